This is an optimization exercise on Yosys and OpenROAD, whose aim is small area, a short achievable clock period and few clock cycles, not a production implementation.
Where RTL was checked, it was by simulation tests only, not by an equivalence proof against the original.
Runs are listed by start time; runs that overlapped did not see each other's results, and the first one shown may already differ from the original design.
The series may have gaps, and a smaller design here may also do less where the tests do not look.
Only the layout flow was run in runs 1 to 5, 9 and 12; the RTL was not checked for function there.
No activity file was given, so power comes from the tool's default toggle rates.

## flow/design.v

```verilog
`timescale 1ns / 1ps
`default_nettype none
package rhpm_pkg;
   localparam logic [7:0] OPEN_MARK  = 8'h5B;
   localparam logic [7:0] CLOSE_MARK = 8'h5D;
   localparam logic [8:0]  SKIP_MAX  = 9'd511;
   localparam logic [15:0] TOTAL_MAX = 16'hFFFF;
endpackage
`default_nettype wire
`timescale 1ns / 1ps
`default_nettype none
module rolling_hash_pattern_marker_core (
   input  wire logic        clock,
   input  wire logic        reset,
   input  wire logic        req_valid,
   output logic             req_stall,
   input  wire logic [7:0]  req_text_byte,
   input  wire logic        req_end_of_line,
   input  wire logic        req_clear_total,
   output logic             rsp_valid,
   input  wire logic        rsp_stall,
   output logic [7:0]       rsp_out_byte,
   output logic             rsp_line_done,
   output logic             rsp_line_matched,
   output logic [15:0]      rsp_total_matches,
   input  wire logic        csr_valid,
   output logic             csr_ready,
   input  wire logic [2:0]  csr_index,
   input  wire logic [63:0] csr_data
);
   logic [7:0]  pat_ff [16];
   logic        pv_lo_ff, pv_hi_ff;
   logic [3:0]  mm1_ff;                  
   logic        sv_ff, hv_ff;
   logic [7:0]  sb_ff, hb_ff;
   logic        se_ff, sc_ff, he_ff, hc_ff;
   logic [7:0]  w_ff [16];
   logic [14:0] dv_ff;
   logic [3:0]  f_ff;                    
   logic [8:0]  skip_ff;
   logic        matched_ff;
   logic [15:0] total_ff;
   logic        busy_ff;
   logic        br_ff;                   
   logic        beol_ff;                 
   logic        bm_ff;                   
   logic [4:0]  r_ff;
   logic [3:0]  ki_ff;
   logic        ov_ff;
   logic [7:0]  ob_ff;
   logic        od_ff, om_ff;
   logic        csr_wr;
   assign csr_ready = !sv_ff;
   assign csr_wr    = csr_valid && !sv_ff;
   assign req_stall = hv_ff;
   logic        out_free, accept, proc, s_load, wait_c;
   logic [7:0]  c;
   logic        eol, clr;
   assign out_free = !ov_ff || !rsp_stall;
   assign accept   = req_valid && !hv_ff;
   assign c        = sb_ff;
   assign eol      = se_ff;
   assign clr      = sc_ff;
   logic [15:0] eq, dn;
   logic        cz, match, may_match;
   assign cz = (c == 8'd0);
   always_comb begin
      for (int i = 0; i < 16; i++) begin
         if ((i < 8) ? pv_lo_ff : pv_hi_ff) begin
            eq[i] = (c == pat_ff[i]);
         end else begin
            eq[i] = cz;
         end
      end
      dn[0] = eq[0];
      for (int i = 1; i < 16; i++) begin
         dn[i] = dv_ff[i-1] & eq[i];
      end
   end
   assign match     = dn[mm1_ff];
   assign may_match = (mm1_ff == 4'd0) || dv_ff[mm1_ff - 4'd1];
   logic        full, s_le_f, s_zero;
   logic [3:0]  fl_idx;
   logic [9:0]  skip_sum;
   logic [8:0]  skip_a;
   assign full     = (f_ff >= mm1_ff);
   assign s_zero   = (skip_ff == 9'd0);
   assign s_le_f   = (skip_ff[8:4] == 5'd0) && (skip_ff[3:0] <= f_ff);
   assign fl_idx   = f_ff - skip_ff[3:0];
   assign skip_sum = {1'b0, skip_ff} + {5'd0, mm1_ff} + 10'd1;
   assign skip_a   = skip_sum[9] ? rhpm_pkg::SKIP_MAX : skip_sum[8:0];
   assign wait_c = busy_ff && (may_match || clr || (eol ? s_le_f : (full && s_zero)));
   assign proc   = sv_ff && out_free && !wait_c;
   assign s_load = proc || !sv_ff;
   logic [7:0]  step_b;
   assign step_b = (mm1_ff == 4'd0) ? c : w_ff[mm1_ff - 4'd1];
   logic        ld;
   logic [7:0]  nb;
   logic        nd, nm;
   always_comb begin
      ld = 1'b0;
      nb = step_b;
      nd = 1'b0;
      nm = 1'b0;
      if (busy_ff) begin
         ld = out_free;
         if (r_ff == 5'd0) begin
            nb = rhpm_pkg::CLOSE_MARK;
            nd = beol_ff;
            nm = beol_ff;
         end else begin
            nb = w_ff[ki_ff];
            nd = !br_ff && (r_ff == 5'd1);
            nm = !br_ff && (r_ff == 5'd1) && bm_ff;
         end
      end else if (proc) begin
         if (match) begin
            ld = 1'b1;
            nb = rhpm_pkg::OPEN_MARK;
         end else begin
            ld = !eol && full && s_zero;
         end
      end
   end
   always_ff @(posedge clock) begin
      if (csr_wr && (csr_index == 3'd0)) begin
         for (int k = 0; k < 8; k++) pat_ff[k] <= csr_data[8*k +: 8];
      end
      if (csr_wr && (csr_index == 3'd1)) begin
         for (int k = 0; k < 8; k++) pat_ff[8+k] <= csr_data[8*k +: 8];
      end
   end
   always_ff @(posedge clock) begin
      if (reset) begin
         pv_lo_ff <= 1'b0;
         pv_hi_ff <= 1'b0;
         mm1_ff   <= 4'd0;
      end else if (csr_wr) begin
         case (csr_index)
            3'd0: pv_lo_ff <= 1'b1;
            3'd1: pv_hi_ff <= 1'b1;
            3'd2: begin
               if (csr_data[4:0] == 5'd0) mm1_ff <= 4'd0;
               else if (csr_data[4]) mm1_ff <= 4'd15;
               else mm1_ff <= csr_data[3:0] - 4'd1;
            end
            default: ;
         endcase
      end
   end
   always_ff @(posedge clock) begin
      if (reset) begin
         sv_ff <= 1'b0;
         hv_ff <= 1'b0;
      end else if (s_load) begin
         sv_ff <= hv_ff || accept;
         hv_ff <= 1'b0;
      end else if (accept) begin
         hv_ff <= 1'b1;
      end
      if (s_load) begin
         if (hv_ff) begin
            sb_ff <= hb_ff;
            se_ff <= he_ff;
            sc_ff <= hc_ff;
         end else begin
            sb_ff <= req_text_byte;
            se_ff <= req_end_of_line;
            sc_ff <= req_clear_total;
         end
      end
      if (accept) begin
         hb_ff <= req_text_byte;
         he_ff <= req_end_of_line;
         hc_ff <= req_clear_total;
      end
   end
   always_ff @(posedge clock) begin
      if (proc) begin
         w_ff[0] <= c;
         for (int i = 1; i < 16; i++) w_ff[i] <= w_ff[i-1];
      end
   end
   always_ff @(posedge clock) begin
      if (reset) begin
         dv_ff      <= '0;
         f_ff       <= '0;
         skip_ff    <= '0;
         matched_ff <= 1'b0;
         total_ff   <= '0;
      end else if (proc) begin
         if (clr && !match) begin
            total_ff <= '0;
         end else if (clr) begin
            total_ff <= 16'd1;
         end else if (match && (total_ff != rhpm_pkg::TOTAL_MAX)) begin
            total_ff <= total_ff + 16'd1;
         end
         if (eol) begin
            dv_ff      <= '0;
            f_ff       <= '0;
            skip_ff    <= '0;
            matched_ff <= 1'b0;
         end else begin
            dv_ff <= dn[14:0];
            if (!full) f_ff <= f_ff + 4'd1;
            if (match) begin
               matched_ff <= 1'b1;
               skip_ff    <= skip_a - 9'd1;
            end else if (full && !s_zero) begin
               skip_ff <= skip_ff - 9'd1;
            end
         end
      end
   end
   always_ff @(posedge clock) begin
      if (reset) begin
         busy_ff <= 1'b0;
      end else if (busy_ff) begin
         if (out_free && ((r_ff == 5'd0) || (!br_ff && (r_ff == 5'd1)))) begin
            busy_ff <= 1'b0;
         end
      end else if (proc) begin
         busy_ff <= match || (eol && s_le_f);
      end
      if (busy_ff) begin
         if (out_free && (r_ff != 5'd0)) begin
            r_ff <= r_ff - 5'd1;
            if (!proc) ki_ff <= ki_ff - 4'd1;
         end
      end else if (proc) begin
         br_ff   <= match;
         beol_ff <= eol;
         bm_ff   <= matched_ff;
         r_ff    <= match ? ({1'b0, mm1_ff} + 5'd1) : ({1'b0, fl_idx} + 5'd1);
         ki_ff   <= match ? mm1_ff : fl_idx;
      end
   end
   always_ff @(posedge clock) begin
      if (reset) begin
         ov_ff <= 1'b0;
      end else if (ld) begin
         ov_ff <= 1'b1;
      end else if (!rsp_stall) begin
         ov_ff <= 1'b0;
      end
      if (ld) begin
         ob_ff <= nb;
         od_ff <= nd;
         om_ff <= nm;
      end
   end
   assign rsp_valid         = ov_ff;
   assign rsp_out_byte      = ob_ff;
   assign rsp_line_done     = od_ff;
   assign rsp_line_matched  = om_ff;
   assign rsp_total_matches = total_ff;
endmodule
`default_nettype wire
```

## flow/run.sh

```bash
#!/bin/bash
# synth_recipe.tcl (not shown) runs the flow's synth.tcl, then flattens the netlist and writes it again
# the make line also repeats each setting of config.mk as NAME=value (left out here)
make -C /OpenROAD-flow-scripts/flow DESIGN_CONFIG=/design/flow/config.mk WORK_HOME=/design/flow/orfs CLKGATE_MAP_FILE= SYNTH_SCRIPT=/design/flow/synth_recipe.tcl finish
```

## flow/config.mk

```make
export PLATFORM = sky130hd
export DESIGN_NAME = rolling_hash_pattern_marker_core
export DESIGN_NICKNAME = rolling_hash_pattern_marker_core
export VERILOG_FILES = /design/flow/design.v
export SDC_FILE = /design/flow/constraint.sdc
export NUM_CORES = 4
export LEC_CHECK = 0
export CAP_MARGIN = 20
export CORE_MARGIN = 2
export CORE_UTILIZATION = 35
export PLACE_DENSITY = 0.5
export SLEW_MARGIN = 20
```

## flow/constraint.sdc

```tcl
create_clock -name core_clock -period 11.0 [get_ports {clock}]
set_input_delay 2.2000 -clock core_clock [delete_from_list [all_inputs] [get_ports {clock}]]
set_output_delay 2.2000 -clock core_clock [all_outputs]
set_load 0.01 [all_outputs]
```

==> impl_metrics.env, run 1 <==
export IMPL_synth_seq_cells=353
export IMPL_status="timing/DRC/antenna clean"
export IMPL_worst_slack_ns=5.657
export IMPL_worstSetupStartpoint="mm1_ff[0]"
export IMPL_sequentialPowerShare_pct=45.5
export IMPL_synth_async_reset_ratio_pct=0
export IMPL_synth_cell_type_count=78
export IMPL_syn_to_final_growth_pct=18.05
export IMPL_ant_nets=0
export IMPL_drt_iter0_drc=1130
export IMPL_r2r_setup_slack_ns=5.66
export IMPL_vias=11600
export IMPL_period_share_pct=48.57
export IMPL_worst_ep_required_time_ns=11.48
export IMPL_yosysTopAreaCell="edfxtp_1"
export IMPL_fin_skew_ns=0.01795
export IMPL_rsz0062_at_grt="no"
export IMPL_nNetsFinal=1543
export IMPL_cp_start_kind="flop"
export IMPL_start_util_pct=35.25
export IMPL_clockBufferDepth=3
export IMPL_overflow=0
export IMPL_synth_nets=1450
export IMPL_fillers=4431
export IMPL_antenna_cells=0
export IMPL_path_class="flop to flop"
export IMPL_wirelength_mm=46.28
export IMPL_synth_top_area_share_pct=53.39
export IMPL_cts_made_buffers=41
export IMPL_tns_ns=0
export IMPL_switching_power_mw=1.009
export IMPL_cts_tree="done"
export IMPL_post_place_ws_ns=5.562
export IMPL_fmax_ghz=0.1872
export IMPL_p_per_area_nw_per_um2=184.2
export IMPL_hold_viol_final=0
export IMPL_antenna_found_initial=0
export IMPL_htreeDepth=2
export IMPL_post_drt_wl_per_cell_um=22.31
export IMPL_drv_cap=0
export IMPL_crit_fanout=83
export IMPL_drc=0
export IMPL_num_io_pins=111
export IMPL_ys_seq_area_share_pct=59.96
export IMPL_r2r_end="dv_ff[2]"
export IMPL_synth_main_ff_cell="edfxtp_1"
export IMPL_pwr_share_comb_pct=17.3
export IMPL_leakagePower_nw=6.335
export IMPL_crit_path_end="dv_ff[2]"
export IMPL_synth_area_per_cell_sq_um=12.55
export IMPL_relSlewSlack_pct=31.97
export IMPL_gr_usage_all_layers_pct=18.42
export IMPL_dr_pass1_iters=6
export IMPL_p_int_mw=2.636
export IMPL_syn_area_sq_um=16760
export IMPL_clk_pin_slew_ns=0.06
export IMPL_core_area_sq_um=47550
export IMPL_gp_congestion=0.8574
export IMPL_mostFrequentLayoutCells="edfxtp_1, xnor2_1, clkdlybuf4s50_1, nand2_1, a21oi_1"
export IMPL_hpwl_mm=30.09
export IMPL_drive_gt1_share_pct=9.116
export IMPL_syn_inst=1336
export IMPL_num_rows=80
export IMPL_dieArea_sq_um=49660
export IMPL_clockPowerShare_pct=37.3
export IMPL_r2r_start="mm1_ff[0]"
export IMPL_ir_drop_mv=0.1013
export IMPL_via_per_inst=5.595
export IMPL_finalCriticalPeriod_ns=5.343
export IMPL_io_buffers=110
export IMPL_root_buffer="clkbuf_16"
export IMPL_grt_max_degree=84
export IMPL_die_h_um=222.8
export IMPL_ys_top_cells_by_area="edfxtp_1, xnor2_1, dfxtp_1"
export IMPL_grt_pass1_vias=11390
export IMPL_yosys_warnings=3
export IMPL_drv_slew=0
export IMPL_fin_util_pct=41.62
export IMPL_switching_share_pct=27.69
export IMPL_reg2reg_depth=12
export IMPL_report_final_setup_viol=0
export IMPL_holdBufCountCts=0
export IMPL_crit_arrival_ns=5.82
export IMPL_synth_edff_count=298
export IMPL_cts_sinks=353
export IMPL_post_cts_buffers=0
export IMPL_die_width_um=222.8
export IMPL_hold_class="flop to flop"
export IMPL_final_common_cell="edfxtp_1"
export IMPL_crit_path_end_kind="flop"
export IMPL_cts_resized=0
export IMPL_worstMarginPinSlew_ns=1.020
export IMPL_design_area_sq_um=19790
export IMPL_clock_latency_ns=0.56
export IMPL_placed_area_sq_um=18450
export IMPL_grt_pass1_wl_mm=69.99
-- power by group through the flow --
stage                     sequential, mW  combinational [mW]  clock [mW]
after floorplan                     1.65               0.426           0
after global placement              1.68               0.622           0
after detailed placement            1.68               0.626           0
after CTS                           1.66               0.628        1.40
after global routing                1.67               0.682        1.45
final                               1.66               0.629        1.36
-- area by class of cell --
type / count / area [sq um] / share of cell area (%)
Sequential cell: 353 / 10050 / 50.79
Tap cell: 615 / 769.5 / 3.889
Clock buffer: 50 / 1111 / 5.615
Clock inverter: 23 / 224.0 / 1.132
Timing Repair Buffer: 133 / 1274 / 6.437
Inverter: 35 / 133.9 / 0.6766
Multi-Input combinational cell: 865 / 6225 / 31.46
-- synth_stat cells, types with 20 or more instances --
library cell,number
a21oi_1,63
a221oi_1,26
a22o_1,23
a22oi_1,27
buf_2,28
clkbuf_1,45
dfxtp_1,55
edfxtp_1,298
ha_1,30
inv_1,31
mux2_2,26
nand2_1,89
nand3_1,23
nand4_1,47
nor2_1,61
nor3_1,20
o21ai_0,43
xnor2_1,140
xor2_1,21
-- through the flow --
step                      cells  hold slack [ns]  power, mW
final                      2074           0.4317      3.645
after global routing       2074           0.4402      3.798
after CTS                  2074           0.4353      3.683
after detailed placement   2001           0.4208      2.309
after global placement     2001           0.4170      2.304
after floorplan            1336           0.4090      2.079
-- cells by family after synthesis --
logic type | Yosys count | synth area share [%]
flip-flops | 353 | 59.96
AND/OR/NAND/NOR | 328 | 10.13
AO/OA/AOI/OAI | 299 | 12.80
XOR/XNOR | 161 | 8.413
buffers and inverters | 118 | 2.964
multiplexers | 45 | 3.255
adder cells (fa/ha/maj) | 32 | 2.478
-- registers in the layout, indices dropped and copies added, names as in the netlist, 4 cells and up --
signal    flops
pat_ff      128
w_ff        128
total_ff     16
dv_ff        15
skip_ff       9
hb_ff         8
ob_ff         8
sb_ff         8
r_ff          5
f_ff          4
ki_ff         4
mm1_ff        4
-- per-layer routing --
layer / global-route usage (%) / share of wire [%]
met1: 25.06 / 44
met3: 3.822 / 7.2
met5: 0 / 0
met2: 29.62 / 46
met4: 5.586 / 2.2
-- how the worst min path moves through the flow --
stage | slack (ns) | to | cells past startpoint | startpoint
after global routing | 0.44 | bm_ff | 0 | matched_ff
after CTS | 0.44 | bm_ff | 0 | matched_ff
after global placement | 0.42 | bm_ff | 0 | matched_ff
after floorplan | 0.41 | bm_ff | 0 | matched_ff
after detailed placement | 0.42 | bm_ff | 0 | matched_ff
final | 0.43 | bm_ff | 0 | matched_ff
-- critical path, cell delays in order, from the launching register on --
cell      delay [ns]
dfxtp_1         0.85
inv_1           0.32
ha_1            0.50
mux4_2          0.35
mux4_2          0.49
clkinv_1        0.08
o311ai_1        0.14
a221o_1         0.35
buf_4           0.29
inv_4           0.57
buf_4           0.88
nand4b_1        0.17
a21oi_1         0.19
==> run 2, diff against run 1 <==
--- a/flow/design.v
+++ b/flow/design.v
@@ -38,4 +38,8 @@
    logic [14:0] dv_ff;
    logic [3:0]  f_ff;                    
+   logic        full_ff;                 
+   logic        mm_ff;                   
+   logic        sz_ff;                   
+   logic        sle_ff;                  
    logic [8:0]  skip_ff;
    logic        matched_ff;
@@ -79,12 +83,12 @@
    end
    assign match     = dn[mm1_ff];
-   assign may_match = (mm1_ff == 4'd0) || dv_ff[mm1_ff - 4'd1];
+   assign may_match = mm_ff;
    logic        full, s_le_f, s_zero;
    logic [3:0]  fl_idx;
    logic [9:0]  skip_sum;
    logic [8:0]  skip_a;
-   assign full     = (f_ff >= mm1_ff);
-   assign s_zero   = (skip_ff == 9'd0);
-   assign s_le_f   = (skip_ff[8:4] == 5'd0) && (skip_ff[3:0] <= f_ff);
+   assign full     = full_ff;
+   assign s_zero   = sz_ff;
+   assign s_le_f   = sle_ff;
    assign fl_idx   = f_ff - skip_ff[3:0];
    assign skip_sum = {1'b0, skip_ff} + {5'd0, mm1_ff} + 10'd1;
@@ -93,6 +97,8 @@
    assign proc   = sv_ff && out_free && !wait_c;
    assign s_load = proc || !sv_ff;
-   logic [7:0]  step_b;
-   assign step_b = (mm1_ff == 4'd0) ? c : w_ff[mm1_ff - 4'd1];
+   logic [3:0]  widx;
+   logic [7:0]  wbyte;
+   assign widx  = busy_ff ? ki_ff : (mm1_ff - 4'd1);
+   assign wbyte = (!busy_ff && (mm1_ff == 4'd0)) ? c : w_ff[widx];
    logic        ld;
    logic [7:0]  nb;
@@ -100,5 +106,5 @@
    always_comb begin
       ld = 1'b0;
-      nb = step_b;
+      nb = wbyte;
       nd = 1'b0;
       nm = 1'b0;
@@ -110,5 +116,4 @@
             nm = beol_ff;
          end else begin
-            nb = w_ff[ki_ff];
             nd = !br_ff && (r_ff == 5'd1);
             nm = !br_ff && (r_ff == 5'd1) && bm_ff;
@@ -182,11 +187,23 @@
       end
    end
+   logic [3:0]  f_nx;
+   logic [8:0]  skip_nx;
+   assign f_nx    = full ? f_ff : (f_ff + 4'd1);
+   assign skip_nx = match ? (skip_a - 9'd1) :
+                    (full && !s_zero) ? (skip_ff - 9'd1) : skip_ff;
    always_ff @(posedge clock) begin
       if (reset) begin
          dv_ff      <= '0;
          f_ff       <= '0;
+         full_ff    <= 1'b1;
+         mm_ff      <= 1'b1;
+         sz_ff      <= 1'b1;
+         sle_ff     <= 1'b1;
          skip_ff    <= '0;
          matched_ff <= 1'b0;
          total_ff   <= '0;
+      end else if (csr_wr && (csr_index == 3'd2)) begin
+         full_ff <= (csr_data[4:0] <= 5'd1);
+         mm_ff   <= (csr_data[4:0] <= 5'd1);
       end else if (proc) begin
          if (clr && !match) begin
@@ -200,15 +217,19 @@
             dv_ff      <= '0;
             f_ff       <= '0;
+            full_ff    <= (mm1_ff == 4'd0);
+            mm_ff      <= (mm1_ff == 4'd0);
+            sz_ff      <= 1'b1;
+            sle_ff     <= 1'b1;
             skip_ff    <= '0;
             matched_ff <= 1'b0;
          end else begin
-            dv_ff <= dn[14:0];
-            if (!full) f_ff <= f_ff + 4'd1;
-            if (match) begin
-               matched_ff <= 1'b1;
-               skip_ff    <= skip_a - 9'd1;
-            end else if (full && !s_zero) begin
-               skip_ff <= skip_ff - 9'd1;
-            end
+            dv_ff   <= dn[14:0];
+            f_ff    <= f_nx;
+            full_ff <= (f_nx == mm1_ff);
+            mm_ff   <= (mm1_ff == 4'd0) || dn[mm1_ff - 4'd1];
+            skip_ff <= skip_nx;
+            sz_ff   <= (skip_nx == 9'd0);
+            sle_ff  <= (skip_nx <= {5'd0, f_nx});
+            if (match) matched_ff <= 1'b1;
          end
       end
==> run 2 against run 1 <==
Net effect:
- first-iteration DRC count is 26% lower
- design area is 0.50% lower
- clock skew is 0.0041 ns higher
- largest power group unchanged
- via count is 3.9% lower
- largest cell class unchanged
- critical endpoint is now sle_ff
==> impl_metrics.env, run 2 <==
export IMPL_status="timing/DRC/antenna clean"
export IMPL_post_cts_buffers=0
export IMPL_holdCritStartpoint="matched_ff"
export IMPL_holdBufCountCts=0
export IMPL_num_io_pins=111
export IMPL_gr_usage_all_layers_pct=17.81
export IMPL_synth_async_reset_ratio_pct=0
export IMPL_dr_pass1_iters=5
export IMPL_vias=11150
export IMPL_drv_slew=0
export IMPL_overflow=0
export IMPL_relSlewSlack_pct=31.27
export IMPL_grt_pass1_wl_mm=67.64
export IMPL_cts_sinks=357
export IMPL_crit_path_end_kind="flop"
export IMPL_htreeDepth=2
export IMPL_ant_nets=0
export IMPL_wirelength_mm=44.19
export IMPL_hold_ws_ns=0.4428
export IMPL_crit_fanout=19
export IMPL_clock_latency_ns=0.56
export IMPL_worst_ep_required_time_ns=11.50
export IMPL_synth_top_area_share_pct=54.39
export IMPL_ys_top_cells_by_area="edfxtp_1, dfxtp_1, xnor2_1"
export IMPL_seq_area_sq_um=10130
export IMPL_path_class="flop to flop"
export IMPL_core_area_sq_um=46460
export IMPL_gp_congestion=0.7940
export IMPL_synthTopCellsByCount="edfxtp_1, xnor2_1, xor2_1, nand2_1"
export IMPL_tns_ns=0
export IMPL_rsz0062_at_grt="no"
export IMPL_reg_largest_list="pat_ff (128), w_ff (128), total_ff (16)"
export IMPL_drt_iter0_drc=834
export IMPL_worst_slack_ns=6.332
export IMPL_post_drt_wl_per_cell_um=21.38
export IMPL_syn_to_final_growth_pct=19.66
export IMPL_worstMarginPinSlew_ns=1.031
export IMPL_mostFrequentLayoutCells="edfxtp_1, clkdlybuf4s50_1, xnor2_1, xor2_1, nand2_1"
export IMPL_clk_pin_slew_ns=0.06
export IMPL_io_buffers=110
export IMPL_synth_edff_count=298
export IMPL_layoutNonFillerInstCount=2067
export IMPL_cts_made_buffers=42
export IMPL_ir_drop_mv=0.1172
export IMPL_fin_util_pct=42.38
export IMPL_nNetsFinal=1532
export IMPL_via_per_inst=5.395
export IMPL_multiInputGateArea_sq_um=5934
export IMPL_cts_tree="done"
export IMPL_grt_max_degree=82
export IMPL_fin_skew_ns=0.02202
export IMPL_syn_area_sq_um=16450
export IMPL_leakagePower_nw=6.522
export IMPL_hpwl_mm=29.74
export IMPL_synth_area_per_cell_sq_um=12.53
export IMPL_crit_arrival_ns=5.16
export IMPL_clockBufferDepth=3
export IMPL_dieArea_sq_um=48760
export IMPL_hold_path_end="bm_ff"
export IMPL_fillers=4375
export IMPL_final_common_cell="edfxtp_1"
export IMPL_hold_class="flop to flop"
export IMPL_cp_start_kind="flop"
export IMPL_report_final_setup_viol=0
export IMPL_die_width_um=220.8
export IMPL_fmax_ghz=0.2142
export IMPL_drive_gt1_share_pct=8.836
export IMPL_cts_resized=0
export IMPL_p_per_area_nw_per_um2=174.6
export IMPL_post_place_ws_ns=5.963
export IMPL_antenna_cells=0
export IMPL_r2r_setup_slack_ns=6.33
export IMPL_placed_cells=1988
export IMPL_yosys_warnings=3
export IMPL_synth_cell_type_count=77
export IMPL_antenna_found_initial=0
export IMPL_drv_cap=0
export IMPL_period_share_pct=42.44
export IMPL_synth_seq_cells=357
export IMPL_synth_main_ff_cell="edfxtp_1"
export IMPL_yosysMostFrequentCell="edfxtp_1"
export IMPL_root_buffer="clkbuf_16"
export IMPL_r2r_end="sle_ff"
export IMPL_grt_pass1_vias=11210
export IMPL_min_path_cells=0
export IMPL_drc=0
export IMPL_num_rows=79
export IMPL_syn_inst=1313
export IMPL_reg2reg_depth=20
export IMPL_r2r_start="sb_ff[6]"
export IMPL_yosysTopAreaCell="edfxtp_1"
export IMPL_ys_seq_area_share_pct=61.57
export IMPL_start_util_pct=35.42
export IMPL_synth_nets=1419
export IMPL_finalCriticalPeriod_ns=4.668
export IMPL_hold_viol_final=0
export IMPL_die_h_um=220.8
run 2: cell count changes in the layout (fill, tap and decap cells not counted), moves of 11 or more:
cell      delta
nor4_1      +11
nand3_1     +11
xor2_1      +60
nor3_1      +18
nand2b_1    +14
a22o_1      -18
o211ai_1    +12
a222oi_1    -15
mux2_2      -13
a221oi_1    -16
xnor2_1     -58
a22oi_1     +12
nand2_1     -12
run 2: worst max-delay path by stage:
stage / start / endpoint / slack, ns / cells after the start
floorplan: csr_index[2] / pat_ff[10][0] / 3.30 / 3
global placement: rsp_stall / w_ff[9][4] / 6.03 / 5
detailed placement: rsp_stall / w_ff[11][5] / 5.96 / 5
CTS: sb_ff[6] / sle_ff / 6.37 / 20
global route: sb_ff[6] / sle_ff / 5.96 / 20
finish: sb_ff[6] / sle_ff / 6.33 / 20
run 2: final cells by class:
type	instances	area share (%)
clock inverter	23	1.474
multi-input combinational	859	30.14
tap	607	3.858
inverter	31	0.6038
timing repair buffer	135	6.508
clock buffer	55	5.961
sequential	357	51.45
run 2: stage by stage:
stage / area (sq um) / power, mW
after floorplan: 16450 / 1.840
after global placement: 18220 / 1.986
after detailed placement: 18220 / 1.990
after CTS: 19680 / 3.471
after global routing: 19690 / 3.558
final: 19690 / 3.438
run 2: kinds of logic (layout without fill, tap and decap cells):
group / Yosys count / in the layout / synth area share, %
adder cells (fa/ha/maj): 24 / 24 / 1.916
AO/OA/AOI/OAI: 273 / 273 / 11.50
buffers and inverters: 97 / 244 / 2.700
AND/OR/NAND/NOR: 370 / 370 / 11.78
XOR/XNOR: 163 / 163 / 8.677
multiplexers: 29 / 29 / 1.863
flip-flops: 357 / 357 / 61.57
run 2: worst max-delay path, cell delays in order (launching register included):
cell	delay, ns
edfxtp_1	0.32
buf_4	0.35
nor4_2	0.12
a21oi_1	0.54
nor4_1	0.16
o31a_1	0.35
a41oi_1	0.31
nor3b_4	0.13
nor2_2	0.16
clkinv_1	0.46
nor2_1	0.29
nor2_1	0.08
ha_1	0.29
nor2b_1	0.13
o21ai_0	0.14
nand2b_1	0.07
a21oi_1	0.15
a41o_1	0.14
nand4_1	0.10
mux2i_1	0.16
o32a_1	0.15
run 2: routing by layer:
layer / wire [um] / GRT usage [%]
met5: 0 / 0
met4: 935 / 5.153
met3: 2487 / 3.094
met2: 20570 / 28.67
met1: 20190 / 24.69
run 2: where the power goes:
| group | switching [mW] | leakage [nW] | internal, mW |
|---|---|---|---|
| logic | 0.219 | 2.56 | 0.134 |
| clock network | 0.564 | 0.709 | 0.916 |
| registers | 0.0466 | 3.25 | 1.56 |
==> run 3, diff against run 2 <==
--- a/flow/design.v
+++ b/flow/design.v
@@ -38,8 +38,4 @@
    logic [14:0] dv_ff;
    logic [3:0]  f_ff;                    
-   logic        full_ff;                 
-   logic        mm_ff;                   
-   logic        sz_ff;                   
-   logic        sle_ff;                  
    logic [8:0]  skip_ff;
    logic        matched_ff;
@@ -83,12 +79,12 @@
    end
    assign match     = dn[mm1_ff];
-   assign may_match = mm_ff;
+   assign may_match = (mm1_ff == 4'd0) || dv_ff[mm1_ff - 4'd1];
    logic        full, s_le_f, s_zero;
    logic [3:0]  fl_idx;
    logic [9:0]  skip_sum;
    logic [8:0]  skip_a;
-   assign full     = full_ff;
-   assign s_zero   = sz_ff;
-   assign s_le_f   = sle_ff;
+   assign full     = (f_ff >= mm1_ff);
+   assign s_zero   = (skip_ff == 9'd0);
+   assign s_le_f   = (skip_ff[8:4] == 5'd0) && (skip_ff[3:0] <= f_ff);
    assign fl_idx   = f_ff - skip_ff[3:0];
    assign skip_sum = {1'b0, skip_ff} + {5'd0, mm1_ff} + 10'd1;
@@ -187,23 +183,11 @@
       end
    end
-   logic [3:0]  f_nx;
-   logic [8:0]  skip_nx;
-   assign f_nx    = full ? f_ff : (f_ff + 4'd1);
-   assign skip_nx = match ? (skip_a - 9'd1) :
-                    (full && !s_zero) ? (skip_ff - 9'd1) : skip_ff;
    always_ff @(posedge clock) begin
       if (reset) begin
          dv_ff      <= '0;
          f_ff       <= '0;
-         full_ff    <= 1'b1;
-         mm_ff      <= 1'b1;
-         sz_ff      <= 1'b1;
-         sle_ff     <= 1'b1;
          skip_ff    <= '0;
          matched_ff <= 1'b0;
          total_ff   <= '0;
-      end else if (csr_wr && (csr_index == 3'd2)) begin
-         full_ff <= (csr_data[4:0] <= 5'd1);
-         mm_ff   <= (csr_data[4:0] <= 5'd1);
       end else if (proc) begin
          if (clr && !match) begin
@@ -217,19 +201,15 @@
             dv_ff      <= '0;
             f_ff       <= '0;
-            full_ff    <= (mm1_ff == 4'd0);
-            mm_ff      <= (mm1_ff == 4'd0);
-            sz_ff      <= 1'b1;
-            sle_ff     <= 1'b1;
             skip_ff    <= '0;
             matched_ff <= 1'b0;
          end else begin
-            dv_ff   <= dn[14:0];
-            f_ff    <= f_nx;
-            full_ff <= (f_nx == mm1_ff);
-            mm_ff   <= (mm1_ff == 4'd0) || dn[mm1_ff - 4'd1];
-            skip_ff <= skip_nx;
-            sz_ff   <= (skip_nx == 9'd0);
-            sle_ff  <= (skip_nx <= {5'd0, f_nx});
-            if (match) matched_ff <= 1'b1;
+            dv_ff <= dn[14:0];
+            if (!full) f_ff <= f_ff + 4'd1;
+            if (match) begin
+               matched_ff <= 1'b1;
+               skip_ff    <= skip_a - 9'd1;
+            end else if (full && !s_zero) begin
+               skip_ff <= skip_ff - 9'd1;
+            end
          end
       end
==> run 3 against run 2 <==
Net effect:
- sequential power about the same
- register-to-register slack got worse by 0.41 ns
- clock-buffer cell count shrank 5
- still clean
- synthesized area decreased by 4.4%
- clock power decreased by 12%
- flip-flop and latch count fell by 4
==> impl_metrics.env, run 3 <==
export IMPL_synth_fa_ha_area_share_pct=2.004
export IMPL_cts_sinks=353
export IMPL_busiest_layer="met2"
export IMPL_post_cts_buffers=0
export IMPL_hold_class="flop to flop"
export IMPL_ir_drop_mv=0.1406
export IMPL_p_int_mw=2.501
export IMPL_worst_ep_required_time_ns=11.19
export IMPL_yosysMostFrequentCell="edfxtp_1"
export IMPL_synth_comb_area_leader="simple AND/OR/NAND/NOR gates"
export IMPL_drv_slew=0
export IMPL_synth_nets=1295
export IMPL_post_drt_wl_per_cell_um=20.27
export IMPL_p_per_area_nw_per_um2=180.6
export IMPL_num_io_pins=111
export IMPL_finalCriticalPeriod_ns=5.077
export IMPL_cts_resized=0
export IMPL_yosysTopAreaCell="edfxtp_1"
export IMPL_grt_pass1_wl_mm=59.65
export IMPL_switching_share_pct=26.20
export IMPL_synth_main_ff_cell="edfxtp_1"
export IMPL_synth_mux_area_share_pct=2.259
export IMPL_synth_simple_area_share_pct=10.73
export IMPL_reg_largest_list="pat_ff (128), w_ff (128), total_ff (16)"
export IMPL_die_h_um=216.0
export IMPL_ys_top_cells_by_area="edfxtp_1, dfxtp_1, xnor2_1"
export IMPL_vias=9994
export IMPL_io_buffers=110
export IMPL_root_buffer="clkbuf_16"
export IMPL_core_area_sq_um=44320
export IMPL_ant_nets=0
export IMPL_clk_pin_slew_ns=0.06
export IMPL_start_util_pct=35.49
export IMPL_synthTopCellsByCount="edfxtp_1, xnor2_1, nand2_1, nor2_1, dfxtp_1"
export IMPL_hold_viol_final=0
export IMPL_final_common_cell="edfxtp_1"
export IMPL_syn_inst=1189
export IMPL_hold_ws_ns=0.4451
export IMPL_synth_xor_area_share_pct=8.909
export IMPL_fin_skew_ns=0.02512
export IMPL_holdBufCountCts=0
export IMPL_yosys_warnings=3
export IMPL_clockBufferDepth=3
export IMPL_synth_area_per_cell_sq_um=13.23
export IMPL_fmax_ghz=0.1970
export IMPL_design_area_sq_um=18770
export IMPL_crit_path_end_kind="flop"
export IMPL_cp_start_kind="flop"
export IMPL_cts_made_buffers=40
export IMPL_relSlewSlack_pct=19.76
export IMPL_switching_power_uw=888.2
export IMPL_htreeDepth=2
export IMPL_die_width_um=216.0
export IMPL_pwr_share_comb_pct=13.6
export IMPL_grt_max_degree=92
export IMPL_synth_edff_count=298
export IMPL_cts_tree="done"
export IMPL_syn_to_final_growth_pct=19.30
export IMPL_gr_usage_all_layers_pct=16.65
export IMPL_nNetsFinal=1418
export IMPL_drive_gt1_share_pct=8.935
export IMPL_grt_use_met2_pct=26.96
export IMPL_crit_fanout=91
export IMPL_via_per_inst=5.165
export IMPL_hpwl_mm=25.67
export IMPL_synth_cell_type_count=80
export IMPL_wirelength_mm=39.23
export IMPL_status="timing/DRC/antenna clean"
export IMPL_grt_pass1_vias=10040
export IMPL_placed_area_sq_um=17490
export IMPL_placed_cells=1862
export IMPL_layoutNonFillerInstCount=1935
export IMPL_synth_async_reset_ratio_pct=0
export IMPL_gr_usage_met3_pct=3.115
export IMPL_drt_iter0_drc=679
export IMPL_dr_pass1_iters=5
export IMPL_overflow=0
export IMPL_crit_arrival_ns=5.26
export IMPL_use_met1_pct=22.75
export IMPL_clockPowerShare_pct=38.3
export IMPL_dieArea_sq_um=46650
export IMPL_gp_congestion=0.8201
export IMPL_leakagePower_nw=6.136
export IMPL_period_share_pct=46.16
export IMPL_worstMarginPinSlew_ns=1.199
export IMPL_ys_seq_area_share_pct=63.89
export IMPL_synth_top_area_share_pct=56.89
export IMPL_path_class="flop to flop"
export IMPL_rsz0062_at_grt="no"
export IMPL_synth_seq_cells=353
export IMPL_drv_cap=0
export IMPL_tns_ns=0
export IMPL_drc=0
export IMPL_clock_latency_ns=0.57
export IMPL_mostFrequentLayoutCells="edfxtp_1, xnor2_1, clkdlybuf4s50_1, nand2_1, nor2_1"
export IMPL_report_final_setup_viol=0
export IMPL_antenna_cells=0
export IMPL_num_rows=77
export IMPL_power_mw=3.390
export IMPL_syn_area_sq_um=15730
export IMPL_antenna_found_initial=0
export IMPL_sequentialPowerShare_pct=48.2
export IMPL_synth_compound_area_share_pct=9.561
## run 3: logic make-up after synthesis
kind of cell	count (synthesis)
flip-flops	353
AND/OR/NAND/NOR	322
AO/OA/AOI/OAI	216
XOR/XNOR	160
buffers and inverters	85
multiplexers	29
adder cells (fa/ha/maj)	24
## run 3: final timing paths
kind | slack (ns) | cells past startpoint | endpoint | start
worst max register to register | 5.92 | 9 | w_ff[3][4] | mm1_ff[0]
worst min register to register | 0.45 | 0 | w_ff[11][4] | w_ff[10][4]
worst max-delay path | 5.92 | 9 | w_ff[3][4] | mm1_ff[0]
worst min-delay path | 0.45 | 0 | w_ff[11][4] | w_ff[10][4]
## run 3: area by class of cell
class                      count  area (sq um)
multi-input combinational    751          5290
inverter                      30         115.1
timing repair buffer         136          1300
clock inverter                23         231.5
tap                          592         740.7
fill                        4188         25550
clock buffer                  50          1039
sequential                   353         10050
## run 3: worst max-delay path, cell delays in order (launching register included)
cell	delay [ns]
dfxtp_1	0.83
inv_1	0.35
ha_1	0.58
mux4_2	0.36
mux4_2	0.48
nand4b_1	0.21
a21o_1	0.20
buf_4	0.26
inv_4	0.56
buf_6	0.71
## run 3: power by group through the flow
stage	Clock (mW)	Combinational (mW)	Sequential, mW
2_1_floorplan	0	0.302	1.64
3_3_place_gp	0	0.460	1.66
3_5_place_dp	0	0.462	1.66
4_1_cts	1.33	0.464	1.63
5_1_grt	1.39	0.505	1.64
6_report	1.30	0.459	1.63
## run 3: through the flow
stage / util, % / setup WS, ns
2_1_floorplan: - / 3.315
3_3_place_gp: 39.44 / 5.655
3_5_place_dp: 39.46 / 5.622
4_1_cts: 42.32 / 5.709
5_1_grt: 42.34 / 5.652
6_report: 42.34 / 5.923
## run 3: routing by layer
layer | wire length [um] | part of all wire, %
met5 | 0 | 0
met1 | 17960 | 46
met3 | 1900 | 4.8
met4 | 954 | 2.4
met2 | 18410 | 47
==> run 4, diff against run 3 <==
==> flow/design.v: back to that of run 2 <==
--- a/flow/config.mk
+++ b/flow/config.mk
@@ -9,4 +9,5 @@
 export CORE_MARGIN = 2
 export CORE_UTILIZATION = 35
+export GPL_TIMING_DRIVEN = 0
 export PLACE_DENSITY = 0.5
 export SLEW_MARGIN = 20
==> run 4 against run 3 <==
Net effect:
- still clean on timing, DRC and antenna
- routed wire length up 17%
- core utilization up 0.62 points
- synthesized cell count up 10%
- die area up 4.5%
- combinational power down 16%
- via count up 15%
- worst hold slack worse by 0.020 ns
- clock-buffer cell count down 2
- global-route usage up 2.0 points
- critical path type unchanged
- highest routed layer unchanged
==> impl_metrics.env, run 4 <==
export IMPL_overflow=0
export IMPL_ys_top_cells_by_area="edfxtp_1, dfxtp_1, xnor2_1"
export IMPL_cts_tree="done"
export IMPL_mostFrequentLayoutCells="edfxtp_1, clkdlybuf4s50_1, xnor2_1, xor2_1, nand2_1"
export IMPL_cts_sinks=357
export IMPL_antenna_found_initial=0
export IMPL_htreeDepth=2
export IMPL_post_cts_buffers=0
export IMPL_report_final_setup_viol=0
export IMPL_die_h_um=220.8
export IMPL_cpMaxStageDelayCell="o21ai_0"
export IMPL_antenna_cells=0
export IMPL_synth_async_reset_ratio_pct=0
export IMPL_hpwl_mm=33.03
export IMPL_dieArea_sq_um=48760
export IMPL_fin_skew_ns=0.03621
export IMPL_num_rows=79
export IMPL_gr_usage_all_layers_pct=18.66
export IMPL_hold_class="flop to flop"
export IMPL_clock_latency_ns=0.60
export IMPL_leakagePower_nw=6.645
export IMPL_clk_pin_slew_ns=0.06
export IMPL_synth_edff_count=298
export IMPL_worst_ep_required_time_ns=11.51
export IMPL_layoutNonFillerInstCount=2132
export IMPL_slowest_delay_ns=0.62
export IMPL_core_area_sq_um=46460
export IMPL_syn_to_final_growth_pct=21.32
export IMPL_via_per_inst=5.377
export IMPL_nNetsFinal=1597
export IMPL_p_per_area_nw_per_um2=166.9
export IMPL_post_place_ws_ns=5.709
export IMPL_synth_simple_area_share_pct=11.78
export IMPL_hold_viol_final=0
export IMPL_wirelength_mm=46.07
export IMPL_placed_area_sq_um=18620
export IMPL_cts_made_buffers=42
export IMPL_placed_cells=2054
export IMPL_root_buffer="clkbuf_16"
export IMPL_post_drt_wl_per_cell_um=21.61
export IMPL_relSlewSlack_pct=29.90
export IMPL_synth_comb_area_leader="simple AND/OR/NAND/NOR gates"
export IMPL_synth_fa_ha_area_share_pct=1.916
export IMPL_crit_arrival_ns=5.50
export IMPL_final_common_cell="edfxtp_1"
export IMPL_dr_pass1_iters=5
export IMPL_synth_nets=1419
export IMPL_yosysMostFrequentCell="edfxtp_1"
export IMPL_crit_path_end_kind="flop"
export IMPL_crit_fanout=10
export IMPL_drc=0
export IMPL_grt_pass1_wl_mm=70.60
export IMPL_synth_area_per_cell_sq_um=12.53
export IMPL_synth_xor_area_share_pct=8.677
export IMPL_period_share_pct=45.39
export IMPL_num_io_pins=111
export IMPL_io_buffers=109
export IMPL_fillers=4393
export IMPL_ant_nets=0
export IMPL_gp_congestion=0.8338
export IMPL_drv_cap=0
export IMPL_synth_main_ff_cell="edfxtp_1"
export IMPL_clockBufferDepth=3
export IMPL_r2r_setup_slack_ns=6.01
export IMPL_crit_chain="buf_4 -> buf_4 -> xnor2_1 -> nand4_1 -> o21ai_0 -> a221oi_1 -> nor3b_4 -> nor2_2 -> buf_2 -> nor3_1 -> nor2_1 -> ha_1 -> nor2b_1 -> o21ai_0 -> nand2b_1 -> a21oi_1 -> a41o_1 -> nand4_1 -> mux2i_1 -> o32a_1"
export IMPL_finalCriticalPeriod_ns=4.993
export IMPL_synthTopCellsByCount="edfxtp_1, xnor2_1, xor2_1, nand2_1"
export IMPL_worst_slack_ns=6.007
export IMPL_cts_resized=0
export IMPL_synth_cell_type_count=77
export IMPL_critPathTopFamily="simple AND/OR/NAND/NOR gates"
export IMPL_reg_largest_list="pat_ff (128), w_ff (128), total_ff (16)"
export IMPL_holdBufCountCts=0
export IMPL_syn_inst=1313
export IMPL_vias=11460
export IMPL_drv_slew=0
export IMPL_grt_pass1_vias=11610
export IMPL_grt_max_degree=52
export IMPL_path_class="flop to flop"
export IMPL_synth_top_area_share_pct=54.39
export IMPL_ir_drop_mv=0.09548
export IMPL_drt_iter0_drc=1045
export IMPL_synth_seq_cells=357
export IMPL_yosys_warnings=3
export IMPL_crit_buf_inv=3
export IMPL_synth_mux_area_share_pct=1.863
export IMPL_worstMarginPinSlew_ns=1.042
export IMPL_hold_ws_ns=0.4253
export IMPL_syn_area_sq_um=16450
export IMPL_status="timing/DRC/antenna clean"
export IMPL_cp_start_kind="flop"
export IMPL_drive_gt1_share_pct=9.639
export IMPL_start_util_pct=35.42
export IMPL_fmax_ghz=0.2003
export IMPL_fin_util_pct=42.97
export IMPL_ys_seq_area_share_pct=61.57
export IMPL_synth_compound_area_share_pct=11.50
export IMPL_yosysTopAreaCell="edfxtp_1"
export IMPL_rsz0062_at_grt="no"
export IMPL_die_width_um=220.8
export IMPL_design_area_sq_um=19960
-- run 4: changes by cell type after synthesis, moves of 11 or more --
cell / change
xnor2_1: -29
clkbuf_1: +13
nand4_1: -14
a21oi_1: +21
nor3_1: +30
xor2_1: +32
a22oi_1: +11
o21ai_1: -11
-- run 4: final timing paths --
| kind | cells after the start | end | startpoint |
|---|---|---|---|
| max | 20 | sle_ff | sb_ff[2] |
| min | 0 | w_ff[12][3] | w_ff[11][3] |
| max reg2reg | 20 | sle_ff | sb_ff[2] |
| min reg2reg | 0 | w_ff[12][3] | w_ff[11][3] |
-- run 4: per-layer routing --
metal  wire, um  vias to the layer above  GRT usage [%]
met1      21220                     5628          26.29
met5          0                        -              0
met4       1292                        0          6.343
met2      20980                      383          29.29
li1           -                     5380              -
met3       2576                       73          3.014
-- run 4: logic make-up (layout without fill, tap and decap cells) --
family	count (synthesis)	after routing
AOI/OAI and AO/OA	273	273
xor gates and xnor gates	163	163
adders and majority gates	24	24
buffers and inverters	97	309
DFF	357	357
muxes	29	29
and+or+nand+nor	370	370
-- run 4: layout make-up --
class	count	area, sq um	area share [%]
Tap cell	607	759.5	3.805
Clock inverter	30	262.8	1.316
Inverter	31	116.4	0.5829
Clock buffer	48	1074	5.378
Timing Repair Buffer	134	1338	6.701
Sequential cell	357	10130	50.75
Multi-Input combinational cell	859	5951	29.81
Buffer	66	331.6	1.661
-- run 4: power by group --
part | switching (mW) | leakage, nW | internal [mW]
Clock | 0.573 | 0.644 | 0.776
Combinational | 0.240 | 2.75 | 0.146
Sequential | 0.0387 | 3.25 | 1.56
-- run 4: metrics by stage --
stage	power (mW)	TNS (ns)
3_5_place_dp	2.010	0
3_3_place_gp	2.007	-8.770
6_report	3.331	0
4_1_cts	3.364	0
2_1_floorplan	1.840	0
5_1_grt	3.456	0
==> run 5, diff against run 4 <==
--- a/flow/config.mk
+++ b/flow/config.mk
@@ -9,4 +9,5 @@
 export CORE_MARGIN = 2
 export CORE_UTILIZATION = 35
+export CTS_BUF_LIST = sky130_fd_sc_hd__clkbuf_4 sky130_fd_sc_hd__clkbuf_8
 export GPL_TIMING_DRIVEN = 0
 export PLACE_DENSITY = 0.5
==> run 5 against run 4 <==
Net effect:
- final cell count is 1.9% higher
- register-to-register slack hardly changed
- non-clock buffer count stayed put
- highest routed layer unchanged
- still clean on timing, DRC and antenna
- clock power is 11% lower
- largest power group unchanged
- total power is 4.4% lower
- critical path depth stayed put
==> impl_metrics.env, run 5 <==
export IMPL_status="timing/DRC/antenna clean"
export IMPL_crit_arrival_ns=5.53
export IMPL_grt_pass1_vias=11760
export IMPL_crit_chain="buf_4 -> buf_4 -> xnor2_1 -> nand4_1 -> o21ai_0 -> a221oi_1 -> nor3b_4 -> nor2_2 -> buf_2 -> nor3_1 -> nor2_1 -> ha_1 -> nor2b_1 -> o21ai_0 -> nand2b_1 -> a21oi_1 -> a41o_1 -> nand4_1 -> mux2i_1 -> o32a_1"
export IMPL_num_io_pins=111
export IMPL_io_buffers=109
export IMPL_drc=0
export IMPL_dieArea_sq_um=48760
export IMPL_ys_seq_area_share_pct=61.57
export IMPL_hold_viol_final=0
export IMPL_num_rows=79
export IMPL_synth_nets=1419
export IMPL_drv_cap=0
export IMPL_final_common_cell="edfxtp_1"
export IMPL_die_h_um=220.8
export IMPL_grt_max_degree=52
export IMPL_antenna_found_initial=0
export IMPL_clockBufferDepth=3
export IMPL_gr_usage_all_layers_pct=18.81
export IMPL_hpwl_mm=33.03
export IMPL_post_cts_buffers=0
export IMPL_core_area_sq_um=46460
export IMPL_ys_top_cells_by_area="edfxtp_1, dfxtp_1, xnor2_1"
export IMPL_ir_drop_mv=0.08998
export IMPL_die_width_um=220.8
export IMPL_sequentialPowerShare_pct=50.1
export IMPL_holdBufCountCts=0
export IMPL_clk_pin_slew_ns=0.06
export IMPL_wirelength_mm=46.36
export IMPL_p_int_mw=2.338
export IMPL_overflow=0
export IMPL_switching_share_pct=26.59
export IMPL_fmax_ghz=0.2003
export IMPL_cts_tree="done"
export IMPL_drive_gt1_share_pct=11.82
export IMPL_drt_iter0_drc=1037
export IMPL_root_buffer="clkbuf_8"
export IMPL_synth_top_area_share_pct=54.39
export IMPL_hold_ws_ns=0.4326
export IMPL_finalCriticalPeriod_ns=4.993
export IMPL_nNetsFinal=1621
export IMPL_post_drt_wl_per_cell_um=21.34
export IMPL_path_class="flop to flop"
export IMPL_leakagePower_nw=6.642
export IMPL_report_final_setup_viol=0
export IMPL_synth_cell_type_count=77
export IMPL_worst_ep_required_time_ns=11.54
export IMPL_p_per_area_nw_per_um2=160.4
export IMPL_start_util_pct=35.42
export IMPL_synth_area_per_cell_sq_um=12.53
export IMPL_placed_cells=2054
export IMPL_syn_to_final_growth_pct=20.64
export IMPL_rsz0062_at_grt="no"
export IMPL_gp_congestion=0.8338
export IMPL_r2r_setup_slack_ns=6.01
export IMPL_pwr_share_comb_pct=12.1
export IMPL_drv_slew=0
export IMPL_mostFrequentLayoutCells="edfxtp_1, clkdlybuf4s50_1, xnor2_1, xor2_1, nand2_1"
export IMPL_placed_area_sq_um=18620
export IMPL_cts_sinks=357
export IMPL_slowest_delay_ns=0.61
export IMPL_antenna_cells=0
export IMPL_switching_power_uw=846.9
export IMPL_crit_path_end_kind="flop"
export IMPL_syn_inst=1313
export IMPL_yosys_warnings=3
export IMPL_design_area_sq_um=19850
export IMPL_synthTopCellsByCount="edfxtp_1, xnor2_1, xor2_1, nand2_1"
export IMPL_synth_seq_cells=357
export IMPL_dr_pass1_iters=5
export IMPL_hold_class="flop to flop"
export IMPL_layoutNonFillerInstCount=2172
export IMPL_reg_largest_list="pat_ff (128), w_ff (128), total_ff (16)"
export IMPL_period_share_pct=45.39
export IMPL_yosysMostFrequentCell="edfxtp_1"
export IMPL_clock_latency_ns=0.61
export IMPL_clockPowerShare_pct=37.8
export IMPL_post_place_ws_ns=5.709
export IMPL_worst_slack_ns=6.007
export IMPL_cts_made_buffers=66
export IMPL_fin_skew_ns=0.03168
export IMPL_relSlewSlack_pct=30.39
export IMPL_ant_nets=0
export IMPL_synth_main_ff_cell="edfxtp_1"
export IMPL_yosysTopAreaCell="edfxtp_1"
export IMPL_synth_async_reset_ratio_pct=0
export IMPL_syn_area_sq_um=16450
export IMPL_worstMarginPinSlew_ns=1.035
export IMPL_via_per_inst=5.348
export IMPL_power_mw=3.185
export IMPL_synth_edff_count=298
export IMPL_grt_pass1_wl_mm=70.81
export IMPL_cpMaxStageDelayCell="o21ai_0"
export IMPL_cts_resized=0
export IMPL_vias=11620
export IMPL_htreeDepth=3
export IMPL_crit_fanout=10
export IMPL_cp_start_kind="flop"
-- run 5: worst max-delay path: cells and delay by family (launching register included) --
kind            cells  cell delay (ns)
simple gates        8             1.56
compound gates      6             1.53
buf+inv             3             0.80
flops               1             0.35
fa+ha+maj           1             0.29
mux                 1             0.20
xor+xnor            1             0.16
-- run 5: worst paths after layout --
check / startpoint / endpoint / depth (start not counted)
max: sb_ff[3] / sle_ff / 20
min: matched_ff / bm_ff / 0
max reg2reg: sb_ff[3] / sle_ff / 20
min reg2reg: matched_ff / bm_ff / 0
-- run 5: per-stage QoR --
step	setup TNS [ns]	util [%]
after global placement	-8.770	39.40
after CTS	0	42.72
after floorplan	0	-
final	0	42.73
after global routing	0	42.73
after detailed placement	0	40.09
-- run 5: kinds of logic (layout without fill, tap and decap cells) --
group	Yosys count	in the layout	share of synthesized area (%)
mux	29	29	1.863
simple gates	370	370	11.78
flops	357	357	61.57
compound gates	273	273	11.50
xor+xnor	163	163	8.677
buf+inv	97	349	2.700
fa+ha+maj	24	24	1.916
-- run 5: per-layer routing --
layer	track usage [%]	up-vias	wire length, um
li1	-	5432	-
met1	26.25	5708	21420
met2	29.15	399	20980
met3	3.519	77	2698
met4	7.036	0	1253
met5	0	-	0
-- run 5: power by group through the flow --
stage	clock (mW)	sequential (mW)	combinational (mW)
floorplan	0	1.62	0.222
global placement	0	1.64	0.371
detailed placement	0	1.62	0.387
CTS	1.23	1.60	0.388
global route	1.30	1.60	0.420
finish	1.20	1.60	0.386
-- run 5: final cells by class --
cell class / instances / area, sq um
fillers: 4412 / 26610
repair buffers: 134 / 1338
inverters: 31 / 116.4
well taps: 607 / 759.5
clock inverters: 34 / 161.4
plain buffers: 66 / 331.6
flip-flops and latches: 357 / 10130
multi-input cells: 859 / 5951
clock buffers: 84 / 1062
==> run 6, diff against run 5 <==
--- a/flow/design.v
+++ b/flow/design.v
@@ -82,5 +82,15 @@
       end
    end
-   assign match     = dn[mm1_ff];
+   logic [15:0] sel_m, sel_p;
+   logic        eq_m, mm_nx;
+   always_comb begin
+      for (int i = 0; i < 16; i++) begin
+         sel_m[i] = (mm1_ff == 4'(i));
+         sel_p[i] = (mm1_ff == 4'(i + 1));
+      end
+   end
+   assign eq_m      = |(sel_m & eq);
+   assign match     = mm_ff && eq_m;
+   assign mm_nx     = (mm1_ff == 4'd0) || |(sel_p & dn);
    assign may_match = mm_ff;
    logic        full, s_le_f, s_zero;
@@ -188,8 +198,19 @@
    end
    logic [3:0]  f_nx;
-   logic [8:0]  skip_nx;
+   logic        full_nx;
+   logic [8:0]  skip_m, skip_nm, skip_nx;
+   logic        sz_nm, sle_nm, sz_nx, sle_nx;
    assign f_nx    = full ? f_ff : (f_ff + 4'd1);
-   assign skip_nx = match ? (skip_a - 9'd1) :
-                    (full && !s_zero) ? (skip_ff - 9'd1) : skip_ff;
+   assign full_nx = full || ((f_ff + 4'd1) == mm1_ff);
+   assign skip_m  = skip_a - 9'd1;
+   assign skip_nm = (full && !s_zero) ? (skip_ff - 9'd1) : skip_ff;
+   assign sz_nm   = s_zero || (full && (skip_ff == 9'd1));
+   assign sle_nm  = (skip_nm <= {5'd0, f_nx});
+   assign skip_nx = match ? skip_m : skip_nm;
+   assign sz_nx   = match ? (s_zero && (mm1_ff == 4'd0)) : sz_nm;
+   assign sle_nx  = match ? (s_zero && full_nx) : sle_nm;
+   logic [15:0] total_inc, total_nx;
+   assign total_inc = (total_ff == rhpm_pkg::TOTAL_MAX) ? total_ff : (total_ff + 16'd1);
+   assign total_nx  = clr ? {15'd0, match} : (match ? total_inc : total_ff);
    always_ff @(posedge clock) begin
       if (reset) begin
@@ -207,11 +228,5 @@
          mm_ff   <= (csr_data[4:0] <= 5'd1);
       end else if (proc) begin
-         if (clr && !match) begin
-            total_ff <= '0;
-         end else if (clr) begin
-            total_ff <= 16'd1;
-         end else if (match && (total_ff != rhpm_pkg::TOTAL_MAX)) begin
-            total_ff <= total_ff + 16'd1;
-         end
+         total_ff <= total_nx;
          if (eol) begin
             dv_ff      <= '0;
@@ -226,9 +241,9 @@
             dv_ff   <= dn[14:0];
             f_ff    <= f_nx;
-            full_ff <= (f_nx == mm1_ff);
-            mm_ff   <= (mm1_ff == 4'd0) || dn[mm1_ff - 4'd1];
+            full_ff <= full_nx;
+            mm_ff   <= mm_nx;
             skip_ff <= skip_nx;
-            sz_ff   <= (skip_nx == 9'd0);
-            sle_ff  <= (skip_nx <= {5'd0, f_nx});
+            sz_ff   <= sz_nx;
+            sle_ff  <= sle_nx;
             if (match) matched_ff <= 1'b1;
          end
==> flow/flow/run.sh (new file) <==
#!/bin/bash
set -euo pipefail
export SETUP_SLACK_MARGIN=6.5
export BUFFER_PORTS_ARGS="-buffer_cell sky130_fd_sc_hd__buf_2"
bash standard.sh > standard.log 2>&1
==> flow/standard.sh (new file) <==
#!/bin/bash
# synth_recipe.tcl (not shown) runs the flow's synth.tcl, then flattens the netlist and writes it again
# the make line also repeats each setting of config.mk as NAME=value (left out here)
make -C /OpenROAD-flow-scripts/flow DESIGN_CONFIG=/design/flow/config.mk WORK_HOME=/design/flow/orfs CLKGATE_MAP_FILE= SYNTH_SCRIPT=/design/flow/synth_recipe.tcl "${@:-finish}"
--- a/flow/config.mk
+++ b/flow/config.mk
@@ -9,6 +9,4 @@
 export CORE_MARGIN = 2
 export CORE_UTILIZATION = 35
-export CTS_BUF_LIST = sky130_fd_sc_hd__clkbuf_4 sky130_fd_sc_hd__clkbuf_8
-export GPL_TIMING_DRIVEN = 0
 export PLACE_DENSITY = 0.5
 export SLEW_MARGIN = 20
removed: flow/run.sh
==> run 6 against run 5 <==
Net effect:
- clock power about the same
- first-iteration DRC count down 19%
- register-to-register slack better by 0.77 ns
- setup slack better by 0.71 ns
- largest power group unchanged
- critical path depth down 12
- fmax up 16%
- synthesized cell count down 4.3%
- design area down 6.1%
- core utilization down 2.5 points
==> impl_metrics.env, run 6 <==
export IMPL_grt_pass1_vias=10530
export IMPL_drc=0
export IMPL_root_buffer="clkbuf_16"
export IMPL_hold_viol_final=0
export IMPL_synth_seq_cells=356
export IMPL_cpMaxStageDelayCell="buf_4"
export IMPL_worst_slack_ns=6.712
export IMPL_drv_cap=0
export IMPL_tns_ns=0
export IMPL_cts_sinks=356
export IMPL_power_mw=3.127
export IMPL_final_common_cell="edfxtp_1"
export IMPL_clock_latency_ns=0.56
export IMPL_gr_usage_all_layers_pct=17.35
export IMPL_period_share_pct=38.98
export IMPL_mostFrequentLayoutCells="edfxtp_1, xnor2_1, buf_2, nand2_1, dfxtp_1"
export IMPL_worstMarginPinSlew_ns=1.057
export IMPL_crit_arrival_ns=4.48
export IMPL_status="timing/DRC/antenna clean"
export IMPL_yosysTopAreaCell="edfxtp_1"
export IMPL_fin_skew_ns=0.02067
export IMPL_start_util_pct=35.25
export IMPL_ant_nets=0
export IMPL_synthTopCellsByCount="edfxtp_1, xnor2_1, nand2_1, dfxtp_1, a22oi_1"
export IMPL_r2r_setup_slack_ns=6.78
export IMPL_cts_tree="done"
export IMPL_dr_pass1_iters=5
export IMPL_drt_iter0_drc=839
export IMPL_layoutNonFillerInstCount=1995
export IMPL_syn_inst=1256
export IMPL_syn_to_final_growth_pct=14.03
export IMPL_cp_start_kind="input port"
export IMPL_r2r_start="sb_ff[1]"
export IMPL_worstSetupStartpoint="rsp_stall"
export IMPL_wirelength_mm=41.93
export IMPL_overflow=0
export IMPL_via_per_inst=5.358
export IMPL_synth_nets=1367
export IMPL_die_h_um=220.1
export IMPL_hold_path_end="w_ff[14][5]"
export IMPL_crit_path_end_kind="flop"
export IMPL_critPathTopFamily="buffers and inverters"
export IMPL_report_final_setup_viol=0
export IMPL_min_path_cells=0
export IMPL_nNetsFinal=1474
export IMPL_io_buffers=110
export IMPL_synth_cell_type_count=75
export IMPL_synth_area_per_cell_sq_um=13.01
export IMPL_syn_area_sq_um=16340
export IMPL_crit_chain="buf_2 -> nand2_1 -> nand2_1 -> a21o_1 -> buf_4 -> inv_4 -> buf_4 -> buf_6"
export IMPL_die_width_um=220.1
export IMPL_htreeDepth=2
export IMPL_synth_async_reset_ratio_pct=0
export IMPL_crit_buf_inv=5
export IMPL_synth_edff_count=298
export IMPL_finalCriticalPeriod_ns=4.288
export IMPL_synth_top_area_share_pct=54.75
export IMPL_clockBufferDepth=3
export IMPL_holdCritStartpoint="w_ff[13][5]"
export IMPL_cts_made_buffers=40
export IMPL_yosys_warnings=3
export IMPL_grt_pass1_wl_mm=63.36
export IMPL_post_place_ws_ns=5.917
export IMPL_worst_ep_required_time_ns=11.19
export IMPL_reg2reg_depth=13
export IMPL_ir_drop_mv=0.1134
export IMPL_relSlewSlack_pct=29.42
export IMPL_rsz0062_at_grt="no"
export IMPL_dieArea_sq_um=48440
export IMPL_fmax_ghz=0.2332
export IMPL_hold_ws_ns=0.4461
export IMPL_post_drt_wl_per_cell_um=21.02
export IMPL_hold_class="flop to flop"
export IMPL_ys_seq_area_share_pct=61.86
export IMPL_vias=10690
export IMPL_hpwl_mm=27.68
export IMPL_placed_cells=1927
export IMPL_drv_slew=0
export IMPL_design_area_sq_um=18640
export IMPL_post_cts_buffers=0
export IMPL_yosysMostFrequentCell="edfxtp_1"
export IMPL_path_class="input port to flop"
export IMPL_core_area_sq_um=46360
export IMPL_p_per_area_nw_per_um2=167.8
export IMPL_num_rows=79
export IMPL_ys_top_cells_by_area="edfxtp_1, dfxtp_1, xnor2_1"
export IMPL_leakagePower_nw=6.330
export IMPL_drive_gt1_share_pct=15.88
export IMPL_clk_pin_slew_ns=0.05
export IMPL_antenna_found_initial=5
export IMPL_fin_util_pct=40.20
export IMPL_slowest_delay_ns=0.67
export IMPL_synth_main_ff_cell="edfxtp_1"
export IMPL_crit_fanout=71
export IMPL_gp_congestion=0.8173
export IMPL_reg_largest_list="pat_ff (128), w_ff (128), total_ff (16)"
export IMPL_num_io_pins=111
export IMPL_placed_area_sq_um=17460
export IMPL_grt_max_degree=72
export IMPL_r2r_end="r_ff[2]"
==> run 6: cell types whose count changed in the layout (fill, tap and decap cells not counted), moves of 28 or more <==
| cell | previous run | this run |
|---|---|---|
| clkbuf_8 | 69 | 0 |
| clkbuf_16 | 0 | 42 |
| xor2_1 | 81 | 41 |
| clkdlybuf4s50_1 | 109 | 0 |
| clkbuf_1 | 38 | 10 |
| buf_2 | 4 | 110 |
| xnor2_1 | 82 | 125 |
==> run 6: area by class of cell <==
cell class                      instances  area (sq um)
Antenna cell                            3         7.507
Clock buffer                           52          1089
Clock inverter                         12         63.81
Fill cell                            4406         27720
Inverter                               25         96.34
Multi-Input combinational cell        807          5784
Sequential cell                       356         10110
Tap cell                              607         759.5
Timing Repair Buffer                  133         726.9
==> run 6: worst reg2reg max path: cells and delay by family (launching register included) <==
| family | cells | cell delay, ns |
|---|---|---|
| DFF | 1 | 0.34 |
| adders and majority gates | 1 | 0.23 |
| buffers and inverters | 1 | 0.37 |
| muxes | 1 | 0.41 |
| AOI/OAI and AO/OA | 7 | 1.94 |
| and+or+nand+nor | 2 | 0.49 |
| xor gates and xnor gates | 1 | 0.18 |
==> run 6: cell families after synthesis <==
family | after synthesis | share of synthesized area (%)
fa+ha+maj | 29 | 2.312
simple gates | 316 | 9.899
compound gates | 261 | 11.61
mux | 34 | 2.174
xor+xnor | 166 | 8.896
buf+inv | 94 | 3.246
flops | 356 | 61.86
==> run 6: where the power goes <==
group | switching [mW] | internal, mW | total [mW] | leakage (nW)
registers | 0.0445 | 1.55 | 1.60 | 3.24
logic | 0.202 | 0.111 | 0.313 | 2.53
clock network | 0.527 | 0.691 | 1.22 | 0.557
==> run 6: timing repair <==
item / CTS / global route
resized for setup: 0 / 2
endpoints found under the setup margin: 0 / 79
hold buffers: 0 / 0
==> run 6: worst max path at each step <==
| stage | endpoint | slack (ns) | depth (start not counted) |
|---|---|---|---|
| 3_5_place_dp | w_ff[0][1] | 5.92 | 8 |
| 5_1_grt | w_ff[2][1] | 6.53 | 8 |
| 3_3_place_gp | w_ff[13][1] | 5.96 | 8 |
| 4_1_cts | w_ff[15][1] | 6.53 | 8 |
| 2_1_floorplan | pat_ff[10][0] | 6.51 | 3 |
| 6_report | w_ff[7][5] | 6.71 | 8 |
==> run 6: per-layer routing <==
| metal | GRT usage [%] | share of wire, % |
|---|---|---|
| met4 | 5.369 | 2.3 |
| met5 | 0 | 0.072 |
| met1 | 24.13 | 46 |
| met3 | 3.326 | 5.6 |
| met2 | 27.37 | 46 |
Testbench counts for the RTL of run 6, summed over its fixed seeds: cycles 16,359.
==> run 7, diff against run 6 <==
==> flow/flow/run.sh (replaced) <==
#!/bin/bash
set -euo pipefail
export SETUP_SLACK_MARGIN=7.3
export BUFFER_PORTS_ARGS="-buffer_cell sky130_fd_sc_hd__buf_2"
bash standard.sh > standard.log 2>&1
==> run 7 against run 6 <==
Net effect:
- still clean on timing, DRC and antenna
- synthesized cell count is the same
- combinational power grew 8.6%
- largest power group unchanged
- non-clock buffer count grew 19
- worst hold slack lost 0.017 ns
- design area grew 2.5%
==> impl_metrics.env, run 7 <==
export IMPL_die_width_um=220.1
export IMPL_start_util_pct=35.25
export IMPL_die_h_um=220.1
export IMPL_gr_usage_all_layers_pct=17.65
export IMPL_synth_async_reset_ratio_pct=0
export IMPL_yosysTopAreaCell="edfxtp_1"
export IMPL_synthTopCellsByCount="edfxtp_1, xnor2_1, nand2_1, dfxtp_1, a22oi_1"
export IMPL_seq_area_sq_um=10120
export IMPL_cpMaxStageDelayCell="a2111o_1"
export IMPL_crit_fanout=25
export IMPL_fmax_ghz=0.2699
export IMPL_cp_start_kind="input port"
export IMPL_clk_pin_slew_ns=0.05
export IMPL_relSlewSlack_pct=28.40
export IMPL_fin_skew_ns=0.02335
export IMPL_gp_congestion=0.8035
export IMPL_synth_main_ff_cell="edfxtp_1"
export IMPL_syn_to_final_growth_pct=16.92
export IMPL_synth_top_area_share_pct=54.75
export IMPL_root_buffer="clkbuf_16"
export IMPL_critPathMostFrequentCell="nand2_1"
export IMPL_clock_latency_ns=0.58
export IMPL_critPathTopFamily="simple AND/OR/NAND/NOR gates"
export IMPL_multiInputGateArea_sq_um=5853
export IMPL_crit_arrival_ns=4.20
export IMPL_synth_edff_count=298
export IMPL_report_final_setup_viol=0
export IMPL_drt_iter0_drc=811
export IMPL_drv_slew=0
export IMPL_cts_sinks=356
export IMPL_p_per_area_nw_per_um2=170.4
export IMPL_nNetsFinal=1494
export IMPL_core_area_sq_um=46360
export IMPL_r2r_setup_slack_ns=7.32
export IMPL_num_io_pins=111
export IMPL_via_per_inst=5.287
export IMPL_io_buffers=110
export IMPL_syn_inst=1256
export IMPL_ant_nets=0
export IMPL_holdBufCountCts=0
export IMPL_cts_tree="done"
export IMPL_ys_top_cells_by_area="edfxtp_1, dfxtp_1, xnor2_1"
export IMPL_path_class="input port to flop"
export IMPL_crit_path_end_kind="flop"
export IMPL_reg_largest_list="pat_ff (128), w_ff (128), total_ff (16)"
export IMPL_mostFrequentLayoutCells="edfxtp_1, xnor2_1, buf_2, nand2_1"
export IMPL_synth_area_per_cell_sq_um=13.01
export IMPL_syn_area_sq_um=16340
export IMPL_dieArea_sq_um=48440
export IMPL_crit_buf_inv=1
export IMPL_worstMarginPinSlew_ns=1.072
export IMPL_r2r_start="sb_ff[6]"
export IMPL_period_share_pct=33.68
export IMPL_grt_pass1_wl_mm=64.23
export IMPL_yosysMostFrequentCell="edfxtp_1"
export IMPL_grt_max_degree=79
export IMPL_drive_gt1_share_pct=18.64
export IMPL_min_path_cells=0
export IMPL_drv_cap=0
export IMPL_tns_ns=0
export IMPL_hpwl_mm=27.85
export IMPL_ys_seq_area_share_pct=61.86
export IMPL_finalCriticalPeriod_ns=3.705
export IMPL_status="timing/DRC/antenna clean"
export IMPL_hold_viol_final=0
export IMPL_rsz0062_at_grt="yes"
export IMPL_r2r_end="r_ff[2]"
export IMPL_worst_slack_ns=7.295
export IMPL_dr_pass1_iters=6
export IMPL_reg2reg_depth=15
export IMPL_synth_cell_type_count=75
export IMPL_placed_area_sq_um=17490
export IMPL_vias=10690
export IMPL_hold_path_end="bm_ff"
export IMPL_grt_pass1_vias=10650
export IMPL_final_common_cell="edfxtp_1"
export IMPL_overflow=0
export IMPL_synth_nets=1367
export IMPL_hold_class="flop to flop"
export IMPL_ir_drop_mv=0.1181
export IMPL_hold_ws_ns=0.4287
export IMPL_cts_made_buffers=41
export IMPL_post_place_ws_ns=5.914
export IMPL_num_rows=79
export IMPL_slowest_delay_ns=0.51
export IMPL_leakagePower_nw=6.549
export IMPL_clockBufferDepth=3
export IMPL_crit_chain="buf_2 -> nand2_2 -> nand2_1 -> nor2_2 -> and2_1 -> o211ai_4 -> a2111o_1 -> nand2_1"
export IMPL_synth_seq_cells=356
export IMPL_design_area_sq_um=19110
export IMPL_worst_ep_required_time_ns=11.50
export IMPL_power_mw=3.255
export IMPL_yosys_warnings=3
export IMPL_wirelength_mm=42.57
export IMPL_drc=0
export IMPL_antenna_found_initial=3
export IMPL_fillers=4363
export IMPL_post_drt_wl_per_cell_um=21.06
export IMPL_holdCritStartpoint="matched_ff"
export IMPL_htreeDepth=2
## run 7: cell families after synthesis
family / Yosys count / share of synthesized area, %
flops: 356 / 61.86
simple gates: 316 / 9.899
xor+xnor: 166 / 8.896
fa+ha+maj: 29 / 2.312
buf+inv: 94 / 3.246
compound gates: 261 / 11.61
mux: 34 / 2.174
## run 7: final cells by class
cell class / count / share of cell area (%)
Antenna cell: 3 / 0.03929
Clock buffer: 54 / 5.736
Clock inverter: 17 / 0.9560
Inverter: 25 / 0.5697
Multi-Input combinational cell: 807 / 30.63
Sequential cell: 356 / 52.94
Tap cell: 607 / 3.975
Timing Repair Buffer: 152 / 5.153
## run 7: through the flow
stage / util, % / std cells
2_1_floorplan: - / 1256
3_3_place_gp: 37.73 / 1928
3_5_place_dp: 37.73 / 1928
4_1_cts: 41.03 / 2016
5_1_grt: 41.21 / 2020
6_report: 41.22 / 2021
## run 7: routing by layer
layer / vias to the layer above / GRT usage (%) / wire, um
li1: 5049 / - / -
met2: 282 / 27.99 / 19670
met5: - / 0 / 0
met4: 0 / 5.951 / 930
met1: 5298 / 24.22 / 19330
met3: 56 / 3.423 / 2633
## run 7: worst max path at each step
stage | start | end | slack [ns] | depth (start not counted)
4_1_cts | sb_ff[6] | r_ff[2] | 7.25 | 15
6_report | rsp_stall | total_ff[14] | 7.29 | 8
3_3_place_gp | rsp_stall | w_ff[13][4] | 5.98 | 8
2_1_floorplan | csr_index[2] | pat_ff[10][0] | 6.53 | 3
3_5_place_dp | rsp_stall | w_ff[14][2] | 5.91 | 8
5_1_grt | sb_ff[0] | r_ff[2] | 7.10 | 15
## run 7: power breakdown
group          internal, mW  switching (mW)  leakage, nW
Combinational         0.129           0.211         2.69
Clock                 0.772           0.549        0.617
Sequential             1.55          0.0437         3.24
Total                  2.45           0.804         6.55
## run 7: timing repair
action,CTS,global route
endpoints found under the setup margin,168,83
gates resized for setup,21,13
setup buffers,16,0
cloned,1,1
pin swaps,1,1
endpoints found under the hold margin,0,0
==> run 8, diff against run 7 <==
--- a/flow/config.mk
+++ b/flow/config.mk
@@ -9,4 +9,6 @@
 export CORE_MARGIN = 2
 export CORE_UTILIZATION = 35
+export CTS_CLUSTER_DIAMETER = 80
+export CTS_CLUSTER_SIZE = 20
 export PLACE_DENSITY = 0.5
 export SLEW_MARGIN = 20
==> run 8 against run 7 <==
Net effect:
- largest power group unchanged
- synthesized area unchanged
- setup slack worse by 0.00071 ns
- sequential power about the same
- register-to-register slack about the same
- worst hold slack better by 0.0094 ns
- clock skew down 0.0087 ns
- non-clock buffer count up 1
- via count down 0.98%
- global-route usage down 0.41 points
==> impl_metrics.env, run 8 <==
export IMPL_routed_top_layer="met4"
export IMPL_report_final_setup_viol=0
export IMPL_hold_viol_final=0
export IMPL_finalCriticalPeriod_ns=3.706
export IMPL_dr_pass1_iters=5
export IMPL_clk_pin_slew_ns=0.08
export IMPL_ys_top_cells_by_area="edfxtp_1, dfxtp_1, xnor2_1"
export IMPL_drc=0
export IMPL_crit_chain="buf_2 -> nand2_2 -> nand2_1 -> nor2_2 -> and2_1 -> o2111ai_1 -> or3_1 -> a21oi_1"
export IMPL_yosysTopAreaCell="edfxtp_1"
export IMPL_wirelength_mm=41.81
export IMPL_synth_async_reset_ratio_pct=0
export IMPL_drv_slew=0
export IMPL_r2r_end="r_ff[2]"
export IMPL_root_buffer="clkbuf_16"
export IMPL_drt_iter0_drc=819
export IMPL_core_area_sq_um=46360
export IMPL_worst_ep_required_time_ns=11.50
export IMPL_crit_fanout=10
export IMPL_cts_made_buffers=25
export IMPL_cts_tree="done"
export IMPL_syn_area_sq_um=16340
export IMPL_hold_path_end="bm_ff"
export IMPL_reg_largest_list="pat_ff (128), w_ff (128), total_ff (16)"
export IMPL_nNetsFinal=1479
export IMPL_fmax_ghz=0.2698
export IMPL_antenna_found_initial=2
export IMPL_placed_cells=1928
export IMPL_num_io_pins=111
export IMPL_yosys_warnings=3
export IMPL_vias=10580
export IMPL_r2r_setup_slack_ns=7.31
export IMPL_critPathTopFamily="simple AND/OR/NAND/NOR gates"
export IMPL_drv_cap=0
export IMPL_ant_nets=0
export IMPL_grt_pass1_vias=10570
export IMPL_min_path_cells=0
export IMPL_tns_ns=0
export IMPL_syn_inst=1256
export IMPL_leakagePower_nw=6.303
export IMPL_wl_met3_mm=2.393
export IMPL_dieArea_sq_um=48440
export IMPL_fin_skew_ns=0.01469
export IMPL_crit_buf_inv=1
export IMPL_status="timing/DRC/antenna clean"
export IMPL_routedLengthMet1_mm=18.90
export IMPL_htreeDepth=1
export IMPL_worstMarginPinSlew_ns=1.075
export IMPL_drive_gt1_share_pct=17.96
export IMPL_mostFrequentLayoutCells="edfxtp_1, xnor2_1, buf_2, nand2_1"
export IMPL_die_width_um=220.1
export IMPL_relSlewSlack_pct=28.21
export IMPL_synthTopCellsByCount="edfxtp_1, xnor2_1, nand2_1, dfxtp_1, a22oi_1"
export IMPL_hold_class="flop to flop"
export IMPL_slowest_delay_ns=0.44
export IMPL_worst_slack_ns=7.294
export IMPL_post_place_ws_ns=5.914
export IMPL_grt_pass1_wl_mm=63.64
export IMPL_r2r_start="sb_ff[2]"
export IMPL_final_common_cell="edfxtp_1"
export IMPL_clock_latency_ns=0.57
export IMPL_crit_arrival_ns=4.21
export IMPL_start_util_pct=35.25
export IMPL_hpwl_mm=27.85
export IMPL_period_share_pct=33.69
export IMPL_via_per_inst=5.317
export IMPL_cts_sinks=356
export IMPL_gp_congestion=0.8035
export IMPL_cp_start_kind="input port"
export IMPL_wl_met2_mm=19.78
export IMPL_layoutNonFillerInstCount=1990
export IMPL_ys_seq_area_share_pct=61.86
export IMPL_p_per_area_nw_per_um2=154.2
export IMPL_synth_seq_cells=356
export IMPL_synth_area_per_cell_sq_um=13.01
export IMPL_synth_cell_type_count=75
export IMPL_crit_path_end_kind="flop"
export IMPL_synth_nets=1367
export IMPL_syn_to_final_growth_pct=13.73
export IMPL_cpMaxStageDelayCell="nor2_2"
export IMPL_overflow=0
export IMPL_post_drt_wl_per_cell_um=21.01
export IMPL_grt_max_degree=79
export IMPL_yosysMostFrequentCell="edfxtp_1"
export IMPL_io_buffers=110
export IMPL_reg2reg_depth=13
export IMPL_holdCritStartpoint="matched_ff"
export IMPL_path_class="input port to flop"
export IMPL_num_rows=79
export IMPL_synth_main_ff_cell="edfxtp_1"
export IMPL_synth_top_area_share_pct=54.75
export IMPL_synth_edff_count=298
export IMPL_ir_drop_mv=0.1089
export IMPL_rsz0062_at_grt="yes"
export IMPL_power_mw=2.866
export IMPL_die_h_um=220.1
export IMPL_gr_usage_all_layers_pct=17.24
export IMPL_clockBufferDepth=3
run 8: through the flow:
stage          hold slack (ns)  utilization [%]  instance area, sq um
5_1_grt                 0.4558            40.10                 18590
2_1_floorplan           0.4090                -                 16430
3_3_place_gp            0.4173            37.73                 17490
4_1_cts                 0.4402            39.94                 18510
3_5_place_dp            0.4202            37.73                 17490
6_report                0.4381            40.10                 18590
run 8: how the worst max path moves through the flow:
stage,from,to,cells past startpoint
floorplan,csr_index[2],pat_ff[10][0],3
global placement,rsp_stall,w_ff[13][4],8
detailed placement,rsp_stall,w_ff[14][2],8
CTS,sb_ff[6],r_ff[2],15
global route,sb_ff[0],r_ff[2],15
finish,rsp_stall,total_ff[4],8
run 8: cells by family after synthesis:
logic type | after synthesis | synth area share (%)
fa+ha+maj | 29 | 2.312
xor+xnor | 166 | 8.896
flops | 356 | 61.86
simple gates | 316 | 9.899
mux | 34 | 2.174
compound gates | 261 | 11.61
buf+inv | 94 | 3.246
run 8: power by group:
group	switching, mW	internal [mW]	total [mW]
sequential	0.0440	1.55	1.59
combinational	0.210	0.129	0.339
clock	0.486	0.449	0.935
run 8: routing by layer:
layer  up-vias  global-route usage, %
li1       5002                      -
met1      5246                  24.00
met2       290                  28.04
met3        42                  2.705
met4         0                  4.497
met5         -                      0
run 8: layout make-up:
class | count | area [sq um]
Sequential cell | 356 | 10110
Inverter | 25 | 108.9
Tap cell | 607 | 759.5
Antenna cell | 2 | 5.005
Clock buffer | 25 | 625.6
Clock inverter | 15 | 145.1
Fill cell | 4417 | 27770
Timing Repair Buffer | 153 | 996.0
Multi-Input combinational cell | 807 | 5834
run 8: what timing repair did:
item | 4_1_cts | 5_1_grt
cloned | 1 | 1
setup buffers | 17 | 0
gates resized for setup | 21 | 10
setup endpoints to repair | 169 | 74
hold buffers | 0 | 0
pin swaps | 1 | 1
==> run 9, diff against run 8 <==
--- a/flow/design.v
+++ b/flow/design.v
@@ -35,5 +35,5 @@
    logic [7:0]  sb_ff, hb_ff;
    logic        se_ff, sc_ff, he_ff, hc_ff;
-   logic [7:0]  w_ff [16];
+   logic [7:0]  w_ff [15];
    logic [14:0] dv_ff;
    logic [3:0]  f_ff;                    
@@ -47,7 +47,8 @@
    logic        busy_ff;
    logic        br_ff;                   
+   logic        p0_ff;                   
    logic        beol_ff;                 
    logic        bm_ff;                   
-   logic [4:0]  r_ff;
+   logic [3:0]  r_ff;
    logic [3:0]  ki_ff;
    logic        ov_ff;
@@ -55,6 +56,6 @@
    logic        od_ff, om_ff;
    logic        csr_wr;
-   assign csr_ready = !sv_ff;
-   assign csr_wr    = csr_valid && !sv_ff;
+   assign csr_ready = !sv_ff && !(busy_ff && p0_ff);
+   assign csr_wr    = csr_valid && csr_ready;
    assign req_stall = hv_ff;
    logic        out_free, accept, proc, s_load, wait_c;
@@ -104,11 +105,14 @@
    assign skip_sum = {1'b0, skip_ff} + {5'd0, mm1_ff} + 10'd1;
    assign skip_a   = skip_sum[9] ? rhpm_pkg::SKIP_MAX : skip_sum[8:0];
-   assign wait_c = busy_ff && (may_match || clr || (eol ? s_le_f : (full && s_zero)));
+   assign wait_c = busy_ff && (may_match || clr || (eol ? s_le_f : (full && s_zero)) ||
+                               (p0_ff && (mm1_ff == 4'd15)));
    assign proc   = sv_ff && out_free && !wait_c;
    assign s_load = proc || !sv_ff;
-   logic [3:0]  widx;
-   logic [7:0]  wbyte;
-   assign widx  = busy_ff ? ki_ff : (mm1_ff - 4'd1);
-   assign wbyte = (!busy_ff && (mm1_ff == 4'd0)) ? c : w_ff[widx];
+   logic [3:0]  ix, widx;
+   logic [7:0]  wbyte, pat0;
+   assign ix    = eol ? fl_idx : mm1_ff;
+   assign widx  = busy_ff ? ki_ff : (ix - 4'd1);
+   assign wbyte = (!busy_ff && (ix == 4'd0)) ? c : w_ff[widx];
+   assign pat0  = pv_lo_ff ? pat_ff[0] : 8'd0;
    logic        ld;
    logic [7:0]  nb;
@@ -121,11 +125,13 @@
       if (busy_ff) begin
          ld = out_free;
-         if (r_ff == 5'd0) begin
+         if (p0_ff) begin
+            nb = pat0;
+         end else if (r_ff == 4'd0) begin
             nb = rhpm_pkg::CLOSE_MARK;
             nd = beol_ff;
             nm = beol_ff;
          end else begin
-            nd = !br_ff && (r_ff == 5'd1);
-            nm = !br_ff && (r_ff == 5'd1) && bm_ff;
+            nd = !br_ff && (r_ff == 4'd1);
+            nm = !br_ff && (r_ff == 4'd1) && bm_ff;
          end
       end else if (proc) begin
@@ -133,6 +139,10 @@
             ld = 1'b1;
             nb = rhpm_pkg::OPEN_MARK;
+         end else if (eol) begin
+            ld = s_le_f;
+            nd = (fl_idx == 4'd0);
+            nm = (fl_idx == 4'd0) && matched_ff;
          end else begin
-            ld = !eol && full && s_zero;
+            ld = full && s_zero;
          end
       end
@@ -194,5 +204,5 @@
       if (proc) begin
          w_ff[0] <= c;
-         for (int i = 1; i < 16; i++) w_ff[i] <= w_ff[i-1];
+         for (int i = 1; i < 15; i++) w_ff[i] <= w_ff[i-1];
       end
    end
@@ -254,21 +264,27 @@
          busy_ff <= 1'b0;
       end else if (busy_ff) begin
-         if (out_free && ((r_ff == 5'd0) || (!br_ff && (r_ff == 5'd1)))) begin
+         if (out_free && !p0_ff && ((r_ff == 4'd0) || (!br_ff && (r_ff == 4'd1)))) begin
             busy_ff <= 1'b0;
          end
       end else if (proc) begin
-         busy_ff <= match || (eol && s_le_f);
+         busy_ff <= match || (eol && s_le_f && (fl_idx != 4'd0));
       end
       if (busy_ff) begin
-         if (out_free && (r_ff != 5'd0)) begin
-            r_ff <= r_ff - 5'd1;
-            if (!proc) ki_ff <= ki_ff - 4'd1;
+         if (out_free) begin
+            if (p0_ff) begin
+               p0_ff <= 1'b0;
+               if (proc) ki_ff <= ki_ff + 4'd1;
+            end else if (r_ff != 4'd0) begin
+               r_ff <= r_ff - 4'd1;
+               if (!proc) ki_ff <= ki_ff - 4'd1;
+            end
          end
       end else if (proc) begin
          br_ff   <= match;
+         p0_ff   <= match;
          beol_ff <= eol;
          bm_ff   <= matched_ff;
-         r_ff    <= match ? ({1'b0, mm1_ff} + 5'd1) : ({1'b0, fl_idx} + 5'd1);
-         ki_ff   <= match ? mm1_ff : fl_idx;
+         r_ff    <= match ? mm1_ff : fl_idx;
+         ki_ff   <= match ? (mm1_ff - 4'd1) : (fl_idx - 4'd1);
       end
    end
--- a/flow/config.mk
+++ b/flow/config.mk
@@ -9,6 +9,4 @@
 export CORE_MARGIN = 2
 export CORE_UTILIZATION = 35
-export CTS_CLUSTER_DIAMETER = 80
-export CTS_CLUSTER_SIZE = 20
 export PLACE_DENSITY = 0.5
 export SLEW_MARGIN = 20
==> run 9 against run 8 <==
Net effect:
- critical path depth fell by 4
- clock-buffer cell count up 30
- critical path type is now flop to output pin
- largest power group unchanged
- non-clock buffer count is 33 higher
- critical endpoint is now csr_ready
- clock skew is 0.022 ns higher
- still clean
==> impl_metrics.env, run 9 <==
export IMPL_drt_iter0_drc=918
export IMPL_synth_area_per_cell_sq_um=12.16
export IMPL_min_path_cells=0
export IMPL_hold_viol_final=0
export IMPL_synth_simple_area_share_pct=11.55
export IMPL_reg2reg_depth=16
export IMPL_synth_fa_ha_area_share_pct=2.714
export IMPL_syn_to_final_growth_pct=20.71
export IMPL_report_final_setup_viol=0
export IMPL_routed_top_layer="met5"
export IMPL_cts_made_buffers=41
export IMPL_synth_top_area_share_pct=52.77
export IMPL_r2r_setup_slack_ns=7.34
export IMPL_synth_seq_cells=348
export IMPL_mostFrequentLayoutCells="edfxtp_1, xnor2_1, buf_2, nand2_1, a21oi_1"
export IMPL_ys_seq_area_share_pct=59.81
export IMPL_holdCritStartpoint="w_ff[9][1]"
export IMPL_crit_arrival_ns=1.52
export IMPL_rsz0062_at_grt="yes"
export IMPL_die_width_um=221.1
export IMPL_synth_nets=1473
export IMPL_yosysMostFrequentCell="edfxtp_1"
export IMPL_ys_top_cells_by_area="edfxtp_1, xnor2_1, dfxtp_1"
export IMPL_tns_ns=0
export IMPL_finalCriticalPeriod_ns=3.718
export IMPL_syn_inst=1357
export IMPL_post_drt_wl_per_cell_um=21.19
export IMPL_wl_met2_mm=20.95
export IMPL_cp_start_kind="flop"
export IMPL_worstMarginPinSlew_ns=0.9886
export IMPL_htreeDepth=2
export IMPL_core_area_sq_um=46560
export IMPL_cpMaxStageDelayCell="edfxtp_1"
export IMPL_gr_usage_all_layers_pct=18.19
export IMPL_crit_path_end_kind="output pin"
export IMPL_routedLengthMet1_mm=20.60
export IMPL_drv_cap=0
export IMPL_drv_slew=0
export IMPL_drive_gt1_share_pct=22.99
export IMPL_grt_pass1_vias=11520
export IMPL_wirelength_mm=45.63
export IMPL_dieArea_sq_um=48900
export IMPL_wl_met3_mm=2.877
export IMPL_via_per_inst=5.384
export IMPL_synth_edff_count=290
export IMPL_num_rows=79
export IMPL_fmax_ghz=0.2689
export IMPL_overflow=0
export IMPL_yosys_warnings=3
export IMPL_leakagePower_nw=6.970
export IMPL_critPathMostFrequentCell="nor2_4"
export IMPL_vias=11590
export IMPL_nNetsFinal=1628
export IMPL_multiInputGateArea_sq_um=6462
export IMPL_reg_largest_list="pat_ff (128), w_ff (120), total_ff (16)"
export IMPL_antenna_found_initial=3
export IMPL_start_util_pct=35.45
export IMPL_cts_sinks=348
export IMPL_synth_cell_type_count=80
export IMPL_top_register="pat_ff"
export IMPL_r2r_end="ob_ff[7]"
export IMPL_status="timing/DRC/antenna clean"
export IMPL_clk_pin_slew_ns=0.06
export IMPL_hold_path_end="w_ff[10][1]"
export IMPL_ant_nets=0
export IMPL_design_area_sq_um=19920
export IMPL_syn_area_sq_um=16500
export IMPL_synth_main_ff_cell="edfxtp_1"
export IMPL_synth_compound_area_share_pct=11.74
export IMPL_crit_chain="inv_2 -> nor2_4 -> nor2_4 -> buf_6"
export IMPL_final_common_cell="edfxtp_1"
export IMPL_num_io_pins=111
export IMPL_fillers=4385
export IMPL_relSlewSlack_pct=33.78
export IMPL_slowest_delay_ns=0.45
export IMPL_io_buffers=110
export IMPL_hpwl_mm=28.69
export IMPL_synthTopCellsByCount="edfxtp_1, xnor2_1, nand2_1, a21oi_1, nor2_1"
export IMPL_synth_xor_area_share_pct=8.598
export IMPL_hold_class="flop to flop"
export IMPL_fin_skew_ns=0.03697
export IMPL_die_h_um=221.1
export IMPL_yosysTopAreaCell="edfxtp_1"
export IMPL_grt_pass1_wl_mm=69.30
export IMPL_synth_async_reset_ratio_pct=0
export IMPL_dr_pass1_iters=6
export IMPL_synth_comb_area_leader="compound AO/OA/AOI/OAI gates"
export IMPL_drc=0
export IMPL_path_class="flop to output pin"
export IMPL_seq_area_sq_um=9883
export IMPL_period_share_pct=33.80
export IMPL_cts_tree="done"
export IMPL_ir_drop_mv=0.1242
export IMPL_clock_latency_ns=0.58
export IMPL_crit_fanout=2
export IMPL_p_per_area_nw_per_um2=170.8
export IMPL_root_buffer="clkbuf_16"
export IMPL_r2r_start="f_ff[0]"
export IMPL_placed_area_sq_um=17670
export IMPL_synth_mux_area_share_pct=2.449
export IMPL_grt_max_degree=78
export IMPL_clockBufferDepth=3
export IMPL_gp_congestion=0.8323
export IMPL_largest_reg_flops=128
export IMPL_worst_ep_required_time_ns=8.80
run 9: cell count changes after synthesis, moves of 10 or more:
cell / before / now
nor2_1: 46 / 75
xor2_1: 41 / 26
buf_4: 1 / 16
nand3_1: 23 / 53
xnor2_1: 125 / 136
a21oi_1: 38 / 78
o21ai_0: 42 / 63
a2111o_1: 12 / 0
buf_6: 12 / 2
a22oi_1: 55 / 23
nor3_1: 31 / 18
run 9: worst max path at each step:
stage / from / to / slack, ns / cells past startpoint
after global routing: f_ff[0] / ob_ff[7] / 7.21 / 16
after CTS: f_ff[0] / ob_ff[7] / 7.27 / 16
after detailed placement: rsp_stall / w_ff[10][0] / 5.91 / 5
after floorplan: rsp_stall / skip_ff[6] / 6.38 / 5
after global placement: rsp_stall / w_ff[10][0] / 5.98 / 5
final: p0_ff / csr_ready / 7.28 / 4
run 9: kinds of logic (layout without fill, tap and decap cells):
group | Yosys count | in the layout
compound gates | 293 | 293
xor+xnor | 162 | 162
fa+ha+maj | 34 | 34
buf+inv | 114 | 298
flops | 348 | 348
mux | 35 | 35
other cells | 0 | 2
simple gates | 371 | 374
run 9: cell type report:
cell class	count	share of cell area, %
flip-flops and latches	348	49.62
multi-input cells	898	32.44
repair buffers	186	6.533
clock buffers	55	5.779
well taps	607	3.813
clock inverters	20	1.018
inverters	35	0.7098
repair inverters	2	0.06281
diodes	2	0.02513
run 9: timing repair:
item	in CTS	in global routing
hold buffers	0	0
endpoints found under the setup margin	197	123
pin swaps	20	20
setup buffers	31	18
cloned	6	3
gates resized for setup	62	39
run 9: worst max-delay path, delay by kind of cell (launching register included):
kind | cells | cell delay (ns)
flip-flops | 1 | 0.45
buffers and inverters | 2 | 0.25
AND/OR/NAND/NOR | 2 | 0.24
run 9: layer usage:
layer  vias up  track usage, %
li1       5423               -
met1      5730           25.00
met2       370           28.86
met3        67           3.612
met4         2           5.910
met5         -               0
run 9: report_power, final:
part / leakage (nW) / switching (mW) / internal [mW] / total, mW
logic: 3.14 / 0.287 / 0.200 / 0.487
registers: 3.17 / 0.0407 / 1.51 / 1.55
clock network: 0.665 / 0.558 / 0.809 / 1.37
run 9: per-stage QoR:
step / std cells / power, mW / hold WS, ns / setup WS (ns) / utilization, %
final: 2153 / 3.402 / 0.4438 / 7.282 / 42.79
after global routing: 2152 / 3.533 / 0.4583 / 7.210 / 42.78
after CTS: 2130 / 3.394 / 0.4434 / 7.265 / 42.07
after detailed placement: 2018 / 1.964 / 0.4288 / 5.910 / 37.95
after global placement: 2017 / 1.960 / 0.4217 / 5.983 / 37.93
after floorplan: 1357 / 1.823 / 0.4168 / 6.377 / -
==> run 10, diff against run 9 <==
==> flow/design.v: back to that of run 6 <==
==> flow/flow/run.sh (replaced) <==
#!/bin/bash
set -euo pipefail
export SETUP_SLACK_MARGIN=7.6
export BUFFER_PORTS_ARGS="-buffer_cell sky130_fd_sc_hd__buf_2"
bash standard.sh > standard.log 2>&1
--- a/flow/config.mk
+++ b/flow/config.mk
@@ -9,4 +9,6 @@
 export CORE_MARGIN = 2
 export CORE_UTILIZATION = 35
+export CTS_CLUSTER_DIAMETER = 80
+export CTS_CLUSTER_SIZE = 20
 export PLACE_DENSITY = 0.5
 export SLEW_MARGIN = 20
==> run 10 against run 9 <==
Net effect:
- non-clock buffer count up 14
- worst hold slack worse by 0.0056 ns
- global-route usage down 0.81 points
- critical path depth up 10
- critical endpoint is now r_ff[2]
==> impl_metrics.env, run 10 <==
export IMPL_synth_async_reset_ratio_pct=0
export IMPL_leakagePower_nw=6.648
export IMPL_drive_gt1_share_pct=24.25
export IMPL_synth_main_ff_cell="edfxtp_1"
export IMPL_tns_ns=0
export IMPL_dieArea_sq_um=48440
export IMPL_antenna_found_initial=6
export IMPL_core_area_sq_um=46360
export IMPL_hold_class="flop to flop"
export IMPL_drc=0
export IMPL_post_drt_wl_per_cell_um=21.17
export IMPL_clk_pin_slew_ns=0.08
export IMPL_wl_met2_mm=20.11
export IMPL_yosysTopAreaCell="edfxtp_1"
export IMPL_num_io_pins=111
export IMPL_ant_nets=0
export IMPL_crit_arrival_ns=3.79
export IMPL_routedLengthMet1_mm=20.08
export IMPL_seq_area_sq_um=10130
export IMPL_drv_cap=0
export IMPL_synth_area_per_cell_sq_um=13.01
export IMPL_cp_start_kind="flop"
export IMPL_overflow=0
export IMPL_start_util_pct=35.25
export IMPL_clockBufferDepth=3
export IMPL_hold_viol_final=0
export IMPL_synth_seq_cells=356
export IMPL_rsz0062_at_grt="yes"
export IMPL_vias=10860
export IMPL_ys_top_cells_by_area="edfxtp_1, dfxtp_1, xnor2_1"
export IMPL_synth_nets=1367
export IMPL_die_h_um=220.1
export IMPL_yosysMostFrequentCell="edfxtp_1"
export IMPL_dr_pass1_iters=5
export IMPL_wirelength_mm=43.28
export IMPL_mostFrequentLayoutCells="edfxtp_1, xnor2_1, buf_2, nand2_1, buf_4"
export IMPL_relSlewSlack_pct=29.05
export IMPL_drt_iter0_drc=989
export IMPL_holdBufCountCts=0
export IMPL_nNetsFinal=1528
export IMPL_syn_inst=1256
export IMPL_multiInputGateArea_sq_um=6177
export IMPL_report_final_setup_viol=0
export IMPL_die_width_um=220.1
export IMPL_p_per_area_nw_per_um2=151.1
export IMPL_gp_congestion=0.8227
export IMPL_hpwl_mm=28.38
export IMPL_gr_usage_all_layers_pct=17.38
export IMPL_syn_to_final_growth_pct=18.76
export IMPL_fin_util_pct=41.87
export IMPL_power_mw=2.933
export IMPL_grt_pass1_wl_mm=64.53
export IMPL_synth_edff_count=298
export IMPL_wl_met3_mm=2.126
export IMPL_switching_power_uw=770.8
export IMPL_finalCriticalPeriod_ns=3.514
export IMPL_reg_largest_list="pat_ff (128), w_ff (128), total_ff (16)"
export IMPL_yosys_warnings=3
export IMPL_grt_max_degree=82
export IMPL_root_buffer="clkbuf_16"
export IMPL_syn_area_sq_um=16340
export IMPL_cts_made_buffers=25
export IMPL_clock_latency_ns=0.56
export IMPL_hold_ws_ns=0.4382
export IMPL_p_int_mw=2.162
export IMPL_io_buffers=110
export IMPL_routed_top_layer="met5"
export IMPL_synth_cell_type_count=75
export IMPL_clockPowerShare_pct=32.2
export IMPL_cts_sinks=356
export IMPL_grt_pass1_vias=10630
export IMPL_period_share_pct=31.95
export IMPL_drv_slew=0
export IMPL_switching_share_pct=26.28
export IMPL_crit_path_end_kind="flop"
export IMPL_htreeDepth=1
export IMPL_via_per_inst=5.315
export IMPL_fin_skew_ns=0.02367
export IMPL_cts_tree="done"
export IMPL_synth_top_area_share_pct=54.75
export IMPL_worst_ep_required_time_ns=11.28
export IMPL_num_rows=79
export IMPL_ir_drop_mv=0.09254
export IMPL_crit_fanout=7
export IMPL_pwr_share_comb_pct=13.4
export IMPL_final_common_cell="edfxtp_1"
export IMPL_sequentialPowerShare_pct=54.4
export IMPL_ys_seq_area_share_pct=61.86
export IMPL_worstMarginPinSlew_ns=1.062
export IMPL_status="timing/DRC/antenna clean"
export IMPL_synthTopCellsByCount="edfxtp_1, xnor2_1, nand2_1, dfxtp_1, a22oi_1"
export IMPL_fillers=4333
export IMPL_fmax_ghz=0.2846
export IMPL_path_class="flop to flop"
## run 10: cell types whose count changed in the layout (fill, tap and decap cells not counted), moves of 15 or more
cell       previous run  this run
xor2_1               26        41
o21ai_0              54        32
clkbuf_16            45        27
a21oi_1              74        32
nor2_1               64        42
nand3_1              52        22
a22oi_1              22        54
## run 10: worst paths after layout
check,from,endpoint,slack [ns],depth (start not counted)
setup reg to reg,sb_ff[5],r_ff[2],7.49,14
hold / removal,matched_ff,bm_ff,0.44,0
setup / recovery,sb_ff[5],r_ff[2],7.49,14
hold reg to reg,matched_ff,bm_ff,0.44,0
## run 10: cell families (layout without fill, tap and decap cells)
logic type | after synthesis | in the layout | synth area share (%)
flip-flops | 356 | 356 | 61.86
AND/OR/NAND/NOR | 316 | 317 | 9.899
AO/OA/AOI/OAI | 261 | 262 | 11.61
XOR/XNOR | 166 | 166 | 8.896
buffers and inverters | 94 | 271 | 3.246
multiplexers | 34 | 34 | 2.174
adder cells (fa/ha/maj) | 29 | 29 | 2.312
other | 0 | 2 | 0
## run 10: critical path, stage by stage (launching register included)
cell,delay [ns]
edfxtp_1,0.48
buf_12,0.19
buf_4,0.13
xnor2_1,0.11
nand4_1,0.08
o21ai_2,0.09
a22oi_2,0.27
a2111oi_4,0.11
a2111o_2,0.51
o21a_4,0.25
mux2_4,0.33
ha_4,0.17
or3_4,0.32
a21oi_2,0.15
a211oi_2,0.04
## run 10: repair_timing
item | CTS | global route
setup buffers | 29 | 39
resized for setup | 64 | 59
pin swaps | 8 | 20
gates cloned | 1 | 4
endpoints found under the setup margin | 148 | 148
## run 10: final cells by class
class	count	share of cell area, %
timing repair inverter	1	0.05802
clock inverter	8	0.4771
timing repair buffer	200	7.156
antenna	2	0.02579
clock buffer	37	3.565
sequential	356	52.21
inverter	25	0.7671
multi-input combinational	808	31.83
tap	607	3.913
## run 10: power by group through the flow
stage               combinational [mW]  clock [mW]  sequential [mW]
global route                     0.423        1.01             1.60
CTS                              0.358       0.968             1.60
finish                           0.392       0.945             1.60
detailed placement               0.310           0             1.63
floorplan                        0.224           0             1.60
global placement                 0.308           0             1.63
## run 10: per-layer routing
layer  up-vias  GRT usage (%)
li1       5115              -
met1      5415          24.61
met2       271          28.06
met3        54          2.774
met4         8          3.803
met5         -              0
## run 10: through the flow
step,setup WS (ns),std cells,area (sq um)
after CTS,7.414,1999,18810
after floorplan,6.531,1256,16500
after global placement,6.094,1924,17520
after detailed placement,6.042,1924,17520
after global routing,7.393,2042,19400
final,7.486,2044,19410
Testbench counts for the RTL of run 10, summed over its fixed seeds: cycles 16,359.
==> run 11, diff against run 10 <==
==> flow/flow/run.sh (replaced) <==
#!/bin/bash
set -euo pipefail
export SETUP_SLACK_MARGIN=7.3
export BUFFER_PORTS_ARGS="-buffer_cell sky130_fd_sc_hd__buf_1"
bash standard.sh > standard.log 2>&1
--- a/flow/config.mk
+++ b/flow/config.mk
@@ -8,7 +8,7 @@
 export CAP_MARGIN = 20
 export CORE_MARGIN = 2
-export CORE_UTILIZATION = 35
+export CORE_UTILIZATION = 55
 export CTS_CLUSTER_DIAMETER = 80
 export CTS_CLUSTER_SIZE = 20
-export PLACE_DENSITY = 0.5
+export PLACE_DENSITY = 0.65
 export SLEW_MARGIN = 20
==> run 11 against run 10 <==
Net effect:
- synthesized cell count unchanged
- critical path depth unchanged
- global-route usage rose by 6.6 points
- routed wire length down 14%
- via count decreased by 2.2%
- clock skew decreased by 0.010 ns
- sequential share of layout area increased by 3.5 points
- worst hold slack better by 0.012 ns
- final cell count fell by 13%
- largest power group unchanged
- highest routed layer unchanged
==> impl_metrics.env, run 11 <==
export IMPL_mostFrequentLayoutCells="edfxtp_1, xnor2_1, buf_1, nand2_1"
export IMPL_yosysTopAreaCell="edfxtp_1"
export IMPL_report_final_setup_viol=0
export IMPL_die_width_um=176.4
export IMPL_die_h_um=176.4
export IMPL_r2r_end="r_ff[2]"
export IMPL_clockBufferDepth=3
export IMPL_placed_cells=1708
export IMPL_ir_drop_mv=0.1281
export IMPL_finalCriticalPeriod_ns=3.663
export IMPL_final_common_cell="edfxtp_1"
export IMPL_clk_pin_slew_ns=0.09
export IMPL_fmax_ghz=0.2730
export IMPL_slowest_delay_ns=0.44
export IMPL_multiInputGateArea_sq_um=5954
export IMPL_hold_path_end="bm_ff"
export IMPL_reg2reg_depth=14
export IMPL_syn_inst=1256
export IMPL_num_io_pins=111
export IMPL_holdCritStartpoint="matched_ff"
export IMPL_grt_pass1_wl_mm=57.81
export IMPL_cts_sinks=356
export IMPL_placed_area_sq_um=17050
export IMPL_core_area_sq_um=29480
export IMPL_synth_edff_count=298
export IMPL_seq_area_sq_um=10120
export IMPL_drive_gt1_share_pct=10.37
export IMPL_holdBufCountCts=0
export IMPL_synth_cell_type_count=75
export IMPL_fillers=2397
export IMPL_yosysMostFrequentCell="edfxtp_1"
export IMPL_gp_congestion=0.8448
export IMPL_syn_to_final_growth_pct=11.02
export IMPL_crit_fanout=11
export IMPL_r2r_setup_slack_ns=7.34
export IMPL_ant_nets=0
export IMPL_ys_seq_area_share_pct=61.86
export IMPL_ys_top_cells_by_area="edfxtp_1, dfxtp_1, xnor2_1"
export IMPL_gr_usage_all_layers_pct=24.01
export IMPL_status="timing/DRC/antenna clean"
export IMPL_synth_top_area_share_pct=54.75
export IMPL_relSlewSlack_pct=33.63
export IMPL_tns_ns=0
export IMPL_hold_class="flop to flop"
export IMPL_drv_slew=0
export IMPL_root_buffer="clkbuf_16"
export IMPL_grt_max_degree=94
export IMPL_synth_main_ff_cell="edfxtp_1"
export IMPL_hpwl_mm=24.62
export IMPL_num_rows=63
export IMPL_fin_util_pct=61.55
export IMPL_cts_made_buffers=22
export IMPL_overflow=0
export IMPL_synth_seq_cells=356
export IMPL_fin_skew_ns=0.01360
export IMPL_leakagePower_nw=5.919
export IMPL_power_mw=2.764
export IMPL_drt_iter0_drc=917
export IMPL_clock_latency_ns=0.53
export IMPL_worst_ep_required_time_ns=11.26
export IMPL_drv_cap=0
export IMPL_synthTopCellsByCount="edfxtp_1, xnor2_1, nand2_1, dfxtp_1, a22oi_1"
export IMPL_nNetsFinal=1474
export IMPL_reg_largest_list="pat_ff (128), w_ff (128), total_ff (16)"
export IMPL_rsz0062_at_grt="yes"
export IMPL_vias=10620
export IMPL_synth_async_reset_ratio_pct=0
export IMPL_crit_path_end_kind="flop"
export IMPL_htreeDepth=1
export IMPL_wirelength_mm=37.28
export IMPL_cts_tree="done"
export IMPL_grt_pass1_vias=10340
export IMPL_antenna_found_initial=4
export IMPL_design_area_sq_um=18140
export IMPL_synth_area_per_cell_sq_um=13.01
export IMPL_drc=0
export IMPL_crit_arrival_ns=3.92
export IMPL_min_path_cells=0
export IMPL_synth_nets=1367
export IMPL_hold_viol_final=0
export IMPL_path_class="flop to flop"
export IMPL_post_drt_wl_per_cell_um=21.05
export IMPL_period_share_pct=33.30
export IMPL_yosys_warnings=3
export IMPL_crit_chain="buf_12 -> buf_4 -> xnor2_1 -> nand4_1 -> o21ai_0 -> a22oi_1 -> a31oi_1 -> o211a_4 -> o21a_4 -> mux2_2 -> ha_1 -> or3_1 -> a21oi_1 -> a211oi_1"
export IMPL_start_util_pct=55.44
export IMPL_p_per_area_nw_per_um2=152.3
export IMPL_layoutNonFillerInstCount=1771
export IMPL_cpMaxStageDelayCell="edfxtp_1"
export IMPL_cp_start_kind="flop"
export IMPL_r2r_start="sb_ff[4]"
export IMPL_via_per_inst=5.997
export IMPL_syn_area_sq_um=16340
export IMPL_dieArea_sq_um=31110
export IMPL_worstMarginPinSlew_ns=0.9873
export IMPL_dr_pass1_iters=5
export IMPL_io_buffers=110
-- run 11: worst max-delay path by stage --
| stage | start | endpoint | slack [ns] |
|---|---|---|---|
| floorplan | csr_index[2] | pat_ff[10][0] | 6.53 |
| global placement | rsp_stall | total_ff[13] | 6.03 |
| detailed placement | rsp_stall | total_ff[13] | 5.99 |
| CTS | sb_ff[7] | r_ff[2] | 7.24 |
| global route | sb_ff[5] | r_ff[2] | 7.20 |
| finish | sb_ff[4] | r_ff[2] | 7.34 |
-- run 11: logic make-up after synthesis --
logic type / after synthesis / share of synthesized area [%]
buffers and inverters: 94 / 3.246
AND/OR/NAND/NOR: 316 / 9.899
AO/OA/AOI/OAI: 261 / 11.61
flip-flops: 356 / 61.86
XOR/XNOR: 166 / 8.896
adder cells (fa/ha/maj): 29 / 2.312
multiplexers: 34 / 2.174
-- run 11: area by class of cell --
class	count	area share, %
diodes	2	0.02758
clock buffers	37	3.572
clock inverters	3	0.1586
inverters	25	0.6482
multi-input cells	807	32.82
flip-flops and latches	356	55.75
well taps	390	2.689
repair buffers	151	4.337
-- run 11: what timing repair did --
| item | 4_1_cts | 5_1_grt |
|---|---|---|
| setup buffers | 11 | 9 |
| gates cloned | 1 | 0 |
| pin swaps | 2 | 5 |
| gates resized for setup | 19 | 42 |
| setup endpoints to repair | 139 | 18 |
-- run 11: routing by layer --
| layer | part of all wire, % | vias up | global-route usage, % |
|---|---|---|---|
| met5 | 0.070 | - | 0 |
| met4 | 2.7 | 4 | 6.267 |
| met3 | 6.8 | 59 | 4.500 |
| met2 | 47 | 364 | 39.49 |
| met1 | 43 | 5196 | 33.10 |
| li1 | - | 4998 | - |
-- run 11: metrics by stage --
stage	hold WS, ns	worst slack [ns]
floorplan	0.4090	6.531
global route	0.4605	7.197
detailed placement	0.4263	5.990
global placement	0.4177	6.033
CTS	0.4467	7.238
finish	0.4502	7.337
-- run 11: critical path, delay by kind of cell, from the launching register on --
family	cells	cell delay, ns
fa+ha+maj	1	0.23
simple gates	2	0.51
xor+xnor	1	0.15
buf+inv	2	0.34
flops	1	0.44
mux	1	0.35
compound gates	7	1.37
-- run 11: power breakdown --
part | internal [mW] | switching, mW | leakage, nW
clock | 0.408 | 0.437 | 0.325
combinational | 0.122 | 0.204 | 2.35
sequential | 1.55 | 0.0452 | 3.24
==> run 12, diff against run 11 <==
--- a/flow/design.v
+++ b/flow/design.v
@@ -47,7 +47,8 @@
    logic        busy_ff;
    logic        br_ff;                   
+   logic        cl_ff;                   
    logic        beol_ff;                 
    logic        bm_ff;                   
-   logic [4:0]  r_ff;
+   logic [3:0]  r_ff;
    logic [3:0]  ki_ff;
    logic        ov_ff;
@@ -55,6 +56,7 @@
    logic        od_ff, om_ff;
    logic        csr_wr;
-   assign csr_ready = !sv_ff;
-   assign csr_wr    = csr_valid && !sv_ff;
+   logic        cr_ff;                   
+   assign csr_ready = cr_ff;
+   assign csr_wr    = csr_valid && cr_ff;
    assign req_stall = hv_ff;
    logic        out_free, accept, proc, s_load, wait_c;
@@ -121,11 +123,11 @@
       if (busy_ff) begin
          ld = out_free;
-         if (r_ff == 5'd0) begin
+         if (cl_ff) begin
             nb = rhpm_pkg::CLOSE_MARK;
             nd = beol_ff;
             nm = beol_ff;
          end else begin
-            nd = !br_ff && (r_ff == 5'd1);
-            nm = !br_ff && (r_ff == 5'd1) && bm_ff;
+            nd = !br_ff && (r_ff == 4'd0);
+            nm = !br_ff && (r_ff == 4'd0) && bm_ff;
          end
       end else if (proc) begin
@@ -167,7 +169,9 @@
       if (reset) begin
          sv_ff <= 1'b0;
+         cr_ff <= 1'b1;
          hv_ff <= 1'b0;
       end else if (s_load) begin
          sv_ff <= hv_ff || accept;
+         cr_ff <= !(hv_ff || accept);
          hv_ff <= 1'b0;
       end else if (accept) begin
@@ -254,5 +258,5 @@
          busy_ff <= 1'b0;
       end else if (busy_ff) begin
-         if (out_free && ((r_ff == 5'd0) || (!br_ff && (r_ff == 5'd1)))) begin
+         if (out_free && (cl_ff || (!br_ff && (r_ff == 4'd0)))) begin
             busy_ff <= 1'b0;
          end
@@ -261,13 +265,18 @@
       end
       if (busy_ff) begin
-         if (out_free && (r_ff != 5'd0)) begin
-            r_ff <= r_ff - 5'd1;
+         if (out_free && !cl_ff) begin
+            if (r_ff == 4'd0) begin
+               cl_ff <= 1'b1;
+            end else begin
+               r_ff <= r_ff - 4'd1;
+            end
             if (!proc) ki_ff <= ki_ff - 4'd1;
          end
-      end else if (proc) begin
+      end else begin
          br_ff   <= match;
+         cl_ff   <= 1'b0;
          beol_ff <= eol;
          bm_ff   <= matched_ff;
-         r_ff    <= match ? ({1'b0, mm1_ff} + 5'd1) : ({1'b0, fl_idx} + 5'd1);
+         r_ff    <= match ? mm1_ff : fl_idx;
          ki_ff   <= match ? mm1_ff : fl_idx;
       end
==> run 12 against run 11 <==
Net effect:
- synthesized cell count is 2.8% higher
- flip-flop and latch count is 1 higher
- global-route usage is 0.18 points higher
- fmax is 0.79% higher
- sequential share of layout area is 0.52 points higher
- total power is 2.8% higher
- critical path type is now input port to flop
- highest routed layer is now met4
==> impl_metrics.env, run 12 <==
export IMPL_status="timing/DRC/antenna clean"
export IMPL_r2r_start="mm1_ff[1]"
export IMPL_layoutNonFillerInstCount=1794
export IMPL_grt_pass1_vias=10360
export IMPL_drv_cap=0
export IMPL_htreeDepth=1
export IMPL_ir_drop_mv=0.1369
export IMPL_hold_class="flop to flop"
export IMPL_syn_to_final_growth_pct=9.731
export IMPL_grt_pass1_wl_mm=58.86
export IMPL_reg_largest_list="pat_ff (128), w_ff (128), total_ff (16)"
export IMPL_drv_slew=0
export IMPL_report_final_setup_viol=0
export IMPL_crit_path_end_kind="flop"
export IMPL_crit_arrival_ns=4.10
export IMPL_antenna_found_initial=1
export IMPL_post_place_ws_ns=5.975
export IMPL_drc=0
export IMPL_rsz0062_at_grt="no"
export IMPL_placed_cells=1747
export IMPL_cts_made_buffers=22
export IMPL_die_width_um=176.7
export IMPL_drive_gt1_share_pct=8.125
export IMPL_clockPowerShare_pct=29.9
export IMPL_crit_path_end="total_ff[6]"
export IMPL_dieArea_sq_um=31210
export IMPL_switching_share_pct=25.95
export IMPL_start_util_pct=55.61
export IMPL_synth_area_per_cell_sq_um=12.70
export IMPL_reg2reg_depth=11
export IMPL_worstMarginPinSlew_ns=0.9308
export IMPL_yosysMostFrequentCell="edfxtp_1"
export IMPL_yosys_warnings=3
export IMPL_final_common_cell="edfxtp_1"
export IMPL_drt_iter0_drc=1231
export IMPL_clockBufferDepth=3
export IMPL_grt_max_degree=67
export IMPL_fin_skew_ns=0.02500
export IMPL_synth_seq_cells=357
export IMPL_overflow=0
export IMPL_hold_viol_final=0
export IMPL_worstSetupStartpoint="rsp_stall"
export IMPL_clock_latency_ns=0.55
export IMPL_worst_ep_required_time_ns=11.46
export IMPL_vias=10850
export IMPL_num_rows=63
export IMPL_leakagePower_nw=5.696
export IMPL_p_int_mw=2.105
export IMPL_synthTopCellsByCount="edfxtp_1, xnor2_1, nand2_1, nor2_1, dfxtp_1"
export IMPL_syn_area_sq_um=16390
export IMPL_p_per_area_nw_per_um2=158.0
export IMPL_tns_ns=0
export IMPL_hpwl_mm=24.52
export IMPL_nNetsFinal=1496
export IMPL_clk_pin_slew_ns=0.08
export IMPL_cts_sinks=357
export IMPL_fillers=2385
export IMPL_r2r_setup_slack_ns=7.55
export IMPL_synth_main_ff_cell="edfxtp_1"
export IMPL_finalCriticalPeriod_ns=3.634
export IMPL_num_io_pins=111
export IMPL_mostFrequentLayoutCells="edfxtp_1, xnor2_1, buf_1, nand2_1, nor2_1"
export IMPL_crit_fanout=38
export IMPL_worst_slack_ns=7.366
export IMPL_synth_top_area_share_pct=54.40
export IMPL_sequentialPowerShare_pct=56.5
export IMPL_cp_start_kind="input port"
export IMPL_hold_ws_ns=0.4431
export IMPL_relSlewSlack_pct=37.95
export IMPL_io_buffers=110
export IMPL_via_per_inst=6.048
export IMPL_cts_tree="done"
export IMPL_ys_seq_area_share_pct=61.73
export IMPL_r2r_end="ob_ff[5]"
export IMPL_fmax_ghz=0.2751
export IMPL_yosysTopAreaCell="edfxtp_1"
export IMPL_core_area_sq_um=29480
export IMPL_holdCritStartpoint="matched_ff"
export IMPL_ant_nets=0
export IMPL_synth_async_reset_ratio_pct=0
export IMPL_syn_inst=1291
export IMPL_synth_cell_type_count=81
export IMPL_dr_pass1_iters=7
export IMPL_power_mw=2.842
export IMPL_wirelength_mm=37.50
export IMPL_gp_congestion=0.9062
export IMPL_synth_edff_count=297
export IMPL_ys_top_cells_by_area="edfxtp_1, xnor2_1, dfxtp_1"
export IMPL_gr_usage_all_layers_pct=24.19
export IMPL_synth_nets=1400
export IMPL_switching_power_uw=737.6
export IMPL_period_share_pct=33.04
export IMPL_path_class="input port to flop"
export IMPL_post_drt_wl_per_cell_um=20.90
export IMPL_root_buffer="clkbuf_16"
export IMPL_die_h_um=176.7
export IMPL_pwr_share_comb_pct=13.6
[run 12: cell types whose count changed after synthesis, moves of 9 or more]
cell | previous run | this run
a2111o_1 | 12 | 0
a21oi_1 | 38 | 56
a22oi_1 | 55 | 16
and3_1 | 27 | 16
buf_4 | 1 | 11
mux2i_1 | 22 | 13
nand3_1 | 23 | 43
nand4_1 | 44 | 56
nor2_1 | 46 | 64
nor4_1 | 13 | 3
or3_1 | 7 | 17
xnor2_1 | 125 | 148
xor2_1 | 41 | 11
[run 12: metrics by stage]
stage	util [%]	cell area [sq um]
final	61.02	17990
after CTS	60.87	17940
after floorplan	-	16580
after global placement	58.42	17220
after global routing	61.01	17990
after detailed placement	58.42	17220
[run 12: final cells by class]
type	count	area, sq um	area share, %
repair buffers	137	624.3	3.471
clock buffers	36	603.1	3.352
well taps	390	488.0	2.712
diodes	1	2.502	0.01391
multi-input cells	840	5928	32.95
inverters	26	123.9	0.6886
clock inverters	4	71.32	0.3964
flip-flops and latches	357	10120	56.27
repair inverters	3	26.28	0.1461
[run 12: critical path, stage by stage]
cell and delay (ns):
buf_1 0.16, nand2_8 0.12, o211ai_1 0.16, bufinv_16 0.27, nand2_8 0.17, or4_1 0.56, or3_1 0.32, a21oi_1 0.12
[run 12: worst min path at each step]
| stage | endpoint | slack [ns] | cells past startpoint |
|---|---|---|---|
| 2_1_floorplan | bm_ff | 0.41 | 0 |
| 3_3_place_gp | w_ff[1][6] | 0.42 | 0 |
| 3_5_place_dp | bm_ff | 0.42 | 0 |
| 4_1_cts | w_ff[7][2] | 0.43 | 0 |
| 5_1_grt | w_ff[7][2] | 0.46 | 0 |
| 6_report | bm_ff | 0.44 | 0 |
[run 12: kinds of logic after synthesis]
family	share of synthesized area [%]
AO/OA/AOI/OAI	11.07
XOR/XNOR	8.494
adder cells (fa/ha/maj)	2.152
buffers and inverters	2.961
flip-flops	61.73
multiplexers	1.824
AND/OR/NAND/NOR	11.77
[run 12: power by group through the flow]
stage / Sequential (mW) / Combinational [mW] / Clock, mW
floorplan: 1.62 / 0.272 / 0
global placement: 1.63 / 0.371 / 0
detailed placement: 1.64 / 0.374 / 0
CTS: 1.60 / 0.381 / 0.872
global route: 1.61 / 0.421 / 0.920
finish: 1.61 / 0.386 / 0.851
[run 12: repair_timing]
action,CTS,global route
hold buffers,0,0
endpoints found under the setup margin,54,12
pin swaps,1,2
resized for setup,8,5
gates cloned,2,1
setup buffers,1,2
[run 12: per-layer routing]
layer  track usage (%)  routed length [um]  vias to the layer above
li1                  -                   -                     5110
met1             33.81               15980                     5255
met2             39.14               17550                      432
met3             4.124                2842                       54
met4             7.128                1127                        0
met5                 0                   0                        -
==> run 13, diff against run 12 <==
==> flow/design.v: back to that of run 6 <==
==> flow/flow/run.sh (replaced) <==
#!/bin/bash
set -euo pipefail
export SETUP_SLACK_MARGIN=7.5
export BUFFER_PORTS_ARGS="-buffer_cell sky130_fd_sc_hd__buf_1"
bash standard.sh > standard.log 2>&1
--- a/flow/config.mk
+++ b/flow/config.mk
@@ -8,7 +8,7 @@
 export CAP_MARGIN = 20
 export CORE_MARGIN = 2
-export CORE_UTILIZATION = 55
+export CORE_UTILIZATION = 65
 export CTS_CLUSTER_DIAMETER = 80
 export CTS_CLUSTER_SIZE = 20
-export PLACE_DENSITY = 0.65
+export PLACE_DENSITY = 0.75
 export SLEW_MARGIN = 20
==> run 13 against run 12 <==
Net effect:
- global-route usage up 4.0 points
- die area shrank 15%
- synthesized cell count decreased by 2.7%
- synthesized area is 0.31% lower
- fmax is 0.11% higher
- critical path type is now flop to flop
==> impl_metrics.env, run 13 <==
export IMPL_hold_viol_final=0
export IMPL_drc=0
export IMPL_finalCriticalPeriod_ns=3.630
export IMPL_placed_cells=1650
export IMPL_power_mw=2.742
export IMPL_fmax_ghz=0.2754
export IMPL_clock_latency_ns=0.52
export IMPL_syn_area_sq_um=16340
export IMPL_leakagePower_nw=6.059
export IMPL_ant_nets=0
export IMPL_cpMaxStageDelayCell="a2111o_2"
export IMPL_relSlewSlack_pct=34.11
export IMPL_drive_gt1_share_pct=12.46
export IMPL_cp_start_kind="flop"
export IMPL_fin_util_pct=73.63
export IMPL_synth_top_area_share_pct=54.75
export IMPL_reg_largest_list="pat_ff (128), w_ff (128), total_ff (16)"
export IMPL_synth_async_reset_ratio_pct=0
export IMPL_gr_usage_all_layers_pct=28.15
export IMPL_dr_pass1_iters=7
export IMPL_antenna_cells=0
export IMPL_num_io_pins=111
export IMPL_rsz0062_at_grt="yes"
export IMPL_drt_iter0_drc=1064
export IMPL_die_h_um=162.6
export IMPL_p_per_area_nw_per_um2=149.2
export IMPL_cts_sinks=356
export IMPL_num_rows=58
export IMPL_slowest_delay_ns=0.48
export IMPL_die_width_um=162.6
export IMPL_synthTopCellsByCount="edfxtp_1, xnor2_1, nand2_1, dfxtp_1, a22oi_1"
export IMPL_synth_seq_cells=356
export IMPL_cts_tree="done"
export IMPL_dieArea_sq_um=26430
export IMPL_period_share_pct=33.00
export IMPL_hold_class="flop to flop"
export IMPL_yosysMostFrequentCell="edfxtp_1"
export IMPL_syn_inst=1256
export IMPL_clockBufferDepth=3
export IMPL_synth_cell_type_count=75
export IMPL_worstMarginPinSlew_ns=0.9830
export IMPL_crit_chain="buf_6 -> buf_6 -> clkbuf_16 -> buf_4 -> xnor2_1 -> nand4_1 -> o21ai_2 -> mux2i_1 -> nor4_2 -> a2111o_2 -> o21a_4 -> buf_6 -> mux2i_4 -> ha_2 -> or3_1 -> a21oi_2 -> a211oi_1"
export IMPL_hpwl_mm=24.75
export IMPL_crit_arrival_ns=3.89
export IMPL_critPathMostFrequentCell="buf_6"
export IMPL_grt_max_degree=91
export IMPL_crit_path_end_kind="flop"
export IMPL_tns_ns=0
export IMPL_drv_slew=0
export IMPL_grt_pass1_vias=10390
export IMPL_cts_made_buffers=21
export IMPL_core_area_sq_um=24960
export IMPL_overflow=0
export IMPL_start_util_pct=65.47
export IMPL_wirelength_mm=38.23
export IMPL_ys_top_cells_by_area="edfxtp_1, dfxtp_1, xnor2_1"
export IMPL_clk_pin_slew_ns=0.09
export IMPL_synth_nets=1367
export IMPL_vias=10940
export IMPL_yosysTopAreaCell="edfxtp_1"
export IMPL_worst_slack_ns=7.370
export IMPL_yosys_warnings=3
export IMPL_crit_fanout=9
export IMPL_mostFrequentLayoutCells="edfxtp_1, xnor2_1, buf_1, nand2_1, a22oi_1"
export IMPL_root_buffer="clkbuf_16"
export IMPL_post_place_ws_ns=6.181
export IMPL_antenna_found_initial=1
export IMPL_io_buffers=110
export IMPL_worst_ep_required_time_ns=11.26
export IMPL_r2r_setup_slack_ns=7.37
export IMPL_synth_main_ff_cell="edfxtp_1"
export IMPL_drv_cap=0
export IMPL_grt_pass1_wl_mm=57.51
export IMPL_post_drt_wl_per_cell_um=22.03
export IMPL_report_final_setup_viol=0
export IMPL_via_per_inst=6.306
export IMPL_synth_edff_count=298
export IMPL_layoutNonFillerInstCount=1735
export IMPL_gp_congestion=0.8952
export IMPL_htreeDepth=1
export IMPL_synth_area_per_cell_sq_um=13.01
export IMPL_path_class="flop to flop"
export IMPL_ys_seq_area_share_pct=61.86
export IMPL_syn_to_final_growth_pct=12.46
export IMPL_final_common_cell="edfxtp_1"
export IMPL_fin_skew_ns=0.01150
export IMPL_status="timing/DRC/antenna clean"
export IMPL_nNetsFinal=1502
export IMPL_ir_drop_mv=0.1658
[run 13: cell count changes in the layout (fill, tap and decap cells not counted), sizes merged, moves of 11 or more]
cell / change
a21oi: -18
nor2: -19
xnor2: -23
nand4: -13
a22oi: +38
and3: +11
a2111o: +13
buf: +39
xor2: +30
nand3: -20
[run 13: worst paths after layout]
path	startpoint	depth (start not counted)	to
worst max register to register	sb_ff[0]	17	r_ff[2]
worst max-delay path	sb_ff[0]	17	r_ff[2]
worst min register to register	matched_ff	0	bm_ff
worst min-delay path	matched_ff	0	bm_ff
[run 13: final cells by class]
type	count	area (sq um)
tap	330	412.9
multi-input combinational	808	6013
fill	1682	6584
inverter	25	126.4
timing repair buffer	179	1095
sequential	356	10130
clock buffer	37	606.8
[run 13: power breakdown]
part	internal (mW)	switching [mW]	total, mW
clock network	0.376	0.417	0.794
registers	1.55	0.0459	1.59
logic	0.140	0.216	0.356
[run 13: worst max-delay path, delay by kind of cell (launching register included)]
family	cells	cell delay, ns
compound gates	5	1.02
xor+xnor	1	0.13
fa+ha+maj	1	0.21
buf+inv	5	0.71
flops	1	0.38
mux	2	0.41
simple gates	3	0.52
[run 13: stage by stage]
step                      cell area, sq um  hold WS [ns]
final                                18380        0.4427
after global routing                 18380        0.4576
after CTS                            17940        0.4448
after detailed placement             17020        0.4235
after global placement               17020        0.4176
after floorplan                      16480        0.4090
[run 13: cell families after synthesis]
logic type / count (synthesis) / synth area share [%]
buffers and inverters: 94 / 3.246
multiplexers: 34 / 2.174
adder cells (fa/ha/maj): 29 / 2.312
AO/OA/AOI/OAI: 261 / 11.61
AND/OR/NAND/NOR: 316 / 9.899
XOR/XNOR: 166 / 8.896
flip-flops: 356 / 61.86
[run 13: metal layers]
metal	wire length, um	vias up	GRT usage, %	part of all wire [%]
met5	15	-	0	0.039
met4	1304	2	9.212	3.4
li1	-	5054	-	-
met3	2521	92	3.947	6.6
met1	15600	5328	38.46	41
met2	18790	465	47.18	49
[run 13: repair_timing]
action	CTS	global route
setup buffers	19	24
pin swaps	4	19
endpoints found under the setup margin	144	117
resized for setup	38	43
hold buffers	0	0
cloned	1	4
hold endpoints to repair	0	0
Testbench counts for the RTL of run 13, summed over its fixed seeds: cycles 16,359.
==> run 14, diff against run 13 <==
--- a/flow/design.v
+++ b/flow/design.v
@@ -47,7 +47,8 @@
    logic        busy_ff;
    logic        br_ff;                   
+   logic        cl_ff;                   
    logic        beol_ff;                 
    logic        bm_ff;                   
-   logic [4:0]  r_ff;
+   logic [3:0]  r_ff;
    logic [3:0]  ki_ff;
    logic        ov_ff;
@@ -55,6 +56,7 @@
    logic        od_ff, om_ff;
    logic        csr_wr;
-   assign csr_ready = !sv_ff;
-   assign csr_wr    = csr_valid && !sv_ff;
+   logic        cr_ff;                   
+   assign csr_ready = cr_ff;
+   assign csr_wr    = csr_valid && cr_ff;
    assign req_stall = hv_ff;
    logic        out_free, accept, proc, s_load, wait_c;
@@ -111,4 +113,6 @@
    assign widx  = busy_ff ? ki_ff : (mm1_ff - 4'd1);
    assign wbyte = (!busy_ff && (mm1_ff == 4'd0)) ? c : w_ff[widx];
+   logic        fsz;
+   assign fsz = full && s_zero;
    logic        ld;
    logic [7:0]  nb;
@@ -121,11 +125,11 @@
       if (busy_ff) begin
          ld = out_free;
-         if (r_ff == 5'd0) begin
+         if (cl_ff) begin
             nb = rhpm_pkg::CLOSE_MARK;
             nd = beol_ff;
             nm = beol_ff;
          end else begin
-            nd = !br_ff && (r_ff == 5'd1);
-            nm = !br_ff && (r_ff == 5'd1) && bm_ff;
+            nd = !br_ff && (r_ff == 4'd0);
+            nm = !br_ff && (r_ff == 4'd0) && bm_ff;
          end
       end else if (proc) begin
@@ -134,5 +138,7 @@
             nb = rhpm_pkg::OPEN_MARK;
          end else begin
-            ld = !eol && full && s_zero;
+            ld = full && s_zero;
+            nd = eol && (mm1_ff == 4'd0);
+            nm = eol && (mm1_ff == 4'd0) && matched_ff;
          end
       end
@@ -167,7 +173,9 @@
       if (reset) begin
          sv_ff <= 1'b0;
+         cr_ff <= 1'b1;
          hv_ff <= 1'b0;
       end else if (s_load) begin
          sv_ff <= hv_ff || accept;
+         cr_ff <= !(hv_ff || accept);
          hv_ff <= 1'b0;
       end else if (accept) begin
@@ -254,21 +262,26 @@
          busy_ff <= 1'b0;
       end else if (busy_ff) begin
-         if (out_free && ((r_ff == 5'd0) || (!br_ff && (r_ff == 5'd1)))) begin
+         if (out_free && (cl_ff || (!br_ff && (r_ff == 4'd0)))) begin
             busy_ff <= 1'b0;
          end
       end else if (proc) begin
-         busy_ff <= match || (eol && s_le_f);
+         busy_ff <= match || (eol && s_le_f && !(fsz && (mm1_ff == 4'd0)));
       end
       if (busy_ff) begin
-         if (out_free && (r_ff != 5'd0)) begin
-            r_ff <= r_ff - 5'd1;
+         if (out_free && !cl_ff) begin
+            if (r_ff == 4'd0) begin
+               cl_ff <= 1'b1;
+            end else begin
+               r_ff <= r_ff - 4'd1;
+            end
             if (!proc) ki_ff <= ki_ff - 4'd1;
          end
-      end else if (proc) begin
+      end else begin
          br_ff   <= match;
+         cl_ff   <= 1'b0;
          beol_ff <= eol;
          bm_ff   <= matched_ff;
-         r_ff    <= match ? ({1'b0, mm1_ff} + 5'd1) : ({1'b0, fl_idx} + 5'd1);
-         ki_ff   <= match ? mm1_ff : fl_idx;
+         r_ff    <= match ? mm1_ff : fsz ? (mm1_ff - 4'd1) : fl_idx;
+         ki_ff   <= match ? mm1_ff : fsz ? (mm1_ff - 4'd1) : fl_idx;
       end
    end
==> flow/flow/run.sh (replaced) <==
#!/bin/bash
set -euo pipefail
export SETUP_SLACK_MARGIN=7.3
export BUFFER_PORTS_ARGS="-buffer_cell sky130_fd_sc_hd__buf_1"
bash standard.sh > standard.log 2>&1
--- a/flow/config.mk
+++ b/flow/config.mk
@@ -8,7 +8,7 @@
 export CAP_MARGIN = 20
 export CORE_MARGIN = 2
-export CORE_UTILIZATION = 65
+export CORE_UTILIZATION = 55
 export CTS_CLUSTER_DIAMETER = 80
 export CTS_CLUSTER_SIZE = 20
-export PLACE_DENSITY = 0.75
+export PLACE_DENSITY = 0.65
 export SLEW_MARGIN = 20
==> run 14 against run 13 <==
Net effect:
- setup slack improved by 0.038 ns
- non-clock buffer count fell by 28
- synthesized area barely moved
- combinational power fell by 16%
- largest power group unchanged
- still clean
- total power fell by 1.3%
- design area fell by 1.0%
- worst hold slack improved by 0.0082 ns
- via count fell by 0.70%
- critical endpoint is now total_ff[3]
==> impl_metrics.env, run 14 <==
export IMPL_relSlewSlack_pct=27.31
export IMPL_clock_latency_ns=0.56
export IMPL_gr_usage_all_layers_pct=23.97
export IMPL_yosysMostFrequentCell="edfxtp_1"
export IMPL_root_buffer="clkbuf_16"
export IMPL_fillers=2364
export IMPL_core_area_sq_um=29480
export IMPL_path_class="input port to flop"
export IMPL_num_io_pins=111
export IMPL_min_path_cells=0
export IMPL_post_drt_wl_per_cell_um=21.34
export IMPL_grt_pass1_wl_mm=57.58
export IMPL_drive_gt1_share_pct=10.22
export IMPL_cpMaxStageDelayCell="or4_1"
export IMPL_fmax_ghz=0.2783
export IMPL_cp_start_kind="input port"
export IMPL_finalCriticalPeriod_ns=3.593
export IMPL_post_place_ws_ns=5.805
export IMPL_synth_main_ff_cell="edfxtp_1"
export IMPL_cts_tree="done"
export IMPL_final_common_cell="edfxtp_1"
export IMPL_dr_pass1_iters=6
export IMPL_die_width_um=176.4
export IMPL_crit_path_end_kind="flop"
export IMPL_drv_slew=0
export IMPL_worst_slack_ns=7.407
export IMPL_tns_ns=0
export IMPL_r2r_setup_slack_ns=7.44
export IMPL_drv_cap=0
export IMPL_drt_iter0_drc=1354
export IMPL_vias=10860
export IMPL_io_buffers=110
export IMPL_gp_congestion=0.8628
export IMPL_synth_nets=1384
export IMPL_ir_drop_mv=0.1166
export IMPL_holdCritStartpoint="w_ff[12][6]"
export IMPL_ant_nets=0
export IMPL_crit_arrival_ns=4.08
export IMPL_r2r_end="ob_ff[1]"
export IMPL_cts_made_buffers=22
export IMPL_synth_cell_type_count=80
export IMPL_hold_path_end="w_ff[13][6]"
export IMPL_synth_seq_cells=357
export IMPL_yosysTopAreaCell="edfxtp_1"
export IMPL_syn_to_final_growth_pct=11.27
export IMPL_synth_async_reset_ratio_pct=0
export IMPL_syn_area_sq_um=16350
export IMPL_power_mw=2.706
export IMPL_syn_inst=1275
export IMPL_rsz0062_at_grt="yes"
export IMPL_slowest_delay_ns=0.52
export IMPL_grt_max_degree=87
export IMPL_hold_class="flop to flop"
export IMPL_crit_chain="buf_1 -> nand3b_1 -> or3b_4 -> and2_4 -> nand2_1 -> nand2b_4 -> or4_1 -> nand2_1"
export IMPL_report_final_setup_viol=0
export IMPL_die_h_um=176.4
export IMPL_fin_skew_ns=0.02708
export IMPL_ys_top_cells_by_area="edfxtp_1, xnor2_1, dfxtp_1"
export IMPL_p_per_area_nw_per_um2=148.8
export IMPL_clk_pin_slew_ns=0.08
export IMPL_via_per_inst=6.063
export IMPL_reg_largest_list="pat_ff (128), w_ff (128), total_ff (16)"
export IMPL_htreeDepth=1
export IMPL_hold_viol_final=0
export IMPL_worstMarginPinSlew_ns=1.084
export IMPL_dieArea_sq_um=31120
export IMPL_grt_pass1_vias=10100
export IMPL_synth_edff_count=297
export IMPL_reg2reg_depth=10
export IMPL_critPathMostFrequentCell="nand2_1"
export IMPL_synth_area_per_cell_sq_um=12.82
export IMPL_ys_seq_area_share_pct=61.90
export IMPL_hpwl_mm=24.97
export IMPL_start_util_pct=55.45
export IMPL_clockBufferDepth=3
export IMPL_crit_fanout=18
export IMPL_worst_ep_required_time_ns=11.49
export IMPL_nNetsFinal=1497
export IMPL_period_share_pct=32.66
export IMPL_overflow=0
export IMPL_yosys_warnings=3
export IMPL_mostFrequentLayoutCells="edfxtp_1, xnor2_1, buf_1, a21oi_1, nand2_1"
export IMPL_wirelength_mm=38.25
export IMPL_leakagePower_nw=5.840
export IMPL_synth_top_area_share_pct=54.55
export IMPL_drc=0
export IMPL_num_rows=63
export IMPL_antenna_found_initial=5
export IMPL_status="timing/DRC/antenna clean"
export IMPL_cts_sinks=357
export IMPL_synthTopCellsByCount="edfxtp_1, xnor2_1, a21oi_1, nand2_1, nor2_1"
export IMPL_r2r_start="mm1_ff[0]"
-- run 14: per-layer routing --
metal  global-route usage, %  share of wire, %
met1                   33.73                43
met2                   38.79                47
met3                   4.371               7.3
met4                   6.095               2.6
met5                       0             0.073
-- run 14: layout make-up --
class	instances	area [sq um]	area share, %
antenna	3	7.507	0.04127
inverter	33	128.9	0.7085
multi-input combinational	823	6020	33.09
clock buffer	28	583.1	3.205
clock inverter	7	47.55	0.2614
sequential	357	10120	55.65
timing repair buffer	151	793.3	4.361
tap	390	488.0	2.683
-- run 14: logic make-up (layout without fill, tap and decap cells) --
logic type	count (synthesis)	after routing	synth area share, %
AO/OA/AOI/OAI	294	295	12.04
XOR/XNOR	160	160	8.572
adder cells (fa/ha/maj)	27	27	2.158
buffers and inverters	97	219	3.199
flip-flops	357	357	61.90
multiplexers	26	26	1.875
other	0	3	0
AND/OR/NAND/NOR	314	315	10.26
-- run 14: report_power, final --
| group | total [mW] | leakage (nW) | switching, mW | internal [mW] |
|---|---|---|---|---|
| clock | 0.818 | 0.311 | 0.440 | 0.378 |
| sequential | 1.59 | 3.25 | 0.0419 | 1.55 |
| combinational | 0.299 | 2.28 | 0.189 | 0.111 |
| total | 2.71 | 5.84 | 0.671 | 2.04 |
-- run 14: how the worst max path moves through the flow --
stage                             from            end  slack [ns]  cells past startpoint
after global placement       rsp_stall       dv_ff[7]        5.89                      9
after global routing         mm1_ff[0]       ob_ff[0]        7.27                     11
final                     csr_index[2]    total_ff[3]        7.41                      8
after floorplan           csr_index[2]  pat_ff[10][0]        6.41                      2
after CTS                    mm1_ff[1]       ob_ff[2]        7.29                     11
after detailed placement     rsp_stall       dv_ff[7]        5.80                      9
-- run 14: critical path, delay by kind of cell --
family / cells / cell delay [ns]
buffers and inverters: 1 / 0.06
AND/OR/NAND/NOR: 7 / 1.81
-- run 14: repair_timing --
item | 4_1_cts | 5_1_grt
gates cloned | 0 | 4
setup buffers | 12 | 6
pin swaps | 6 | 5
hold buffers | 0 | 0
resized for setup | 32 | 20
endpoints found under the setup margin | 143 | 40
-- run 14: per-stage QoR --
step / utilization (%) / cells / hold slack (ns) / cell area (sq um)
finish: 61.70 / 1792 / 0.4508 / 18190
global placement: 57.97 / 1732 / 0.4303 / 17090
floorplan: - / 1275 / 0.4208 / 16460
detailed placement: 57.97 / 1732 / 0.4323 / 17090
global route: 61.68 / 1790 / 0.4585 / 18180
CTS: 60.96 / 1779 / 0.4460 / 17970
Testbench counts for the RTL of run 14, summed over its fixed seeds: cycles 16,069.
==> run 15, diff against run 14 <==
==> flow/flow/run.sh (replaced) <==
#!/bin/bash
set -euo pipefail
export SETUP_SLACK_MARGIN=7.9
export BUFFER_PORTS_ARGS="-buffer_cell sky130_fd_sc_hd__buf_1"
bash standard.sh > standard.log 2>&1
==> run 15 against run 14 <==
Net effect:
- worst hold slack better by 0.0033 ns
- sequential share of layout area is 6.1 points lower
- global-route usage is 2.6 points higher
- final cell count is 7.1% higher
- combinational power is 39% higher
- setup slack better by 0.24 ns
- non-clock buffer count is 120 higher
- core utilization is 7.9 points higher
- sequential power hardly changed
- critical path type unchanged
- largest cell class unchanged
- highest routed layer unchanged
==> impl_metrics.env, run 15 <==
export IMPL_status="timing/DRC/antenna clean"
export IMPL_synth_cell_type_count=80
export IMPL_grt_pass1_vias=11050
export IMPL_sequentialPowerShare_pct=56.2
export IMPL_vias=11800
export IMPL_crit_fanout=5
export IMPL_layoutNonFillerInstCount=1920
export IMPL_cts_sinks=357
export IMPL_syn_to_final_growth_pct=25.49
export IMPL_io_buffers=110
export IMPL_start_util_pct=55.45
export IMPL_nNetsFinal=1625
export IMPL_num_io_pins=111
export IMPL_synth_area_per_cell_sq_um=12.82
export IMPL_clockBufferDepth=3
export IMPL_path_class="input port to flop"
export IMPL_fin_skew_ns=0.02747
export IMPL_synth_edff_count=297
export IMPL_fmax_ghz=0.2980
export IMPL_hold_class="flop to flop"
export IMPL_p_int_mw=2.111
export IMPL_pwr_share_comb_pct=14.7
export IMPL_die_width_um=176.4
export IMPL_clockPowerShare_pct=29.1
export IMPL_hold_viol_final=0
export IMPL_critPathMostFrequentCell="buf_12"
export IMPL_crit_arrival_ns=3.84
export IMPL_synth_async_reset_ratio_pct=0
export IMPL_p_per_area_nw_per_um2=138.0
export IMPL_drv_slew=0
export IMPL_antenna_cells=0
export IMPL_dieArea_sq_um=31120
export IMPL_hpwl_mm=25.63
export IMPL_slowest_delay_ns=0.55
export IMPL_grt_pass1_wl_mm=63.37
export IMPL_syn_inst=1275
export IMPL_clock_latency_ns=0.55
export IMPL_cts_tree="done"
export IMPL_r2r_setup_slack_ns=7.80
export IMPL_final_common_cell="edfxtp_1"
export IMPL_core_area_sq_um=29480
export IMPL_gp_congestion=0.8878
export IMPL_root_buffer="clkbuf_16"
export IMPL_gr_usage_all_layers_pct=26.54
export IMPL_ant_nets=0
export IMPL_holdBufCountCts=0
export IMPL_synth_main_ff_cell="edfxtp_1"
export IMPL_ir_drop_mv=0.1287
export IMPL_rsz0062_at_grt="yes"
export IMPL_period_share_pct=30.50
export IMPL_crit_path_end_kind="flop"
export IMPL_synth_nets=1384
export IMPL_report_final_setup_viol=0
export IMPL_crit_chain="buf_8 -> nand2_8 -> nand2_4 -> a21oi_4 -> buf_12 -> and2_4 -> buf_12 -> nand4_1 -> or4_1 -> nand2_1"
export IMPL_dr_pass1_iters=7
export IMPL_drv_cap=0
export IMPL_mostFrequentLayoutCells="edfxtp_1, xnor2_1, buf_4, buf_1, nand2_1"
export IMPL_ys_seq_area_share_pct=61.90
export IMPL_leakagePower_nw=6.901
export IMPL_synth_seq_cells=357
export IMPL_cts_made_buffers=22
export IMPL_reg_largest_list="pat_ff (128), w_ff (128), total_ff (16)"
export IMPL_overflow=0
export IMPL_drive_gt1_share_pct=26.47
export IMPL_relSlewSlack_pct=23.85
export IMPL_yosysMostFrequentCell="edfxtp_1"
export IMPL_grt_max_degree=52
export IMPL_worstMarginPinSlew_ns=1.142
export IMPL_htreeDepth=1
export IMPL_via_per_inst=6.147
export IMPL_antenna_found_initial=2
export IMPL_ys_top_cells_by_area="edfxtp_1, xnor2_1, dfxtp_1"
export IMPL_cpMaxStageDelayCell="or4_1"
export IMPL_post_drt_wl_per_cell_um=22.54
export IMPL_wirelength_mm=43.28
export IMPL_finalCriticalPeriod_ns=3.355
export IMPL_drt_iter0_drc=1256
export IMPL_num_rows=63
export IMPL_worst_ep_required_time_ns=11.49
export IMPL_tns_ns=0
export IMPL_placed_cells=1733
export IMPL_switching_power_uw=720.2
export IMPL_drc=0
export IMPL_synth_top_area_share_pct=54.55
export IMPL_synthTopCellsByCount="edfxtp_1, xnor2_1, a21oi_1, nand2_1, nor2_1"
export IMPL_switching_share_pct=25.44
export IMPL_syn_area_sq_um=16350
export IMPL_yosys_warnings=3
export IMPL_die_h_um=176.4
export IMPL_yosysTopAreaCell="edfxtp_1"
export IMPL_cp_start_kind="input port"
export IMPL_clk_pin_slew_ns=0.09
[run 15: final timing paths]
kind / start / end / cells after the start
min reg2reg: w_ff[2][2] / w_ff[3][2] / 0
max reg2reg: sb_ff[7] / total_ff[11] / 13
max: rsp_stall / total_ff[3] / 10
min: w_ff[2][2] / w_ff[3][2] / 0
[run 15: what timing repair did]
| item | in CTS | in global routing |
|---|---|---|
| resized for setup | 211 | 122 |
| gates cloned | 14 | 9 |
| setup buffers | 75 | 51 |
| setup endpoints to repair | 331 | 285 |
| pin swaps | 42 | 58 |
[run 15: per-layer routing]
metal / track usage (%) / vias to the layer above / share of wire [%]
li1: - / 5358 / -
met1: 36.45 / 5763 / 40
met2: 43.76 / 575 / 49
met3: 4.716 / 102 / 7.9
met4: 7.404 / 4 / 2.9
met5: 0 / - / 0.067
[run 15: layout make-up]
class	count	area, sq um
Inverter	33	143.9
Multi-Input combinational cell	831	6735
Tap cell	390	488.0
Clock buffer	34	595.6
Clock inverter	4	46.29
Fill cell	2051	8966
Timing Repair Buffer	271	2335
Sequential cell	357	10170
[run 15: critical path, delay by kind of cell]
kind,cells,cell delay (ns)
buf+inv,3,0.40
compound gates,1,0.17
simple gates,6,1.06
[run 15: kinds of logic after synthesis]
group | Yosys count | share of synthesized area [%]
multiplexers | 26 | 1.875
XOR/XNOR | 160 | 8.572
AND/OR/NAND/NOR | 314 | 10.26
adder cells (fa/ha/maj) | 27 | 2.158
flip-flops | 357 | 61.90
AO/OA/AOI/OAI | 294 | 12.04
buffers and inverters | 97 | 3.199
[run 15: stage by stage]
step | setup WS [ns] | cell area, sq um | power [mW] | hold slack, ns | util, %
finish | 7.645 | 20510 | 2.831 | 0.4541 | 69.59
global route | 7.603 | 20510 | 2.921 | 0.4565 | 69.59
CTS | 7.651 | 19550 | 2.796 | 0.4506 | 66.30
detailed placement | 5.975 | 17160 | 1.900 | 0.4344 | 58.21
global placement | 6.021 | 17160 | 1.895 | 0.4239 | 58.21
floorplan | 6.406 | 16540 | 1.812 | 0.4208 | -
[run 15: power by group through the flow]
stage          Clock, mW  Combinational, mW  Sequential, mW
2_1_floorplan          0              0.208            1.60
3_3_place_gp           0              0.274            1.62
3_5_place_dp           0              0.278            1.62
4_1_cts            0.831              0.377            1.59
5_1_grt            0.881              0.443            1.60
6_report           0.823              0.417            1.59
==> run 16, diff against run 15 <==
==> flow/flow/run.sh (replaced) <==
#!/bin/bash
set -euo pipefail
export SETUP_SLACK_MARGIN=7.6
export BUFFER_PORTS_ARGS="-buffer_cell sky130_fd_sc_hd__buf_1"
bash standard.sh > standard.log 2>&1
==> run 16 against run 15 <==
Net effect:
- worst hold slack got worse by 0.00094 ns
- setup slack better by 0.013 ns
- register-to-register slack got worse by 0.03 ns
- combinational power decreased by 22%
- global-route usage fell by 1.6 points
- via count down 6.3%
- clock-buffer cell count down 4
- fmax up 0.40%
- final cell count down 4.4%
- first-iteration DRC count decreased by 3.5%
- sequential share of layout area is 4.5 points higher
- routed wire length is 9.5% lower
- largest power group unchanged
==> impl_metrics.env, run 16 <==
export IMPL_synth_main_ff_cell="edfxtp_1"
export IMPL_clk_pin_slew_ns=0.08
export IMPL_synth_async_reset_ratio_pct=0
export IMPL_synthTopCellsByCount="edfxtp_1, xnor2_1, a21oi_1, nand2_1, nor2_1"
export IMPL_dr_pass1_iters=7
export IMPL_fin_skew_ns=0.02672
export IMPL_syn_area_sq_um=16350
export IMPL_synth_edff_count=297
export IMPL_synth_seq_cells=357
export IMPL_switching_share_pct=24.86
export IMPL_synth_top_area_share_pct=54.55
export IMPL_finalCriticalPeriod_ns=3.342
export IMPL_io_buffers=110
export IMPL_p_int_mw=2.050
export IMPL_leakagePower_nw=6.101
export IMPL_clockBufferDepth=3
export IMPL_antenna_found_initial=4
export IMPL_drc=0
export IMPL_relSlewSlack_pct=27.55
export IMPL_synth_area_per_cell_sq_um=12.82
export IMPL_worst_ep_required_time_ns=11.48
export IMPL_yosys_warnings=3
export IMPL_drv_cap=0
export IMPL_ant_nets=0
export IMPL_clock_latency_ns=0.55
export IMPL_die_h_um=176.4
export IMPL_drv_slew=0
export IMPL_yosysMostFrequentCell="edfxtp_1"
export IMPL_layoutNonFillerInstCount=1835
export IMPL_reg_largest_list="pat_ff (128), w_ff (128), total_ff (16)"
export IMPL_placed_area_sq_um=17160
export IMPL_cp_start_kind="input port"
export IMPL_yosysTopAreaCell="edfxtp_1"
export IMPL_post_place_ws_ns=5.870
export IMPL_r2r_setup_slack_ns=7.77
export IMPL_ir_drop_mv=0.1567
export IMPL_nNetsFinal=1539
export IMPL_report_final_setup_viol=0
export IMPL_mostFrequentLayoutCells="edfxtp_1, xnor2_1, buf_1, a21oi_1, buf_4"
export IMPL_seq_area_sq_um=10140
export IMPL_cts_tree="done"
export IMPL_drive_gt1_share_pct=14.84
export IMPL_grt_pass1_vias=10470
export IMPL_hold_viol_final=0
export IMPL_switching_power_uw=678.0
export IMPL_power_mw=2.728
export IMPL_gr_usage_all_layers_pct=24.89
export IMPL_grt_max_degree=88
export IMPL_ys_seq_area_share_pct=61.90
export IMPL_pwr_share_comb_pct=11.9
export IMPL_final_common_cell="edfxtp_1"
export IMPL_fmax_ghz=0.2992
export IMPL_grt_pass1_wl_mm=59.73
export IMPL_root_buffer="clkbuf_16"
export IMPL_core_area_sq_um=29480
export IMPL_vias=11060
export IMPL_dieArea_sq_um=31120
export IMPL_hold_class="flop to flop"
export IMPL_hpwl_mm=25.18
export IMPL_rsz0062_at_grt="no"
export IMPL_hold_ws_ns=0.4532
export IMPL_p_per_area_nw_per_um2=145.4
export IMPL_htreeDepth=1
export IMPL_sequentialPowerShare_pct=58.3
export IMPL_worst_slack_ns=7.658
export IMPL_design_area_sq_um=18760
export IMPL_num_rows=63
export IMPL_cts_made_buffers=22
export IMPL_ys_top_cells_by_area="edfxtp_1, xnor2_1, dfxtp_1"
export IMPL_crit_fanout=4
export IMPL_wirelength_mm=39.17
export IMPL_die_width_um=176.4
export IMPL_cts_sinks=357
export IMPL_post_drt_wl_per_cell_um=21.34
export IMPL_synth_cell_type_count=80
export IMPL_multiInputGateArea_sq_um=6206
export IMPL_start_util_pct=55.45
export IMPL_period_share_pct=30.38
export IMPL_clockPowerShare_pct=29.8
export IMPL_path_class="input port to flop"
export IMPL_num_io_pins=111
export IMPL_placed_cells=1733
export IMPL_crit_arrival_ns=3.82
export IMPL_crit_path_end_kind="flop"
export IMPL_drt_iter0_drc=1212
export IMPL_gp_congestion=0.8640
export IMPL_syn_to_final_growth_pct=14.76
export IMPL_syn_inst=1275
export IMPL_status="timing/DRC/antenna clean"
export IMPL_via_per_inst=6.028
export IMPL_synth_nets=1384
export IMPL_worstMarginPinSlew_ns=1.085
export IMPL_overflow=0
export IMPL_fin_util_pct=63.64
export IMPL_tns_ns=0
export IMPL_fillers=2336
==> run 16: kinds of logic after synthesis <==
kind of cell / share of synthesized area, %
fa+ha+maj: 2.158
xor+xnor: 8.572
simple gates: 10.26
flops: 61.90
buf+inv: 3.199
mux: 1.875
compound gates: 12.04
==> run 16: layout make-up <==
cell class | instances | area share, %
diodes | 3 | 0.04001
flip-flops and latches | 357 | 54.03
inverters | 33 | 0.7469
clock buffers | 30 | 3.094
well taps | 390 | 2.601
multi-input cells | 825 | 33.08
clock inverters | 6 | 0.2668
repair buffers | 191 | 6.142
==> run 16: layer usage <==
metal	up-vias	wire length, um	global-route usage, %
met1	5387	16770	35.25
met2	425	18470	40.13
met5	-	14	0
met3	64	2891	4.177
li1	5184	-	-
met4	2	1028	6.749
==> run 16: power groups by stage <==
stage                     Sequential [mW]  Combinational, mW  Clock (mW)
after floorplan                      1.60              0.207           0
after global placement               1.62              0.272           0
after detailed placement             1.62              0.275           0
after CTS                            1.59              0.315       0.831
after global routing                 1.60              0.352       0.876
final                                1.59              0.325       0.813
==> run 16: worst max-delay path, stage by stage <==
cell,delay [ns]
buf_1,0.06
nand3b_1,0.18
or3b_4,0.46
and2_4,0.17
nand2_2,0.09
nand2b_4,0.08
or4_1,0.50
nand2_1,0.08
==> run 16: path summary, 6_finish.rpt <==
| kind | from | to | depth (start not counted) |
|---|---|---|---|
| worst min register to register | w_ff[11][6] | w_ff[12][6] | 0 |
| worst max register to register | mm1_ff[1] | skip_ff[8] | 13 |
| worst max-delay path | csr_index[2] | total_ff[3] | 8 |
| worst min-delay path | w_ff[11][6] | w_ff[12][6] | 0 |
==> run 16: what timing repair did <==
| item | in CTS | in global routing |
|---|---|---|
| pin swaps | 13 | 12 |
| cloned | 6 | 0 |
| resized for setup | 65 | 33 |
| hold buffers | 0 | 0 |
| setup endpoints to repair | 262 | 145 |
| setup buffers | 35 | 22 |
==> run 17, diff against run 16 <==
--- a/flow/config.mk
+++ b/flow/config.mk
@@ -8,7 +8,7 @@
 export CAP_MARGIN = 20
 export CORE_MARGIN = 2
-export CORE_UTILIZATION = 55
+export CORE_UTILIZATION = 45
 export CTS_CLUSTER_DIAMETER = 80
 export CTS_CLUSTER_SIZE = 20
-export PLACE_DENSITY = 0.65
+export PLACE_DENSITY = 0.55
 export SLEW_MARGIN = 20
==> run 17 against run 16 <==
Net effect:
- sequential power hardly changed
- fmax is 1.8% lower
- register-to-register slack worse by 0.05 ns
- clock-buffer cell count stayed put
- synthesized area stayed put
- clock skew is 0.012 ns higher
- worst hold slack worse by 0.020 ns
- critical path depth is 3 higher
- core utilization is 10 points lower
- largest cell class unchanged
- global-route usage is 3.8 points lower
- routed wire length is 4.6% higher
- still clean
==> impl_metrics.env, run 17 <==
export IMPL_holdBufCountCts=0
export IMPL_root_buffer="clkbuf_16"
export IMPL_mostFrequentLayoutCells="edfxtp_1, xnor2_1, buf_1, buf_4, a21oi_1"
export IMPL_synth_seq_cells=357
export IMPL_drv_cap=0
export IMPL_hold_ws_ns=0.4333
export IMPL_cts_sinks=357
export IMPL_grt_max_degree=86
export IMPL_num_io_pins=111
export IMPL_antenna_found_initial=4
export IMPL_synth_top_area_share_pct=54.55
export IMPL_clockBufferDepth=3
export IMPL_cts_tree="done"
export IMPL_rsz0062_at_grt="yes"
export IMPL_syn_to_final_growth_pct=16.67
export IMPL_crit_buf_inv=4
export IMPL_yosysTopAreaCell="edfxtp_1"
export IMPL_ant_nets=0
export IMPL_worst_ep_required_time_ns=11.48
export IMPL_grt_pass1_wl_mm=62.25
export IMPL_post_drt_wl_per_cell_um=21.34
export IMPL_synth_cell_type_count=80
export IMPL_wirelength_mm=40.97
export IMPL_syn_area_sq_um=16350
export IMPL_synth_async_reset_ratio_pct=0
export IMPL_yosysMostFrequentCell="edfxtp_1"
export IMPL_cpMaxStageDelayCell="or4_1"
export IMPL_period_share_pct=30.94
export IMPL_reg2reg_depth=12
export IMPL_reg_largest_list="pat_ff (128), w_ff (128), total_ff (16)"
export IMPL_drv_slew=0
export IMPL_io_buffers=110
export IMPL_ys_seq_area_share_pct=61.90
export IMPL_tns_ns=0
export IMPL_dieArea_sq_um=37870
export IMPL_worstSetupStartpoint="rsp_stall"
export IMPL_r2r_start="sb_ff[6]"
export IMPL_grt_pass1_vias=10690
export IMPL_ir_drop_mv=0.1501
export IMPL_hold_viol_final=0
export IMPL_hold_class="flop to flop"
export IMPL_cts_made_buffers=23
export IMPL_yosys_warnings=3
export IMPL_crit_path_end="total_ff[6]"
export IMPL_ys_top_cells_by_area="edfxtp_1, xnor2_1, dfxtp_1"
export IMPL_finalCriticalPeriod_ns=3.403
export IMPL_synth_mux_area_share_pct=1.875
export IMPL_overflow=0
export IMPL_nNetsFinal=1553
export IMPL_die_h_um=194.6
export IMPL_fmax_ghz=0.2938
export IMPL_drc=0
export IMPL_synth_fa_ha_area_share_pct=2.158
export IMPL_cp_num_cells=11
export IMPL_final_common_cell="edfxtp_1"
export IMPL_r2r_setup_slack_ns=7.72
export IMPL_synth_nets=1384
export IMPL_clock_latency_ns=0.57
export IMPL_fin_util_pct=53.49
export IMPL_vias=11000
export IMPL_fin_skew_ns=0.03866
export IMPL_syn_inst=1275
export IMPL_gr_usage_all_layers_pct=21.08
export IMPL_worst_slack_ns=7.597
export IMPL_synth_main_ff_cell="edfxtp_1"
export IMPL_drive_gt1_share_pct=16.20
export IMPL_critPathTopFamily="simple AND/OR/NAND/NOR gates"
export IMPL_htreeDepth=1
export IMPL_hpwl_mm=26.63
export IMPL_synth_xor_area_share_pct=8.572
export IMPL_clk_pin_slew_ns=0.08
export IMPL_post_place_ws_ns=6.079
export IMPL_status="timing/DRC/antenna clean"
export IMPL_synth_simple_area_share_pct=10.26
export IMPL_synthTopCellsByCount="edfxtp_1, xnor2_1, a21oi_1, nand2_1, nor2_1"
export IMPL_crit_arrival_ns=3.88
export IMPL_cp_start_kind="input port"
export IMPL_leakagePower_nw=6.218
export IMPL_r2r_end="total_ff[5]"
export IMPL_seq_area_sq_um=10130
export IMPL_worstMarginPinSlew_ns=1.123
export IMPL_dr_pass1_iters=6
export IMPL_die_width_um=194.6
export IMPL_holdCritStartpoint="w_ff[8][7]"
export IMPL_synth_area_per_cell_sq_um=12.82
export IMPL_crit_chain="buf_8 -> nand2_8 -> nand2_4 -> a21oi_4 -> buf_6 -> and2_4 -> buf_6 -> buf_12 -> nand2_4 -> or4_1 -> nand2_1"
export IMPL_crit_fanout=8
export IMPL_power_mw=2.828
export IMPL_relSlewSlack_pct=24.67
export IMPL_drt_iter0_drc=933
export IMPL_multiInputGateArea_sq_um=6221
export IMPL_num_rows=69
export IMPL_synth_edff_count=297
export IMPL_path_class="input port to flop"
export IMPL_p_per_area_nw_per_um2=148.3
export IMPL_report_final_setup_viol=0
export IMPL_crit_path_end_kind="flop"
export IMPL_via_per_inst=5.731
export IMPL_start_util_pct=45.85
export IMPL_synth_comb_area_leader="compound AO/OA/AOI/OAI gates"
export IMPL_fillers=3082
export IMPL_synth_compound_area_share_pct=12.04
export IMPL_core_area_sq_um=35660
export IMPL_gp_congestion=0.8521
export IMPL_slowest_delay_ns=0.51
-- run 17: cell counts after synthesis --
No cell type changed its count.
-- run 17: kinds of logic after synthesis --
group           count (synthesis)
flops                         357
simple gates                  314
compound gates                294
xor+xnor                      160
buf+inv                        97
fa+ha+maj                      27
mux                            26
-- run 17: final cells by class --
| cell class | count | share of cell area, % |
|---|---|---|
| multi-input cells | 827 | 32.62 |
| clock buffers | 30 | 3.155 |
| flip-flops and latches | 357 | 53.14 |
| clock inverters | 8 | 0.6626 |
| repair buffers | 202 | 6.645 |
| diodes | 2 | 0.02624 |
| inverters | 33 | 0.7347 |
| well taps | 461 | 3.024 |
-- run 17: timing repair --
action                     CTS  global route
hold endpoints to repair     0             0
pin swaps                   16            24
setup buffers               30            41
cloned                       4             2
gates resized for setup     69            45
setup endpoints to repair  261           151
-- run 17: layer usage --
| metal | vias to the layer above | GRT usage, % | part of all wire, % |
|---|---|---|---|
| met3 | 59 | 3.158 | 5.8 |
| met5 | - | 0 | 0.068 |
| met1 | 5411 | 29.28 | 44 |
| met2 | 316 | 35.06 | 48 |
| li1 | 5214 | - | - |
| met4 | 4 | 4.900 | 2.3 |
-- run 17: stage by stage --
step / cell area (sq um) / instances
global route: 19070 / 1918
CTS: 18580 / 1875
finish: 19070 / 1920
global placement: 17230 / 1803
detailed placement: 17230 / 1803
floorplan: 16530 / 1275
-- run 17: worst min-delay path by stage --
stage	end	cells past startpoint	slack, ns
after detailed placement	w_ff[5][4]	0	0.43
after global routing	w_ff[9][7]	0	0.45
final	w_ff[9][7]	0	0.43
after CTS	w_ff[11][1]	0	0.43
after floorplan	w_ff[1][0]	0	0.42
after global placement	w_ff[1][0]	0	0.43
-- run 17: power breakdown --
part	internal (mW)	total [mW]	switching, mW
combinational	0.129	0.331	0.202
clock	0.443	0.909	0.466
sequential	1.55	1.59	0.0426
total	2.12	2.83	0.711
==> run 18, diff against run 17 <==
--- a/flow/config.mk
+++ b/flow/config.mk
@@ -8,7 +8,7 @@
 export CAP_MARGIN = 20
 export CORE_MARGIN = 2
-export CORE_UTILIZATION = 45
+export CORE_UTILIZATION = 65
 export CTS_CLUSTER_DIAMETER = 80
 export CTS_CLUSTER_SIZE = 20
-export PLACE_DENSITY = 0.55
+export PLACE_DENSITY = 0.75
 export SLEW_MARGIN = 20
==> run 18 against run 17 <==
Net effect:
- still clean
- synthesized cell count stayed put
- sequential power hardly changed
- worst hold slack better by 0.015 ns
- largest cell class unchanged
==> impl_metrics.env, run 18 <==
export IMPL_status="timing/DRC/antenna clean"
export IMPL_clockBufferDepth=3
export IMPL_crit_path_end_kind="output pin"
export IMPL_die_width_um=162.6
export IMPL_placed_cells=1672
export IMPL_wirelength_mm=38.32
export IMPL_hold_class="flop to flop"
export IMPL_yosysTopAreaCell="edfxtp_1"
export IMPL_num_io_pins=111
export IMPL_reg2reg_depth=12
export IMPL_leakagePower_nw=5.931
export IMPL_crit_chain="buf_1"
export IMPL_num_rows=58
export IMPL_p_per_area_nw_per_um2=146.8
export IMPL_via_per_inst=6.330
export IMPL_cp_start_kind="flop"
export IMPL_vias=11090
export IMPL_cts_sinks=357
export IMPL_cts_tree="done"
export IMPL_ir_drop_mv=0.1604
export IMPL_syn_area_sq_um=16350
export IMPL_slowest_delay_ns=0.46
export IMPL_power_mw=2.686
export IMPL_layoutNonFillerInstCount=1752
export IMPL_grt_max_degree=75
export IMPL_syn_to_final_growth_pct=11.97
export IMPL_ys_top_cells_by_area="edfxtp_1, xnor2_1, dfxtp_1"
export IMPL_nNetsFinal=1513
export IMPL_synth_edff_count=297
export IMPL_cp_num_cells=1
export IMPL_dr_pass1_iters=6
export IMPL_io_buffers=110
export IMPL_synth_area_per_cell_sq_um=12.82
export IMPL_report_final_setup_viol=0
export IMPL_ant_nets=0
export IMPL_crit_buf_inv=1
export IMPL_start_util_pct=65.49
export IMPL_overflow=0
export IMPL_root_buffer="clkbuf_16"
export IMPL_finalCriticalPeriod_ns=3.372
export IMPL_drv_cap=0
export IMPL_synth_cell_type_count=80
export IMPL_critPathTopFamily="flip-flops"
export IMPL_rsz0062_at_grt="yes"
export IMPL_clock_latency_ns=0.53
export IMPL_synthTopCellsByCount="edfxtp_1, xnor2_1, a21oi_1, nand2_1, nor2_1"
export IMPL_drv_slew=0
export IMPL_period_share_pct=30.66
export IMPL_post_drt_wl_per_cell_um=21.87
export IMPL_die_h_um=162.6
export IMPL_path_class="flop to output pin"
export IMPL_antenna_found_initial=4
export IMPL_gr_usage_all_layers_pct=28.48
export IMPL_synth_seq_cells=357
export IMPL_core_area_sq_um=24960
export IMPL_cts_made_buffers=21
export IMPL_holdBufCountCts=0
export IMPL_drt_iter0_drc=1205
export IMPL_min_path_cells=0
export IMPL_fin_skew_ns=0.02035
export IMPL_crit_arrival_ns=1.17
export IMPL_worst_ep_required_time_ns=8.80
export IMPL_reg_largest_list="pat_ff (128), w_ff (128), total_ff (16)"
export IMPL_synth_main_ff_cell="edfxtp_1"
export IMPL_syn_inst=1275
export IMPL_hpwl_mm=25.04
export IMPL_ys_seq_area_share_pct=61.90
export IMPL_synth_top_area_share_pct=54.55
export IMPL_worstMarginPinSlew_ns=1.028
export IMPL_clk_pin_slew_ns=0.09
export IMPL_final_common_cell="edfxtp_1"
export IMPL_mostFrequentLayoutCells="edfxtp_1, xnor2_1, buf_1, a21oi_1, nand2_1"
export IMPL_drive_gt1_share_pct=12.13
export IMPL_tns_ns=0
export IMPL_htreeDepth=1
export IMPL_grt_pass1_vias=10440
export IMPL_hold_viol_final=0
export IMPL_relSlewSlack_pct=31.02
export IMPL_gp_congestion=0.8831
export IMPL_drc=0
export IMPL_fmax_ghz=0.2965
export IMPL_crit_fanout=3
export IMPL_synth_nets=1384
export IMPL_synth_async_reset_ratio_pct=0
export IMPL_yosysMostFrequentCell="edfxtp_1"
export IMPL_grt_pass1_wl_mm=58.10
export IMPL_yosys_warnings=3
export IMPL_dieArea_sq_um=26440
export IMPL_cpMaxStageDelayCell="dfxtp_1"
-- run 18: cell counts after synthesis --
Identical to the previous run, type by type.
-- run 18: routing by layer --
layer | up-vias | wire length, um | GRT usage (%)
met5 | - | 0 | 0
li1 | 5124 | - | -
met4 | 0 | 780 | 6.718
met1 | 5413 | 15750 | 40.05
met3 | 53 | 3270 | 5.169
met2 | 501 | 18520 | 46.87
-- run 18: metrics by stage --
step	utilization (%)	cell area [sq um]	setup WS [ns]	hold WS [ns]
detailed placement	68.31	17050	5.631	0.4340
floorplan	-	16530	6.406	0.4208
CTS	72.47	18090	7.622	0.4507
global placement	68.31	17050	5.769	0.4270
finish	73.33	18310	7.628	0.4486
global route	73.30	18300	7.450	0.4583
-- run 18: cell families (layout without fill, tap and decap cells) --
kind of cell    count (synthesis)  count (layout)  synth area share (%)
xor+xnor                      160             160                 8.572
buf+inv                        97             237                 3.199
flops                         357             357                 61.90
fa+ha+maj                      27              27                 2.158
compound gates                294             295                 12.04
mux                            26              26                 1.875
other cells                     0               4                     0
simple gates                  314             316                 10.26
-- run 18: final cells by class --
| class | count | area [sq um] |
|---|---|---|
| Clock buffer | 36 | 581.8 |
| Timing Repair Buffer | 167 | 960.9 |
| Tap cell | 330 | 412.9 |
| Multi-Input combinational cell | 824 | 6066 |
| Antenna cell | 4 | 10.01 |
| Sequential cell | 357 | 10130 |
| Clock inverter | 1 | 5.005 |
| Fill cell | 1717 | 6659 |
| Inverter | 33 | 136.4 |
-- run 18: path summary, 6_finish.rpt --
| kind | start | end | slack (ns) |
|---|---|---|---|
| setup reg to reg | mm1_ff[1] | ob_ff[0] | 7.64 |
| setup / recovery | cr_ff | csr_ready | 7.63 |
| hold / removal | w_ff[4][4] | w_ff[5][4] | 0.45 |
| hold reg to reg | w_ff[4][4] | w_ff[5][4] | 0.45 |
-- run 18: worst reg2reg max path, stage by stage, from the launching register on --
cell	delay, ns
dfxtp_4	0.41
inv_1	0.20
ha_2	0.35
xnor2_1	0.18
a21oi_2	0.29
nor3_1	0.12
buf_4	0.21
a222oi_1	0.45
nand2_1	0.10
a221oi_1	0.26
nand4_1	0.21
o21ai_0	0.15
o211ai_1	0.14
-- run 18: timing repair --
action / in CTS / in global routing
setup buffers: 19 / 14
endpoints found under the hold margin: 0 / 0
endpoints found under the setup margin: 213 / 47
cloned: 5 / 1
gates resized for setup: 49 / 24
pin swaps: 11 / 9
-- run 18: report_power, final --
group / total [mW] / switching (mW) / internal [mW]
registers: 1.59 / 0.0441 / 1.55
clock network: 0.782 / 0.420 / 0.362
logic: 0.315 / 0.193 / 0.122
total: 2.69 / 0.657 / 2.03
==> run 19, diff against run 18 <==
--- a/flow/config.mk
+++ b/flow/config.mk
@@ -8,7 +8,7 @@
 export CAP_MARGIN = 20
 export CORE_MARGIN = 2
-export CORE_UTILIZATION = 65
-export CTS_CLUSTER_DIAMETER = 80
-export CTS_CLUSTER_SIZE = 20
-export PLACE_DENSITY = 0.75
+export CORE_UTILIZATION = 55
+export CTS_CLUSTER_DIAMETER = 100
+export CTS_CLUSTER_SIZE = 25
+export PLACE_DENSITY = 0.65
 export SLEW_MARGIN = 20
==> run 19 against run 18 <==
Net effect:
- design area is 1.6% higher
- combinational power is 3% higher
- critical path depth is 9 higher
- setup slack better by 0.0069 ns
- largest cell class unchanged
==> impl_metrics.env, run 19 <==
export IMPL_crit_path_end="dv_ff[7]"
export IMPL_clk_pin_slew_ns=0.10
export IMPL_syn_to_final_growth_pct=13.77
export IMPL_ys_top_cells_by_area="edfxtp_1, xnor2_1, dfxtp_1"
export IMPL_relSlewSlack_pct=30.30
export IMPL_die_h_um=176.4
export IMPL_hpwl_mm=25.18
export IMPL_reg_largest_list="pat_ff (128), w_ff (128), total_ff (16)"
export IMPL_overflow=0
export IMPL_cpMaxStageDelayCell="nor2_2"
export IMPL_path_class="input port to flop"
export IMPL_switching_power_uw=661.7
export IMPL_gr_usage_met3_pct=4.199
export IMPL_holdBufCountCts=0
export IMPL_post_drt_wl_per_cell_um=21.66
export IMPL_crit_buf_inv=3
export IMPL_drt_iter0_drc=1142
export IMPL_critPathTopFamily="simple AND/OR/NAND/NOR gates"
export IMPL_worstMarginPinSlew_ns=1.043
export IMPL_synth_edff_count=297
export IMPL_clockPowerShare_pct=28.2
export IMPL_htreeDepth=1
export IMPL_gr_usage_all_layers_pct=24.98
export IMPL_power_mw=2.667
export IMPL_grt_pass1_wl_mm=59.84
export IMPL_yosysMostFrequentCell="edfxtp_1"
export IMPL_crit_chain="buf_1 -> nand2_8 -> nand2_4 -> a21oi_4 -> buf_12 -> nand2_8 -> buf_4 -> nor2_2 -> nand4_1 -> a21oi_1"
export IMPL_grt_pass1_vias=10470
export IMPL_via_per_inst=6.100
export IMPL_rsz0062_at_grt="yes"
export IMPL_yosysTopAreaCell="edfxtp_1"
export IMPL_cp_num_cells=10
export IMPL_ant_nets=0
export IMPL_crit_path_end_kind="flop"
export IMPL_leakagePower_nw=6.018
export IMPL_gp_congestion=0.8640
export IMPL_r2r_start="mm1_ff[0]"
export IMPL_die_width_um=176.4
export IMPL_root_buffer="clkbuf_16"
export IMPL_worstSetupStartpoint="rsp_stall"
export IMPL_wirelength_mm=39.49
export IMPL_slowest_delay_ns=0.43
export IMPL_dr_pass1_iters=6
export IMPL_report_final_setup_viol=0
export IMPL_synth_main_ff_cell="edfxtp_1"
export IMPL_grt_max_degree=88
export IMPL_num_rows=63
export IMPL_crit_fanout=14
export IMPL_tns_ns=0
export IMPL_critPathMostFrequentCell="nand2_8"
export IMPL_fin_skew_ns=0.02834
export IMPL_syn_area_sq_um=16350
export IMPL_reg2reg_depth=11
export IMPL_finalCriticalPeriod_ns=3.365
export IMPL_pwr_share_comb_pct=12.2
export IMPL_ys_seq_area_share_pct=61.90
export IMPL_drive_gt1_share_pct=13.85
export IMPL_cp_start_kind="input port"
export IMPL_mostFrequentLayoutCells="edfxtp_1, xnor2_1, buf_1, a21oi_1, nand2_1"
export IMPL_period_share_pct=30.60
export IMPL_synth_area_per_cell_sq_um=12.82
export IMPL_hold_class="flop to flop"
export IMPL_core_area_sq_um=29480
export IMPL_start_util_pct=55.45
export IMPL_switching_share_pct=24.81
export IMPL_synth_seq_cells=357
export IMPL_yosys_warnings=3
export IMPL_fmax_ghz=0.2971
export IMPL_p_per_area_nw_per_um2=143.4
export IMPL_final_common_cell="edfxtp_1"
export IMPL_nNetsFinal=1527
export IMPL_crit_arrival_ns=3.82
export IMPL_num_io_pins=111
export IMPL_synth_top_area_share_pct=54.55
export IMPL_sequentialPowerShare_pct=59.6
export IMPL_clock_latency_ns=0.53
export IMPL_hold_viol_final=0
export IMPL_worst_ep_required_time_ns=11.45
export IMPL_clockBufferDepth=3
export IMPL_drv_cap=0
export IMPL_layoutNonFillerInstCount=1823
export IMPL_synthTopCellsByCount="edfxtp_1, xnor2_1, a21oi_1, nand2_1, nor2_1"
export IMPL_fillers=2342
export IMPL_cts_made_buffers=18
export IMPL_cts_sinks=357
export IMPL_syn_inst=1275
export IMPL_antenna_found_initial=4
export IMPL_use_met1_pct=34.83
export IMPL_dieArea_sq_um=31120
export IMPL_r2r_end="ob_ff[1]"
export IMPL_io_buffers=110
export IMPL_grt_use_met2_pct=40.82
export IMPL_cts_tree="done"
export IMPL_synth_cell_type_count=80
export IMPL_drv_slew=0
export IMPL_drc=0
export IMPL_p_int_mw=2.005
export IMPL_vias=11120
export IMPL_r2r_setup_slack_ns=7.69
export IMPL_placed_cells=1733
export IMPL_status="timing/DRC/antenna clean"
export IMPL_busiest_layer="met2"
export IMPL_ir_drop_mv=0.1391
export IMPL_synth_nets=1384
export IMPL_synth_async_reset_ratio_pct=0
[run 19: cell counts after synthesis]
No cell type changed its count.
[run 19: layout make-up]
class                      instances  area [sq um]  share of cell area [%]
tap                              390         488.0                   2.624
multi-input combinational        826          6208                   33.38
clock inverter                     1         20.02                  0.1076
antenna                            3         7.507                 0.04036
sequential                       357         10140                   54.50
timing repair buffer             182          1077                   5.792
clock buffer                      31         520.5                   2.799
inverter                          33         140.1                  0.7534
[run 19: worst reg2reg max path, cell delays in order (launching register included)]
cell        delay, ns
dfxtp_4          0.47
clkinvlp_4       0.19
ha_2             0.39
inv_1            0.18
a32oi_4          0.09
buf_4            0.21
nor3_4           0.46
a22o_1           0.21
a221oi_1         0.07
a211oi_2         0.33
o22ai_1          0.13
a21oi_1          0.34
[run 19: metal layers]
metal | vias to the layer above | wire length, um
met3 | 52 | 2955
met2 | 429 | 18850
met4 | 2 | 1047
li1 | 5167 | -
met5 | - | 16
met1 | 5470 | 16620
[run 19: worst min path at each step]
stage	start	to	slack (ns)	depth (start not counted)
detailed placement	w_ff[4][7]	w_ff[5][7]	0.44	0
floorplan	w_ff[0][0]	w_ff[1][0]	0.42	0
CTS	w_ff[10][7]	w_ff[11][7]	0.46	0
finish	w_ff[13][7]	w_ff[14][7]	0.46	0
global placement	w_ff[2][7]	w_ff[3][7]	0.43	0
global route	w_ff[0][5]	w_ff[1][5]	0.46	0
[run 19: power by group through the flow]
| stage | combinational [mW] | clock (mW) | sequential [mW] |
|---|---|---|---|
| after floorplan | 0.207 | 0 | 1.60 |
| after global placement | 0.272 | 0 | 1.62 |
| final | 0.325 | 0.752 | 1.59 |
| after CTS | 0.313 | 0.768 | 1.59 |
| after global routing | 0.352 | 0.808 | 1.60 |
| after detailed placement | 0.275 | 0 | 1.62 |
[run 19: through the flow]
step / utilization [%] / setup WS, ns / cell area (sq um) / hold WS [ns]
floorplan: - / 6.406 / 16530 / 0.4208
global placement: 58.20 / 5.959 / 17160 / 0.4287
detailed placement: 58.20 / 5.870 / 17160 / 0.4358
CTS: 62.18 / 7.600 / 18330 / 0.4572
global route: 63.06 / 7.486 / 18590 / 0.4642
finish: 63.09 / 7.635 / 18600 / 0.4554
[run 19: cells by family after synthesis]
logic type / count (synthesis) / share of synthesized area [%]
muxes: 26 / 1.875
adders and majority gates: 27 / 2.158
xor gates and xnor gates: 160 / 8.572
buffers and inverters: 97 / 3.199
DFF: 357 / 61.90
AOI/OAI and AO/OA: 294 / 12.04
and+or+nand+nor: 314 / 10.26
[run 19: what timing repair did]
action / in CTS / in global routing
endpoints found under the setup margin: 262 / 143
setup buffers: 31 / 17
gates resized for setup: 67 / 30
gates cloned: 6 / 1
pin swaps: 13 / 12
==> run 20, diff against run 19 <==
==> flow/run.sh (new file) <==
#!/bin/bash
# synth_recipe.tcl (not shown) runs the flow's synth.tcl, then flattens the netlist and writes it again
# the make line also repeats each setting of config.mk as NAME=value (left out here)
make -C /OpenROAD-flow-scripts/flow DESIGN_CONFIG=/design/flow/config.mk WORK_HOME=/design/flow/orfs CLKGATE_MAP_FILE= SYNTH_SCRIPT=/design/flow/synth_recipe.tcl finish
--- a/flow/config.mk
+++ b/flow/config.mk
@@ -9,6 +9,7 @@
 export CORE_MARGIN = 2
 export CORE_UTILIZATION = 55
-export CTS_CLUSTER_DIAMETER = 100
-export CTS_CLUSTER_SIZE = 25
+export CTS_CLUSTER_DIAMETER = 80
+export CTS_CLUSTER_SIZE = 20
 export PLACE_DENSITY = 0.65
+export SETUP_SLACK_MARGIN = 5
 export SLEW_MARGIN = 20
removed: flow/flow/run.sh
removed: flow/standard.sh
==> run 20 against run 19 <==
Net effect:
- still clean on timing, DRC and antenna
- non-clock buffer count down 49
- sequential share of layout area up 0.36 points
- combinational power down 6.2%
- register-to-register slack worse by 0.77 ns
- setup slack worse by 1.6 ns
- design area down 0.83%
- via count down 3.9%
==> impl_metrics.env, run 20 <==
export IMPL_relSlewSlack_pct=28.35
export IMPL_path_class="input port to flop"
export IMPL_synth_async_reset_ratio_pct=0
export IMPL_clockBufferDepth=3
export IMPL_post_cts_buffers=0
export IMPL_rsz0062_at_grt="no"
export IMPL_drc=0
export IMPL_start_util_pct=55.45
export IMPL_wirelength_mm=37.40
export IMPL_clk_pin_slew_ns=0.09
export IMPL_tns_ns=0
export IMPL_antenna_cells=0
export IMPL_hold_class="flop to flop"
export IMPL_num_rows=63
export IMPL_busiest_layer="met2"
export IMPL_cp_start_kind="input port"
export IMPL_nNetsFinal=1477
export IMPL_holdBufCountCts=0
export IMPL_core_area_sq_um=29480
export IMPL_num_io_pins=111
export IMPL_r2r_start="mm1_ff[0]"
export IMPL_gr_usage_met3_pct=2.713
export IMPL_via_per_inst=6.021
export IMPL_fmax_ghz=0.2000
export IMPL_pwr_share_comb_pct=11.1
export IMPL_clockPowerShare_pct=31.1
export IMPL_final_common_cell="edfxtp_1"
export IMPL_ir_drop_mv=0.1060
export IMPL_hold_viol_final=0
export IMPL_overflow=0
export IMPL_synth_main_ff_cell="edfxtp_1"
export IMPL_cpMaxStageDelayCell="buf_4"
export IMPL_leakagePower_nw=5.965
export IMPL_min_path_cells=0
export IMPL_slowest_delay_ns=0.76
export IMPL_drive_gt1_share_pct=6.720
export IMPL_clock_latency_ns=0.55
export IMPL_ys_seq_area_share_pct=61.90
export IMPL_cts_sinks=357
export IMPL_synth_top_area_share_pct=54.55
export IMPL_switching_power_uw=663.5
export IMPL_post_drt_wl_per_cell_um=21.08
export IMPL_drv_slew=0
export IMPL_switching_share_pct=24.17
export IMPL_gr_usage_all_layers_pct=23.98
export IMPL_use_met1_pct=34.84
export IMPL_gp_congestion=0.8766
export IMPL_dr_pass1_iters=5
export IMPL_reg2reg_depth=10
export IMPL_finalCriticalPeriod_ns=5.000
export IMPL_holdCritStartpoint="w_ff[2][7]"
export IMPL_p_int_mw=2.082
export IMPL_synth_area_per_cell_sq_um=12.82
export IMPL_root_buffer="clkbuf_16"
export IMPL_grt_use_met2_pct=39.77
export IMPL_sequentialPowerShare_pct=57.8
export IMPL_crit_path_end_kind="flop"
export IMPL_period_share_pct=45.46
export IMPL_crit_chain="clkdlybuf4s50_1 -> nand2_1 -> nand2_1 -> a21oi_4 -> buf_4 -> and2_1 -> nand3_1 -> o21ai_0 -> o2111ai_1 -> a21oi_1"
export IMPL_crit_arrival_ns=5.46
export IMPL_worstMarginPinSlew_ns=1.068
export IMPL_drt_iter0_drc=991
export IMPL_die_h_um=176.4
export IMPL_syn_area_sq_um=16350
export IMPL_die_width_um=176.4
export IMPL_mostFrequentLayoutCells="edfxtp_1, xnor2_1, clkdlybuf4s50_1, a21oi_1, nand2_1"
export IMPL_vias=10680
export IMPL_grt_pass1_vias=10310
export IMPL_reg_largest_list="pat_ff (128), w_ff (128), total_ff (16)"
export IMPL_grt_pass1_wl_mm=58.11
export IMPL_io_buffers=110
export IMPL_dieArea_sq_um=31120
export IMPL_report_final_setup_viol=0
export IMPL_drv_cap=0
export IMPL_critPathMostFrequentCell="nand2_1"
export IMPL_synth_seq_cells=357
export IMPL_syn_to_final_growth_pct=12.83
export IMPL_r2r_end="ob_ff[1]"
export IMPL_cts_made_buffers=22
export IMPL_hpwl_mm=25.12
export IMPL_crit_fanout=82
export IMPL_yosys_warnings=3
export IMPL_worst_slack_ns=6.000
export IMPL_cts_resized=0
export IMPL_worst_ep_required_time_ns=11.46
export IMPL_cts_tree="done"
export IMPL_ant_nets=0
export IMPL_status="timing/DRC/antenna clean"
export IMPL_ys_top_cells_by_area="edfxtp_1, xnor2_1, dfxtp_1"
export IMPL_syn_inst=1275
export IMPL_yosysMostFrequentCell="edfxtp_1"
export IMPL_htreeDepth=1
export IMPL_hold_path_end="w_ff[3][7]"
export IMPL_synth_edff_count=297
export IMPL_r2r_setup_slack_ns=6.92
export IMPL_fin_skew_ns=0.03136
export IMPL_post_place_ws_ns=5.505
export IMPL_synth_cell_type_count=80
export IMPL_p_per_area_nw_per_um2=148.8
export IMPL_synthTopCellsByCount="edfxtp_1, xnor2_1, a21oi_1, nand2_1, nor2_1"
export IMPL_yosysTopAreaCell="edfxtp_1"
export IMPL_grt_max_degree=83
export IMPL_antenna_found_initial=2
export IMPL_fillers=2361
export IMPL_synth_nets=1384
-- run 20: cell count changes in the layout (fill, tap and decap cells not counted), sizes merged --
cell and change:
inv +2, buf -154, a21oi -1, bufinv +1, nor3 -1, clkbuf +1, clkinv +2, nand2 -3
clkinvlp -1, clkdlybuf4s50 +110, bufbuf -2, diode -3
-- run 20: final cells by class --
type | instances | area, sq um | share of cell area (%)
clock buffers | 35 | 609.3 | 3.303
clock inverters | 5 | 66.31 | 0.3595
inverters | 33 | 128.9 | 0.6987
multi-input cells | 821 | 5759 | 31.22
flip-flops and latches | 357 | 10120 | 54.86
well taps | 390 | 488.0 | 2.646
repair buffers | 133 | 1274 | 6.905
-- run 20: worst max-delay path by stage --
stage	start	endpoint	slack [ns]	cells past startpoint
6_report	rsp_stall	total_ff[9]	6.00	10
2_1_floorplan	csr_index[2]	pat_ff[10][0]	5.57	2
5_1_grt	rsp_stall	total_ff[13]	5.58	10
4_1_cts	rsp_stall	total_ff[3]	6.07	10
3_3_place_gp	rsp_stall	total_ff[3]	5.56	10
3_5_place_dp	rsp_stall	total_ff[3]	5.50	10
-- run 20: metal layers --
metal	share of wire (%)	routed length [um]
met4	1.3	496
met3	6.2	2334
met2	48	17860
met5	0.035	13
met1	45	16690
-- run 20: logic make-up after synthesis --
| logic type | after synthesis | synth area share (%) |
|---|---|---|
| DFF | 357 | 61.90 |
| and+or+nand+nor | 314 | 10.26 |
| AOI/OAI and AO/OA | 294 | 12.04 |
| xor gates and xnor gates | 160 | 8.572 |
| buffers and inverters | 97 | 3.199 |
| adders and majority gates | 27 | 2.158 |
| muxes | 26 | 1.875 |
-- run 20: power groups by stage --
stage | logic (mW) | registers (mW) | clock network (mW)
2_1_floorplan | 0.198 | 1.61 | 0
3_3_place_gp | 0.300 | 1.62 | 0
3_5_place_dp | 0.304 | 1.62 | 0
4_1_cts | 0.306 | 1.59 | 0.866
5_1_grt | 0.330 | 1.59 | 0.915
6_report | 0.305 | 1.59 | 0.853
-- run 20: through the flow --
step	cell area, sq um	power [mW]	util, %	hold WS (ns)	std cells
after floorplan	16360	1.805	-	0.4208	1275
after global placement	17770	1.915	60.28	0.4303	1734
after detailed placement	17770	1.922	60.28	0.4348	1734
after CTS	18450	2.759	62.57	0.4502	1774
after global routing	18450	2.840	62.57	0.4584	1774
final	18450	2.745	62.57	0.4494	1774
-- run 20: critical path, delay by kind of cell --
family / cells / cell delay, ns
AND/OR/NAND/NOR: 4 / 1.21
buffers and inverters: 2 / 1.18
AO/OA/AOI/OAI: 4 / 0.84
==> run 21, diff against run 20 <==
--- a/flow/design.v
+++ b/flow/design.v
@@ -225,6 +225,4 @@
          dv_ff      <= '0;
          f_ff       <= '0;
-         full_ff    <= 1'b1;
-         mm_ff      <= 1'b1;
          sz_ff      <= 1'b1;
          sle_ff     <= 1'b1;
@@ -232,7 +230,4 @@
          matched_ff <= 1'b0;
          total_ff   <= '0;
-      end else if (csr_wr && (csr_index == 3'd2)) begin
-         full_ff <= (csr_data[4:0] <= 5'd1);
-         mm_ff   <= (csr_data[4:0] <= 5'd1);
       end else if (proc) begin
          total_ff <= total_nx;
@@ -240,6 +235,4 @@
             dv_ff      <= '0;
             f_ff       <= '0;
-            full_ff    <= (mm1_ff == 4'd0);
-            mm_ff      <= (mm1_ff == 4'd0);
             sz_ff      <= 1'b1;
             sle_ff     <= 1'b1;
@@ -249,6 +242,4 @@
             dv_ff   <= dn[14:0];
             f_ff    <= f_nx;
-            full_ff <= full_nx;
-            mm_ff   <= mm_nx;
             skip_ff <= skip_nx;
             sz_ff   <= sz_nx;
@@ -258,4 +249,16 @@
       end
    end
+   always_ff @(posedge clock) begin
+      if (reset) begin
+         full_ff <= 1'b1;
+         mm_ff   <= 1'b1;
+      end else if (proc) begin
+         full_ff <= eol ? (mm1_ff == 4'd0) : full_nx;
+         mm_ff   <= eol ? (mm1_ff == 4'd0) : mm_nx;
+      end else if (csr_wr && (csr_index == 3'd2)) begin
+         full_ff <= (csr_data[4:0] <= 5'd1);
+         mm_ff   <= (csr_data[4:0] <= 5'd1);
+      end
+   end
    always_ff @(posedge clock) begin
       if (reset) begin
==> flow/flow/run.sh (new file) <==
#!/bin/bash
set -euo pipefail
export SETUP_SLACK_MARGIN=7.6
export BUFFER_PORTS_ARGS="-buffer_cell sky130_fd_sc_hd__buf_1"
bash standard.sh > standard.log 2>&1
==> flow/standard.sh (new file) <==
#!/bin/bash
# synth_recipe.tcl (not shown) runs the flow's synth.tcl, then flattens the netlist and writes it again
# the make line also repeats each setting of config.mk as NAME=value (left out here)
make -C /OpenROAD-flow-scripts/flow DESIGN_CONFIG=/design/flow/config.mk WORK_HOME=/design/flow/orfs CLKGATE_MAP_FILE= SYNTH_SCRIPT=/design/flow/synth_recipe.tcl "${@:-finish}"
--- a/flow/config.mk
+++ b/flow/config.mk
@@ -12,4 +12,3 @@
 export CTS_CLUSTER_SIZE = 20
 export PLACE_DENSITY = 0.65
-export SETUP_SLACK_MARGIN = 5
 export SLEW_MARGIN = 20
removed: flow/run.sh
==> run 21 against run 20 <==
Net effect:
- still clean
- flip-flop and latch count unchanged
- clock-buffer cell count rose by 1
- first-iteration DRC count increased by 14%
- worst hold slack worse by 0.0021 ns
- via count increased by 2.6%
- routed wire length rose by 3.5%
- clock skew fell by 0.0086 ns
- global-route usage grew 1.1 points
- largest power group unchanged
==> impl_metrics.env, run 21 <==
export IMPL_htreeDepth=1
export IMPL_p_per_area_nw_per_um2=151.2
export IMPL_final_common_cell="edfxtp_1"
export IMPL_worst_slack_ns=7.649
export IMPL_num_io_pins=111
export IMPL_reg_largest_list="pat_ff (128), w_ff (128), total_ff (16)"
export IMPL_path_class="flop to output pin"
export IMPL_gr_usage_all_layers_pct=25.08
export IMPL_synth_main_ff_cell="edfxtp_1"
export IMPL_cts_sinks=357
export IMPL_critPathTopFamily="flip-flops"
export IMPL_slowest_delay_ns=0.46
export IMPL_post_drt_wl_per_cell_um=21.31
export IMPL_status="timing/DRC/antenna clean"
export IMPL_fillers=2297
export IMPL_ir_drop_mv=0.1342
export IMPL_root_buffer="clkbuf_16"
export IMPL_dr_pass1_iters=6
export IMPL_yosys_warnings=3
export IMPL_hold_viol_final=0
export IMPL_drv_slew=0
export IMPL_crit_buf_inv=1
export IMPL_ys_top_cells_by_area="edfxtp_1, xnor2_1, dfxtp_1"
export IMPL_drv_cap=0
export IMPL_fmax_ghz=0.2984
export IMPL_wl_met2_mm=18.17
export IMPL_core_area_sq_um=29400
export IMPL_gp_congestion=0.9174
export IMPL_fin_skew_ns=0.02274
export IMPL_leakagePower_nw=5.976
export IMPL_synth_async_reset_ratio_pct=0
export IMPL_period_share_pct=30.47
export IMPL_reg2reg_depth=11
export IMPL_r2r_end="ob_ff[6]"
export IMPL_clock_latency_ns=0.54
export IMPL_antenna_cells=0
export IMPL_die_width_um=176.2
export IMPL_io_buffers=110
export IMPL_synth_top_area_share_pct=54.65
export IMPL_cp_num_cells=1
export IMPL_ys_seq_area_share_pct=62.02
export IMPL_routed_top_layer="met4"
export IMPL_syn_to_final_growth_pct=12.78
export IMPL_overflow=0
export IMPL_cts_made_buffers=22
export IMPL_multiInputGateArea_sq_um=5983
export IMPL_nNetsFinal=1519
export IMPL_report_final_setup_viol=0
export IMPL_worstMarginPinSlew_ns=0.8904
export IMPL_syn_area_sq_um=16320
export IMPL_post_place_ws_ns=5.915
export IMPL_dieArea_sq_um=31060
export IMPL_worstSetupStartpoint="ob_ff[2]"
export IMPL_crit_fanout=1
export IMPL_routedLengthMet1_mm=16.81
export IMPL_wl_met3_mm=2.468
export IMPL_grt_max_degree=79
export IMPL_cts_tree="done"
export IMPL_finalCriticalPeriod_ns=3.351
export IMPL_synth_cell_type_count=75
export IMPL_seq_area_sq_um=10140
export IMPL_drt_iter0_drc=1130
export IMPL_clk_pin_slew_ns=0.08
export IMPL_num_rows=63
export IMPL_synthTopCellsByCount="edfxtp_1, xnor2_1, nand2_1, nor2_1, dfxtp_1"
export IMPL_yosysTopAreaCell="edfxtp_1"
export IMPL_crit_path_end_kind="output pin"
export IMPL_holdBufCountCts=0
export IMPL_mostFrequentLayoutCells="edfxtp_1, xnor2_1, buf_1, nand2_1, nor2_1"
export IMPL_grt_pass1_vias=10520
export IMPL_via_per_inst=6.036
export IMPL_r2r_setup_slack_ns=7.71
export IMPL_drive_gt1_share_pct=11.64
export IMPL_crit_arrival_ns=1.15
export IMPL_worst_ep_required_time_ns=8.80
export IMPL_hpwl_mm=25.45
export IMPL_wirelength_mm=38.70
export IMPL_syn_inst=1286
export IMPL_crit_path_end="rsp_out_byte[2]"
export IMPL_grt_pass1_wl_mm=60.32
export IMPL_clockBufferDepth=3
export IMPL_cpMaxStageDelayCell="edfxtp_1"
export IMPL_synth_area_per_cell_sq_um=12.69
export IMPL_ant_nets=0
export IMPL_relSlewSlack_pct=40.32
export IMPL_r2r_start="mm1_ff[0]"
export IMPL_cp_start_kind="flop"
export IMPL_crit_chain="buf_1"
export IMPL_die_h_um=176.2
export IMPL_vias=10960
export IMPL_antenna_found_initial=0
export IMPL_yosysMostFrequentCell="edfxtp_1"
export IMPL_start_util_pct=55.50
export IMPL_hold_class="flop to flop"
export IMPL_synth_edff_count=297
export IMPL_tns_ns=0
export IMPL_rsz0062_at_grt="no"
export IMPL_synth_nets=1395
export IMPL_synth_seq_cells=357
export IMPL_drc=0
-- run 21: power by group --
part | internal [mW] | switching [mW] | leakage (nW)
sequential | 1.55 | 0.0515 | 3.26
combinational | 0.134 | 0.199 | 2.39
clock | 0.418 | 0.431 | 0.326
total | 2.10 | 0.682 | 5.98
-- run 21: worst min-delay path by stage --
stage / start / endpoint / slack, ns / cells past startpoint
after floorplan: matched_ff / bm_ff / 0.41 / 0
after global placement: matched_ff / bm_ff / 0.42 / 0
after global routing: matched_ff / bm_ff / 0.46 / 0
after CTS: matched_ff / bm_ff / 0.45 / 0
after detailed placement: matched_ff / bm_ff / 0.42 / 0
final: matched_ff / bm_ff / 0.45 / 0
-- run 21: per-layer routing --
layer,up-vias,track usage [%]
li1,5116,-
met1,5357,36.48
met2,419,39.44
met3,70,3.402
met4,0,7.955
met5,-,0
-- run 21: area by class of cell --
class | instances | area share [%]
Sequential cell | 357 | 55.12
Multi-Input combinational cell | 842 | 32.51
Timing Repair Buffer | 162 | 5.310
Clock buffer | 36 | 3.399
Tap cell | 390 | 2.651
Inverter | 24 | 0.6731
Clock inverter | 4 | 0.2923
Timing Repair inverter | 1 | 0.04759
-- run 21: timing repair --
| action | in CTS | in global routing |
|---|---|---|
| setup endpoints to repair | 151 | 188 |
| pin swaps | 2 | 2 |
| setup buffers | 31 | 3 |
| gates cloned | 3 | 0 |
| resized for setup | 38 | 26 |
-- run 21: cells by family after synthesis --
group	share of synthesized area (%)
xor gates and xnor gates	8.534
DFF	62.01
buffers and inverters	2.960
muxes	1.556
adders and majority gates	2.162
and+or+nand+nor	12.26
AOI/OAI and AO/OA	10.51
-- run 21: stage by stage --
step | power (mW) | hold slack [ns] | instance area, sq um | utilization (%) | std cells
2_1_floorplan | 1.825 | 0.4082 | 16500 | - | 1286
5_1_grt | 2.885 | 0.4571 | 18400 | 62.59 | 1816
6_report | 2.783 | 0.4473 | 18400 | 62.59 | 1816
3_3_place_gp | 1.912 | 0.4156 | 17080 | 58.09 | 1737
4_1_cts | 2.799 | 0.4511 | 18290 | 62.20 | 1813
3_5_place_dp | 1.919 | 0.4224 | 17130 | 58.25 | 1739
Testbench counts for the RTL of run 21, summed over its fixed seeds: cycles 16,069.
==> run 22, diff against run 21 <==
--- a/flow/design.v
+++ b/flow/design.v
@@ -99,11 +99,9 @@
    logic [3:0]  fl_idx;
    logic [9:0]  skip_sum;
-   logic [8:0]  skip_a;
    assign full     = full_ff;
    assign s_zero   = sz_ff;
    assign s_le_f   = sle_ff;
    assign fl_idx   = f_ff - skip_ff[3:0];
-   assign skip_sum = {1'b0, skip_ff} + {5'd0, mm1_ff} + 10'd1;
-   assign skip_a   = skip_sum[9] ? rhpm_pkg::SKIP_MAX : skip_sum[8:0];
+   assign skip_sum = {1'b0, skip_ff} + {6'd0, mm1_ff};
    assign wait_c = busy_ff && (may_match || clr || (eol ? s_le_f : (full && s_zero)));
    assign proc   = sv_ff && out_free && !wait_c;
@@ -211,5 +209,5 @@
    assign f_nx    = full ? f_ff : (f_ff + 4'd1);
    assign full_nx = full || ((f_ff + 4'd1) == mm1_ff);
-   assign skip_m  = skip_a - 9'd1;
+   assign skip_m  = (skip_sum > 10'd510) ? 9'd510 : skip_sum[8:0];
    assign skip_nm = (full && !s_zero) ? (skip_ff - 9'd1) : skip_ff;
    assign sz_nm   = s_zero || (full && (skip_ff == 9'd1));
==> run 22 against run 21 <==
Net effect:
- still clean on timing, DRC and antenna
- die area is 0.48% lower
- non-clock buffer count down 19
- total power down 3.3%
- routed wire length is 6.7% lower
- worst hold slack got worse by 0.0023 ns
- setup slack got worse by 0.0047 ns
- final cell count down 4.0%
- fmax shrank 0.14%
- critical path depth is 4 higher
- critical path type is now input port to flop
- critical endpoint is now skip_ff[7]
==> impl_metrics.env, run 22 <==
export IMPL_dieArea_sq_um=30910
export IMPL_start_util_pct=56.27
export IMPL_holdBufCountCts=0
export IMPL_hold_class="flop to flop"
export IMPL_clock_latency_ns=0.53
export IMPL_hold_path_end="bm_ff"
export IMPL_worst_ep_required_time_ns=11.43
export IMPL_leakagePower_nw=5.659
export IMPL_placed_cells=1691
export IMPL_synth_nets=1358
export IMPL_io_buffers=110
export IMPL_nNetsFinal=1450
export IMPL_grt_pass1_wl_mm=56.30
export IMPL_overflow=0
export IMPL_clockBufferDepth=3
export IMPL_post_drt_wl_per_cell_um=20.70
export IMPL_cp_start_kind="input port"
export IMPL_drc=0
export IMPL_crit_path_end_kind="flop"
export IMPL_grt_max_degree=83
export IMPL_synth_seq_cells=357
export IMPL_drt_iter0_drc=1002
export IMPL_tns_ns=0
export IMPL_mostFrequentLayoutCells="edfxtp_1, xnor2_1, buf_1, nand4_1, nand2_1"
export IMPL_syn_to_final_growth_pct=9.678
export IMPL_yosys_warnings=3
export IMPL_cts_tree="done"
export IMPL_worstMarginPinSlew_ns=1.006
export IMPL_antenna_found_initial=4
export IMPL_core_area_sq_um=28860
export IMPL_final_common_cell="edfxtp_1"
export IMPL_finalCriticalPeriod_ns=3.356
export IMPL_synth_edff_count=297
export IMPL_status="timing/DRC/antenna clean"
export IMPL_hold_viol_final=0
export IMPL_drv_cap=0
export IMPL_reg2reg_depth=10
export IMPL_r2r_setup_slack_ns=7.71
export IMPL_ys_seq_area_share_pct=62.32
export IMPL_ant_nets=0
export IMPL_r2r_start="sb_ff[3]"
export IMPL_synth_top_area_share_pct=54.92
export IMPL_min_path_cells=0
export IMPL_rsz0062_at_grt="yes"
export IMPL_yosysMostFrequentCell="edfxtp_1"
export IMPL_syn_inst=1250
export IMPL_root_buffer="clkbuf_16"
export IMPL_htreeDepth=1
export IMPL_worst_slack_ns=7.644
export IMPL_clk_pin_slew_ns=0.08
export IMPL_yosysTopAreaCell="edfxtp_1"
export IMPL_cts_made_buffers=21
export IMPL_wirelength_mm=36.10
export IMPL_reg_largest_list="pat_ff (128), w_ff (128), total_ff (16)"
export IMPL_relSlewSlack_pct=32.72
export IMPL_gr_usage_all_layers_pct=23.29
export IMPL_ys_top_cells_by_area="edfxtp_1, xnor2_1, dfxtp_1"
export IMPL_post_place_ws_ns=6.346
export IMPL_fin_skew_ns=0.01858
export IMPL_fin_util_pct=61.72
export IMPL_die_h_um=175.8
export IMPL_syn_area_sq_um=16240
export IMPL_report_final_setup_viol=0
export IMPL_r2r_end="r_ff[1]"
export IMPL_grt_pass1_vias=10130
export IMPL_power_mw=2.692
export IMPL_layoutNonFillerInstCount=1744
export IMPL_synth_area_per_cell_sq_um=12.99
export IMPL_fmax_ghz=0.2980
export IMPL_synth_cell_type_count=77
export IMPL_vias=10600
export IMPL_period_share_pct=30.51
export IMPL_num_io_pins=111
export IMPL_drv_slew=0
export IMPL_hpwl_mm=23.92
export IMPL_synthTopCellsByCount="edfxtp_1, xnor2_1, dfxtp_1, nand2_1, nand4_1"
export IMPL_gp_congestion=0.9088
export IMPL_num_rows=62
export IMPL_holdCritStartpoint="matched_ff"
export IMPL_ir_drop_mv=0.1440
export IMPL_cts_sinks=357
export IMPL_p_per_area_nw_per_um2=151.2
export IMPL_die_width_um=175.8
export IMPL_drive_gt1_share_pct=8.555
export IMPL_path_class="input port to flop"
export IMPL_crit_arrival_ns=3.78
export IMPL_crit_fanout=39
export IMPL_synth_async_reset_ratio_pct=0
export IMPL_via_per_inst=6.077
export IMPL_synth_main_ff_cell="edfxtp_1"
export IMPL_dr_pass1_iters=6
-- run 22: cell count changes in the layout (fill, tap and decap cells not counted), sizes merged, moves of 5 or more --
cell / change
nor2: -30
nand2: -24
buf: -17
o21ai: -17
o31ai: +10
a31oi: -8
a22oi: -7
or3: +7
or4: +7
a222oi: +6
o2111ai: +6
nand4b: -5
xnor2: -5
-- run 22: how the worst max path moves through the flow --
stage	start	to	depth (start not counted)
final	reset	skip_ff[7]	5
after detailed placement	rsp_stall	w_ff[10][6]	6
after global placement	rsp_stall	w_ff[10][6]	6
after floorplan	csr_index[2]	pat_ff[10][0]	2
after CTS	rsp_stall	skip_ff[7]	9
after global routing	reset	skip_ff[7]	5
-- run 22: critical path: stages --
cell and delay, ns:
buf_2 0.62, nor2_1 0.32, and2_1 0.25, a41o_1 0.20, a31o_1 0.18
-- run 22: area by class of cell --
type | count | area, sq um
sequential | 357 | 10130
multi-input combinational | 789 | 5715
timing repair buffer | 143 | 729.5
clock buffer | 37 | 595.6
antenna | 4 | 10.01
timing repair inverter | 1 | 11.26
fill | 2362 | 11050
tap | 384 | 480.5
inverter | 29 | 135.1
-- run 22: cells by family (layout without fill, tap and decap cells) --
logic type	Yosys count	in the layout	synth area share (%)
muxes	21	21	1.372
AOI/OAI and AO/OA	263	263	11.56
xor gates and xnor gates	157	157	8.468
buffers and inverters	104	210	3.514
adders and majority gates	26	26	2.096
and+or+nand+nor	322	322	10.67
other	0	4	0
DFF	357	357	62.32
-- run 22: metrics by stage --
stage / hold slack, ns / instance area (sq um)
2_1_floorplan: 0.4082 / 16390
3_3_place_gp: 0.4166 / 16930
3_5_place_dp: 0.4183 / 16940
4_1_cts: 0.4378 / 17690
5_1_grt: 0.4460 / 17800
6_report: 0.4450 / 17810
-- run 22: power by group --
| group | internal (mW) | total (mW) | switching [mW] |
|---|---|---|---|
| clock network | 0.369 | 0.790 | 0.421 |
| logic | 0.114 | 0.301 | 0.187 |
| registers | 1.55 | 1.60 | 0.0501 |
| total | 2.03 | 2.69 | 0.658 |
-- run 22: metal layers --
| layer | vias to the layer above | global-route usage (%) | part of all wire [%] |
|---|---|---|---|
| li1 | 4973 | - | - |
| met1 | 5151 | 32.91 | 43 |
| met2 | 414 | 37.24 | 46 |
| met3 | 61 | 3.745 | 6.9 |
| met4 | 0 | 7.404 | 3.3 |
| met5 | - | 0 | 0 |
-- run 22: what timing repair did --
| item | in CTS | in global routing |
|---|---|---|
| gates resized for setup | 21 | 20 |
| setup buffers | 9 | 2 |
| pin swaps | 0 | 0 |
| cloned | 0 | 1 |
| setup endpoints to repair | 145 | 178 |
Testbench counts for the RTL of run 22, summed over its fixed seeds: cycles 16,069.
==> run 23, diff against run 22 <==
--- a/flow/config.mk
+++ b/flow/config.mk
@@ -9,6 +9,7 @@
 export CORE_MARGIN = 2
 export CORE_UTILIZATION = 55
-export CTS_CLUSTER_DIAMETER = 80
-export CTS_CLUSTER_SIZE = 20
+export CTS_BUF_LIST = sky130_fd_sc_hd__clkbuf_8
+export CTS_CLUSTER_DIAMETER = 60
+export CTS_CLUSTER_SIZE = 15
 export PLACE_DENSITY = 0.65
 export SLEW_MARGIN = 20
==> run 23 against run 22 <==
Net effect:
- sequential power is essentially flat
- core utilization is essentially flat
- first-iteration DRC count grew 12%
- via count grew 0.61%
- global-route usage grew 0.11 points
- clock skew grew 0.016 ns
- routed wire length shrank 0.28%
==> impl_metrics.env, run 23 <==
export IMPL_synth_cell_type_count=77
export IMPL_cp_num_cells=1
export IMPL_nNetsFinal=1459
export IMPL_slowest_delay_ns=0.45
export IMPL_crit_fanout=1
export IMPL_worst_slack_ns=7.593
export IMPL_ir_drop_mv=0.09900
export IMPL_syn_inst=1250
export IMPL_ant_nets=0
export IMPL_antenna_found_initial=4
export IMPL_fin_util_pct=61.75
export IMPL_yosysTopAreaCell="edfxtp_1"
export IMPL_period_share_pct=30.98
export IMPL_num_rows=62
export IMPL_die_h_um=175.8
export IMPL_synth_nets=1358
export IMPL_cts_sinks=357
export IMPL_via_per_inst=6.052
export IMPL_synthTopCellsByCount="edfxtp_1, xnor2_1, dfxtp_1, nand2_1, nand4_1"
export IMPL_hold_ws_ns=0.4397
export IMPL_rsz0062_at_grt="yes"
export IMPL_clock_latency_ns=0.62
export IMPL_clk_pin_slew_ns=0.10
export IMPL_finalCriticalPeriod_ns=3.407
export IMPL_crit_path_end="rsp_out_byte[3]"
export IMPL_busiest_layer="met2"
export IMPL_fin_skew_ns=0.03503
export IMPL_crit_path_end_kind="output pin"
export IMPL_gp_congestion=0.9088
export IMPL_core_area_sq_um=28860
export IMPL_r2r_end="r_ff[1]"
export IMPL_dieArea_sq_um=30910
export IMPL_path_class="flop to output pin"
export IMPL_drc=0
export IMPL_hold_class="flop to flop"
export IMPL_relSlewSlack_pct=34.73
export IMPL_yosysMostFrequentCell="edfxtp_1"
export IMPL_synth_top_area_share_pct=54.92
export IMPL_worst_ep_required_time_ns=8.80
export IMPL_fmax_ghz=0.2935
export IMPL_die_width_um=175.8
export IMPL_mostFrequentLayoutCells="edfxtp_1, xnor2_1, buf_1, nand4_1, nand2_1"
export IMPL_ys_top_cells_by_area="edfxtp_1, xnor2_1, dfxtp_1"
export IMPL_synth_async_reset_ratio_pct=0
export IMPL_cts_made_buffers=31
export IMPL_synth_area_per_cell_sq_um=12.99
export IMPL_cts_tree="done"
export IMPL_grt_max_degree=83
export IMPL_post_place_ws_ns=6.346
export IMPL_hold_viol_final=0
export IMPL_io_buffers=110
export IMPL_drt_iter0_drc=1122
export IMPL_crit_buf_inv=1
export IMPL_synth_seq_cells=357
export IMPL_clockBufferDepth=3
export IMPL_crit_arrival_ns=1.21
export IMPL_root_buffer="clkbuf_8"
export IMPL_syn_area_sq_um=16240
export IMPL_r2r_setup_slack_ns=7.76
export IMPL_gr_usage_all_layers_pct=23.40
export IMPL_placed_area_sq_um=16940
export IMPL_final_common_cell="edfxtp_1"
export IMPL_ys_seq_area_share_pct=62.32
export IMPL_crit_chain="clkbuf_2"
export IMPL_num_io_pins=111
export IMPL_vias=10660
export IMPL_use_met1_pct=32.88
export IMPL_status="timing/DRC/antenna clean"
export IMPL_gr_usage_met3_pct=4.221
export IMPL_worstSetupStartpoint="ob_ff[3]"
export IMPL_critPathTopFamily="flip-flops"
export IMPL_grt_pass1_vias=10190
export IMPL_synth_edff_count=297
export IMPL_post_drt_wl_per_cell_um=20.43
export IMPL_grt_use_met2_pct=37.37
export IMPL_wirelength_mm=36.00
export IMPL_synth_main_ff_cell="edfxtp_1"
export IMPL_grt_pass1_wl_mm=56.63
export IMPL_reg_largest_list="pat_ff (128), w_ff (128), total_ff (16)"
export IMPL_cp_start_kind="flop"
export IMPL_htreeDepth=1
export IMPL_reg2reg_depth=10
export IMPL_holdBufCountCts=0
export IMPL_drv_slew=0
export IMPL_leakagePower_nw=5.772
export IMPL_drv_cap=0
export IMPL_r2r_start="sb_ff[7]"
export IMPL_tns_ns=0
export IMPL_hpwl_mm=23.92
export IMPL_worstMarginPinSlew_ns=0.9755
export IMPL_cpMaxStageDelayCell="edfxtp_1"
export IMPL_drive_gt1_share_pct=11.72
export IMPL_p_per_area_nw_per_um2=148.3
export IMPL_dr_pass1_iters=5
export IMPL_yosys_warnings=3
export IMPL_report_final_setup_viol=0
export IMPL_start_util_pct=56.27
export IMPL_design_area_sq_um=17820
export IMPL_overflow=0
export IMPL_syn_to_final_growth_pct=9.747
[run 23: cell counts after synthesis]
Identical to the previous run, type by type.
[run 23: how the worst min path moves through the flow]
stage               cells after the start  slack (ns)  startpoint    end
floorplan                               0        0.41  matched_ff  bm_ff
global route                            0        0.45  matched_ff  bm_ff
finish                                  0        0.44  matched_ff  bm_ff
CTS                                     0        0.44  matched_ff  bm_ff
detailed placement                      0        0.42  matched_ff  bm_ff
global placement                        0        0.42  matched_ff  bm_ff
[run 23: per-stage QoR]
| stage | instances | total power, mW |
|---|---|---|
| final | 1762 | 2.644 |
| after global routing | 1758 | 2.751 |
| after CTS | 1758 | 2.657 |
| after detailed placement | 1691 | 1.915 |
| after global placement | 1691 | 1.908 |
| after floorplan | 1250 | 1.826 |
[run 23: cell families (layout without fill, tap and decap cells)]
family | count (synthesis) | count (layout) | synth area share (%)
DFF | 357 | 357 | 62.32
and+or+nand+nor | 322 | 322 | 10.67
AOI/OAI and AO/OA | 263 | 263 | 11.56
xor gates and xnor gates | 157 | 157 | 8.468
buffers and inverters | 104 | 228 | 3.514
adders and majority gates | 26 | 26 | 2.096
muxes | 21 | 21 | 1.372
other | 0 | 4 | 0
[run 23: layout make-up]
class                      count  area [sq um]
multi-input combinational    789          5709
sequential                   357         10150
clock buffer                  33         454.2
clock inverter                23         135.1
antenna                        4         10.01
inverter                      29         125.1
timing repair buffer         143         754.5
fill                        2370         11040
tap                          384         480.5
[run 23: what timing repair did]
item / 4_1_cts / 5_1_grt
pin swaps: 0 / 0
cloned: 0 / 0
resized for setup: 33 / 36
setup buffers: 11 / 0
endpoints found under the setup margin: 158 / 56
[run 23: per-layer routing]
metal / wire length, um / up-vias / part of all wire, %
met5: 0 / - / 0
met4: 1154 / 0 / 3.2
met3: 2655 / 59 / 7.4
met2: 16670 / 417 / 46
met1: 15510 / 5183 / 43
li1: - / 5005 / -
[run 23: worst register-to-register path, delay by kind of cell (launching register included)]
| family | cells | cell delay [ns] |
|---|---|---|
| AO/OA/AOI/OAI | 4 | 1.19 |
| buffers and inverters | 2 | 0.58 |
| flip-flops | 1 | 0.42 |
| AND/OR/NAND/NOR | 2 | 0.33 |
| multiplexers | 2 | 0.45 |
[run 23: where the power goes]
group / switching (mW) / internal [mW]
combinational: 0.186 / 0.115
sequential: 0.0501 / 1.55
clock: 0.454 / 0.288
total: 0.690 / 1.95
==> run 24, diff against run 23 <==
==> flow/flow/run.sh (replaced) <==
#!/bin/bash
set -euo pipefail
export SETUP_SLACK_MARGIN=7.7
export BUFFER_PORTS_ARGS="-buffer_cell sky130_fd_sc_hd__buf_1"
bash standard.sh > standard.log 2>&1
==> run 24 against run 23 <==
Net effect:
- fmax increased by 1.1%
- synthesized cell count unchanged
- clock power increased by 0.5%
- global-route usage increased by 0.74 points
- still clean
- setup slack improved by 0.038 ns
- routed wire length is 4.0% higher
- clock-buffer cell count stayed put
- sequential share of layout area is 1.6 points lower
==> impl_metrics.env, run 24 <==
export IMPL_status="timing/DRC/antenna clean"
export IMPL_r2r_setup_slack_ns=7.81
export IMPL_dr_pass1_iters=6
export IMPL_post_drt_wl_per_cell_um=20.96
export IMPL_grt_max_degree=73
export IMPL_crit_path_end_kind="output pin"
export IMPL_ant_nets=0
export IMPL_synthTopCellsByCount="edfxtp_1, xnor2_1, dfxtp_1, nand2_1, nand4_1"
export IMPL_cp_start_kind="flop"
export IMPL_drive_gt1_share_pct=15.94
export IMPL_drt_iter0_drc=918
export IMPL_worst_ep_required_time_ns=8.80
export IMPL_critPathTopFamily="flip-flops"
export IMPL_hold_viol_final=0
export IMPL_fin_skew_ns=0.02804
export IMPL_routed_top_layer="met4"
export IMPL_synth_main_ff_cell="edfxtp_1"
export IMPL_crit_fanout=1
export IMPL_report_final_setup_viol=0
export IMPL_clock_latency_ns=0.62
export IMPL_rsz0062_at_grt="yes"
export IMPL_fillers=2311
export IMPL_reg_largest_list="pat_ff (128), w_ff (128), total_ff (16)"
export IMPL_clk_pin_slew_ns=0.10
export IMPL_overflow=0
export IMPL_via_per_inst=6.011
export IMPL_synth_nets=1358
export IMPL_crit_buf_inv=1
export IMPL_die_h_um=175.8
export IMPL_wirelength_mm=37.44
export IMPL_synth_top_area_share_pct=54.92
export IMPL_drv_slew=0
export IMPL_yosysTopAreaCell="edfxtp_1"
export IMPL_cts_sinks=357
export IMPL_gr_usage_all_layers_pct=24.14
export IMPL_worstMarginPinSlew_ns=0.9908
export IMPL_core_area_sq_um=28860
export IMPL_synth_seq_cells=357
export IMPL_grt_pass1_wl_mm=57.82
export IMPL_cts_tree="done"
export IMPL_num_rows=62
export IMPL_synth_comb_area_leader="compound AO/OA/AOI/OAI gates"
export IMPL_root_buffer="clkbuf_8"
export IMPL_synth_mux_area_share_pct=1.372
export IMPL_nNetsFinal=1485
export IMPL_crit_chain="buf_1"
export IMPL_vias=10740
export IMPL_final_common_cell="edfxtp_1"
export IMPL_yosys_warnings=3
export IMPL_ir_drop_mv=0.1138
export IMPL_hold_class="flop to flop"
export IMPL_fin_util_pct=63.67
export IMPL_drv_cap=0
export IMPL_syn_inst=1250
export IMPL_mostFrequentLayoutCells="edfxtp_1, xnor2_1, buf_1, nand4_1, nand2_1"
export IMPL_dieArea_sq_um=30910
export IMPL_clockBufferDepth=3
export IMPL_holdBufCountCts=0
export IMPL_fmax_ghz=0.2968
export IMPL_htreeDepth=1
export IMPL_hpwl_mm=24.16
export IMPL_crit_arrival_ns=1.17
export IMPL_p_per_area_nw_per_um2=144.9
export IMPL_synth_cell_type_count=77
export IMPL_period_share_pct=30.63
export IMPL_cpMaxStageDelayCell="edfxtp_1"
export IMPL_layoutNonFillerInstCount=1786
export IMPL_synth_simple_area_share_pct=10.67
export IMPL_io_buffers=110
export IMPL_die_width_um=175.8
export IMPL_gp_congestion=0.8768
export IMPL_antenna_found_initial=3
export IMPL_synth_xor_area_share_pct=8.468
export IMPL_drc=0
export IMPL_wl_met3_mm=2.550
export IMPL_yosysMostFrequentCell="edfxtp_1"
export IMPL_placed_cells=1694
export IMPL_path_class="flop to output pin"
export IMPL_grt_pass1_vias=10100
export IMPL_ys_top_cells_by_area="edfxtp_1, xnor2_1, dfxtp_1"
export IMPL_routedLengthMet1_mm=16.55
export IMPL_synth_compound_area_share_pct=11.56
export IMPL_tns_ns=0
export IMPL_synth_area_per_cell_sq_um=12.99
export IMPL_syn_area_sq_um=16240
export IMPL_finalCriticalPeriod_ns=3.370
export IMPL_synth_edff_count=297
export IMPL_relSlewSlack_pct=33.44
export IMPL_wl_met2_mm=17.76
export IMPL_synth_fa_ha_area_share_pct=2.096
export IMPL_syn_to_final_growth_pct=13.15
export IMPL_synth_async_reset_ratio_pct=0
export IMPL_slowest_delay_ns=0.41
export IMPL_ys_seq_area_share_pct=62.32
export IMPL_leakagePower_nw=6.027
export IMPL_num_io_pins=111
export IMPL_cts_made_buffers=30
export IMPL_start_util_pct=56.27
==> run 24: cell counts after synthesis <==
Identical to the previous run, type by type.
==> run 24: worst paths after layout <==
path,startpoint,to,cells after the start
max,ob_ff[0],rsp_out_byte[0],1
min,matched_ff,bm_ff,0
max reg2reg,sb_ff[6],total_ff[9],11
min reg2reg,matched_ff,bm_ff,0
==> run 24: final cells by class <==
cell class	count	area (sq um)	area share, %
clock inverters	21	130.1	0.7083
inverters	29	125.1	0.6810
well taps	384	480.5	2.615
diodes	3	7.507	0.04086
repair buffers	169	1117	6.081
flip-flops and latches	357	10170	55.38
clock buffers	33	454.2	2.472
repair inverters	1	8.758	0.04767
multi-input cells	789	5874	31.97
==> run 24: kinds of logic (layout without fill, tap and decap cells) <==
group,Yosys count,in the layout
xor gates and xnor gates,157,157
and+or+nand+nor,322,322
AOI/OAI and AO/OA,263,263
other,0,3
buffers and inverters,104,253
muxes,21,21
adders and majority gates,26,26
DFF,357,357
==> run 24: what timing repair did <==
item,4_1_cts,5_1_grt
endpoints found under the setup margin,163,53
setup buffers,28,4
cloned,3,0
pin swaps,2,4
resized for setup,89,35
==> run 24: power by group <==
group | internal [mW] | switching (mW)
registers | 1.55 | 0.0466
clock network | 0.305 | 0.440
logic | 0.123 | 0.197
total | 1.98 | 0.684
==> run 24: routing by layer <==
layer,GRT usage (%),up-vias
met5,0,-
met4,4.236,0
met3,4.048,47
met2,39.30,413
met1,34.84,5209
li1,-,5067
==> run 24: stage by stage <==
step / cell area [sq um] / setup slack (ns) / power (mW) / hold WS (ns)
finish: 18370 / 7.630 / 2.662 / 0.4403
global route: 18370 / 7.567 / 2.764 / 0.4586
floorplan: 16540 / 6.406 / 1.833 / 0.4082
CTS: 18210 / 7.562 / 2.676 / 0.4422
detailed placement: 17070 / 6.327 / 1.918 / 0.4188
global placement: 17070 / 6.350 / 1.913 / 0.4128
==> run 25, diff against run 24 <==
==> flow/flow/run.sh (replaced) <==
#!/bin/bash
set -euo pipefail
export SETUP_SLACK_MARGIN=7.6
export BUFFER_PORTS_ARGS="-buffer_cell sky130_fd_sc_hd__buf_1"
bash standard.sh > standard.log 2>&1
--- a/flow/config.mk
+++ b/flow/config.mk
@@ -8,8 +8,8 @@
 export CAP_MARGIN = 20
 export CORE_MARGIN = 2
-export CORE_UTILIZATION = 55
+export CORE_UTILIZATION = 60
 export CTS_BUF_LIST = sky130_fd_sc_hd__clkbuf_8
 export CTS_CLUSTER_DIAMETER = 60
 export CTS_CLUSTER_SIZE = 15
-export PLACE_DENSITY = 0.65
+export PLACE_DENSITY = 0.7
 export SLEW_MARGIN = 20
==> run 25 against run 24 <==
Net effect:
- combinational power shrank 2%
- still clean
- critical path type unchanged
- die area shrank 8.1%
- design area shrank 2.6%
- total power grew 1.9%
- sequential share of layout area grew 1.3 points
==> impl_metrics.env, run 25 <==
export IMPL_crit_fanout=6
export IMPL_clockBufferDepth=3
export IMPL_fin_util_pct=66.97
export IMPL_htreeDepth=1
export IMPL_gr_usage_all_layers_pct=24.99
export IMPL_grt_max_degree=69
export IMPL_ant_nets=0
export IMPL_design_area_sq_um=17900
export IMPL_cts_tree="done"
export IMPL_antenna_found_initial=1
export IMPL_cts_made_buffers=30
export IMPL_post_place_ws_ns=5.970
export IMPL_holdBufCountCts=0
export IMPL_worst_ep_required_time_ns=8.80
export IMPL_rsz0062_at_grt="yes"
export IMPL_p_per_area_nw_per_um2=151.5
export IMPL_grt_pass1_vias=10070
export IMPL_ys_top_cells_by_area="edfxtp_1, xnor2_1, dfxtp_1"
export IMPL_num_io_pins=111
export IMPL_clock_latency_ns=0.61
export IMPL_crit_path_end_kind="output pin"
export IMPL_gp_congestion=0.9232
export IMPL_num_rows=60
export IMPL_syn_to_final_growth_pct=10.22
export IMPL_slowest_delay_ns=0.38
export IMPL_synth_seq_cells=357
export IMPL_yosysTopAreaCell="edfxtp_1"
export IMPL_start_util_pct=60.76
export IMPL_synth_cell_type_count=77
export IMPL_status="timing/DRC/antenna clean"
export IMPL_drv_cap=0
export IMPL_hold_viol_final=0
export IMPL_synth_main_ff_cell="edfxtp_1"
export IMPL_finalCriticalPeriod_ns=3.361
export IMPL_final_common_cell="edfxtp_1"
export IMPL_worst_slack_ns=7.639
export IMPL_period_share_pct=30.56
export IMPL_yosys_warnings=3
export IMPL_report_final_setup_viol=0
export IMPL_leakagePower_nw=5.856
export IMPL_mostFrequentLayoutCells="edfxtp_1, xnor2_1, buf_1, nand4_1, nand2_1"
export IMPL_critPathTopFamily="flip-flops"
export IMPL_vias=10700
export IMPL_io_buffers=110
export IMPL_clk_pin_slew_ns=0.10
export IMPL_ir_drop_mv=0.1083
export IMPL_syn_area_sq_um=16240
export IMPL_drv_slew=0
export IMPL_crit_chain="buf_1"
export IMPL_worstMarginPinSlew_ns=1.069
export IMPL_synth_async_reset_ratio_pct=0
export IMPL_crit_buf_inv=1
export IMPL_die_h_um=168.5
export IMPL_dieArea_sq_um=28400
export IMPL_drt_iter0_drc=1255
export IMPL_crit_arrival_ns=1.16
export IMPL_tns_ns=0
export IMPL_relSlewSlack_pct=28.46
export IMPL_path_class="flop to output pin"
export IMPL_root_buffer="clkbuf_8"
export IMPL_drc=0
export IMPL_fin_skew_ns=0.01939
export IMPL_placed_area_sq_um=16910
export IMPL_hold_ws_ns=0.4405
export IMPL_core_area_sq_um=26730
export IMPL_synth_area_per_cell_sq_um=12.99
export IMPL_synth_top_area_share_pct=54.92
export IMPL_antenna_cells=0
export IMPL_grt_pass1_wl_mm=55.58
export IMPL_post_drt_wl_per_cell_um=20.66
export IMPL_wirelength_mm=35.58
export IMPL_die_width_um=168.5
export IMPL_drive_gt1_share_pct=11.73
export IMPL_nNetsFinal=1465
export IMPL_fmax_ghz=0.2975
export IMPL_via_per_inst=6.212
export IMPL_synth_nets=1358
export IMPL_cpMaxStageDelayCell="dfxtp_2"
export IMPL_dr_pass1_iters=5
export IMPL_hpwl_mm=23.24
export IMPL_ys_seq_area_share_pct=62.32
export IMPL_reg_largest_list="pat_ff (128), w_ff (128), total_ff (16)"
export IMPL_overflow=0
export IMPL_cts_sinks=357
export IMPL_cp_start_kind="flop"
export IMPL_synthTopCellsByCount="edfxtp_1, xnor2_1, dfxtp_1, nand2_1, nand4_1"
export IMPL_yosysMostFrequentCell="edfxtp_1"
export IMPL_syn_inst=1250
export IMPL_hold_class="flop to flop"
export IMPL_synth_edff_count=297
## run 25: power breakdown
group	internal, mW	switching (mW)
Clock	0.370	0.436
Combinational	0.119	0.193
Sequential	1.55	0.0425
## run 25: stage by stage
step                      power, mW  cells
after detailed placement      1.910   1653
after floorplan               1.826   1250
after CTS                     2.722   1716
final                         2.711   1722
after global routing          2.814   1722
after global placement        1.903   1653
## run 25: cell families after synthesis
logic type / Yosys count / synth area share [%]
AOI/OAI and AO/OA: 263 / 11.56
xor gates and xnor gates: 157 / 8.468
adders and majority gates: 26 / 2.096
buffers and inverters: 104 / 3.514
DFF: 357 / 62.32
muxes: 21 / 1.372
and+or+nand+nor: 322 / 10.67
## run 25: what timing repair did
action | 4_1_cts | 5_1_grt
hold endpoints to repair | 0 | 0
setup endpoints to repair | 203 | 56
resized for setup | 39 | 24
setup buffers | 4 | 6
gates cloned | 3 | 0
pin swaps | 0 | 0
## run 25: layout make-up
class / count / area, sq um
clock buffer: 32 / 440.4
sequential: 357 / 10150
inverter: 29 / 125.1
timing repair inverter: 1 / 8.758
clock inverter: 24 / 216.5
tap: 341 / 426.7
timing repair buffer: 149 / 838.3
fill: 2000 / 8828
multi-input combinational: 789 / 5695
## run 25: metal layers
layer	GRT usage, %	vias to the layer above	routed length (um)
met5	0	-	14
met4	8.208	2	1093
met3	3.928	63	2666
met2	39.27	421	16460
met1	36.13	5200	15350
li1	-	5011	-
## run 25: path summary, 6_finish.rpt
path / startpoint / endpoint / cells after the start / slack (ns)
setup / recovery: total_ff[12] / rsp_total_matches[12] / 1 / 7.64
hold / removal: matched_ff / bm_ff / 0 / 0.44
setup reg to reg: sb_ff[0] / ki_ff[1] / 10 / 7.74
hold reg to reg: matched_ff / bm_ff / 0 / 0.44
==> run 26, diff against run 25 <==
--- a/flow/config.mk
+++ b/flow/config.mk
@@ -8,8 +8,8 @@
 export CAP_MARGIN = 20
 export CORE_MARGIN = 2
-export CORE_UTILIZATION = 60
+export CORE_UTILIZATION = 50
 export CTS_BUF_LIST = sky130_fd_sc_hd__clkbuf_8
 export CTS_CLUSTER_DIAMETER = 60
 export CTS_CLUSTER_SIZE = 15
-export PLACE_DENSITY = 0.7
+export PLACE_DENSITY = 0.6
 export SLEW_MARGIN = 20
==> run 26 against run 25 <==
Net effect:
- first-iteration DRC count down 31%
- setup slack worse by 0.069 ns
- routed wire length up 3.8%
==> impl_metrics.env, run 26 <==
export IMPL_status="timing/DRC/antenna clean"
export IMPL_antenna_found_initial=5
export IMPL_drv_slew=0
export IMPL_fin_skew_ns=0.02941
export IMPL_dieArea_sq_um=33930
export IMPL_htreeDepth=1
export IMPL_drive_gt1_share_pct=12.55
export IMPL_relSlewSlack_pct=30.30
export IMPL_yosysTopAreaCell="edfxtp_1"
export IMPL_wirelength_mm=36.93
export IMPL_grt_pass1_wl_mm=57.20
export IMPL_post_place_ws_ns=6.368
export IMPL_worst_ep_required_time_ns=8.80
export IMPL_ys_seq_area_share_pct=62.32
export IMPL_start_util_pct=51.06
export IMPL_syn_to_final_growth_pct=10.25
export IMPL_root_buffer="clkbuf_8"
export IMPL_yosys_warnings=3
export IMPL_power_mw=2.666
export IMPL_layoutNonFillerInstCount=1808
export IMPL_nNetsFinal=1459
export IMPL_syn_area_sq_um=16240
export IMPL_synth_seq_cells=357
export IMPL_ant_nets=0
export IMPL_via_per_inst=5.835
export IMPL_drv_cap=0
export IMPL_crit_chain="buf_6"
export IMPL_cts_made_buffers=31
export IMPL_cts_tree="done"
export IMPL_clock_latency_ns=0.63
export IMPL_grt_pass1_vias=10140
export IMPL_vias=10550
export IMPL_gp_congestion=0.8402
export IMPL_io_buffers=110
export IMPL_cp_start_kind="flop"
export IMPL_ir_drop_mv=0.1110
export IMPL_reg_largest_list="pat_ff (128), w_ff (128), total_ff (16)"
export IMPL_mostFrequentLayoutCells="edfxtp_1, xnor2_1, buf_1, nand4_1, nand2_1"
export IMPL_path_class="flop to output pin"
export IMPL_synthTopCellsByCount="edfxtp_1, xnor2_1, dfxtp_1, nand2_1, nand4_1"
export IMPL_cpMaxStageDelayCell="edfxtp_1"
export IMPL_ys_top_cells_by_area="edfxtp_1, xnor2_1, dfxtp_1"
export IMPL_worst_slack_ns=7.569
export IMPL_crit_path_end_kind="output pin"
export IMPL_tns_ns=0
export IMPL_hold_viol_final=0
export IMPL_num_rows=65
export IMPL_placed_cells=1746
export IMPL_crit_fanout=1
export IMPL_rsz0062_at_grt="yes"
export IMPL_period_share_pct=31.19
export IMPL_yosysMostFrequentCell="edfxtp_1"
export IMPL_drc=0
export IMPL_clk_pin_slew_ns=0.11
export IMPL_die_h_um=184.2
export IMPL_post_drt_wl_per_cell_um=20.43
export IMPL_die_width_um=184.2
export IMPL_finalCriticalPeriod_ns=3.431
export IMPL_synth_main_ff_cell="edfxtp_1"
export IMPL_holdBufCountCts=0
export IMPL_core_area_sq_um=31800
export IMPL_final_common_cell="edfxtp_1"
export IMPL_multiInputGateArea_sq_um=5727
export IMPL_seq_area_sq_um=10160
export IMPL_crit_arrival_ns=1.23
export IMPL_synth_nets=1358
export IMPL_report_final_setup_viol=0
export IMPL_synth_area_per_cell_sq_um=12.99
export IMPL_synth_edff_count=297
export IMPL_clockBufferDepth=3
export IMPL_syn_inst=1250
export IMPL_crit_buf_inv=1
export IMPL_p_per_area_nw_per_um2=148.9
export IMPL_fillers=2725
export IMPL_grt_max_degree=73
export IMPL_synth_async_reset_ratio_pct=0
export IMPL_worstMarginPinSlew_ns=1.037
export IMPL_hold_class="flop to flop"
export IMPL_drt_iter0_drc=864
export IMPL_slowest_delay_ns=0.45
export IMPL_critPathTopFamily="flip-flops"
export IMPL_hpwl_mm=24.29
export IMPL_num_io_pins=111
export IMPL_gr_usage_all_layers_pct=21.78
export IMPL_fin_util_pct=56.30
export IMPL_leakagePower_nw=5.773
export IMPL_cts_sinks=357
export IMPL_fmax_ghz=0.2915
export IMPL_synth_cell_type_count=77
export IMPL_dr_pass1_iters=6
export IMPL_overflow=0
export IMPL_synth_top_area_share_pct=54.92
-- run 26: power by group --
| group | leakage, nW | switching, mW | internal [mW] | total, mW |
|---|---|---|---|---|
| Sequential | 3.27 | 0.0437 | 1.55 | 1.59 |
| Combinational | 2.17 | 0.191 | 0.114 | 0.305 |
| Clock | 0.333 | 0.451 | 0.316 | 0.767 |
| Total | 5.77 | 0.686 | 1.98 | 2.67 |
-- run 26: cells by family (layout without fill, tap and decap cells) --
kind of cell	after synthesis	in the layout	synth area share, %
and+or+nand+nor	322	322	10.67
muxes	21	21	1.372
buffers and inverters	104	224	3.514
AOI/OAI and AO/OA	263	263	11.56
adders and majority gates	26	26	2.096
other	0	3	0
xor gates and xnor gates	157	157	8.468
DFF	357	357	62.32
-- run 26: worst paths after layout --
check                                start                to  slack [ns]  cells after the start
worst min-delay path            w_ff[1][0]        w_ff[2][0]        0.44                      0
worst min register to register  w_ff[1][0]        w_ff[2][0]        0.44                      0
worst max register to register    sb_ff[5]          ob_ff[3]        7.78                     11
worst max-delay path                 om_ff  rsp_line_matched        7.57                      1
-- run 26: what timing repair did --
action | in CTS | in global routing
setup buffers | 7 | 0
setup endpoints to repair | 152 | 48
endpoints found under the hold margin | 0 | 0
gates resized for setup | 45 | 35
-- run 26: stage by stage --
| stage | hold WS, ns | instance area, sq um |
|---|---|---|
| 2_1_floorplan | 0.4082 | 16390 |
| 3_3_place_gp | 0.4168 | 17020 |
| 3_5_place_dp | 0.4307 | 17030 |
| 4_1_cts | 0.4456 | 17800 |
| 5_1_grt | 0.4590 | 17900 |
| 6_report | 0.4363 | 17900 |
-- run 26: routing by layer --
metal,part of all wire [%],routed length [um],GRT usage (%),vias up
li1,-,-,-,5007
met1,45,16520,30.78,5144
met2,46,16950,34.75,339
met3,6.7,2464,3.991,56
met4,2.6,975,5.952,4
met5,0.062,23,0,-
-- run 26: layout make-up --
| type | count | area share, % |
|---|---|---|
| clock inverter | 21 | 0.9435 |
| antenna | 3 | 0.04193 |
| multi-input combinational | 789 | 31.99 |
| clock buffer | 31 | 2.383 |
| tap | 435 | 3.040 |
| timing repair buffer | 143 | 4.172 |
| sequential | 357 | 56.73 |
| inverter | 29 | 0.6989 |
==> run 27, diff against run 26 <==
--- a/flow/config.mk
+++ b/flow/config.mk
@@ -8,8 +8,9 @@
 export CAP_MARGIN = 20
 export CORE_MARGIN = 2
-export CORE_UTILIZATION = 50
+export CORE_UTILIZATION = 55
 export CTS_BUF_LIST = sky130_fd_sc_hd__clkbuf_8
 export CTS_CLUSTER_DIAMETER = 60
 export CTS_CLUSTER_SIZE = 15
-export PLACE_DENSITY = 0.6
+export GPL_TIMING_DRIVEN = 0
+export PLACE_DENSITY = 0.65
 export SLEW_MARGIN = 20
==> run 27 against run 26 <==
Net effect:
- global-route usage rose by 4.3 points
- largest cell class unchanged
- worst hold slack gained 0.016 ns
- largest power group unchanged
- non-clock buffer count rose by 64
- critical path depth stayed put
- final cell count rose by 0.77%
- clock-buffer cell count is 2 higher
- synthesized cell count did not move
- combinational power is 14% higher
- critical path type unchanged
==> impl_metrics.env, run 27 <==
export IMPL_status="timing/DRC/antenna clean"
export IMPL_holdBufCountCts=0
export IMPL_dieArea_sq_um=30910
export IMPL_drc=0
export IMPL_period_share_pct=30.80
export IMPL_crit_buf_inv=1
export IMPL_p_per_area_nw_per_um2=145.9
export IMPL_syn_to_final_growth_pct=13.55
export IMPL_clk_pin_slew_ns=0.10
export IMPL_wirelength_mm=40.18
export IMPL_syn_inst=1250
export IMPL_drive_gt1_share_pct=14.71
export IMPL_nNetsFinal=1523
export IMPL_rsz0062_at_grt="yes"
export IMPL_synth_async_reset_ratio_pct=0
export IMPL_synth_nets=1358
export IMPL_clock_latency_ns=0.63
export IMPL_fin_util_pct=63.89
export IMPL_core_area_sq_um=28860
export IMPL_synthTopCellsByCount="edfxtp_1, xnor2_1, dfxtp_1, nand2_1, nand4_1"
export IMPL_via_per_inst=6.076
export IMPL_hold_class="flop to flop"
export IMPL_cp_start_kind="flop"
export IMPL_crit_path_end_kind="output pin"
export IMPL_reg_largest_list="pat_ff (128), w_ff (128), total_ff (16)"
export IMPL_fmax_ghz=0.2952
export IMPL_grt_max_degree=70
export IMPL_r2r_end="ob_ff[2]"
export IMPL_root_buffer="clkbuf_8"
export IMPL_worst_slack_ns=7.613
export IMPL_ant_nets=0
export IMPL_path_class="flop to output pin"
export IMPL_ys_seq_area_share_pct=62.32
export IMPL_fin_skew_ns=0.02656
export IMPL_design_area_sq_um=18440
export IMPL_grt_pass1_vias=10700
export IMPL_overflow=0
export IMPL_die_h_um=175.8
export IMPL_gr_usage_all_layers_pct=26.03
export IMPL_die_width_um=175.8
export IMPL_crit_arrival_ns=1.19
export IMPL_reg2reg_depth=10
export IMPL_num_io_pins=111
export IMPL_slowest_delay_ns=0.43
export IMPL_start_util_pct=56.27
export IMPL_htreeDepth=1
export IMPL_hpwl_mm=27.83
export IMPL_synth_cell_type_count=77
export IMPL_post_place_ws_ns=6.824
export IMPL_r2r_setup_slack_ns=7.63
export IMPL_yosys_warnings=3
export IMPL_worstMarginPinSlew_ns=0.9347
export IMPL_worstSetupStartpoint="ob_ff[0]"
export IMPL_hold_path_end="bm_ff"
export IMPL_cts_sinks=357
export IMPL_synth_top_area_share_pct=54.92
export IMPL_drv_slew=0
export IMPL_hold_ws_ns=0.4528
export IMPL_crit_fanout=1
export IMPL_cts_made_buffers=31
export IMPL_num_rows=62
export IMPL_relSlewSlack_pct=37.56
export IMPL_clockBufferDepth=3
export IMPL_synth_area_per_cell_sq_um=12.99
export IMPL_drt_iter0_drc=1092
export IMPL_drv_cap=0
export IMPL_gp_congestion=0.9476
export IMPL_critPathTopFamily="flip-flops"
export IMPL_mostFrequentLayoutCells="edfxtp_1, xnor2_1, buf_1, nand4_1, nand2_1"
export IMPL_tns_ns=0
export IMPL_yosysMostFrequentCell="edfxtp_1"
export IMPL_hold_viol_final=0
export IMPL_post_drt_wl_per_cell_um=22.05
export IMPL_antenna_found_initial=5
export IMPL_yosysTopAreaCell="edfxtp_1"
export IMPL_placed_cells=1756
export IMPL_placed_area_sq_um=17480
export IMPL_synth_main_ff_cell="edfxtp_1"
export IMPL_io_buffers=110
export IMPL_synth_edff_count=297
export IMPL_layoutNonFillerInstCount=1822
export IMPL_grt_pass1_wl_mm=61.38
export IMPL_worst_ep_required_time_ns=8.80
export IMPL_min_path_cells=0
export IMPL_power_mw=2.691
export IMPL_finalCriticalPeriod_ns=3.387
export IMPL_final_common_cell="edfxtp_1"
export IMPL_ir_drop_mv=0.1360
export IMPL_r2r_start="mm1_ff[1]"
export IMPL_report_final_setup_viol=0
export IMPL_ys_top_cells_by_area="edfxtp_1, xnor2_1, dfxtp_1"
export IMPL_vias=11070
export IMPL_holdCritStartpoint="matched_ff"
export IMPL_cpMaxStageDelayCell="edfxtp_1"
export IMPL_synth_seq_cells=357
export IMPL_cts_tree="done"
export IMPL_crit_chain="clkbuf_2"
export IMPL_dr_pass1_iters=5
export IMPL_syn_area_sq_um=16240
export IMPL_leakagePower_nw=5.986
==> run 27: report_power, final <==
group | internal, mW | switching, mW
Clock | 0.306 | 0.444
Combinational | 0.132 | 0.216
Sequential | 1.55 | 0.0411
==> run 27: worst max-delay path by stage <==
stage / end / slack, ns / depth (start not counted)
3_3_place_gp: pat_ff[14][5] / 5.44 / 3
2_1_floorplan: pat_ff[10][0] / 6.41 / 2
6_report: rsp_out_byte[0] / 7.61 / 1
5_1_grt: ob_ff[2] / 7.50 / 10
3_5_place_dp: mm_ff / 6.82 / 10
4_1_cts: ob_ff[2] / 7.52 / 13
==> run 27: timing repair <==
action / in CTS / in global routing
endpoints found under the setup margin: 55 / 41
resized for setup: 55 / 36
setup buffers: 1 / 8
pin swaps: 1 / 10
cloned: 1 / 0
==> run 27: cell type report <==
cell class | instances | area [sq um]
Antenna cell | 4 | 10.01
Tap cell | 384 | 480.5
Clock buffer | 33 | 454.2
Sequential cell | 357 | 10150
Clock inverter | 19 | 136.4
Multi-Input combinational cell | 789 | 5853
Inverter | 29 | 108.9
Fill cell | 2314 | 10420
Buffer | 75 | 555.5
Timing Repair Buffer | 132 | 689.4
==> run 27: cells by family (layout without fill, tap and decap cells) <==
family | Yosys count | after routing | synth area share (%)
AND/OR/NAND/NOR | 322 | 322 | 10.67
adder cells (fa/ha/maj) | 26 | 26 | 2.096
AO/OA/AOI/OAI | 263 | 263 | 11.56
flip-flops | 357 | 357 | 62.32
buffers and inverters | 104 | 288 | 3.514
other | 0 | 4 | 0
XOR/XNOR | 157 | 157 | 8.468
multiplexers | 21 | 21 | 1.372
==> run 27: metal layers <==
layer	part of all wire [%]	wire length [um]	GRT usage (%)
met5	0.035	14	0
met4	3.4	1385	8.815
met3	7.2	2880	4.437
met2	47	18890	42.24
met1	42	17000	35.85
==> run 28, diff against run 27 <==
--- a/flow/config.mk
+++ b/flow/config.mk
@@ -12,5 +12,5 @@
 export CTS_CLUSTER_DIAMETER = 60
 export CTS_CLUSTER_SIZE = 15
-export GPL_TIMING_DRIVEN = 0
+export GPL_ROUTABILITY_DRIVEN = 0
 export PLACE_DENSITY = 0.65
 export SLEW_MARGIN = 20
==> run 28 against run 27 <==
Net effect:
- final cell count shrank 3.3%
- critical endpoint is now rsp_out_byte[3]
- clock power shrank 1%
- clock-buffer cell count is the same
- non-clock buffer count shrank 64
- highest routed layer is now met4
- combinational power shrank 14%
- sequential power is essentially flat
- fmax shrank 0.59%
- synthesized area is the same
- largest power group unchanged
- total power shrank 1.7%
- register-to-register slack gained 0.13 ns
- first-iteration DRC count grew 2.7%
- synthesized cell count is the same
==> impl_metrics.env, run 28 <==
export IMPL_power_mw=2.644
export IMPL_io_buffers=110
export IMPL_antenna_found_initial=4
export IMPL_hold_ws_ns=0.4397
export IMPL_synth_edff_count=297
export IMPL_leakagePower_nw=5.772
export IMPL_reg_largest_list="pat_ff (128), w_ff (128), total_ff (16)"
export IMPL_clockBufferDepth=3
export IMPL_synth_nets=1358
export IMPL_cts_tree="done"
export IMPL_mostFrequentLayoutCells="edfxtp_1, xnor2_1, buf_1, nand4_1, nand2_1"
export IMPL_p_per_area_nw_per_um2=148.3
export IMPL_relSlewSlack_pct=34.73
export IMPL_wl_met3_mm=2.655
export IMPL_synthTopCellsByCount="edfxtp_1, xnor2_1, dfxtp_1, nand2_1, nand4_1"
export IMPL_critPathTopFamily="flip-flops"
export IMPL_hold_class="flop to flop"
export IMPL_crit_path_end_kind="output pin"
export IMPL_syn_area_sq_um=16240
export IMPL_report_final_setup_viol=0
export IMPL_worstSetupStartpoint="ob_ff[3]"
export IMPL_die_width_um=175.8
export IMPL_synth_async_reset_ratio_pct=0
export IMPL_cp_start_kind="flop"
export IMPL_drt_iter0_drc=1122
export IMPL_vias=10660
export IMPL_drc=0
export IMPL_clock_latency_ns=0.62
export IMPL_dr_pass1_iters=5
export IMPL_synth_area_per_cell_sq_um=12.99
export IMPL_dieArea_sq_um=30910
export IMPL_reg2reg_depth=10
export IMPL_final_common_cell="edfxtp_1"
export IMPL_fin_util_pct=61.75
export IMPL_holdCritStartpoint="matched_ff"
export IMPL_crit_fanout=1
export IMPL_yosysMostFrequentCell="edfxtp_1"
export IMPL_syn_to_final_growth_pct=9.747
export IMPL_cpMaxStageDelayCell="edfxtp_1"
export IMPL_crit_buf_inv=1
export IMPL_wirelength_mm=36.00
export IMPL_crit_chain="clkbuf_2"
export IMPL_syn_inst=1250
export IMPL_root_buffer="clkbuf_8"
export IMPL_synth_top_area_share_pct=54.92
export IMPL_start_util_pct=56.27
export IMPL_fmax_ghz=0.2935
export IMPL_die_h_um=175.8
export IMPL_grt_pass1_wl_mm=56.63
export IMPL_core_area_sq_um=28860
export IMPL_yosysTopAreaCell="edfxtp_1"
export IMPL_cts_sinks=357
export IMPL_num_io_pins=111
export IMPL_path_class="flop to output pin"
export IMPL_grt_pass1_vias=10190
export IMPL_clk_pin_slew_ns=0.10
export IMPL_r2r_setup_slack_ns=7.76
export IMPL_fin_skew_ns=0.03503
export IMPL_synth_cell_type_count=77
export IMPL_crit_arrival_ns=1.21
export IMPL_yosys_warnings=3
export IMPL_r2r_start="sb_ff[7]"
export IMPL_cts_made_buffers=31
export IMPL_drive_gt1_share_pct=11.72
export IMPL_ys_seq_area_share_pct=62.32
export IMPL_r2r_end="r_ff[1]"
export IMPL_ir_drop_mv=0.09900
export IMPL_drv_slew=0
export IMPL_overflow=0
export IMPL_gr_usage_all_layers_pct=23.40
export IMPL_ys_top_cells_by_area="edfxtp_1, xnor2_1, dfxtp_1"
export IMPL_drv_cap=0
export IMPL_worstMarginPinSlew_ns=0.9755
export IMPL_nNetsFinal=1459
export IMPL_routed_top_layer="met4"
export IMPL_synth_seq_cells=357
export IMPL_routedLengthMet1_mm=15.51
export IMPL_finalCriticalPeriod_ns=3.407
export IMPL_rsz0062_at_grt="yes"
export IMPL_slowest_delay_ns=0.45
export IMPL_hold_viol_final=0
export IMPL_min_path_cells=0
export IMPL_ant_nets=0
export IMPL_hold_path_end="bm_ff"
export IMPL_post_drt_wl_per_cell_um=20.43
export IMPL_synth_main_ff_cell="edfxtp_1"
export IMPL_status="timing/DRC/antenna clean"
export IMPL_grt_max_degree=83
export IMPL_tns_ns=0
export IMPL_via_per_inst=6.052
export IMPL_worst_ep_required_time_ns=8.80
export IMPL_wl_met2_mm=16.67
export IMPL_htreeDepth=1
export IMPL_hpwl_mm=23.92
export IMPL_period_share_pct=30.98
export IMPL_num_rows=62
==> run 28: cell counts after synthesis <==
No cell type changed its count.
==> run 28: routing by layer <==
layer,track usage (%),vias to the layer above
li1,-,5005
met1,32.88,5183
met2,37.37,417
met3,4.221,59
met4,7.197,0
met5,0,-
==> run 28: worst max path at each step <==
| stage | endpoint | depth (start not counted) |
|---|---|---|
| after floorplan | pat_ff[10][0] | 2 |
| after global placement | w_ff[10][6] | 6 |
| after detailed placement | w_ff[10][6] | 6 |
| after CTS | rsp_out_byte[3] | 1 |
| after global routing | rsp_out_byte[0] | 1 |
| final | rsp_out_byte[3] | 1 |
==> run 28: kinds of logic after synthesis <==
family                     after synthesis  share of synthesized area, %
and+or+nand+nor                        322                         10.67
muxes                                   21                         1.372
AOI/OAI and AO/OA                      263                         11.56
DFF                                    357                         62.32
buffers and inverters                  104                         3.514
xor gates and xnor gates               157                         8.468
adders and majority gates               26                         2.096
==> run 28: layout make-up <==
type	instances	area, sq um
clock buffers	33	454.2
diodes	4	10.01
clock inverters	23	135.1
multi-input cells	789	5709
flip-flops and latches	357	10150
fillers	2370	11040
repair buffers	143	754.5
inverters	29	125.1
well taps	384	480.5
==> run 28: metrics by stage <==
stage / cell area, sq um / setup slack (ns) / cells
detailed placement: 16940 / 6.346 / 1691
CTS: 17710 / 7.555 / 1758
finish: 17820 / 7.593 / 1762
global placement: 16930 / 6.378 / 1691
global route: 17810 / 7.548 / 1758
floorplan: 16390 / 6.406 / 1250
==> run 28: report_power, final <==
| part | switching, mW | internal, mW | leakage [nW] |
|---|---|---|---|
| registers | 0.0501 | 1.55 | 3.27 |
| clock network | 0.454 | 0.288 | 0.359 |
| logic | 0.186 | 0.115 | 2.15 |
==> run 28: worst register-to-register path, stage by stage (launching register included) <==
cell and delay (ns):
edfxtp_1 0.42, buf_6 0.27, nor4_4 0.07, a21o_1 0.30, and3_4 0.26, a32oi_2 0.23, o2111ai_1 0.22, o41ai_4 0.44
buf_12 0.31, mux2i_1 0.33, mux2i_1 0.12
==> run 28: timing repair <==
item                       in CTS  in global routing
resized for setup              33                 36
setup endpoints to repair     158                 56
hold buffers                    0                  0
setup buffers                  11                  0

## separate check: timing with driven ports
Ports are ideal in the flow. The routed layouts listed here were re-timed in OpenROAD.
Step 1 sets driving cells, clkbuf_16 on the clock port and buf_2 on the other inputs (assumed; they add their load-dependent delay and slew).
Step 2 adds t to the input delays and takes it off the output delays; t is the mean of the earliest and latest rising clock arrival at the registers after step 1. Input paths then give back, and output paths get back, about the clock's delay inside the block.
a / b / c = ideal / step 1 / step 2; a / b = the first two.
| run | shift t [ns] | setup slack, ns | worst setup path after step 2 | worst register clock-pin slew, ns | worst slew at a driven data input, ns |
|---|---|---|---|---|---|
| run 1 | 0.608 | 5.657 / 5.657 / 5.657 | register to register | 0.06 / 0.06 | 0.05 |
| run 2 | 0.605 | 6.332 / 6.332 / 6.023 | input to register | 0.06 / 0.06 | 0.05 |
| run 3 | 0.616 | 5.923 / 5.923 / 5.793 | input to register | 0.06 / 0.06 | 0.06 |
| run 4 | 0.633 | 6.007 / 6.007 / 5.653 | input to register | 0.06 / 0.06 | 0.10 |
| run 5 | 0.651 | 6.007 / 6.007 / 5.670 | input to register | 0.07 / 0.07 | 0.10 |
| run 6 | 0.604 | 6.712 / 6.746 / 6.142 | input to register | 0.06 / 0.06 | 0.08 |
| run 7 | 0.619 | 7.295 / 7.319 / 6.712 | input to register | 0.06 / 0.06 | 0.12 |
| run 8 | 0.615 | 7.294 / 7.313 / 6.714 | input to register | 0.08 / 0.08 | 0.12 |
| run 9 | 0.619 | 7.282 / 7.227 / 6.885 | input to register | 0.06 / 0.06 | 0.06 |
| run 10 | 0.605 | 7.486 / 7.486 / 7.092 | input to register | 0.09 / 0.09 | 0.09 |
| run 11 | 0.583 | 7.337 / 7.337 / 6.906 | input to register | 0.09 / 0.09 | 0.08 |
| run 12 | 0.587 | 7.366 / 7.336 / 6.812 | input to register | 0.09 / 0.09 | 0.06 |
| run 13 | 0.567 | 7.370 / 7.370 / 7.067 | input to register | 0.09 / 0.09 | 0.08 |
| run 14 | 0.596 | 7.407 / 7.439 / 6.843 | input to register | 0.09 / 0.09 | 0.08 |
| run 15 | 0.586 | 7.645 / 7.599 / 7.072 | input to register | 0.09 / 0.09 | 0.07 |
| run 16 | 0.589 | 7.658 / 7.608 / 7.103 | input to register | 0.09 / 0.09 | 0.08 |
| run 17 | 0.602 | 7.597 / 7.596 / 7.008 | input to register | 0.09 / 0.09 | 0.10 |
| run 18 | 0.573 | 7.628 / 7.579 / 7.098 | input to register | 0.09 / 0.09 | 0.08 |
| run 19 | 0.567 | 7.635 / 7.613 / 7.097 | input to register | 0.10 / 0.10 | 0.08 |
| run 20 | 0.593 | 6.000 / 6.030 / 5.438 | input to register | 0.09 / 0.09 | 0.07 |
| run 21 | 0.581 | 7.649 / 7.596 / 7.104 | input to register | 0.09 / 0.09 | 0.04 |
| run 22 | 0.570 | 7.644 / 7.606 / 7.099 | input to register | 0.09 / 0.09 | 0.08 |
| run 23 | 0.643 | 7.593 / 7.547 / 7.076 | input to register | 0.10 / 0.10 | 0.09 |
| run 24 | 0.649 | 7.630 / 7.583 / 7.124 | input to register | 0.10 / 0.10 | 0.08 |
| run 25 | 0.645 | 7.639 / 7.596 / 7.045 | input to register | 0.10 / 0.10 | 0.08 |
| run 26 | 0.659 | 7.569 / 7.522 / 7.034 | input to register | 0.11 / 0.11 | 0.09 |
| run 27 | 0.663 | 7.613 / 7.564 / 6.992 | input to register | 0.10 / 0.10 | 0.09 |
| run 28 | 0.643 | 7.593 / 7.547 / 7.076 | input to register | 0.10 / 0.10 | 0.09 |
After both steps every run listed still meets setup and hold. The setup slack of run 27, which loses most, moves by -0.049 ns with the drivers and by -0.621 ns with both steps.
